Source: an optimization exercise on an open RTL-to-GDS flow (aim: small area, a short achievable clock period and few clock cycles per item). Production flows keep margins and buffers that such runs may drop.
The RTL was checked by simulation tests, not by an equivalence proof against the original design.
The runs stand in the order in which they began. Some may have run side by side, so a run need not build on the results above it, and the first need not be the original design.
Some runs may be left out. An edit can pass the tests and still lose a function that they never use.

==> flow/design.v <==
package real_mul_arbiter_pkg;
  typedef enum logic [1:0] {
    ST_IDLE = 2'd0,
    ST_BUSY = 2'd1,
    ST_RESP = 2'd2
  } state_t;
  localparam int OP_W  = 64;   
  localparam int CNT_W = 16;   
  localparam int LAT_W = 4;    
endpackage
module real_mul #(
  parameter int IS_DOUBLE = 0,
  parameter int STAGES    = 1
) (
  input  logic            clk,
  input  logic            rst,
  input  logic [real_mul_arbiter_pkg::OP_W-1:0] op1,
  input  logic [real_mul_arbiter_pkg::OP_W-1:0] op2,
  output logic [real_mul_arbiter_pkg::OP_W-1:0] result
);
  localparam int EW    = (IS_DOUBLE != 0) ? 11 : 8;
  localparam int MW    = (IS_DOUBLE != 0) ? 52 : 23;
  localparam int FW    = 1 + EW + MW;
  localparam int LANES = real_mul_arbiter_pkg::OP_W / FW;
  localparam int BIAS  = (1 << (EW - 1)) - 1;
  localparam int EMAX  = (1 << EW) - 1;
  function automatic logic [FW-1:0] fmul(input logic [FW-1:0] a, input logic [FW-1:0] b);
    logic          sgn;
    logic [EW-1:0] ea, eb;
    logic [MW-1:0] ma, mb;
    logic [2*MW+1:0] prod, norm;
    logic [MW:0]   mr;
    logic          rnd;
    int            e;
    sgn  = a[FW-1] ^ b[FW-1];
    ea   = a[FW-2:MW];
    eb   = b[FW-2:MW];
    ma   = a[MW-1:0];
    mb   = b[MW-1:0];
    prod = {{(MW+1){1'b0}}, 1'b1, ma} * {{(MW+1){1'b0}}, 1'b1, mb};
    norm = prod[2*MW+1] ? prod : (prod << 1);
    e    = int'(ea) + int'(eb) - BIAS + (prod[2*MW+1] ? 1 : 0);
    rnd  = norm[MW] & ((|norm[MW-1:0]) | norm[MW+1]);
    mr   = {1'b0, norm[2*MW:MW+1]} + {{MW{1'b0}}, rnd};
    if (mr[MW]) e = e + 1;
    if (((&ea) && ma != '0) || ((&eb) && mb != '0) ||
        ((&ea) && eb == '0) || ((&eb) && ea == '0))
      fmul = {1'b0, {EW{1'b1}}, 1'b1, {(MW-1){1'b0}}};
    else if ((&ea) || (&eb))
      fmul = {sgn, {EW{1'b1}}, {MW{1'b0}}};
    else if (ea == '0 || eb == '0)
      fmul = {sgn, {(FW-1){1'b0}}};
    else if (e >= EMAX)
      fmul = {sgn, {EW{1'b1}}, {MW{1'b0}}};
    else if (e <= 0)
      fmul = {sgn, {(FW-1){1'b0}}};
    else
      fmul = {sgn, e[EW-1:0], mr[MW-1:0]};
  endfunction
  logic [real_mul_arbiter_pkg::OP_W-1:0] comb_res;
  always_comb begin
    comb_res = '0;
    for (int l = 0; l < LANES; l++)
      comb_res[l*FW +: FW] = fmul(op1[l*FW +: FW], op2[l*FW +: FW]);
  end
  if (STAGES > 0) begin : g_reg
    always_ff @(posedge clk or negedge rst) begin
      if (!rst) result <= '0;
      else      result <= comb_res;
    end
  end else begin : g_comb
    assign result = comb_res;
  end
endmodule
module real_mul_arbiter #(
  parameter  int N_REQ     = 4,
  parameter  int IS_DOUBLE = 0,
  parameter  int MUL_LAT   = 2,
  localparam int ID_W      = $clog2(N_REQ)
) (
  input  logic                  clk,
  input  logic                  rst,
  input  logic [N_REQ-1:0]      req_valid,
  output logic [N_REQ-1:0]      req_ready,
  input  logic [real_mul_arbiter_pkg::OP_W*N_REQ-1:0] req_op1,
  input  logic [real_mul_arbiter_pkg::OP_W*N_REQ-1:0] req_op2,
  output logic                  rsp_valid,
  input  logic                  rsp_ready,
  output logic [ID_W-1:0]       rsp_id,
  output logic [real_mul_arbiter_pkg::OP_W-1:0] rsp_result,
  output logic                  busy,
  output logic [real_mul_arbiter_pkg::CNT_W-1:0] ops_done
);
  real_mul_arbiter_pkg::state_t          state;
  logic [ID_W-1:0] rr_ptr;
  logic [ID_W-1:0] gnt_idx;
  logic [ID_W-1:0] idx;
  logic            gnt_any;
  logic [real_mul_arbiter_pkg::LAT_W-1:0] lat_cnt;
  logic [real_mul_arbiter_pkg::OP_W-1:0] op1_q;
  logic [real_mul_arbiter_pkg::OP_W-1:0] op2_q;
  logic [real_mul_arbiter_pkg::OP_W-1:0] mul_res;
  always_comb begin
    gnt_any = 1'b0;
    gnt_idx = '0;
    idx     = '0;
    for (int k = N_REQ - 1; k >= 0; k--) begin
      idx = ID_W'((int'(rr_ptr) + k) % N_REQ);
      if (req_valid[idx]) begin
        gnt_any = 1'b1;
        gnt_idx = idx;
      end
    end
  end
  always_comb begin
    req_ready = '0;
    if (rst && state == real_mul_arbiter_pkg::ST_IDLE && gnt_any) req_ready[gnt_idx] = 1'b1;
  end
  assign busy = (state != real_mul_arbiter_pkg::ST_IDLE);
  always_ff @(posedge clk or negedge rst) begin
    if (!rst) begin
      state      <= real_mul_arbiter_pkg::ST_IDLE;
      rr_ptr     <= '0;
      lat_cnt    <= '0;
      op1_q      <= '0;
      op2_q      <= '0;
      rsp_id     <= '0;
      rsp_valid  <= 1'b0;
      rsp_result <= '0;
      ops_done   <= '0;
    end else begin
      case (state)
        real_mul_arbiter_pkg::ST_IDLE: begin
          if (gnt_any) begin
            op1_q   <= req_op1[gnt_idx*real_mul_arbiter_pkg::OP_W +: real_mul_arbiter_pkg::OP_W];
            op2_q   <= req_op2[gnt_idx*real_mul_arbiter_pkg::OP_W +: real_mul_arbiter_pkg::OP_W];
            rsp_id  <= gnt_idx;
            rr_ptr  <= (gnt_idx == ID_W'(N_REQ - 1)) ? '0 : gnt_idx + 1'b1;
            lat_cnt <= real_mul_arbiter_pkg::LAT_W'(MUL_LAT - 1);
            state   <= real_mul_arbiter_pkg::ST_BUSY;
          end
        end
        real_mul_arbiter_pkg::ST_BUSY: begin
          if (lat_cnt == '0) begin
            rsp_result <= mul_res;
            rsp_valid  <= 1'b1;
            state      <= real_mul_arbiter_pkg::ST_RESP;
          end else begin
            lat_cnt <= lat_cnt - 1'b1;
          end
        end
        real_mul_arbiter_pkg::ST_RESP: begin
          if (rsp_ready) begin
            rsp_valid <= 1'b0;
            ops_done  <= ops_done + 1'b1;
            state     <= real_mul_arbiter_pkg::ST_IDLE;
          end
        end
        default: state <= real_mul_arbiter_pkg::ST_IDLE;
      endcase
    end
  end
  real_mul #(
    .IS_DOUBLE(IS_DOUBLE),
    .STAGES   ((MUL_LAT >= 2) ? 1 : 0)
  ) u_mul (
    .clk   (clk),
    .rst   (rst),
    .op1   (op1_q),
    .op2   (op2_q),
    .result(mul_res)
  );
endmodule
==> flow/run.sh <==
#!/bin/bash
# synth_recipe.tcl (not shown) runs the flow's synth.tcl, then flattens the netlist and writes it again
# the make line also repeats each setting of config.mk as NAME=value (left out here)
make -C /OpenROAD-flow-scripts/flow DESIGN_CONFIG=/design/flow/config.mk WORK_HOME=/design/flow/orfs CLKGATE_MAP_FILE= SYNTH_SCRIPT=/design/flow/synth_recipe.tcl finish
==> flow/config.mk <==
export PLATFORM = sky130hd
export DESIGN_NAME = real_mul_arbiter
export DESIGN_NICKNAME = real_mul_arbiter
export VERILOG_FILES = /design/flow/design.v
export SDC_FILE = /design/flow/constraint.sdc
export NUM_CORES = 4
export LEC_CHECK = 0
export CAP_MARGIN = 20
export CORE_MARGIN = 2
export CORE_UTILIZATION = 40
export SLEW_MARGIN = 20
==> flow/constraint.sdc <==
create_clock -name core_clock -period 10.5 [get_ports {clk}]
set_input_delay 2.1000 -clock core_clock [delete_from_list [all_inputs] [get_ports {clk}]]
set_output_delay 2.1000 -clock core_clock [all_outputs]
set_load 0.01 [all_outputs]
==> results of run 1 <==
## layer usage
metal	up-vias	part of all wire, %	GRT usage, %
li1	22458	-	-
met4	2	3.6	9.02
met2	1936	46	44.1
met1	24487	42	37.4
met3	323	8.3	5.42
met5	-	0.0056	0
## cell usage in the layout, fill, tap and decap left out, types with 55 or more instances in the layout
cell type and count:
a21oi_1 158, and2_1 458, nor2_1 533, nand2_1 1159, o21ai_0 304, xnor2_1 112
mux2_2 70, clkdlybuf4s50_1 605, nand4_1 56, nand3_1 255, buf_4 299, fa_1 966
nor3_1 55, inv_1 1156, dfrtp_1 233, ha_1 379
## sequential cells by signal, indices dropped and copies added (netlist names)
register	count
rsp_valid	1
lat_cnt	4
ops_done	16
state	2
u_mul.result	64
op2_q	64
rsp_id	2
rsp_result	64
rr_ptr	2
op1_q	64
## through the flow
| step | cells | hold WS, ns | worst slack (ns) | util [%] | area (µm²) |
|---|---|---|---|---|---|
| final | 9351 | 0.460 | 0.412 | 48.1 | 67200 |
| after global routing | 9350 | 0.461 | 0.00256 | 48.1 | 67200 |
| after CTS | 9350 | 0.446 | 0.181 | 48.0 | 67100 |
| after detailed placement | 9284 | 0.463 | 0.204 | 47.1 | 65800 |
| after global placement | 9283 | 0.459 | 0.337 | 47.1 | 65800 |
| after floorplan | 6864 | 0.456 | 0.306 | - | 56400 |
## area by class of cell
class	instances	area [µm²]	area share (%)
Tap cell	1876	2350	3.49
Timing Repair Buffer	913	8460	12.6
Clock inverter	16	228	0.339
Inverter	1166	4400	6.54
Sequential cell	283	7160	10.7
Antenna cell	1	2.50	0.00372
Clock buffer	50	1060	1.57
Multi-Input combinational cell	5046	43600	64.8
## cell families (layout without fill, tap and decap cells)
| family | after synthesis | in the layout |
|---|---|---|
| and+or+nand+nor | 2696 | 2696 |
| buffers and inverters | 1535 | 2145 |
| adders and majority gates | 1345 | 1345 |
| AOI/OAI and AO/OA | 750 | 750 |
| DFF | 283 | 283 |
| xor gates and xnor gates | 167 | 167 |
| muxes | 88 | 88 |
| other | 0 | 1 |
## path summary, 6_finish.rpt
kind                       cells after the start                          to                        from
max reg2reg                                   35  u_mul.result[42]$_DFF_PN0_       op2_q[51]$_DFFE_PN0P_
max in group asynchronous                      3       op2_q[39]$_DFFE_PN0P_                         rst
min in group asynchronous                      1       op2_q[11]$_DFFE_PN0P_                         rst
min reg2reg                                    1  rsp_result[26]$_DFFE_PN0P_  u_mul.result[26]$_DFF_PN0_
max                                           35  u_mul.result[42]$_DFF_PN0_       op2_q[51]$_DFFE_PN0P_
min                                            1  rsp_result[26]$_DFFE_PN0P_  u_mul.result[26]$_DFF_PN0_
## repair_timing
item | 4_1_cts | 5_1_grt
endpoints found under the setup margin | 0 | 46
hold buffers | 0 | 0
hold endpoints to repair | 0 | 0
gates resized for setup | 0 | 67
==> summary.txt, run 1 <==
Status
  – Status: finished clean

Synth
  – Mapped Nets: around 8700
  – EDFF count, synth: 0
  – FF+latch count, synth: 283
  – Avg Synthesized Cell Area: 8.22 µm²
  – Main combinational cell family by area after synthesis: adder cells
  – Sequential element share of the synthesized area: about an eighth
  – Simple-gate share of the synthesized area: a little over a fifth
  – Post-synthesis compound-gate area fraction: 8.13%
  – Distinct cells, synth: 92
  – Largest cells by area after synthesis: fa_1 (34%), dfrtp_1 (13%), ha_1 (8.4%), nand2_1 (7.7%), inv_1 (7.7%)
  – Asr flop ratio synth: 100%
  – Xor-xnor portion of the synthesized cell area: 2.67%
  – Yosys warns: 2
  – Adder-Cell Fraction of Synth Area: 42.7%
  – Most used flip-flop cell after synthesis: dfrtp_1
  – Synth top area share: between 30 and 40%
  – Commonest cells post-synth: nand2_1 (1159), inv_1 (1156), fa_1 (966)
  – Mux contribution to synthesized area: 1.72%
  – Gate Count Post-Synth: 6864
  – Post-Synthesis Cell Area: 56400 µm²
  – Cell taking the most area after synthesis: fa_1
  – Top-count cell post-synth: nand2_1

Die
  – Initial core utilization: 40.4%
  – I/O pin total: slightly above 600
  – Die Width: about 380 µm
  – Core ar.: 140000 µm²
  – Die span in y: 380 µm
  – Die area: 144000 µm²
  – # rows: between 100 and 150

CTS
  – CTS Buf Count: 38
  – Root buf cell: clkbuf_16
  – Postcts setup bufs: 0
  – Worst-path clk slew: 0.07 ns
  – Clock latency (worst-skew pair): 0.63 ns
  – CTS tree: done
  – Clk sinks: 283
  – H-Tree Level Count: 2
  – Longest Clk Path Bufs: 3

Drt
  – DR vias/cell: 5.26
  – Final WL: around 200 mm
  – Initial DRC Count: 3626
  – Drt first pass iters: 8
  – Via count: 49206
  – DRC Markers: 0
  – Antenna viol nets, final: 0
  – Post-DR wirelength/cell: 21.2 µm

STA
  – Max Clk Rate: 0.0991 GHz
  – Worst-margin pin slew: 1.16 ns
  – Final TNS setup: 0 ns
  – RSZ-0062 raised after global routing: false
  – Period utilization: 96.1%
  – Slew headroom: 21.9%
  – Max-slew violations: 0
  – Final setup fails: 0
  – Fin. Hold Viols: 0
  – Skew final: 0.0370 ns
  – Minimum clock period: 10.09 ns

Global routing
  – Largest net degree at the start of global routing: 118
  – GRT overflow: 0
  – Initial antenna violation count: 9
  – First-pass GRT wire length: 307 mm
  – Total Routing Usage GR: approximately 28%
  – Vias in the first global route: about 52000

Cells and area
  – Share of cells above drive strength 1: under 10%
  – Area Overhead vs Synth: 19.2%
  – Fin nets: 9312
  – Filler cells: 13672

Worst setup path
  – Crit path required time: about 11 ns
  – Slowest cell on crit path: dfrtp_1
  – CP Capture Type: register
  – Arrival time at the worst endpoint: 10.62 ns
  – Delay-heaviest family, CP: adder cells
  – WP buf/inv: 6
  – Worst-path fanout max: 23
  – CP startpoint kind: register
  – Cell mode on critical path: fa_1
  – R2R Setup Slk: 0.41 ns
  – Kind of critical path: register to register
  – Crit-path max cell delay: 0.88 ns

Hold path
  – Hold Path Class: register to register

Place
  – Gpl congestion: 0.972
  – IO buf count: 606
  – HPWL after detailed placement: roughly 160 mm

Job
  – Number of max-cap violations: 0
Testbench counts, summed over its fixed seeds: cycles 12,800, items 3,200.
Power of run 1 is left out: the tool's default activity adds up to more than one toggle a clock period on the data nets, which glitch-free logic cannot reach.
==> run 2: changes to the inputs <==
==> flow/design.v (replaced) <==
package real_mul_arbiter_pkg;
  localparam int OP_W  = 64;   
  localparam int CNT_W = 16;   
  localparam int MID_W = 39;   
endpackage
module real_mul_mid (
  input  logic [31:0] a,
  input  logic [31:0] b,
  output logic [38:0] mid
);
  logic        sgn;
  logic [7:0]  ea, eb;
  logic [22:0] ma, mb;
  logic [47:0] prod;
  logic        nan, inf, zero;
  logic [8:0]  esum;
  assign sgn  = a[31] ^ b[31];
  assign ea   = a[30:23];
  assign eb   = b[30:23];
  assign ma   = a[22:0];
  assign mb   = b[22:0];
  assign prod = {1'b1, ma} * {1'b1, mb};
  assign esum = {1'b0, ea} + {1'b0, eb};
  assign nan  = ((&ea) && ma != '0) || ((&eb) && mb != '0) ||
                ((&ea) && eb == '0) || ((&eb) && ea == '0);
  assign inf  = (&ea) || (&eb);
  assign zero = (ea == '0) || (eb == '0);
  assign mid = {nan | inf, nan | zero, sgn, esum, prod[47:22], |prod[21:0]};
endmodule
module real_mul_fin (
  input  logic [38:0] mid,
  output logic [31:0] res
);
  logic        cls1, cls0, sgn, sticky, rnd;
  logic [8:0]  esum;
  logic [25:0] ph;
  logic [23:0] keep;
  logic        g, s;
  logic [24:0] mr;
  logic [9:0]  e;
  assign {cls1, cls0, sgn, esum, ph, sticky} = mid;
  always_comb begin
    if (ph[25]) begin
      keep = ph[25:2];
      g    = ph[1];
      s    = ph[0] | sticky;
    end else begin
      keep = ph[24:1];
      g    = ph[0];
      s    = sticky;
    end
  end
  assign rnd = g & (s | keep[0]);
  assign mr  = {1'b0, keep} + 25'(rnd);
  assign e   = 10'(esum) - 10'd127 + 10'(ph[25]) + 10'(mr[24]);
  always_comb begin
    case ({cls1, cls0})
      2'b11:   res = 32'h7FC00000;
      2'b10:   res = {sgn, 8'hFF, 23'd0};
      2'b01:   res = {sgn, 31'd0};
      default: begin
        if (!e[9] && e >= 10'd255)      res = {sgn, 8'hFF, 23'd0};
        else if (e[9] || e == 10'd0)    res = {sgn, 31'd0};
        else                            res = {sgn, e[7:0], mr[22:0]};
      end
    endcase
  end
endmodule
module real_mul_arbiter #(
  parameter  int N_REQ = 4,
  localparam int ID_W  = $clog2(N_REQ)
) (
  input  logic                  clk,
  input  logic                  rst,
  input  logic [N_REQ-1:0]      req_valid,
  output logic [N_REQ-1:0]      req_ready,
  input  logic [real_mul_arbiter_pkg::OP_W*N_REQ-1:0] req_op1,
  input  logic [real_mul_arbiter_pkg::OP_W*N_REQ-1:0] req_op2,
  output logic                  rsp_valid,
  input  logic                  rsp_ready,
  output logic [ID_W-1:0]       rsp_id,
  output logic [real_mul_arbiter_pkg::OP_W-1:0] rsp_result,
  output logic                  busy,
  output logic [real_mul_arbiter_pkg::CNT_W-1:0] ops_done
);
  localparam int OP_W = real_mul_arbiter_pkg::OP_W;
  localparam int MW   = real_mul_arbiter_pkg::MID_W;
  logic [ID_W-1:0]  rr_ptr;
  logic [ID_W-1:0]  gnt_idx;
  logic             gnt_any;
  logic             adv;
  logic             acc;
  logic [OP_W-1:0]  op1_s, op2_s;
  logic [2*MW-1:0]  mid_d, mid_q;
  always_comb begin
    gnt_any = 1'b0;
    gnt_idx = '0;
    for (int k = N_REQ - 1; k >= 0; k--) begin
      if (req_valid[ID_W'((int'(rr_ptr) + k) % N_REQ)]) begin
        gnt_any = 1'b1;
        gnt_idx = ID_W'((int'(rr_ptr) + k) % N_REQ);
      end
    end
  end
  assign adv = !rsp_valid || rsp_ready;
  assign acc = rst && adv && gnt_any;
  always_comb begin
    req_ready = '0;
    if (acc) req_ready[gnt_idx] = 1'b1;
  end
  assign op1_s = req_op1[gnt_idx*OP_W +: OP_W];
  assign op2_s = req_op2[gnt_idx*OP_W +: OP_W];
  assign busy = rsp_valid;
  always_ff @(posedge clk or negedge rst) begin
    if (!rst) begin
      rr_ptr    <= '0;
      rsp_valid <= 1'b0;
      rsp_id    <= '0;
      ops_done  <= '0;
    end else begin
      if (adv) begin
        rsp_valid <= gnt_any;
        rsp_id    <= gnt_idx;
      end
      if (acc) rr_ptr <= gnt_idx + 1'b1;
      if (rsp_valid && rsp_ready) ops_done <= ops_done + 1'b1;
    end
  end
  always_ff @(posedge clk) begin
    if (adv) mid_q <= mid_d;
  end
  real_mul_mid u_mid0 (.a(op1_s[31:0]),  .b(op2_s[31:0]),  .mid(mid_d[MW-1:0]));
  real_mul_mid u_mid1 (.a(op1_s[63:32]), .b(op2_s[63:32]), .mid(mid_d[2*MW-1:MW]));
  real_mul_fin u_fin0 (.mid(mid_q[MW-1:0]),      .res(rsp_result[31:0]));
  real_mul_fin u_fin1 (.mid(mid_q[2*MW-1:MW]),   .res(rsp_result[63:32]));
endmodule
==> run 2 against run 1 <==
Still clean. Area after synthesis fell by 15%. Non-clock buffer count rose by 452. Wire length fell by 7.0%. Clock-buffer cell count fell by 41. Flip-flop and latch count fell by 184. Largest cell class unchanged.
==> summary.txt, run 2 <==
CTS
  – CTS Buf Count: 9 (-76%)
  – H-Tree Level Count: 3 (+1)
  – Worst-path clk slew: 0.09 ns (+0.02 ns)
  – CTS tree: done
  – Longest Clk Path Bufs: 2 (-1)
  – Hold_buf cts: 0 (unchanged)
  – Clock latency (worst-skew pair): 0.43 ns (-0.20 ns)
  – Clk sinks: 99 (-65%)
  – Root buf cell: clkbuf_16

STA
  – Fin. Hold Viols: 0 (unchanged)
  – Max Clk Rate: 0.0966 GHz (-2.5%)
  – Hold Slack: 0.478 ns (+0.0179 ns)
  – Final setup fails: 0 (unchanged)
  – Fin worst setup slack: 0.152 ns (-0.260 ns)
  – Slew headroom: 28.8% (+6.9 points)
  – Max-slew violations: 0 (unchanged)
  – Skew final: 0.0161 ns (-0.0208 ns)
  – Minimum clock period: 10.35 ns (+0.260 ns)
  – Worst-margin pin slew: 1.06 ns (-0.102 ns)
  – RSZ-0062 raised after global routing: true
  – Period utilization: 98.6% (+2.5 points)

Drt
  – Final WL: 184 mm (-7.0%)
  – Via count: 43125 (-12%)
  – DR vias/cell: 5.15 (-2.0%)
  – Post-DR wirelength/cell: 22.0 µm (+4.0%)
  – Drt first pass iters: 7 (-1)
  – Antenna viol nets, final: 0 (unchanged)
  – Initial DRC Count: 3075 (-15%)
  – DRC Markers: 0 (unchanged)

Global routing
  – Met1 usage: 38.9% (+1.5 points)
  – GRT overflow: 0 (unchanged)
  – Global routing usage on met2: 48.8% (+4.7 points)
  – First-pass GRT wire length: 273 mm (-11%)
  – Total Routing Usage GR: 30.0% (+2.5 points)
  – Busiest grt layer: met2
  – Routing usage on met3: 7.74% (+2.3 points)
  – Vias in the first global route: 44554 (-14%)
  – Largest net degree at the start of global routing: 51 (-57%)
  – Initial antenna violation count: 11 (+2)

Hold path
  – WHS Endpoint: ops_done[15]$_DFFE_PN0P_
  – Hold depth: 1 (unchanged)
  – Hold Path Class: register to register
  – Hold_sp: ops_done[15]$_DFFE_PN0P_

Cells and area
  – Most frequent cells in the layout: inv_1 (1192), fa_1 (945), nand2_1 (860)
  – Biggest regs: mid_q x78, ops_done x16
  – Fin nets: 8687 (-6.7%)
  – Filler cells: 10894 (-20%)
  – Max reg flops: 78
  – Leading cell type in the layout, fill and taps excluded: inv_1
  – Area Overhead vs Synth: 32.1%
  – Top reg by flops: mid_q
  – Share of cells above drive strength 1: 15.5% (+8.3 points)

Synth
  – FF+latch count, synth: 99 (-65%)
  – Post-Synthesis Cell Area: 47700 µm² (-15%)
  – Post-synthesis compound-gate area fraction: 5.79% (-2.3 points)
  – Synth top area share: 40.6% (+6.3 points)
  – Sequential element share of the synthesized area: 6.01% (-6.5 points)
  – Top-count cell post-synth: inv_1
  – Simple-gate share of the synthesized area: 16.2% (-5.7 points)
  – Adder-Cell Fraction of Synth Area: 50.6% (+7.9 points)
  – EDFF count, synth: 78 (+78)
  – Largest cells by area after synthesis: fa_1 (41%), ha_1 (10%), inv_1 (9.7%), nand2_1 (7.0%), nor2_1 (5.1%)
  – Yosys warns: 2 (unchanged)
  – Most used flip-flop cell after synthesis: edfxtp_1
  – Cell taking the most area after synthesis: fa_1
  – Gate Count Post-Synth: 5714 (-17%)
  – Avg Synthesized Cell Area: 8.35 µm² (+1.6%)
  – Commonest cells post-synth: inv_1 (1234), fa_1 (968), nand2_1 (888)
  – Xor-xnor portion of the synthesized cell area: 3.54% (+0.87 points)
  – Main combinational cell family by area after synthesis: adder cells
  – Mux contribution to synthesized area: 5.66% (+3.9 points)
  – Asr flop ratio synth: 21.2% (-79 points)
  – Mapped Nets: 7582 (-13%)
  – Distinct cells, synth: 75 (-18%)

Worst setup path
  – Reg-to-reg endpoint: mid_q[62]$_DFFE_PN_
  – R2R cell count: 38 (+8.6%)
  – Arrival time at the worst endpoint: 10.51 ns (-0.11 ns)
  – WP buf/inv: 17 (+11)
  – R2R Setup Slk: 1.46 ns (+1.05 ns)
  – Worst-path fanout max: 6 (-74%)
  – Reg2reg start: rr_ptr[0]$_DFFE_PN0P_
  – WP depth: 40 (+14%)
  – CP startpoint kind: input pin
  – Delay-heaviest family, CP: adder cells
  – Kind of critical path: input pin to register
  – Crit-path max cell delay: 0.55 ns (-0.33 ns)
  – Cell mode on critical path: fa_1
  – CP Capture Type: register
  – Crit path required time: 10.67 ns (-0.36 ns)
  – Slowest cell on crit path: fa_1

Die
  – Core ar.: 118000 µm² (-15%)
  – I/O pin total: 607 (unchanged)
  – Die Width: 349 µm (-7.9%)
  – Die area: 122000 µm² (-15%)
  – Initial core utilization: 40.4% (about the same)
  – Die span in y: 349 µm (-7.9%)
  – # rows: 126 (-8.0%)

Place
  – IO buf count: 606 (unchanged)
  – Post-place setup slack: -1.33 ns (-1.53 ns)
  – Gpl congestion: 1.02 (+4.4%)
  – HPWL after detailed placement: 161 mm (-1.3%)

Status
  – Status: finished clean

Job
  – Number of max-cap violations: 0 (unchanged)
-- run 2: cell types whose count changed after synthesis, sizes merged, moves of 128 or more --
cell / change
and2: -394
o21ai: -230
nand2: -271
clkbuf: -128
mux2i: +202
nand3: -202
dfrtp: -262
-- run 2: final cells by class --
type	instances	area [µm²]	share of cell area (%)
inverter	1253	4760	7.56
multi-input combinational	4091	39900	63.4
clock buffer	9	225	0.357
tap	1536	1920	3.05
timing repair buffer	1365	13200	20.9
antenna	6	15.0	0.0238
sequential	99	2870	4.55
clock inverter	7	91.3	0.145
-- run 2: kinds of logic after synthesis --
logic type	count (synthesis)
AO/OA/AOI/OAI	424
XOR/XNOR	193
adder cells (fa/ha/maj)	1349
buffers and inverters	1524
flip-flops	99
multiplexers	264
AND/OR/NAND/NOR	1861
-- run 2: routing by layer --
layer | vias up | share of wire (%)
li1 | 19516 | -
met5 | - | 0.026
met2 | 1962 | 45
met4 | 6 | 4.0
met3 | 312 | 11
met1 | 21329 | 40
-- run 2: metrics by stage --
| stage | utilization (%) | cell area, µm² | TNS (ns) | std cells |
|---|---|---|---|---|
| after floorplan | - | 47700 | 0 | 5714 |
| after global placement | 51.2 | 60600 | -29.02 | 8260 |
| after detailed placement | 51.2 | 60600 | -30.64 | 8260 |
| after CTS | 52.6 | 62100 | -0.0249 | 8317 |
| after global routing | 53.3 | 63000 | -0.297 | 8364 |
| final | 53.3 | 63000 | 0 | 8366 |
-- run 2: how the worst max path moves through the flow --
stage / startpoint / to / slack, ns
floorplan: req_valid[0] / mid_q[26]$_DFFE_PN_ / 0.03
global placement: req_valid[0] / mid_q[64]$_DFFE_PN_ / -1.34
detailed placement: req_valid[0] / mid_q[62]$_DFFE_PN_ / -1.33
CTS: req_valid[2] / mid_q[60]$_DFFE_PN_ / -0.02
global route: req_valid[0] / mid_q[62]$_DFFE_PN_ / -0.1
finish: req_valid[0] / mid_q[62]$_DFFE_PN_ / 0.15
-- run 2: repair_timing --
action / 4_1_cts / 5_1_grt
setup buffers: 33 / 45
gates resized for setup: 181 / 159
pin swaps: 56 / 91
gates cloned: 8 / 2
endpoints found under the setup margin: 36 / 44
-- run 2: worst reg2reg max path, delay by kind of cell, from the launching register on --
| kind | cells | cell delay [ns] |
|---|---|---|
| adders and majority gates | 8 | 3.75 |
| DFF | 1 | 0.50 |
| and+or+nand+nor | 3 | 0.28 |
| AOI/OAI and AO/OA | 11 | 2.39 |
| buffers and inverters | 15 | 1.73 |
| xor gates and xnor gates | 1 | 0.15 |
Testbench counts for the RTL of run 2, summed over its fixed seeds: cycles 3,208, items 3,200.
Power of run 2 is left out for the same reason.
--- run 3: outline of the changes from run 2 ---
flow/design.v: 136 -> 3454 lines; modules unchanged: 1
  real_mul_mid: edited, 24 -> 1891 lines, shown in part
  real_mul_fin: edited, 39 -> 1490 lines, not shown
  code outside the modules changed too, not shown
==> module real_mul_mid, changes in run 3, first 109 of 1904 lines <==
@@ -1,24 +1,1891 @@
 module real_mul_mid (
   input  logic [31:0] a,
   input  logic [31:0] b,
-  output logic [38:0] mid
+  output logic [110:0] mid
 );
-  logic        sgn;
+  logic [23:0] x, y;
   logic [7:0]  ea, eb;
-  logic [22:0] ma, mb;
-  logic [47:0] prod;
   logic        nan, inf, zero;
-  logic [8:0]  esum;
-  assign sgn  = a[31] ^ b[31];
+  logic [9:0]  e0;
+  logic [2:0]  ovf, unf, finf, fzero;
+  logic one1;
+  logic two2;
+  logic pp3;
+  logic pp4;
+  logic pp5;
+  logic pp6;
+  logic pp7;
+  logic pp8;
+  logic pp9;
+  logic pp10;
+  logic pp11;
+  logic pp12;
+  logic pp13;
+  logic pp14;
+  logic pp15;
+  logic pp16;
+  logic pp17;
+  logic pp18;
+  logic pp19;
+  logic pp20;
+  logic pp21;
+  logic pp22;
+  logic pp23;
+  logic pp24;
+  logic pp25;
+  logic pp26;
+  logic pp27;
+  logic ns28;
+  logic one29;
+  logic two30;
+  logic pp31;
+  logic pp32;
+  logic pp33;
+  logic pp34;
+  logic pp35;
+  logic pp36;
+  logic pp37;
+  logic pp38;
+  logic pp39;
+  logic pp40;
+  logic pp41;
+  logic pp42;
+  logic pp43;
+  logic pp44;
+  logic pp45;
+  logic pp46;
+  logic pp47;
+  logic pp48;
+  logic pp49;
+  logic pp50;
+  logic pp51;
+  logic pp52;
+  logic pp53;
+  logic pp54;
+  logic pp55;
+  logic ns56;
+  logic one57;
+  logic two58;
+  logic pp59;
+  logic pp60;
+  logic pp61;
+  logic pp62;
+  logic pp63;
+  logic pp64;
+  logic pp65;
+  logic pp66;
+  logic pp67;
+  logic pp68;
+  logic pp69;
+  logic pp70;
+  logic pp71;
+  logic pp72;
+  logic pp73;
+  logic pp74;
+  logic pp75;
+  logic pp76;
+  logic pp77;
+  logic pp78;
+  logic pp79;
+  logic pp80;
+  logic pp81;
+  logic pp82;
+  logic pp83;
+  logic ns84;
+  logic one85;
+  logic two86;
+  logic pp87;
+  logic pp88;
+  logic pp89;
+  logic pp90;
+  logic pp91;
+  logic pp92;
--- a/flow/config.mk
+++ b/flow/config.mk
@@ -5,6 +5,7 @@
 export SDC_FILE = /design/flow/constraint.sdc
 export NUM_CORES = 4
 export LEC_CHECK = 0
+export ABC_AREA = 1
 export CAP_MARGIN = 20
 export CORE_MARGIN = 2
 export CORE_UTILIZATION = 40
==> run 3 against run 2 <==
Hold slack better by 0.0012 ns. Still clean. Sequential share of layout area is 8.2 points higher. Flip-flop and latch count is 144 higher. Non-clock buffer count is 665 lower. Die area is 1.1% higher. First-iteration DRC count is 43% higher. Highest routed layer unchanged.
==> summary.txt, run 3 <==
Status
  – Status: finished clean

STA
  – Final setup fails: 0 (unchanged)
  – Slew headroom: 28.1% (-0.74 points)
  – Fin. Hold Viols: 0 (unchanged)
  – Period utilization: 83.6% (-15 points)
  – Max-slew violations: 0 (unchanged)
  – Minimum clock period: 8.77 ns (-1.57 ns)
  – RSZ-0062 raised after global routing: false
  – Skew final: 0.0350 ns (+0.0188 ns)
  – Worst-margin pin slew: 1.07 ns (+0.0131 ns)
  – Fin worst setup slack: 1.73 ns (+1.57 ns)
  – Max Clk Rate: 0.114 GHz (+18%)
  – Final TNS setup: 0 ns (unchanged)

Cells and area
  – Max reg flops: 222 (+180%)
  – Most frequent cells in the layout: nand2_1 (1216), inv_1 (987), clkdlybuf4s50_1 (606)
  – Leading cell type in the layout, fill and taps excluded: nand2_1
  – Area Overhead vs Synth: 16.7%
  – Biggest regs: mid_q x222, ops_done x16
  – Share of cells above drive strength 1: 8.34% (-7.2 points)
  – Filler cells: 11872 (+9.0%)
  – Top reg by flops: mid_q
  – Fin nets: 7812 (-10%)

Synth
  – Synth top area share: 20.5% (-20 points)
  – Cell taking the most area after synthesis: fa_1
  – Gate Count Post-Synth: 6151 (+7.6%)
  – Yosys warns: 2 (unchanged)
  – Most used flip-flop cell after synthesis: edfxtp_1
  – Avg Synthesized Cell Area: 7.85 µm² (-6.1%)
  – Post-Synthesis Cell Area: 48300 µm² (+1.1%)
  – Mapped Nets: 7423 (-2.1%)
  – Largest cells by area after synthesis: fa_1 (20%), edfxtp_1 (14%), xor2_1 (11%), nand2_1 (9.5%), inv_1 (7.7%)
  – Commonest cells post-synth: nand2_1 (1219), inv_1 (988), xor2_1 (591)
  – Asr flop ratio synth: 8.64% (-13 points)
  – Top-count cell post-synth: nand2_1
  – EDFF count, synth: 222 (+180%)
  – Distinct cells, synth: 75 (unchanged)
  – Sequential element share of the synthesized area: 14.9% (+8.9 points)
  – FF+latch count, synth: 243 (+150%)

Worst setup path
  – Crit path required time: 10.84 ns (+0.17 ns)
  – Kind of critical path: input pin to register
  – Slowest cell on crit path: nand2_1
  – Worst-path fanout max: 93 (+87)
  – Cell mode on critical path: nand2_1
  – Reg2reg start: rr_ptr[0]$_DFFE_PN0P_
  – Delay-heaviest family, CP: adder cells
  – Arrival time at the worst endpoint: 9.11 ns (-1.40 ns)
  – R2R cell count: 28 (-26%)
  – Reg-to-reg endpoint: mid_q[30]$_DFFE_PN_
  – R2R Setup Slk: 3.00 ns (+1.54 ns)
  – CP startpoint kind: input pin
  – Crit-path max cell delay: 0.57 ns (+0.02 ns)
  – WP buf/inv: 8 (-9)
  – CP Capture Type: register
  – Critical Path Start: req_valid[1]

Global routing
  – Initial antenna violation count: 10 (-1)
  – Total Routing Usage GR: 29.4% (-0.54 points)
  – Largest net degree at the start of global routing: 135 (+160%)
  – Busiest grt layer: met2
  – Vias in the first global route: 44331 (-0.50%)
  – Routing usage on met3: 7.37% (-0.37 points)
  – GRT overflow: 0 (unchanged)
  – Met1 usage: 39.6% (+0.69 points)
  – Global routing usage on met2: 45.8% (-3.0 points)
  – First-pass GRT wire length: 275 mm (+0.75%)

Hold path
  – Hold_sp: ops_done[15]$_DFFE_PN0P_
  – Hold Path Class: register to register
  – WHS Endpoint: ops_done[15]$_DFFE_PN0P_
  – Hold depth: 1 (unchanged)

Drt
  – Initial DRC Count: 4389 (+43%)
  – Post-DR wirelength/cell: 22.7 µm (+3.1%)
  – Final WL: 185 mm (+0.84%)
  – Antenna viol nets, final: 0 (unchanged)
  – DRC Markers: 0 (unchanged)
  – DR vias/cell: 5.47 (+6.2%)
  – Via count: 44789 (+3.9%)
  – Drt first pass iters: 6 (-1)

CTS
  – Hold_buf cts: 0 (unchanged)
  – Post-CTS resize count: 0 (-100%)
  – Postcts setup bufs: 0 (-100%)
  – Longest Clk Path Bufs: 3 (+1)
  – Worst-path clk slew: 0.05 ns (-0.04 ns)
  – Root buf cell: clkbuf_16
  – H-Tree Level Count: 2 (-1)
  – Clock latency (worst-skew pair): 0.66 ns (+0.23 ns)
  – Clk sinks: 243 (+150%)
  – CTS Buf Count: 35 (+26)
  – CTS tree: done

Place
  – HPWL after detailed placement: 144 mm (-10%)
  – Gpl congestion: 0.953 (-6.1%)
  – Post-place setup slack: 1.23 ns (+2.56 ns)
  – IO buf count: 606 (unchanged)

Die
  – Die span in y: 351 µm (+0.55%)
  – I/O pin total: 607 (unchanged)
  – Die Width: 351 µm (+0.55%)
  – Die area: 123000 µm² (+1.1%)
  – Core ar.: 120000 µm² (+1.3%)
  – Initial core utilization: 40.3% (-0.084 points)
  – # rows: 127 (+0.79%)

Job
  – Number of max-cap violations: 0 (unchanged)
## run 3: worst max path at each step
stage / endpoint / cells past startpoint
after CTS: mid_q[30]$_DFFE_PN_ / 29
after floorplan: req_ready[0] / 4
final: mid_q[30]$_DFFE_PN_ / 29
after global placement: mid_q[133]$_DFFE_PN_ / 27
after detailed placement: mid_q[30]$_DFFE_PN_ / 29
after global routing: mid_q[141]$_DFFE_PN_ / 29
## run 3: logic make-up (layout without fill, tap and decap cells)
kind of cell / after synthesis / in the layout / share of synthesized area, %
AND/OR/NAND/NOR: 2244 / 2244 / 21.1
multiplexers: 3 / 3 / 0.0622
adder cells (fa/ha/maj): 754 / 754 / 27.2
flip-flops: 243 / 243 / 14.9
AO/OA/AOI/OAI: 876 / 876 / 12.9
XOR/XNOR: 631 / 631 / 11.5
buffers and inverters: 1400 / 1816 / 12.4
other: 0 / 3 / 0
## run 3: final cells by class
cell class | count | area, µm² | share of cell area [%]
clock inverters | 19 | 236 | 0.420
repair buffers | 700 | 6830 | 12.1
clock buffers | 45 | 913 | 1.62
well taps | 1612 | 2020 | 3.58
multi-input cells | 4508 | 35200 | 62.4
flip-flops and latches | 243 | 7190 | 12.8
inverters | 1052 | 3980 | 7.07
diodes | 3 | 7.51 | 0.0133
## run 3: routing by layer
layer  wire length, µm  up-vias
met3             19600      390
li1                  -    20526
met1             78400    21520
met2             80500     2345
met5                48        -
met4              7080        8
## run 3: through the flow
stage | util [%] | hold WS (ns) | instances | cell area [µm²]
after floorplan | - | 0.504 | 6151 | 48300
after global placement | 46.0 | 0.459 | 8115 | 55200
after detailed placement | 46.0 | 0.474 | 8115 | 55200
after CTS | 47.0 | 0.483 | 8179 | 56300
after global routing | 47.0 | 0.516 | 8180 | 56300
final | 47.0 | 0.479 | 8182 | 56300
Testbench counts for the RTL of run 3, summed over its fixed seeds: cycles 3,208, items 3,200.
Power of run 3 is left out for the same reason.
==> run 4: too many edits to list; what changed since run 3 <==
flow/design.v: 3454 -> 3466 lines; modules unchanged: 0
  real_mul_mid: edited, 1891 -> 1883 lines, shown in part
  real_mul_fin: edited, 1490 -> 1490 lines, not shown
  real_mul_arbiter: edited, 68 -> 88 lines
==> module real_mul_mid, changes in run 4, first 44 of 1330 lines <==
@@ -936,10 +936,6 @@
   logic k926;
   logic s927;
   logic k928;
-  logic s929;
-  logic k930;
-  logic s931;
-  logic k932;
   assign ea   = a[30:23];
   assign eb   = b[30:23];
   assign x    = {1'b1, a[22:0]};
@@ -980,8 +976,8 @@
   assign pp23 = ((one1 & x[20]) | (two2 & x[19])) ^ y[1];
   assign pp24 = ((one1 & x[21]) | (two2 & x[20])) ^ y[1];
   assign pp25 = ((one1 & x[22]) | (two2 & x[21])) ^ y[1];
-  assign pp26 = ((one1 & x[23]) | (two2 & x[22])) ^ y[1];
-  assign pp27 = ((two2 & x[23])) ^ y[1];
+  assign pp26 = ((one1 & 1'b1) | (two2 & x[22])) ^ y[1];
+  assign pp27 = ((two2 & 1'b1)) ^ y[1];
   assign ns28 = ~y[1];
   assign one29 = y[2] ^ y[1];
   assign two30 = (y[3] & ~y[2] & ~y[1]) | (~y[3] & y[2] & y[1]);
@@ -1008,8 +1004,8 @@
   assign pp51 = ((one29 & x[20]) | (two30 & x[19])) ^ y[3];
   assign pp52 = ((one29 & x[21]) | (two30 & x[20])) ^ y[3];
   assign pp53 = ((one29 & x[22]) | (two30 & x[21])) ^ y[3];
-  assign pp54 = ((one29 & x[23]) | (two30 & x[22])) ^ y[3];
-  assign pp55 = ((two30 & x[23])) ^ y[3];
+  assign pp54 = ((one29 & 1'b1) | (two30 & x[22])) ^ y[3];
+  assign pp55 = ((two30 & 1'b1)) ^ y[3];
   assign ns56 = ~y[3];
   assign one57 = y[4] ^ y[3];
   assign two58 = (y[5] & ~y[4] & ~y[3]) | (~y[5] & y[4] & y[3]);
@@ -1036,8 +1032,8 @@
   assign pp79 = ((one57 & x[20]) | (two58 & x[19])) ^ y[5];
   assign pp80 = ((one57 & x[21]) | (two58 & x[20])) ^ y[5];
   assign pp81 = ((one57 & x[22]) | (two58 & x[21])) ^ y[5];
-  assign pp82 = ((one57 & x[23]) | (two58 & x[22])) ^ y[5];
-  assign pp83 = ((two58 & x[23])) ^ y[5];
+  assign pp82 = ((one57 & 1'b1) | (two58 & x[22])) ^ y[5];
+  assign pp83 = ((two58 & 1'b1)) ^ y[5];
   assign ns84 = ~y[5];
   assign one85 = y[6] ^ y[5];
   assign two86 = (y[7] & ~y[6] & ~y[5]) | (~y[7] & y[6] & y[5]);
==> module real_mul_arbiter as of run 4 <==
module real_mul_arbiter #(
  parameter  int N_REQ = 4,
  localparam int ID_W  = $clog2(N_REQ)
) (
  input  logic                  clk,
  input  logic                  rst,
  input  logic [N_REQ-1:0]      req_valid,
  output logic [N_REQ-1:0]      req_ready,
  input  logic [real_mul_arbiter_pkg::OP_W*N_REQ-1:0] req_op1,
  input  logic [real_mul_arbiter_pkg::OP_W*N_REQ-1:0] req_op2,
  output logic                  rsp_valid,
  input  logic                  rsp_ready,
  output logic [ID_W-1:0]       rsp_id,
  output logic [real_mul_arbiter_pkg::OP_W-1:0] rsp_result,
  output logic                  busy,
  output logic [real_mul_arbiter_pkg::CNT_W-1:0] ops_done
);
  localparam int OP_W = real_mul_arbiter_pkg::OP_W;
  localparam int MW   = real_mul_arbiter_pkg::MID_W;
  logic [ID_W-1:0]  rr_ptr, ptr_n, sel_idx;
  logic [N_REQ-1:0] sel, ahead, sel_n, ahead_n;
  logic             hit;
  logic             adv;
  logic             acc;
  logic [OP_W-1:0]  op1_s, op2_s;
  logic [2*MW-1:0]  mid_d, mid_q;
  assign adv = !rsp_valid || rsp_ready;
  assign hit = |(sel & req_valid) && !(|(ahead & req_valid));
  assign acc = rst && adv && hit;
  assign req_ready = acc ? sel : '0;
  always_comb begin
    sel_idx = '0;
    for (int i = 0; i < N_REQ; i++)
      if (sel[i]) sel_idx = ID_W'(i);
  end
  assign ptr_n = acc ? ((sel_idx == ID_W'(N_REQ - 1)) ? '0 : sel_idx + 1'b1) : rr_ptr;
  always_comb begin
    logic found;
    sel_n   = '0;
    ahead_n = '0;
    found   = 1'b0;
    for (int k = 0; k < N_REQ; k++) begin
      if (!found) begin
        if (req_valid[ID_W'((int'(ptr_n) + k) % N_REQ)]) begin
          sel_n[ID_W'((int'(ptr_n) + k) % N_REQ)] = 1'b1;
          found = 1'b1;
        end else begin
          ahead_n[ID_W'((int'(ptr_n) + k) % N_REQ)] = 1'b1;
        end
      end
    end
  end
  always_comb begin
    op1_s = '0;
    op2_s = '0;
    for (int i = 0; i < N_REQ; i++) begin
      op1_s = op1_s | (req_op1[i*OP_W +: OP_W] & {OP_W{sel[i]}});
      op2_s = op2_s | (req_op2[i*OP_W +: OP_W] & {OP_W{sel[i]}});
    end
  end
  assign busy = rsp_valid;
  always_ff @(posedge clk or negedge rst) begin
    if (!rst) begin
      rr_ptr    <= '0;
      sel       <= N_REQ'(1);
      ahead     <= '0;
      rsp_valid <= 1'b0;
      rsp_id    <= '0;
      ops_done  <= '0;
    end else begin
      rr_ptr <= ptr_n;
      sel    <= sel_n;
      ahead  <= ahead_n;
      if (adv) begin
        rsp_valid <= hit;
        rsp_id    <= sel_idx;
      end
      if (rsp_valid && rsp_ready) ops_done <= ops_done + 1'b1;
    end
  end
  always_ff @(posedge clk) begin
    if (adv) mid_q <= mid_d;
  end
  real_mul_mid u_mid0 (.a(op1_s[31:0]),  .b(op2_s[31:0]),  .mid(mid_d[MW-1:0]));
  real_mul_mid u_mid1 (.a(op1_s[63:32]), .b(op2_s[63:32]), .mid(mid_d[2*MW-1:MW]));
  real_mul_fin u_fin0 (.mid(mid_q[MW-1:0]),      .res(rsp_result[31:0]));
  real_mul_fin u_fin1 (.mid(mid_q[2*MW-1:MW]),   .res(rsp_result[63:32]));
endmodule
==> run 4 against run 3 <==
Still clean on timing, DRC and antenna. Fmax grew 0.82%. Register-to-register slack better by 0.24 ns. Wire length fell by 8.4%. Core utilization increased by 1.2 points. Synthesized cell count fell by 9.6%. Critical path type is now register to primary output. Highest routed layer unchanged.
==> summary.txt, run 4 <==
Synth
  – Sequential element share of the synthesized area: 16.3% (+1.4 points)
  – Top-count cell post-synth: inv_1
  – Synth top area share: 22.0% (+1.5 points)
  – Most used flip-flop cell after synthesis: edfxtp_1
  – Distinct cells, synth: 67 (-11%)
  – Mux contribution to synthesized area: 0.0885% (+0.026 points)
  – Adder-Cell Fraction of Synth Area: 29.1% (+1.8 points)
  – Yosys warns: 2 (unchanged)
  – Main combinational cell family by area after synthesis: adder cells
  – Cell taking the most area after synthesis: fa_1
  – Commonest cells post-synth: inv_1 (961), nand2_1 (773), xor2_1 (536)
  – FF+latch count, synth: 251 (+3.3%)
  – Largest cells by area after synthesis: fa_1 (22%), edfxtp_1 (15%), xor2_1 (10%), inv_1 (8.0%), ha_1 (7.0%)
  – Post-synthesis compound-gate area fraction: 16.5% (+3.7 points)
  – Mapped Nets: 6834 (-7.9%)
  – Asr flop ratio synth: 11.6% (+2.9 points)
  – EDFF count, synth: 222 (unchanged)
  – Post-Synthesis Cell Area: 45300 µm² (-6.2%)
  – Avg Synthesized Cell Area: 8.14 µm² (+3.7%)
  – Xor-xnor portion of the synthesized cell area: 11.2% (-0.25 points)
  – Gate Count Post-Synth: 5562 (-9.6%)
  – Simple-gate share of the synthesized area: 15.6% (-5.5 points)

Cells and area
  – Biggest regs: mid_q x222, ops_done x16
  – Top reg by flops: mid_q
  – Share of cells above drive strength 1: 6.30% (-2.0 points)
  – Antenna Cells: 0 (-3)
  – Most frequent cells in the layout: inv_1 (960), nand2_1 (771), clkdlybuf4s50_1 (606)
  – Area Overhead vs Synth: 19.7%
  – Max reg flops: 222 (unchanged)
  – Fin util: 48.2% (+1.2 points)
  – Leading cell type in the layout, fill and taps excluded: inv_1
  – Fin nets: 7276 (-6.9%)

Global routing
  – Met1 usage: 37.9% (-1.7 points)
  – Vias in the first global route: 41774 (-5.8%)
  – GRT overflow: 0 (unchanged)
  – First-pass GRT wire length: 256 mm (-6.6%)
  – Routing usage on met3: 7.47% (+0.096 points)
  – Largest net degree at the start of global routing: 100 (-26%)
  – Total Routing Usage GR: 28.7% (-0.73 points)
  – Initial antenna violation count: 1 (-9)
  – Busiest grt layer: met2
  – Global routing usage on met2: 45.7% (-0.070 points)

Drt
  – Drt first pass iters: 8 (+2)
  – Antenna viol nets, final: 0 (unchanged)
  – Final WL: 170 mm (-8.4%)
  – DR vias/cell: 5.56 (+1.5%)
  – DRC Markers: 0 (unchanged)
  – Post-DR wirelength/cell: 22.6 µm (-0.47%)
  – Via count: 41854 (-6.6%)
  – Initial DRC Count: 3916 (-11%)

STA
  – Minimum clock period: 8.70 ns (-0.0718 ns)
  – Period utilization: 82.9% (-0.68 points)
  – RSZ-0062 raised after global routing: false
  – Skew final: 0.0236 ns (-0.0113 ns)
  – Final TNS setup: 0 ns (unchanged)
  – Hold Slack: 0.468 ns (-0.0108 ns)
  – Max-slew violations: 0 (unchanged)
  – Fin. Hold Viols: 0 (unchanged)
  – Final setup fails: 0 (unchanged)
  – Slew headroom: 25.0% (-3.1 points)
  – Max Clk Rate: 0.115 GHz (+0.82%)
  – Worst-margin pin slew: 1.12 ns (+0.0539 ns)

CTS
  – Longest Clk Path Bufs: 3 (unchanged)
  – H-Tree Level Count: 2 (unchanged)
  – Worst-path clk slew: 0.05 ns (about the same)
  – Hold_buf cts: 0 (unchanged)
  – Clock latency (worst-skew pair): 0.57 ns (-0.09 ns)
  – Post-CTS resize count: 0 (unchanged)
  – CTS Buf Count: 37 (+5.7%)
  – Postcts setup bufs: 0 (unchanged)
  – CTS tree: done
  – Root buf cell: clkbuf_16
  – Clk sinks: 251 (+3.3%)

Worst setup path
  – CP startpoint kind: register
  – Worst-path fanout max: 15 (-84%)
  – Reg-to-reg endpoint: mid_q[132]$_DFFE_PN_
  – Critical Path End: rsp_result[26]
  – Arrival time at the worst endpoint: 6.60 ns (-2.51 ns)
  – Slowest cell on crit path: clkdlybuf4s50_1
  – Delay-heaviest family, CP: simple AND/OR/NAND/NOR gates
  – Crit-path max cell delay: 0.57 ns (about the same)
  – R2R cell count: 16 (-43%)
  – Crit path required time: 8.40 ns (-2.44 ns)
  – CP Capture Type: primary output
  – Critical Path Start: mid_q[50]$_DFFE_PN_
  – WP depth: 27 (-6.9%)
  – Cell mode on critical path: nand2_1
  – Reg2reg start: sel[3]$_DFF_PN0_
  – R2R Setup Slk: 3.24 ns (+0.24 ns)
  – Kind of critical path: register to primary output
  – WP buf/inv: 5 (-3)

Die
  – Die Width: 340 µm (-3.1%)
  – I/O pin total: 607 (unchanged)
  – Initial core utilization: 40.3% (about the same)
  – Die area: 116000 µm² (-6.1%)
  – # rows: 123 (-3.1%)
  – Core ar.: 112000 µm² (-6.2%)
  – Die span in y: 340 µm (-3.1%)

Status
  – Status: finished clean

Place
  – IO buf count: 606 (unchanged)
  – HPWL after detailed placement: 132 mm (-8.4%)
  – Gpl congestion: 0.979 (+2.7%)

Hold path
  – Hold Path Class: register to register
  – Hold depth: 1 (unchanged)

Job
  – Number of max-cap violations: 0 (unchanged)
==> run 4: cell type report <==
cell class	instances	area, µm²
Clock buffer	43	958
Clock inverter	24	263
Fill cell	10900	58200
Inverter	1002	3770
Multi-Input combinational cell	3996	33000
Sequential cell	251	7410
Tap cell	1500	1880
Timing Repair Buffer	716	6900
==> run 4: worst min-delay path by stage <==
stage	end	startpoint	slack [ns]
global route	ops_done[15]$_DFFE_PN0P_	ops_done[15]$_DFFE_PN0P_	0.48
finish	ops_done[15]$_DFFE_PN0P_	ops_done[15]$_DFFE_PN0P_	0.47
CTS	ops_done[15]$_DFFE_PN0P_	ops_done[15]$_DFFE_PN0P_	0.47
global placement	ops_done[15]$_DFFE_PN0P_	ops_done[15]$_DFFE_PN0P_	0.46
floorplan	ops_done[15]$_DFFE_PN0P_	ops_done[15]$_DFFE_PN0P_	0.50
detailed placement	ops_done[15]$_DFFE_PN0P_	ops_done[15]$_DFFE_PN0P_	0.46
==> run 4: logic make-up (layout without fill, tap and decap cells) <==
logic type / count (synthesis) / count (layout)
simple gates: 1564 / 1564
buf+inv: 1315 / 1785
compound gates: 1097 / 1097
fa+ha+maj: 753 / 753
xor+xnor: 578 / 578
flops: 251 / 251
mux: 4 / 4
==> run 4: metal layers <==
layer / routed length (µm) / up-vias
li1: - / 19246
met1: 69900 / 19968
met2: 75200 / 2284
met3: 18500 / 354
met4: 6410 / 2
met5: 13 / -
==> run 4: stage by stage <==
stage	cells	setup WS, ns	area [µm²]
floorplan	5562	0.712	45300
global placement	7465	2.06	52900
detailed placement	7465	2.06	53000
CTS	7532	1.74	54200
global route	7532	1.36	54200
finish	7532	1.80	54200
Testbench counts for the RTL of run 4, summed over its fixed seeds: cycles 3,208, items 3,200.
Power of run 4 is left out for the same reason.
==> run 5: too many edits to list; what changed since run 4 <==
flow/design.v: 3466 -> 3629 lines; modules unchanged: 0
  real_mul_pre: new, 220 lines
  real_mul_mid: edited, 1883 -> 2876 lines, shown in part
  real_mul_fin: edited, 1490 -> 426 lines, not shown
  real_mul_arbiter: edited, 88 -> 101 lines
  code outside the modules changed too, not shown
==> module real_mul_pre as of run 5 <==
module real_mul_pre (
  input  logic [31:0] a,
  input  logic [31:0] b,
  output logic [73:0] pre
);
  logic [7:0]  ea, eb;
  logic        nan, inf, zero;
  logic [9:0]  e0;
  logic [2:0]  ovf, unf, finf, fzero;
  logic n1;
  logic n2;
  logic n3;
  logic n4;
  logic n5;
  logic n6;
  logic n7;
  logic n8;
  logic n9;
  logic n10;
  logic n11;
  logic n12;
  logic n13;
  logic n14;
  logic n15;
  logic n16;
  logic n17;
  logic n18;
  logic n19;
  logic n20;
  logic n21;
  logic n22;
  logic n23;
  logic n24;
  logic n25;
  logic n26;
  logic n27;
  logic n28;
  logic n29;
  logic n30;
  logic n31;
  logic n32;
  logic n33;
  logic n34;
  logic n35;
  logic n36;
  logic n37;
  logic n38;
  logic n39;
  logic n40;
  logic n41;
  logic n42;
  logic n43;
  logic n44;
  logic n45;
  logic n46;
  logic n47;
  logic n48;
  logic n49;
  logic n50;
  logic n51;
  logic n52;
  logic n53;
  logic n54;
  logic n55;
  logic n56;
  logic n57;
  logic n58;
  logic n59;
  logic n60;
  logic n61;
  logic n62;
  logic n63;
  logic n64;
  logic n65;
  logic n66;
  logic n67;
  logic n68;
  logic n69;
  logic n70;
  logic n71;
  logic n72;
  logic n73;
  logic n74;
  logic n75;
  logic n76;
  logic n77;
  logic n78;
  logic n79;
  logic n80;
  logic n81;
  logic n82;
  logic n83;
  logic n84;
  logic n85;
  logic n86;
  logic n87;
  logic n88;
  logic n89;
  logic n90;
  logic n91;
  logic n92;
  logic n93;
  logic n94;
  logic n95;
  logic n96;
  logic n97;
  logic n98;
  assign ea   = a[30:23];
  assign eb   = b[30:23];
  assign e0   = {2'b0, ea} + {2'b0, eb} - 10'd127;
  assign nan  = ((&ea) && a[22:0] != '0) || ((&eb) && b[22:0] != '0) ||
                ((&ea) && eb == '0) || ((&eb) && ea == '0);
  assign inf  = (&ea) || (&eb);
  assign zero = (ea == '0) || (eb == '0);
  for (genvar d = 0; d < 3; d++) begin : g_flags
    assign ovf[d]   = !e0[9] && (e0[8:0] >= 9'(255 - d));
    assign unf[d]   = e0[9] ? (d == 0 || e0 <= 10'(1024 - d)) : (d == 0 && e0 == '0);
    assign finf[d]  = inf | (!zero & ovf[d]);
    assign fzero[d] = !inf & (zero | unf[d]);
  end
  assign n1 = ~b[0];
  assign n2 = b[1] & n1;
  assign n3 = ~b[1];
  assign n4 = n3 & b[0];
  assign n5 = b[2] ^ b[1];
  assign n6 = ~b[2];
  assign n7 = b[3] & n6;
  assign n8 = ~b[1];
  assign n9 = n7 & n8;
  assign n10 = ~b[3];
  assign n11 = n10 & b[2];
  assign n12 = n11 & b[1];
  assign n13 = n9 | n12;
  assign n14 = b[4] ^ b[3];
  assign n15 = ~b[4];
  assign n16 = b[5] & n15;
  assign n17 = ~b[3];
  assign n18 = n16 & n17;
  assign n19 = ~b[5];
  assign n20 = n19 & b[4];
  assign n21 = n20 & b[3];
  assign n22 = n18 | n21;
  assign n23 = b[6] ^ b[5];
  assign n24 = ~b[6];
  assign n25 = b[7] & n24;
  assign n26 = ~b[5];
  assign n27 = n25 & n26;
  assign n28 = ~b[7];
  assign n29 = n28 & b[6];
  assign n30 = n29 & b[5];
  assign n31 = n27 | n30;
  assign n32 = b[8] ^ b[7];
  assign n33 = ~b[8];
  assign n34 = b[9] & n33;
  assign n35 = ~b[7];
  assign n36 = n34 & n35;
  assign n37 = ~b[9];
  assign n38 = n37 & b[8];
  assign n39 = n38 & b[7];
  assign n40 = n36 | n39;
  assign n41 = b[10] ^ b[9];
  assign n42 = ~b[10];
  assign n43 = b[11] & n42;
  assign n44 = ~b[9];
  assign n45 = n43 & n44;
  assign n46 = ~b[11];
  assign n47 = n46 & b[10];
  assign n48 = n47 & b[9];
  assign n49 = n45 | n48;
  assign n50 = b[12] ^ b[11];
  assign n51 = ~b[12];
  assign n52 = b[13] & n51;
  assign n53 = ~b[11];
  assign n54 = n52 & n53;
  assign n55 = ~b[13];
  assign n56 = n55 & b[12];
  assign n57 = n56 & b[11];
  assign n58 = n54 | n57;
  assign n59 = b[14] ^ b[13];
  assign n60 = ~b[14];
  assign n61 = b[15] & n60;
  assign n62 = ~b[13];
  assign n63 = n61 & n62;
  assign n64 = ~b[15];
  assign n65 = n64 & b[14];
  assign n66 = n65 & b[13];
  assign n67 = n63 | n66;
  assign n68 = b[16] ^ b[15];
  assign n69 = ~b[16];
  assign n70 = b[17] & n69;
  assign n71 = ~b[15];
  assign n72 = n70 & n71;
  assign n73 = ~b[17];
  assign n74 = n73 & b[16];
  assign n75 = n74 & b[15];
  assign n76 = n72 | n75;
  assign n77 = b[18] ^ b[17];
  assign n78 = ~b[18];
  assign n79 = b[19] & n78;
  assign n80 = ~b[17];
  assign n81 = n79 & n80;
  assign n82 = ~b[19];
  assign n83 = n82 & b[18];
  assign n84 = n83 & b[17];
  assign n85 = n81 | n84;
  assign n86 = b[20] ^ b[19];
  assign n87 = ~b[20];
  assign n88 = b[21] & n87;
  assign n89 = ~b[19];
  assign n90 = n88 & n89;
  assign n91 = ~b[21];
  assign n92 = n91 & b[20];
  assign n93 = n92 & b[19];
  assign n94 = n90 | n93;
  assign n95 = b[22] ^ b[21];
  assign n96 = ~b[22];
  assign n97 = ~b[21];
  assign n98 = n96 & n97;
  assign pre = {nan, finf, fzero, a[31] ^ b[31], e0[7:0], n98, n95, b[21], n94, n86, b[19], n85, n77, b[17], n76, n68, b[15], n67, n59, b[13], n58, n50, b[11], n49, n41, b[9], n40, n32, b[7], n31, n23, b[5], n22, n14, b[3], n13, n5, b[1], n2, b[0], a[22], a[21], a[20], a[19], a[18], a[17], a[16], a[15], a[14], a[13], a[12], a[11], a[10], a[9], a[8], a[7], a[6], a[5], a[4], a[3], a[2], a[1], a[0]};
endmodule
==> module real_mul_mid as of run 5, first 118 of 2876 lines <==
module real_mul_mid (
  input  logic [73:0] pre,
  output logic [42:0] mid
);
  logic [57:0] u;
  logic pp99;
  logic pp100;
  logic pp101;
  logic pp102;
  logic pp103;
  logic pp104;
  logic pp105;
  logic pp106;
  logic pp107;
  logic pp108;
  logic pp109;
  logic pp110;
  logic pp111;
  logic pp112;
  logic pp113;
  logic pp114;
  logic pp115;
  logic pp116;
  logic pp117;
  logic pp118;
  logic pp119;
  logic pp120;
  logic pp121;
  logic pp122;
  logic pp123;
  logic n124;
  logic pp125;
  logic pp126;
  logic pp127;
  logic pp128;
  logic pp129;
  logic pp130;
  logic pp131;
  logic pp132;
  logic pp133;
  logic pp134;
  logic pp135;
  logic pp136;
  logic pp137;
  logic pp138;
  logic pp139;
  logic pp140;
  logic pp141;
  logic pp142;
  logic pp143;
  logic pp144;
  logic pp145;
  logic pp146;
  logic pp147;
  logic pp148;
  logic pp149;
  logic n150;
  logic pp151;
  logic pp152;
  logic pp153;
  logic pp154;
  logic pp155;
  logic pp156;
  logic pp157;
  logic pp158;
  logic pp159;
  logic pp160;
  logic pp161;
  logic pp162;
  logic pp163;
  logic pp164;
  logic pp165;
  logic pp166;
  logic pp167;
  logic pp168;
  logic pp169;
  logic pp170;
  logic pp171;
  logic pp172;
  logic pp173;
  logic pp174;
  logic pp175;
  logic n176;
  logic pp177;
  logic pp178;
  logic pp179;
  logic pp180;
  logic pp181;
  logic pp182;
  logic pp183;
  logic pp184;
  logic pp185;
  logic pp186;
  logic pp187;
  logic pp188;
  logic pp189;
  logic pp190;
  logic pp191;
  logic pp192;
  logic pp193;
  logic pp194;
  logic pp195;
  logic pp196;
  logic pp197;
  logic pp198;
  logic pp199;
  logic pp200;
  logic pp201;
  logic n202;
  logic pp203;
  logic pp204;
  logic pp205;
  logic pp206;
  logic pp207;
  logic pp208;
  logic pp209;
  logic pp210;
  logic pp211;
==> module real_mul_arbiter, changes in run 5 <==
@@ -16,6 +16,7 @@
   output logic [real_mul_arbiter_pkg::CNT_W-1:0] ops_done
 );
   localparam int OP_W = real_mul_arbiter_pkg::OP_W;
+  localparam int PW   = real_mul_arbiter_pkg::PRE_W;
   localparam int MW   = real_mul_arbiter_pkg::MID_W;
   logic [ID_W-1:0]  rr_ptr, ptr_n, sel_idx;
   logic [N_REQ-1:0] sel, ahead, sel_n, ahead_n;
@@ -23,7 +24,10 @@
   logic             adv;
   logic             acc;
   logic [OP_W-1:0]  op1_s, op2_s;
+  logic [2*PW-1:0]  pre_d, pre_q;
   logic [2*MW-1:0]  mid_d, mid_q;
+  logic             s1_valid;
+  logic [ID_W-1:0]  s1_id;
   assign adv = !rsp_valid || rsp_ready;
   assign hit = |(sel & req_valid) && !(|(ahead & req_valid));
   assign acc = rst && adv && hit;
@@ -58,12 +62,14 @@
       op2_s = op2_s | (req_op2[i*OP_W +: OP_W] & {OP_W{sel[i]}});
     end
   end
-  assign busy = rsp_valid;
+  assign busy = s1_valid || rsp_valid;
   always_ff @(posedge clk or negedge rst) begin
     if (!rst) begin
       rr_ptr    <= '0;
       sel       <= N_REQ'(1);
       ahead     <= '0;
+      s1_valid  <= 1'b0;
+      s1_id     <= '0;
       rsp_valid <= 1'b0;
       rsp_id    <= '0;
       ops_done  <= '0;
@@ -72,17 +78,24 @@
       sel    <= sel_n;
       ahead  <= ahead_n;
       if (adv) begin
-        rsp_valid <= hit;
-        rsp_id    <= sel_idx;
+        s1_valid  <= hit;
+        s1_id     <= sel_idx;
+        rsp_valid <= s1_valid;
+        rsp_id    <= s1_id;
       end
       if (rsp_valid && rsp_ready) ops_done <= ops_done + 1'b1;
     end
   end
   always_ff @(posedge clk) begin
-    if (adv) mid_q <= mid_d;
+    if (adv) begin
+      pre_q <= pre_d;
+      mid_q <= mid_d;
+    end
   end
-  real_mul_mid u_mid0 (.a(op1_s[31:0]),  .b(op2_s[31:0]),  .mid(mid_d[MW-1:0]));
-  real_mul_mid u_mid1 (.a(op1_s[63:32]), .b(op2_s[63:32]), .mid(mid_d[2*MW-1:MW]));
+  real_mul_pre u_pre0 (.a(op1_s[31:0]),  .b(op2_s[31:0]),  .pre(pre_d[PW-1:0]));
+  real_mul_pre u_pre1 (.a(op1_s[63:32]), .b(op2_s[63:32]), .pre(pre_d[2*PW-1:PW]));
+  real_mul_mid u_mid0 (.pre(pre_q[PW-1:0]),    .mid(mid_d[MW-1:0]));
+  real_mul_mid u_mid1 (.pre(pre_q[2*PW-1:PW]), .mid(mid_d[2*MW-1:MW]));
   real_mul_fin u_fin0 (.mid(mid_q[MW-1:0]),      .res(rsp_result[31:0]));
   real_mul_fin u_fin1 (.mid(mid_q[2*MW-1:MW]),   .res(rsp_result[63:32]));
 endmodule
--- a/flow/config.mk
+++ b/flow/config.mk
@@ -5,7 +5,6 @@
 export SDC_FILE = /design/flow/constraint.sdc
 export NUM_CORES = 4
 export LEC_CHECK = 0
-export ABC_AREA = 1
 export CAP_MARGIN = 20
 export CORE_MARGIN = 2
 export CORE_UTILIZATION = 40
==> run 5 against run 4 <==
Wire length is 7.4% higher. Area after synthesis is 3.6% lower. Cell count is 12% lower. Global-route usage is 3.3 points higher. Die area is 3.6% lower. Clock-buffer cell count is 4 lower. Non-clock buffer count is 10 higher. Core utilization hardly changed. Design area is 3.5% lower. Sequential share of layout area is 1.3 points higher. Via count is 7.7% lower.
==> summary.txt, run 5 <==
CTS
  – Root buf cell: clkbuf_16
  – H-Tree Level Count: 2 (unchanged)
  – CTS tree: done
  – Postcts setup bufs: 0 (unchanged)
  – CTS Buf Count: 34 (-8.1%)
  – Clock latency (worst-skew pair): 0.59 ns (+0.02 ns)
  – Hold_buf cts: 0 (unchanged)
  – Longest Clk Path Bufs: 3 (unchanged)
  – Post-CTS resize count: 0 (unchanged)
  – Worst-path clk slew: 0.06 ns (about the same)
  – Clk sinks: 266 (+6.0%)

Die
  – # rows: 121 (-1.6%)
  – Die Width: 334 µm (-1.8%)
  – Initial core utilization: 40.2% (-0.098 points)
  – I/O pin total: 607 (unchanged)
  – Die area: 112000 µm² (-3.6%)
  – Die span in y: 334 µm (-1.8%)
  – Core ar.: 109000 µm² (-3.4%)

Drt
  – Final WL: 182 mm (+7.4%)
  – Antenna viol nets, final: 0 (unchanged)
  – DRC Markers: 0 (unchanged)
  – Post-DR wirelength/cell: 27.7 µm (+23%)
  – DR vias/cell: 5.86 (+5.5%)
  – Initial DRC Count: 4133 (+5.5%)
  – Via count: 38635 (-7.7%)
  – Drt first pass iters: 6 (-2)

Worst setup path
  – Kind of critical path: register to primary output
  – R2R Setup Slk: 3.20 ns (-0.04 ns)
  – Crit-path max cell delay: 0.70 ns (+0.13 ns)
  – CP startpoint kind: register
  – WP depth: 11 (-59%)
  – WP buf/inv: 1 (-4)
  – Critical path cell sequence: nand3_1 -> nor3_1 -> nor3b_2 -> nor2b_1 -> and4_1 -> nor2_1 -> a21o_4 -> nor2_8 -> nand3_4 -> a2111oi_2 -> clkdlybuf4s50_1
  – CP Capture Type: primary output
  – Critical Path End: rsp_result[35]
  – Reg-to-reg endpoint: mid_q[25]$_DFFE_PN_
  – Reg2reg start: pre_q[37]$_DFFE_PN_
  – Delay-heaviest family, CP: simple AND/OR/NAND/NOR gates
  – Critical Path Start: mid_q[44]$_DFFE_PN_
  – R2R cell count: 19 (+3)
  – Crit path required time: 8.40 ns (about the same)
  – Arrival time at the worst endpoint: 5.58 ns (-1.02 ns)
  – Worst-path fanout max: 22 (+7)
  – Slowest cell on crit path: and4_1

Synth
  – Gate Count Post-Synth: 4731 (-15%)
  – Yosys warns: 2 (unchanged)
  – Most used flip-flop cell after synthesis: edfxtp_1
  – Commonest cells post-synth: a22oi_1 (717), inv_1 (663), fa_1 (500)
  – Post-Synthesis Cell Area: 43600 µm² (-3.6%)
  – Distinct cells, synth: 86 (+28%)
  – Top-count cell post-synth: a22oi_1
  – EDFF count, synth: 234 (+5.4%)
  – Synth top area share: 22.9% (+0.92 points)
  – Largest cells by area after synthesis: fa_1 (23%), edfxtp_1 (16%), a22oi_1 (12%), xnor2_1 (9.5%), ha_1 (7.1%)
  – Cell taking the most area after synthesis: fa_1
  – Asr flop ratio synth: 12.0% (+0.48 points)
  – Mapped Nets: 5997 (-12%)
  – Avg Synthesized Cell Area: 9.22 µm² (+13%)
  – FF+latch count, synth: 266 (+6.0%)
  – Sequential element share of the synthesized area: 17.9% (+1.6 points)

STA
  – Final TNS setup: 0 ns (unchanged)
  – Worst-margin pin slew: 1.22 ns (+0.101 ns)
  – Fin. Hold Viols: 0 (unchanged)
  – Minimum clock period: 7.68 ns (-1.02 ns)
  – Max-slew violations: 0 (unchanged)
  – Skew final: 0.0242 ns (+0.000568 ns)
  – Period utilization: 73.2% (-9.7 points)
  – Final setup fails: 0 (unchanged)
  – Slew headroom: 18.4% (-6.7 points)
  – Max Clk Rate: 0.130 GHz (+13%)
  – RSZ-0062 raised after global routing: false

Global routing
  – First-pass GRT wire length: 264 mm (+3.0%)
  – GRT overflow: 0 (unchanged)
  – Total Routing Usage GR: 32.0% (+3.3 points)
  – Largest net degree at the start of global routing: 157 (+57%)
  – Initial antenna violation count: 36 (+35)
  – Vias in the first global route: 38371 (-8.1%)

Cells and area
  – Filler cells: 10173 (-6.7%)
  – Biggest regs: pre_q x148, mid_q x86, ops_done x16
  – Fin nets: 6399 (-12%)
  – Leading cell type in the layout, fill and taps excluded: a22oi_1
  – Share of cells above drive strength 1: 4.57% (-1.7 points)
  – Most frequent cells in the layout: a22oi_1 (717), inv_1 (662), clkdlybuf4s50_1 (605)
  – Area Overhead vs Synth: 19.9%
  – Max reg flops: 148 (-33%)
  – Register area: 7840 µm² (+5.9%)
  – Multi-input gate area: 31900 µm² (-3.4%)
  – Top reg by flops: pre_q

Job
  – Number of max-cap violations: 0 (unchanged)

Place
  – IO buf count: 606 (unchanged)
  – HPWL after detailed placement: 139 mm (+5.6%)
  – Gpl congestion: 0.977 (-0.19%)

Hold path
  – Hold depth: 0 (-1)
  – Hold Path Class: register to register

Status
  – Status: finished clean
[run 5: cell types whose count changed after synthesis, sizes merged, moves of 51 or more]
cell    delta
nor2     -254
a21oi     +51
inv      -319
a22oi    +684
xor2     -294
nand2    -534
nand3    -132
xnor2    +434
o22ai    -454
a22o     -200
clkbuf    +85
[run 5: cell type report]
cell class	count	share of cell area [%]
antenna	18	0.0861
timing repair buffer	726	13.4
sequential	266	15.0
tap	1414	3.38
clock buffer	39	1.70
inverter	673	4.84
clock inverter	23	0.636
multi-input combinational	3432	61.0
[run 5: cell families (layout without fill, tap and decap cells)]
kind of cell               after synthesis  in the layout  synth area share, %
other                                    0             18                    0
AOI/OAI and AO/OA                     1208           1208                 19.8
xor gates and xnor gates               718            718                 14.4
adders and majority gates              747            747                 30.0
buffers and inverters                 1033           1461                 8.94
and+or+nand+nor                        720            720                 7.93
muxes                                   39             39                0.975
DFF                                    266            266                 17.9
[run 5: routing by layer]
layer  vias up  wire [µm]  global-route usage (%)
li1      17049          -                       -
met1     19075      69300                    39.6
met2      2136      83400                    51.7
met3       367      15900                    6.00
met4         8      13900                    19.7
met5         -         45                       0
[run 5: how the worst min path moves through the flow]
stage | startpoint | endpoint | slack, ns
2_1_floorplan | pre_q[58]$_DFFE_PN_ | mid_q[27]$_DFFE_PN_ | 0.40
3_3_place_gp | pre_q[139]$_DFFE_PN_ | mid_q[77]$_DFFE_PN_ | 0.40
3_5_place_dp | pre_q[71]$_DFFE_PN_ | mid_q[40]$_DFFE_PN_ | 0.40
4_1_cts | pre_q[146]$_DFFE_PN_ | mid_q[84]$_DFFE_PN_ | 0.42
5_1_grt | pre_q[72]$_DFFE_PN_ | mid_q[41]$_DFFE_PN_ | 0.43
6_report | pre_q[141]$_DFFE_PN_ | mid_q[79]$_DFFE_PN_ | 0.42
[run 5: per-stage QoR]
step           instance area (µm²)  cells  worst slack [ns]  utilization [%]  hold slack [ns]
2_1_floorplan                43600   4731              2.94                -            0.400
3_3_place_gp                 51000   6509              3.41             47.0            0.403
3_5_place_dp                 51000   6510              3.28             47.0            0.405
4_1_cts                      52200   6572              2.91             48.1            0.417
5_1_grt                      52300   6583              2.61             48.2            0.425
6_report                     52300   6591              2.82             48.2            0.418
Testbench counts for the RTL of run 5, summed over its fixed seeds: cycles 3,216, items 3,200.
Power of run 5 is left out for the same reason.
==> run 6: changes to the inputs <==
==> flow/flow/run.sh (new file) <==
#!/bin/bash
# The standard layout (standard.sh, unchanged synthesis and steps), except that the
# port buffers that global placement inserts on every input and output are plain buf_2 cells
# instead of the delay cells buffer_ports picks by default.
set -euo pipefail
export BUFFER_PORTS_ARGS="-buffer_cell sky130_fd_sc_hd__buf_2"
bash standard.sh > standard_flow.log 2>&1
==> flow/standard.sh (new file) <==
#!/bin/bash
# synth_recipe.tcl (not shown) runs the flow's synth.tcl, then flattens the netlist and writes it again
# the make line also repeats each setting of config.mk as NAME=value (left out here)
make -C /OpenROAD-flow-scripts/flow DESIGN_CONFIG=/design/flow/config.mk WORK_HOME=/design/flow/orfs CLKGATE_MAP_FILE= SYNTH_SCRIPT=/design/flow/synth_recipe.tcl "${@:-finish}"
removed: flow/run.sh
==> run 6 against run 5 <==
Clock-buffer cell count stayed put. Design area down 5.8%. Hold slack worse by 0.0017 ns.
==> summary.txt, run 6 <==
Status
  – Status: finished clean

Worst setup path
  – Reg-to-reg endpoint: mid_q[16]$_DFFE_PN_
  – Critical path cell sequence: a22oi_1 -> xnor2_1 -> fa_1 -> fa_1 -> fa_1 -> fa_1 -> fa_1 -> inv_1 -> ha_1 -> a211oi_1 -> nor2_1 -> o21ai_0 -> nor4bb_1 -> a21oi_1 -> a21oi_1 -> o21bai_1 -> a2111oi_0 -> nor3_1 -> xor2_1
  – R2R cell count: 19 (unchanged)
  – R2R Setup Slk: 3.12 ns (-0.08 ns)
  – Reg2reg start: pre_q[27]$_DFFE_PN_
  – Crit-path max cell delay: 1.16 ns (+0.46 ns)
  – Delay-heaviest family, CP: adder cells
  – Critical Path Start: pre_q[27]$_DFFE_PN_
  – Cell mode on critical path: fa_1
  – Slowest cell on crit path: edfxtp_1
  – CP Capture Type: register
  – Kind of critical path: register to register
  – Crit path required time: 10.82 ns (+2.42 ns)
  – WP buf/inv: 1 (unchanged)
  – Worst-path fanout max: 24 (+9.1%)
  – CP startpoint kind: register
  – Arrival time at the worst endpoint: 7.69 ns (+2.11 ns)

Global routing
  – Vias in the first global route: 38085 (-0.75%)
  – Initial antenna violation count: 62 (+72%)
  – GRT overflow: 0 (unchanged)
  – First-pass GRT wire length: 261 mm (-1.1%)
  – Largest net degree at the start of global routing: 119 (-24%)
  – Total Routing Usage GR: 31.8% (-0.19 points)

STA
  – Period utilization: 70.2% (-2.9 points)
  – Slew headroom: 18.6% (+0.25 points)
  – Fin. Hold Viols: 0 (unchanged)
  – Max Clk Rate: 0.136 GHz (+4.2%)
  – Skew final: 0.0353 ns (+0.0111 ns)
  – RSZ-0062 raised after global routing: false
  – Minimum clock period: 7.38 ns (-0.309 ns)
  – Final setup fails: 0 (unchanged)
  – Worst-margin pin slew: 1.22 ns (-0.00368 ns)
  – Max-slew violations: 0 (unchanged)
  – Fin worst setup slack: 3.12 ns (+0.309 ns)
  – Final TNS setup: 0 ns (unchanged)

Synth
  – Sequential element share of the synthesized area: 17.9% (unchanged)
  – Avg Synthesized Cell Area: 9.22 µm² (unchanged)
  – Cell taking the most area after synthesis: fa_1
  – Largest cells by area after synthesis: fa_1 (23%), edfxtp_1 (16%), a22oi_1 (12%), xnor2_1 (9.5%), ha_1 (7.1%)
  – FF+latch count, synth: 266 (unchanged)
  – Post-Synthesis Cell Area: 43600 µm² (unchanged)
  – Distinct cells, synth: 86 (unchanged)
  – Yosys warns: 2 (unchanged)
  – Asr flop ratio synth: 12.0% (unchanged)
  – Top-count cell post-synth: a22oi_1
  – EDFF count, synth: 234 (unchanged)
  – Synth top area share: 22.9% (unchanged)
  – Most used flip-flop cell after synthesis: edfxtp_1
  – Commonest cells post-synth: a22oi_1 (717), inv_1 (663), fa_1 (500)
  – Mapped Nets: 5997 (unchanged)
  – Gate Count Post-Synth: 4731 (unchanged)

Drt
  – Final WL: 181 mm (-0.67%)
  – Top routing layer used: met5
  – Wire length on met2: 80.6 mm (-3.3%)
  – DR vias/cell: 5.85 (-0.12%)
  – Post-DR wirelength/cell: 27.3 µm (-1.4%)
  – Via count: 38880 (+0.63%)
  – Post-Route M1 WL: 67.6 mm (-2.5%)
  – Drt first pass iters: 6 (unchanged)
  – DRC Markers: 0 (unchanged)
  – Antenna viol nets, final: 0 (unchanged)
  – DR WL met3: 17.2 mm (+8.0%)
  – Initial DRC Count: 4149 (+0.39%)

Place
  – Dpl cell area: 48000 µm² (-5.9%)
  – IO buf count: 606 (unchanged)
  – Post-place setup slack: 3.25 ns (-0.0383 ns)
  – Gpl congestion: 1.00 (+2.3%)
  – HPWL after detailed placement: 139 mm (-0.32%)

Die
  – # rows: 121 (unchanged)
  – Initial core utilization: 40.2% (unchanged)
  – Core ar.: 109000 µm² (unchanged)
  – Die span in y: 334 µm (unchanged)
  – Die area: 112000 µm² (unchanged)
  – I/O pin total: 607 (unchanged)
  – Die Width: 334 µm (unchanged)

Cells and area
  – Max reg flops: 148 (unchanged)
  – Fin util: 45.4% (-2.8 points)
  – Leading cell type in the layout, fill and taps excluded: a22oi_1
  – Share of cells above drive strength 1: 16.3% (+12 points)
  – Area Overhead vs Synth: 13.0%
  – Finished Cell Area: 49300 µm² (-5.8%)
  – Top reg by flops: pre_q
  – Most frequent cells in the layout: a22oi_1 (717), inv_1 (662), buf_2 (606)
  – Filler cells: 10501 (+3.2%)
  – Fin nets: 6404 (+0.078%)
  – Biggest regs: pre_q x148, mid_q x86, ops_done x16

Hold path
  – WHS Endpoint: mid_q[79]$_DFFE_PN_
  – Hold_sp: pre_q[141]$_DFFE_PN_
  – Hold Path Class: register to register
  – Hold depth: 0 (unchanged)

CTS
  – Post-CTS resize count: 0 (unchanged)
  – Hold_buf cts: 0 (unchanged)
  – H-Tree Level Count: 2 (unchanged)
  – Root buf cell: clkbuf_16
  – CTS Buf Count: 34 (unchanged)
  – Postcts setup bufs: 0 (unchanged)
  – Longest Clk Path Bufs: 3 (unchanged)
  – CTS tree: done
  – Worst-path clk slew: 0.06 ns (about the same)
  – Clock latency (worst-skew pair): 0.60 ns (about the same)
  – Clk sinks: 266 (unchanged)

Job
  – Number of max-cap violations: 0 (unchanged)
## run 6: how the worst max path moves through the flow
stage	cells past startpoint	end
2_1_floorplan	4	s1_id[1]$_DFFE_PN0N_
3_3_place_gp	19	mid_q[16]$_DFFE_PN_
3_5_place_dp	19	mid_q[16]$_DFFE_PN_
4_1_cts	19	mid_q[16]$_DFFE_PN_
5_1_grt	19	mid_q[16]$_DFFE_PN_
6_report	19	mid_q[16]$_DFFE_PN_
## run 6: cells by family after synthesis
family	after synthesis	synth area share, %
AOI/OAI and AO/OA	1208	19.8
xor gates and xnor gates	718	14.4
adders and majority gates	747	30.0
buffers and inverters	1033	8.94
DFF	266	17.9
muxes	39	0.975
and+or+nand+nor	720	7.93
## run 6: layout make-up
class	instances	area, µm²	area share, %
well taps	1414	1770	3.59
clock buffers	39	870	1.76
inverters	673	2530	5.14
flip-flops and latches	266	7840	15.9
clock inverters	18	213	0.432
multi-input cells	3432	31900	64.7
diodes	68	170	0.345
repair buffers	731	3980	8.07
## run 6: stage by stage
stage | hold slack [ns] | instances
after global routing | 0.420 | 6623
after CTS | 0.417 | 6572
after floorplan | 0.400 | 4731
after detailed placement | 0.405 | 6515
after global placement | 0.401 | 6515
final | 0.416 | 6641
## run 6: routing by layer
layer  GRT usage [%]  vias up
met1            39.5    19184
li1                -    17114
met4            23.7        4
met3            6.20      363
met5               0        -
met2            49.1     2215
## run 6: worst register-to-register path, stage by stage (launching register included)
cell       delay [ns]
edfxtp_1         1.16
a22oi_1          0.28
xnor2_1          0.28
fa_1             0.49
fa_1             0.57
fa_1             0.46
fa_1             0.53
fa_1             0.51
inv_1            0.04
ha_1             0.35
a211oi_1         0.22
nor2_1           0.09
o21ai_0          0.24
nor4bb_1         0.45
a21oi_1          0.18
a21oi_1          0.32
o21bai_1         0.18
a2111oi_0        0.46
nor3_1           0.13
xor2_1           0.16
Power of run 6 is left out for the same reason.
==> run 7: changes to the inputs <==
==> flow/run.sh (new file) <==
#!/bin/bash
# synth_recipe.tcl (not shown) runs the flow's synth.tcl, then flattens the netlist and writes it again
# the make line also repeats each setting of config.mk as NAME=value (left out here)
make -C /OpenROAD-flow-scripts/flow DESIGN_CONFIG=/design/flow/config.mk WORK_HOME=/design/flow/orfs CLKGATE_MAP_FILE= SYNTH_SCRIPT=/design/flow/synth_recipe.tcl finish
--- a/flow/config.mk
+++ b/flow/config.mk
@@ -8,4 +8,5 @@
 export CAP_MARGIN = 20
 export CORE_MARGIN = 2
 export CORE_UTILIZATION = 40
+export SETUP_SLACK_MARGIN = 4.0
 export SLEW_MARGIN = 20
removed: flow/flow/run.sh
removed: flow/standard.sh
==> run 7 against run 6 <==
Core utilization rose by 4.0 points. Clock skew fell by 0.021 ns. Critical path depth fell by 8. Die area did not move. Global-route usage barely moved. Fmax rose by 15%. Hold slack barely moved. Design area rose by 8.8%. Clock-buffer cell count fell by 6. Sequential share of layout area fell by 1.3 points. Via count rose by 0.75%. Flip-flop and latch count did not move. Highest routed layer unchanged.
==> summary.txt, run 7 <==
Status
  – Status: finished clean

Synth
  – Synth top area share: 22.9% (unchanged)
  – Mapped Nets: 5997 (unchanged)
  – Gate Count Post-Synth: 4731 (unchanged)
  – FF+latch count, synth: 266 (unchanged)
  – Top-count cell post-synth: a22oi_1
  – Yosys warns: 2 (unchanged)
  – Commonest cells post-synth: a22oi_1 (717), inv_1 (663), fa_1 (500)
  – Largest cells by area after synthesis: fa_1 (23%), edfxtp_1 (16%), a22oi_1 (12%), xnor2_1 (9.5%), ha_1 (7.1%)
  – Sequential element share of the synthesized area: 17.9% (unchanged)
  – Asr flop ratio synth: 12.0% (unchanged)
  – Most used flip-flop cell after synthesis: edfxtp_1
  – Avg Synthesized Cell Area: 9.22 µm² (unchanged)
  – Distinct cells, synth: 86 (unchanged)
  – EDFF count, synth: 234 (unchanged)
  – Post-Synthesis Cell Area: 43600 µm² (unchanged)
  – Cell taking the most area after synthesis: fa_1

Cells and area
  – Most frequent cells in the layout: a22oi_1 (709), inv_1 (660), clkdlybuf4s50_1 (589)
  – Multi-input gate area: 32200 µm² (+1.1%)
  – Max reg flops: 148 (unchanged)
  – Fin util: 49.4% (+4.0 points)
  – Biggest regs: pre_q x148, mid_q x86, ops_done x16
  – Filler cells: 10144 (-3.4%)
  – Finished Cell Area: 53600 µm² (+8.8%)
  – Fin nets: 6504 (+1.6%)
  – Top reg by flops: pre_q
  – Share of cells above drive strength 1: 7.68% (-8.6 points)
  – Register area: 7840 µm² (unchanged)
  – Fin cells: 6698 (+0.86%)
  – Leading cell type in the layout, fill and taps excluded: a22oi_1
  – Area Overhead vs Synth: 22.9%

STA
  – Final setup fails: 0 (unchanged)
  – Worst-margin pin slew: 1.19 ns (-0.0346 ns)
  – Max-slew violations: 0 (unchanged)
  – Max Clk Rate: 0.157 GHz (+15%)
  – Skew final: 0.0147 ns (-0.0206 ns)
  – Slew headroom: 20.9% (+2.3 points)
  – Final TNS setup: 0 ns (unchanged)
  – Fin. Hold Viols: 0 (unchanged)
  – RSZ-0062 raised after global routing: true
  – Minimum clock period: 6.39 ns (-0.990 ns)
  – Period utilization: 60.8% (-9.4 points)

CTS
  – CTS Buf Count: 31 (-8.8%)
  – Clock latency (worst-skew pair): 0.62 ns (+0.02 ns)
  – CTS tree: done
  – Worst-path clk slew: 0.06 ns (about the same)
  – Longest Clk Path Bufs: 3 (unchanged)
  – H-Tree Level Count: 1 (-1)
  – Root buf cell: clkbuf_16
  – Hold_buf cts: 0 (unchanged)
  – Clk sinks: 266 (unchanged)

Global routing
  – First-pass GRT wire length: 263 mm (+0.72%)
  – Largest net degree at the start of global routing: 156 (+31%)
  – Initial antenna violation count: 39 (-37%)
  – Vias in the first global route: 38363 (+0.73%)
  – GRT overflow: 0 (unchanged)
  – Total Routing Usage GR: 31.8% (+0.046 points)

Hold path
  – Hold_sp: pre_q[68]$_DFFE_PN_
  – WHS Endpoint: mid_q[37]$_DFFE_PN_
  – Hold depth: 0 (unchanged)
  – Hold Path Class: register to register

Worst setup path
  – Crit path required time: 8.40 ns (-2.42 ns)
  – Worst-path fanout max: 9 (-63%)
  – Kind of critical path: register to primary output
  – CP startpoint kind: register
  – CP Capture Type: primary output
  – Reg-to-reg endpoint: mid_q[23]$_DFFE_PN_
  – Arrival time at the worst endpoint: 4.29 ns (-3.40 ns)
  – Reg2reg start: pre_q[12]$_DFFE_PN_
  – R2R Setup Slk: 4.21 ns (+1.09 ns)
  – R2R cell count: 19 (unchanged)

Drt
  – Antenna viol nets, final: 0 (unchanged)
  – Post-DR wirelength/cell: 27.2 µm (-0.26%)
  – Initial DRC Count: 4108 (-0.99%)
  – Final WL: 182 mm (+0.59%)
  – DRC Markers: 0 (unchanged)
  – DR vias/cell: 5.85 (-0.11%)
  – Drt first pass iters: 7 (+1)
  – Via count: 39170 (+0.75%)

Die
  – Die span in y: 334 µm (unchanged)
  – I/O pin total: 607 (unchanged)
  – Core ar.: 109000 µm² (unchanged)
  – Initial core utilization: 40.2% (unchanged)
  – Die area: 112000 µm² (unchanged)
  – Die Width: 334 µm (unchanged)
  – # rows: 121 (unchanged)

Place
  – HPWL after detailed placement: 137 mm (-1.2%)
  – IO buf count: 606 (unchanged)
  – Placed Cells: 6505 (-0.15%)
  – Gpl congestion: 0.974 (-2.7%)
  – Dpl cell area: 51000 µm² (+6.2%)

Job
  – Number of max-cap violations: 0 (unchanged)
==> run 7: cell counts after synthesis <==
Identical to the previous run, type by type.
==> run 7: cell families after synthesis <==
| group | share of synthesized area (%) |
|---|---|
| and+or+nand+nor | 7.93 |
| xor gates and xnor gates | 14.4 |
| adders and majority gates | 30.0 |
| DFF | 17.9 |
| AOI/OAI and AO/OA | 19.8 |
| buffers and inverters | 8.94 |
| muxes | 0.975 |
==> run 7: area by class of cell <==
cell class | count | share of cell area (%)
clock buffers | 33 | 1.48
clock inverters | 24 | 0.499
inverters | 673 | 4.76
well taps | 1414 | 3.30
diodes | 22 | 0.103
multi-input cells | 3433 | 60.1
repair buffers | 833 | 15.1
flip-flops and latches | 266 | 14.6
==> run 7: per-layer routing <==
| metal | global-route usage, % | vias to the layer above | part of all wire, % |
|---|---|---|---|
| li1 | - | 17269 | - |
| met1 | 39.7 | 19309 | 38 |
| met2 | 51.3 | 2221 | 46 |
| met3 | 6.53 | 357 | 9.6 |
| met4 | 18.0 | 14 | 6.8 |
| met5 | 0.217 | - | 0.071 |
==> run 7: worst max-delay path, stage by stage (launching register included) <==
cell,delay [ns]
edfxtp_1,0.37
nand2_2,0.08
or4_4,0.56
or3b_4,0.45
nor3_4,0.20
a31oi_4,0.22
nor2_2,0.31
nand2_2,0.28
nand2_1,0.34
nor2_1,0.09
a21o_1,0.20
clkdlybuf4s50_1,0.55
==> run 7: how the worst max path moves through the flow <==
stage	startpoint	end	slack, ns
global route	mid_q[51]$_DFFE_PN_	rsp_result[36]	3.96
CTS	mid_q[51]$_DFFE_PN_	rsp_result[40]	4.00
floorplan	pre_q[114]$_DFFE_PN_	mid_q[68]$_DFFE_PN_	4.02
global placement	pre_q[37]$_DFFE_PN_	mid_q[16]$_DFFE_PN_	3.35
finish	mid_q[51]$_DFFE_PN_	rsp_result[54]	4.11
detailed placement	pre_q[37]$_DFFE_PN_	mid_q[16]$_DFFE_PN_	3.15
==> run 7: repair_timing <==
item                                    4_1_cts  5_1_grt
endpoints found under the setup margin       93       63
pin swaps                                     9       10
cloned                                        1        0
resized for setup                            64       78
setup buffers                                76       36
==> run 7: through the flow <==
stage | setup WS, ns | hold WS [ns]
floorplan | 4.02 | 0.400
CTS | 4.00 | 0.416
global route | 3.96 | 0.419
finish | 4.11 | 0.416
detailed placement | 3.15 | 0.405
global placement | 3.35 | 0.401
Power of run 7 is left out for the same reason.
--- run 8: outline of the changes from run 7 ---
flow/design.v: 3629 -> 3401 lines; modules unchanged: 1
  real_mul_tree: new, 1560 lines, shown in part
  real_mul_add: new, 1070 lines, not shown
  real_mul_fin: edited, 426 -> 428 lines
  real_mul_arbiter: edited, 101 -> 116 lines
  removed: real_mul_mid
  code outside the modules changed too, not shown
==> module real_mul_tree as of run 8, first 118 of 1560 lines <==
module real_mul_tree (
  input  logic [73:0] pre,
  output logic [110:0] cs
);
  logic [57:0] u;
  logic pp99;
  logic pp100;
  logic pp101;
  logic pp102;
  logic pp103;
  logic pp104;
  logic pp105;
  logic pp106;
  logic pp107;
  logic pp108;
  logic pp109;
  logic pp110;
  logic pp111;
  logic pp112;
  logic pp113;
  logic pp114;
  logic pp115;
  logic pp116;
  logic pp117;
  logic pp118;
  logic pp119;
  logic pp120;
  logic pp121;
  logic pp122;
  logic pp123;
  logic n124;
  logic pp125;
  logic pp126;
  logic pp127;
  logic pp128;
  logic pp129;
  logic pp130;
  logic pp131;
  logic pp132;
  logic pp133;
  logic pp134;
  logic pp135;
  logic pp136;
  logic pp137;
  logic pp138;
  logic pp139;
  logic pp140;
  logic pp141;
  logic pp142;
  logic pp143;
  logic pp144;
  logic pp145;
  logic pp146;
  logic pp147;
  logic pp148;
  logic pp149;
  logic n150;
  logic pp151;
  logic pp152;
  logic pp153;
  logic pp154;
  logic pp155;
  logic pp156;
  logic pp157;
  logic pp158;
  logic pp159;
  logic pp160;
  logic pp161;
  logic pp162;
  logic pp163;
  logic pp164;
  logic pp165;
  logic pp166;
  logic pp167;
  logic pp168;
  logic pp169;
  logic pp170;
  logic pp171;
  logic pp172;
  logic pp173;
  logic pp174;
  logic pp175;
  logic n176;
  logic pp177;
  logic pp178;
  logic pp179;
  logic pp180;
  logic pp181;
  logic pp182;
  logic pp183;
  logic pp184;
  logic pp185;
  logic pp186;
  logic pp187;
  logic pp188;
  logic pp189;
  logic pp190;
  logic pp191;
  logic pp192;
  logic pp193;
  logic pp194;
  logic pp195;
  logic pp196;
  logic pp197;
  logic pp198;
  logic pp199;
  logic pp200;
  logic pp201;
  logic n202;
  logic pp203;
  logic pp204;
  logic pp205;
  logic pp206;
  logic pp207;
  logic pp208;
  logic pp209;
  logic pp210;
  logic pp211;
==> module real_mul_fin, changes in run 8 <==
@@ -5,7 +5,9 @@
   logic [26:0] v;
   logic        nan, sgn, hi, ov1, ov0;
   logic [2:0]  finf, fzero, dsel;
-  logic [7:0]  e0, e1, e2, ex;
+  logic [7:0]  e0, e1, e2, ex, ek0, ek1, ek2;
+  logic [2:0]  nrm;
+  logic        keep;
   logic [22:0] m1, m0, man;
   logic n1533;
   logic rnd11534;
@@ -415,12 +417,12 @@
   assign dsel = {hi & ov1, hi ? !ov1 : ov0, !hi & !ov0};
   assign e1   = e0 + 8'd1;
   assign e2   = e0 + 8'd2;
-  assign ex   = ({8{dsel[0]}} & e0) | ({8{dsel[1]}} & e1) | ({8{dsel[2]}} & e2);
+  assign ek0  = (nan | finf[0]) ? 8'hFF : fzero[0] ? 8'h00 : e0;
+  assign ek1  = (nan | finf[1]) ? 8'hFF : fzero[1] ? 8'h00 : e1;
+  assign ek2  = (nan | finf[2]) ? 8'hFF : fzero[2] ? 8'h00 : e2;
+  assign nrm  = ~(finf | fzero) & {3{!nan}};
+  assign ex   = ({8{dsel[0]}} & ek0) | ({8{dsel[1]}} & ek1) | ({8{dsel[2]}} & ek2);
+  assign keep = |(dsel & nrm);
   assign man  = hi ? m1 : m0;
-  always_comb begin
-    if (nan)                     res = 32'h7FC00000;
-    else if (|(dsel & finf))     res = {sgn, 8'hFF, 23'd0};
-    else if (|(dsel & fzero))    res = {sgn, 31'd0};
-    else                         res = {sgn, ex, man};
-  end
+  assign res  = {sgn & !nan, ex, (man & {23{keep}}) | {nan, 22'd0}};
 endmodule
==> module real_mul_arbiter as of run 8 <==
module real_mul_arbiter #(
  parameter  int N_REQ = 4,
  localparam int ID_W  = $clog2(N_REQ)
) (
  input  logic                  clk,
  input  logic                  rst,
  input  logic [N_REQ-1:0]      req_valid,
  output logic [N_REQ-1:0]      req_ready,
  input  logic [real_mul_arbiter_pkg::OP_W*N_REQ-1:0] req_op1,
  input  logic [real_mul_arbiter_pkg::OP_W*N_REQ-1:0] req_op2,
  output logic                  rsp_valid,
  input  logic                  rsp_ready,
  output logic [ID_W-1:0]       rsp_id,
  output logic [real_mul_arbiter_pkg::OP_W-1:0] rsp_result,
  output logic                  busy,
  output logic [real_mul_arbiter_pkg::CNT_W-1:0] ops_done
);
  localparam int OP_W = real_mul_arbiter_pkg::OP_W;
  localparam int PW   = real_mul_arbiter_pkg::PRE_W;
  localparam int CW   = real_mul_arbiter_pkg::CS_W;
  localparam int MW   = real_mul_arbiter_pkg::MID_W;
  logic [ID_W-1:0]  rr_ptr, ptr_n, sel_idx;
  logic [N_REQ-1:0] sel, ahead, sel_n, ahead_n;
  logic             hit;
  logic             adv;
  logic             acc;
  logic [OP_W-1:0]  op1_s, op2_s;
  logic [2*PW-1:0]  pre_d, pre_q;
  logic [2*CW-1:0]  cs_d, cs_q;
  logic [2*MW-1:0]  mid_d, mid_q;
  logic [OP_W-1:0]  res_d;
  logic             s1_valid, s2_valid, s3_valid;
  logic [ID_W-1:0]  s1_id, s2_id, s3_id;
  assign adv = !rsp_valid || rsp_ready;
  assign hit = |(sel & req_valid) && !(|(ahead & req_valid));
  assign acc = rst && adv && hit;
  assign req_ready = acc ? sel : '0;
  always_comb begin
    sel_idx = '0;
    for (int i = 0; i < N_REQ; i++)
      if (sel[i]) sel_idx = ID_W'(i);
  end
  assign ptr_n = acc ? ((sel_idx == ID_W'(N_REQ - 1)) ? '0 : sel_idx + 1'b1) : rr_ptr;
  always_comb begin
    logic found;
    sel_n   = '0;
    ahead_n = '0;
    found   = 1'b0;
    for (int k = 0; k < N_REQ; k++) begin
      if (!found) begin
        if (req_valid[ID_W'((int'(ptr_n) + k) % N_REQ)]) begin
          sel_n[ID_W'((int'(ptr_n) + k) % N_REQ)] = 1'b1;
          found = 1'b1;
        end else begin
          ahead_n[ID_W'((int'(ptr_n) + k) % N_REQ)] = 1'b1;
        end
      end
    end
  end
  always_comb begin
    op1_s = '0;
    op2_s = '0;
    for (int i = 0; i < N_REQ; i++) begin
      op1_s = op1_s | (req_op1[i*OP_W +: OP_W] & {OP_W{sel[i]}});
      op2_s = op2_s | (req_op2[i*OP_W +: OP_W] & {OP_W{sel[i]}});
    end
  end
  assign busy = s1_valid || s2_valid || s3_valid || rsp_valid;
  always_ff @(posedge clk or negedge rst) begin
    if (!rst) begin
      rr_ptr    <= '0;
      sel       <= N_REQ'(1);
      ahead     <= '0;
      s1_valid  <= 1'b0;
      s1_id     <= '0;
      s2_valid  <= 1'b0;
      s2_id     <= '0;
      s3_valid  <= 1'b0;
      s3_id     <= '0;
      rsp_valid <= 1'b0;
      rsp_id    <= '0;
      ops_done  <= '0;
    end else begin
      rr_ptr <= ptr_n;
      sel    <= sel_n;
      ahead  <= ahead_n;
      if (adv) begin
        s1_valid  <= hit;
        s1_id     <= sel_idx;
        s2_valid  <= s1_valid;
        s2_id     <= s1_id;
        s3_valid  <= s2_valid;
        s3_id     <= s2_id;
        rsp_valid <= s3_valid;
        rsp_id    <= s3_id;
      end
      if (rsp_valid && rsp_ready) ops_done <= ops_done + 1'b1;
    end
  end
  always_ff @(posedge clk) begin
    if (adv) begin
      pre_q      <= pre_d;
      cs_q       <= cs_d;
      mid_q      <= mid_d;
      rsp_result <= res_d;
    end
  end
  real_mul_pre  u_pre0  (.a(op1_s[31:0]),  .b(op2_s[31:0]),  .pre(pre_d[PW-1:0]));
  real_mul_pre  u_pre1  (.a(op1_s[63:32]), .b(op2_s[63:32]), .pre(pre_d[2*PW-1:PW]));
  real_mul_tree u_tree0 (.pre(pre_q[PW-1:0]),    .cs(cs_d[CW-1:0]));
  real_mul_tree u_tree1 (.pre(pre_q[2*PW-1:PW]), .cs(cs_d[2*CW-1:CW]));
  real_mul_add  u_add0  (.cs(cs_q[CW-1:0]),      .mid(mid_d[MW-1:0]));
  real_mul_add  u_add1  (.cs(cs_q[2*CW-1:CW]),   .mid(mid_d[2*MW-1:MW]));
  real_mul_fin  u_fin0  (.mid(mid_q[MW-1:0]),    .res(res_d[31:0]));
  real_mul_fin  u_fin1  (.mid(mid_q[2*MW-1:MW]), .res(res_d[63:32]));
endmodule
--- a/flow/config.mk
+++ b/flow/config.mk
@@ -8,5 +8,5 @@
 export CAP_MARGIN = 20
 export CORE_MARGIN = 2
 export CORE_UTILIZATION = 40
-export SETUP_SLACK_MARGIN = 4.0
+export SETUP_SLACK_MARGIN = 5.0
 export SLEW_MARGIN = 20
==> run 8 against run 7 <==
Core utilization decreased by 1.2 points. Non-clock buffer count decreased by 81. Sequential share of layout area increased by 12 points. Still clean on timing, DRC and antenna. Via count increased by 8.5%. Flip-flop and latch count increased by 292. Highest routed layer unchanged.
==> summary.txt, run 8 <==
Status
  – Status: finished clean

Die
  – Die area: 135000 µm² (+21%)
  – I/O pin total: 607 (unchanged)
  – Initial core utilization: 40.3% (+0.14 points)
  – Die span in y: 368 µm (+10%)
  – Die Width: 368 µm (+10%)
  – Core ar.: 131000 µm² (+21%)
  – # rows: 133 (+9.9%)

Drt
  – Initial DRC Count: 4362 (+6.2%)
  – Final WL: 194 mm (+6.2%)
  – Drt first pass iters: 6 (-1)
  – DR vias/cell: 5.78 (-1.1%)
  – Antenna viol nets, final: 0 (unchanged)
  – Post-DR wirelength/cell: 26.3 µm (-3.2%)
  – DRC Markers: 0 (unchanged)
  – Via count: 42497 (+8.5%)

CTS
  – Root buf cell: clkbuf_16
  – Clock latency (worst-skew pair): 0.69 ns (+0.07 ns)
  – CTS Buf Count: 70 (+130%)
  – H-Tree Level Count: 3 (+2)
  – Longest Clk Path Bufs: 3 (unchanged)
  – Clk sinks: 558 (+110%)
  – Worst-path clk slew: 0.05 ns (about the same)
  – CTS tree: done

Global routing
  – Total Routing Usage GR: 28.2% (-3.6 points)
  – GRT overflow: 0 (unchanged)
  – Vias in the first global route: 43206 (+13%)
  – Largest net degree at the start of global routing: 186 (+19%)
  – Initial antenna violation count: 43 (+10%)
  – First-pass GRT wire length: 284 mm (+7.9%)

STA
  – Max-slew violations: 0 (unchanged)
  – RSZ-0062 raised after global routing: false
  – Fin worst setup slack: 5.08 ns (+0.964 ns)
  – Final setup fails: 0 (unchanged)
  – Skew final: 0.0297 ns (+0.0150 ns)
  – Minimum clock period: 5.42 ns (-0.964 ns)
  – Slew headroom: 17.1% (-3.8 points)
  – Period utilization: 51.6% (-9.2 points)
  – Fin. Hold Viols: 0 (unchanged)
  – Max Clk Rate: 0.184 GHz (+18%)
  – Worst-margin pin slew: 1.24 ns (+0.0567 ns)
  – Final TNS setup: 0 ns (unchanged)

Place
  – Post-place setup slack: 4.27 ns (+1.12 ns)
  – IO buf count: 606 (unchanged)
  – HPWL after detailed placement: 140 mm (+2.3%)
  – Gpl congestion: 0.905 (-7.0%)

Synth
  – FF+latch count, synth: 558 (+110%)
  – EDFF count, synth: 520 (+120%)
  – Synth top area share: 29.5% (+6.5 points)
  – Asr flop ratio synth: 6.81% (-5.2 points)
  – Mapped Nets: 6331 (+5.6%)
  – Sequential element share of the synthesized area: 31.2% (+13 points)
  – Top-count cell post-synth: a22oi_1
  – Largest cells by area after synthesis: edfxtp_1 (29%), fa_1 (19%), a22oi_1 (9.8%), xor2_1 (6.9%), ha_1 (5.9%)
  – Gate Count Post-Synth: 5065 (+7.1%)
  – Yosys warns: 1 (-1)
  – Avg Synthesized Cell Area: 10.5 µm² (+14%)
  – Cell taking the most area after synthesis: edfxtp_1
  – Post-Synthesis Cell Area: 53000 µm² (+22%)
  – Distinct cells, synth: 107 (+24%)
  – Most used flip-flop cell after synthesis: edfxtp_1
  – Commonest cells post-synth: a22oi_1 (693), inv_1 (630), edfxtp_1 (520)

Cells and area
  – Biggest regs: cs_q x222, pre_q x148, mid_q x86
  – Top reg by flops: cs_q
  – Fin nets: 6787 (+4.4%)
  – Share of cells above drive strength 1: 6.13% (-1.5 points)
  – Most frequent cells in the layout: a22oi_1 (692), inv_1 (629), clkdlybuf4s50_1 (595)
  – Max reg flops: 222 (+50%)
  – Area Overhead vs Synth: 19.6%
  – Leading cell type in the layout, fill and taps excluded: a22oi_1

Worst setup path
  – CP startpoint kind: input pin
  – Crit path required time: 8.40 ns (about the same)
  – CP Capture Type: primary output
  – Critical path cell sequence: clkdlybuf4s15_1 -> nor2b_2 -> buf_6 -> a21oi_2 -> and4_4 -> buf_6 -> buf_6 -> and2_4 -> buf_6
  – Crit-path max cell delay: 0.24 ns (-0.32 ns)
  – Cell mode on critical path: buf_6
  – Slowest cell on crit path: clkdlybuf4s15_1
  – Worst-path fanout max: 4 (-5)
  – Kind of critical path: input pin to primary output
  – Arrival time at the worst endpoint: 3.32 ns (-0.97 ns)

Job
  – Number of max-cap violations: 0 (unchanged)

Hold path
  – Hold Path Class: register to register
run 8: cell count changes after synthesis, sizes merged, moves of 19 or more:
cell    change
inv        -43
xor2      +179
a21oi      -45
xnor2     -139
a31oi      +19
edfxtp    +286
a22oi      -22
run 8: critical path: cells and delay by family:
kind | cells | cell delay, ns
AOI/OAI and AO/OA | 1 | 0.13
buffers and inverters | 5 | 0.65
and+or+nand+nor | 3 | 0.43
run 8: area by class of cell:
cell class | count | area, µm²
repair buffers | 752 | 7190
diodes | 19 | 47.5
inverters | 635 | 2390
flip-flops and latches | 558 | 16600
multi-input cells | 3504 | 32600
clock inverters | 42 | 553
clock buffers | 85 | 1820
well taps | 1755 | 2200
fillers | 12049 | 68100
run 8: cells by family after synthesis:
group | count (synthesis) | share of synthesized area [%]
muxes | 32 | 0.651
buffers and inverters | 1003 | 7.25
and+or+nand+nor | 758 | 6.93
adders and majority gates | 750 | 24.7
xor gates and xnor gates | 758 | 12.6
DFF | 558 | 31.2
AOI/OAI and AO/OA | 1206 | 16.6
run 8: per-layer routing:
| metal | GRT usage (%) | share of wire [%] | up-vias |
|---|---|---|---|
| li1 | - | - | 18619 |
| met1 | 37.3 | 40 | 20969 |
| met2 | 43.1 | 44 | 2449 |
| met3 | 8.08 | 11 | 442 |
| met4 | 12.0 | 4.4 | 18 |
| met5 | 0 | 0.059 | - |
run 8: worst paths after layout:
kind                       slack, ns                 endpoint  cells after the start                 from
hold / removal                  0.42      mid_q[29]$_DFFE_PN_                      0   cs_q[97]$_DFFE_PN_
setup / recovery                5.08             req_ready[3]                      9            rsp_ready
setup reg to reg                5.37       cs_q[18]$_DFFE_PN_                     10  pre_q[28]$_DFFE_PN_
min in group asynchronous       1.43  ops_done[2]$_DFFE_PN0P_                      2                  rst
max in group asynchronous       8.74         sel[0]$_DFF_PN1_                      2                  rst
hold reg to reg                 0.42      mid_q[29]$_DFFE_PN_                      0   cs_q[97]$_DFFE_PN_
run 8: through the flow:
step / util [%] / instances / hold WS [ns] / cell area [µm²]
global placement: 46.3 / 7196 / 0.400 / 60900
global route: 48.2 / 7346 / 0.423 / 63400
CTS: 48.2 / 7328 / 0.415 / 63300
detailed placement: 46.3 / 7196 / 0.405 / 60900
finish: 48.2 / 7350 / 0.417 / 63400
floorplan: - / 5065 / 0.400 / 53000
run 8: timing repair:
action | 4_1_cts | 5_1_grt
endpoints found under the hold margin | 0 | 0
pin swaps | 2 | 3
setup buffers | 5 | 1
endpoints found under the setup margin | 6 | 10
hold buffers | 0 | 0
cloned | 0 | 0
gates resized for setup | 31 | 19
Testbench counts for the RTL of run 8, summed over its fixed seeds: cycles 3,232, items 3,200.
Power of run 8 is left out for the same reason.
==> run 9: changes to the inputs <==
==> flow/design.v: back to that of run 5 <==
==> flow/flow/run.sh (new file) <==
#!/bin/bash
# The standard layout (standard.sh, unchanged synthesis and steps), except that the
# port buffers that global placement inserts on every input and output are plain buf_2 cells
# instead of the delay cells buffer_ports picks by default.
set -euo pipefail
export BUFFER_PORTS_ARGS="-buffer_cell sky130_fd_sc_hd__buf_2"
bash standard.sh > standard_flow.log 2>&1
==> flow/standard.sh (new file) <==
#!/bin/bash
# synth_recipe.tcl (not shown) runs the flow's synth.tcl, then flattens the netlist and writes it again
# the make line also repeats each setting of config.mk as NAME=value (left out here)
make -C /OpenROAD-flow-scripts/flow DESIGN_CONFIG=/design/flow/config.mk WORK_HOME=/design/flow/orfs CLKGATE_MAP_FILE= SYNTH_SCRIPT=/design/flow/synth_recipe.tcl "${@:-finish}"
removed: flow/run.sh
==> run 9 against run 8 <==
Still clean on timing, DRC and antenna. Non-clock buffer count rose by 199. Cell count fell by 7.2%. Area after synthesis fell by 18%. Core utilization rose by 2.1 points. Critical path type is now register to register. Highest routed layer unchanged.
==> summary.txt, run 9 <==
STA
  – Max-slew violations: 0 (unchanged)
  – Fin. Hold Viols: 0 (unchanged)
  – Skew final: 0.0166 ns (-0.0131 ns)
  – Period utilization: 58.0% (+6.4 points)
  – Fin worst setup slack: 4.40 ns (-0.674 ns)
  – Final TNS setup: 0 ns (unchanged)
  – Max Clk Rate: 0.164 GHz (-11%)
  – Worst-margin pin slew: 1.08 ns (-0.163 ns)
  – RSZ-0062 raised after global routing: true
  – Minimum clock period: 6.10 ns (+0.674 ns)
  – Slew headroom: 28.0% (+11 points)
  – Final setup fails: 0 (unchanged)
  – Hold Slack: 0.420 ns (+0.00256 ns)

Global routing
  – Vias in the first global route: 39440 (-8.7%)
  – Largest net degree at the start of global routing: 89 (-52%)
  – GRT overflow: 0 (unchanged)
  – Initial antenna violation count: 28 (-35%)
  – Total Routing Usage GR: 30.4% (+2.2 points)
  – First-pass GRT wire length: 256 mm (-9.9%)

Drt
  – Post-DR wirelength/cell: 25.9 µm (-1.5%)
  – Final WL: 177 mm (-8.6%)
  – DR vias/cell: 5.89 (+1.9%)
  – Initial DRC Count: 4127 (-5.4%)
  – Drt first pass iters: 6 (unchanged)
  – Via count: 40195 (-5.4%)
  – Antenna viol nets, final: 0 (unchanged)
  – DRC Markers: 0 (unchanged)

Cells and area
  – Biggest regs: pre_q x148, mid_q x86, ops_done x16
  – Fin nets: 6626 (-2.4%)
  – Max reg flops: 148 (-33%)
  – Leading cell type in the layout, fill and taps excluded: inv_1
  – Fin cells: 6821 (-7.2%)
  – Area Overhead vs Synth: 25.4%
  – Share of cells above drive strength 1: 26.5% (+20 points)
  – Top reg by flops: pre_q
  – Most frequent cells in the layout: inv_1 (644), a22oi_1 (632), buf_2 (581)

CTS
  – Hold_buf cts: 0 (unchanged)
  – Clock latency (worst-skew pair): 0.62 ns (-0.07 ns)
  – Root buf cell: clkbuf_16
  – Longest Clk Path Bufs: 3 (unchanged)
  – CTS Buf Count: 30 (-57%)
  – CTS tree: done
  – H-Tree Level Count: 1 (-2)
  – Worst-path clk slew: 0.07 ns (+0.02 ns)
  – Clk sinks: 266 (-52%)

Status
  – Status: finished clean

Synth
  – Yosys warns: 2 (+1)
  – Commonest cells post-synth: a22oi_1 (717), inv_1 (663), fa_1 (500)
  – FF+latch count, synth: 266 (-52%)
  – Mapped Nets: 5997 (-5.3%)
  – Most used flip-flop cell after synthesis: edfxtp_1
  – Synth top area share: 22.9% (-6.5 points)
  – Asr flop ratio synth: 12.0% (+5.2 points)
  – Post-Synthesis Cell Area: 43600 µm² (-18%)
  – Sequential element share of the synthesized area: 17.9% (-13 points)
  – EDFF count, synth: 234 (-55%)
  – Gate Count Post-Synth: 4731 (-6.6%)
  – Top-count cell post-synth: a22oi_1
  – Distinct cells, synth: 86 (-20%)
  – Largest cells by area after synthesis: fa_1 (23%), edfxtp_1 (16%), a22oi_1 (12%), xnor2_1 (9.5%), ha_1 (7.1%)
  – Cell taking the most area after synthesis: fa_1
  – Avg Synthesized Cell Area: 9.22 µm² (-12%)

Worst setup path
  – Arrival time at the worst endpoint: 6.45 ns (+3.13 ns)
  – Crit-path max cell delay: 0.57 ns (+0.33 ns)
  – Slowest cell on crit path: fa_1
  – Critical path cell sequence: buf_4 -> a22oi_1 -> xnor2_1 -> fa_1 -> fa_1 -> fa_1 -> inv_1 -> fa_1 -> ha_1 -> a21o_1 -> a21o_1 -> a21o_1 -> a221o_1 -> a221oi_2 -> nand2_2 -> a221o_1 -> a41o_1 -> nor2_2 -> xnor2_1
  – Delay-heaviest family, CP: adder cells
  – CP startpoint kind: register
  – Kind of critical path: register to register
  – Cell mode on critical path: fa_1
  – Worst-path fanout max: 25 (+21)
  – WP buf/inv: 2 (-3)
  – CP Capture Type: register
  – Crit path required time: 10.85 ns (+2.45 ns)

Die
  – I/O pin total: 607 (unchanged)
  – # rows: 121 (-9.0%)
  – Die area: 112000 µm² (-18%)
  – Die span in y: 334 µm (-9.2%)
  – Core ar.: 109000 µm² (-17%)
  – Initial core utilization: 40.2% (-0.14 points)
  – Die Width: 334 µm (-9.2%)

Place
  – Placed Cells: 6510 (-9.5%)
  – Post-place setup slack: 3.71 ns (-0.559 ns)
  – IO buf count: 606 (unchanged)
  – HPWL after detailed placement: 123 mm (-12%)
  – Gpl congestion: 0.898 (-0.78%)

Job
  – Number of max-cap violations: 0 (unchanged)

Hold path
  – Hold Path Class: register to register
run 9: metrics by stage:
step           util, %  instance area, µm²
2_1_floorplan        -               44900
3_3_place_gp      44.7               48600
3_5_place_dp      44.7               48600
4_1_cts           48.7               52800
5_1_grt           50.3               54600
6_report          50.4               54700
run 9: logic make-up after synthesis:
family	after synthesis	synth area share, %
muxes	39	0.975
and+or+nand+nor	720	7.93
buffers and inverters	1033	8.94
AOI/OAI and AO/OA	1208	19.8
xor gates and xnor gates	718	14.4
adders and majority gates	747	30.0
DFF	266	17.9
run 9: layout make-up:
class,count,area [µm²]
fillers,9946,53900
multi-input cells,3438,34300
flip-flops and latches,266,7840
repair buffers,951,7090
inverters,673,2570
well taps,1414,1770
clock buffers,32,779
clock inverters,23,312
diodes,24,60.1
run 9: final timing paths:
| path | start | slack (ns) | end | depth (start not counted) |
|---|---|---|---|---|
| worst min-delay path | pre_q[147]$_DFFE_PN_ | 0.42 | mid_q[85]$_DFFE_PN_ | 0 |
| worst max-delay path | pre_q[76]$_DFFE_PN_ | 4.40 | mid_q[63]$_DFFE_PN_ | 19 |
| worst max register to register | pre_q[76]$_DFFE_PN_ | 4.40 | mid_q[63]$_DFFE_PN_ | 19 |
| max in group asynchronous | rst | 8.71 | sel[2]$_DFF_PN0_ | 1 |
| min in group asynchronous | rst | 1.44 | rsp_id[1]$_DFFE_PN0N_ | 1 |
| worst min register to register | pre_q[147]$_DFFE_PN_ | 0.42 | mid_q[85]$_DFFE_PN_ | 0 |
run 9: what timing repair did:
action / CTS / global route
pin swaps: 124 / 164
gates cloned: 16 / 6
endpoints found under the hold margin: 0 / 0
setup buffers: 151 / 59
gates resized for setup: 333 / 264
endpoints found under the setup margin: 120 / 113
run 9: routing by layer:
layer  wire, µm  part of all wire (%)  global-route usage (%)  vias to the layer above
met1      69900                    40                    40.4                    19788
met5        203                  0.11                       0                        -
met3      21400                    12                    9.34                      429
li1           -                     -                       -                    17539
met4       7080                   4.0                    10.9                       18
met2      78300                    44                    46.6                     2421
Testbench counts for the RTL of run 9, summed over its fixed seeds: cycles 3,216, items 3,200.
Power of run 9 is left out for the same reason.
==> run 10: too many edits to list; what changed since run 9 <==
flow/design.v: 3629 -> 3032 lines; modules unchanged: 0
  real_mul_pre: edited, 220 -> 226 lines
  real_mul_tree: new, 1724 lines, shown in part
  real_mul_add: new, 518 lines, not shown
  real_mul_fin: edited, 426 -> 440 lines, not shown
  real_mul_arbiter: edited, 101 -> 117 lines
  removed: real_mul_mid
  code outside the modules changed too, not shown
==> module real_mul_pre, changes in run 10 <==
@@ -1,12 +1,13 @@
 module real_mul_pre (
   input  logic [31:0] a,
   input  logic [31:0] b,
-  output logic [73:0] pre
+  output logic [71:0] pre
 );
   logic [7:0]  ea, eb;
   logic        nan, inf, zero;
   logic [9:0]  e0;
-  logic [2:0]  ovf, unf, finf, fzero;
+  logic [22:0] za, zb;
+  logic        stz;
   logic n1;
   logic n2;
   logic n3;
@@ -112,11 +113,16 @@
                 ((&ea) && eb == '0) || ((&eb) && ea == '0);
   assign inf  = (&ea) || (&eb);
   assign zero = (ea == '0) || (eb == '0);
-  for (genvar d = 0; d < 3; d++) begin : g_flags
-    assign ovf[d]   = !e0[9] && (e0[8:0] >= 9'(255 - d));
-    assign unf[d]   = e0[9] ? (d == 0 || e0 <= 10'(1024 - d)) : (d == 0 && e0 == '0);
-    assign finf[d]  = inf | (!zero & ovf[d]);
-    assign fzero[d] = !inf & (zero | unf[d]);
+  assign za[0] = 1'b1;
+  assign zb[0] = 1'b1;
+  for (genvar i = 1; i < 23; i++) begin : g_tz
+    assign za[i] = za[i-1] & !a[i-1];
+    assign zb[i] = zb[i-1] & !b[i-1];
+  end
+  always_comb begin
+    stz = 1'b1;
+    for (int i = 0; i <= 22; i++)
+      if (za[i] && zb[22 - i]) stz = 1'b0;
   end
   assign n1 = ~b[0];
   assign n2 = b[1] & n1;
@@ -216,5 +222,5 @@
   assign n96 = ~b[22];
   assign n97 = ~b[21];
   assign n98 = n96 & n97;
-  assign pre = {nan, finf, fzero, a[31] ^ b[31], e0[7:0], n98, n95, b[21], n94, n86, b[19], n85, n77, b[17], n76, n68, b[15], n67, n59, b[13], n58, n50, b[11], n49, n41, b[9], n40, n32, b[7], n31, n23, b[5], n22, n14, b[3], n13, n5, b[1], n2, b[0], a[22], a[21], a[20], a[19], a[18], a[17], a[16], a[15], a[14], a[13], a[12], a[11], a[10], a[9], a[8], a[7], a[6], a[5], a[4], a[3], a[2], a[1], a[0]};
+  assign pre = {nan | inf, nan | (zero & !inf), a[31] ^ b[31], e0, stz, n98, n95, b[21], n94, n86, b[19], n85, n77, b[17], n76, n68, b[15], n67, n59, b[13], n58, n50, b[11], n49, n41, b[9], n40, n32, b[7], n31, n23, b[5], n22, n14, b[3], n13, n5, b[1], n2, b[0], a[22], a[21], a[20], a[19], a[18], a[17], a[16], a[15], a[14], a[13], a[12], a[11], a[10], a[9], a[8], a[7], a[6], a[5], a[4], a[3], a[2], a[1], a[0]};
 endmodule
==> module real_mul_tree as of run 10, first 118 of 1724 lines <==
module real_mul_tree (
  input  logic [71:0] pre,
  output logic [78:0] cs
);
  logic [57:0] u;
  logic pp99;
  logic pp100;
  logic pp101;
  logic pp102;
  logic pp103;
  logic pp104;
  logic pp105;
  logic pp106;
  logic pp107;
  logic pp108;
  logic pp109;
  logic pp110;
  logic pp111;
  logic pp112;
  logic pp113;
  logic pp114;
  logic pp115;
  logic pp116;
  logic pp117;
  logic pp118;
  logic pp119;
  logic pp120;
  logic pp121;
  logic pp122;
  logic pp123;
  logic n124;
  logic pp125;
  logic pp126;
  logic pp127;
  logic pp128;
  logic pp129;
  logic pp130;
  logic pp131;
  logic pp132;
  logic pp133;
  logic pp134;
  logic pp135;
  logic pp136;
  logic pp137;
  logic pp138;
  logic pp139;
  logic pp140;
  logic pp141;
  logic pp142;
  logic pp143;
  logic pp144;
  logic pp145;
  logic pp146;
  logic pp147;
  logic pp148;
  logic pp149;
  logic n150;
  logic pp151;
  logic pp152;
  logic pp153;
  logic pp154;
  logic pp155;
  logic pp156;
  logic pp157;
  logic pp158;
  logic pp159;
  logic pp160;
  logic pp161;
  logic pp162;
  logic pp163;
  logic pp164;
  logic pp165;
  logic pp166;
  logic pp167;
  logic pp168;
  logic pp169;
  logic pp170;
  logic pp171;
  logic pp172;
  logic pp173;
  logic pp174;
  logic pp175;
  logic n176;
  logic pp177;
  logic pp178;
  logic pp179;
  logic pp180;
  logic pp181;
  logic pp182;
  logic pp183;
  logic pp184;
  logic pp185;
  logic pp186;
  logic pp187;
  logic pp188;
  logic pp189;
  logic pp190;
  logic pp191;
  logic pp192;
  logic pp193;
  logic pp194;
  logic pp195;
  logic pp196;
  logic pp197;
  logic pp198;
  logic pp199;
  logic pp200;
  logic pp201;
  logic n202;
  logic pp203;
  logic pp204;
  logic pp205;
  logic pp206;
  logic pp207;
  logic pp208;
  logic pp209;
  logic pp210;
  logic pp211;
==> module real_mul_arbiter as of run 10 <==
module real_mul_arbiter #(
  parameter  int N_REQ = 4,
  localparam int ID_W  = $clog2(N_REQ)
) (
  input  logic                  clk,
  input  logic                  rst,
  input  logic [N_REQ-1:0]      req_valid,
  output logic [N_REQ-1:0]      req_ready,
  input  logic [real_mul_arbiter_pkg::OP_W*N_REQ-1:0] req_op1,
  input  logic [real_mul_arbiter_pkg::OP_W*N_REQ-1:0] req_op2,
  output logic                  rsp_valid,
  input  logic                  rsp_ready,
  output logic [ID_W-1:0]       rsp_id,
  output logic [real_mul_arbiter_pkg::OP_W-1:0] rsp_result,
  output logic                  busy,
  output logic [real_mul_arbiter_pkg::CNT_W-1:0] ops_done
);
  localparam int OP_W = real_mul_arbiter_pkg::OP_W;
  localparam int PW   = real_mul_arbiter_pkg::PRE_W;
  localparam int CW   = real_mul_arbiter_pkg::CS_W;
  localparam int MW   = real_mul_arbiter_pkg::MID_W;
  logic [ID_W-1:0]  rr_ptr, ptr_n, sel_idx;
  logic [N_REQ-1:0] sel, ahead, sel_n, ahead_n;
  logic             hit, nob;
  logic             adv;
  logic             acc;
  logic [OP_W-1:0]  op1_s, op2_s;
  logic [2*PW-1:0]  pre_d, pre_q;
  logic [2*CW-1:0]  cs_d, cs_q;
  logic [2*MW-1:0]  mid_d, mid_q;
  logic [OP_W-1:0]  res_d;
  logic             s1_valid, s2_valid, s3_valid;
  logic [ID_W-1:0]  s1_id, s2_id, s3_id;
  assign adv = !rsp_valid || rsp_ready;
  assign nob = !(|(ahead & req_valid));
  assign hit = |(sel & req_valid) && nob;
  assign acc = rst && adv && hit;
  assign req_ready = sel & req_valid & {N_REQ{nob && rst && adv}};
  always_comb begin
    sel_idx = '0;
    for (int i = 0; i < N_REQ; i++)
      if (sel[i]) sel_idx = ID_W'(i);
  end
  assign ptr_n = acc ? ((sel_idx == ID_W'(N_REQ - 1)) ? '0 : sel_idx + 1'b1) : rr_ptr;
  always_comb begin
    logic found;
    sel_n   = '0;
    ahead_n = '0;
    found   = 1'b0;
    for (int k = 0; k < N_REQ; k++) begin
      if (!found) begin
        if (req_valid[ID_W'((int'(ptr_n) + k) % N_REQ)]) begin
          sel_n[ID_W'((int'(ptr_n) + k) % N_REQ)] = 1'b1;
          found = 1'b1;
        end else begin
          ahead_n[ID_W'((int'(ptr_n) + k) % N_REQ)] = 1'b1;
        end
      end
    end
  end
  always_comb begin
    op1_s = '0;
    op2_s = '0;
    for (int i = 0; i < N_REQ; i++) begin
      op1_s = op1_s | (req_op1[i*OP_W +: OP_W] & {OP_W{sel[i]}});
      op2_s = op2_s | (req_op2[i*OP_W +: OP_W] & {OP_W{sel[i]}});
    end
  end
  assign busy = s1_valid || s2_valid || s3_valid || rsp_valid;
  always_ff @(posedge clk or negedge rst) begin
    if (!rst) begin
      rr_ptr    <= '0;
      sel       <= N_REQ'(1);
      ahead     <= '0;
      s1_valid  <= 1'b0;
      s1_id     <= '0;
      s2_valid  <= 1'b0;
      s2_id     <= '0;
      s3_valid  <= 1'b0;
      s3_id     <= '0;
      rsp_valid <= 1'b0;
      rsp_id    <= '0;
      ops_done  <= '0;
    end else begin
      rr_ptr <= ptr_n;
      sel    <= sel_n;
      ahead  <= ahead_n;
      if (adv) begin
        s1_valid  <= hit;
        s1_id     <= sel_idx;
        s2_valid  <= s1_valid;
        s2_id     <= s1_id;
        s3_valid  <= s2_valid;
        s3_id     <= s2_id;
        rsp_valid <= s3_valid;
        rsp_id    <= s3_id;
      end
      if (rsp_valid && rsp_ready) ops_done <= ops_done + 1'b1;
    end
  end
  always_ff @(posedge clk) begin
    if (adv) begin
      pre_q      <= pre_d;
      cs_q       <= cs_d;
      mid_q      <= mid_d;
      rsp_result <= res_d;
    end
  end
  real_mul_pre  u_pre0  (.a(op1_s[31:0]),  .b(op2_s[31:0]),  .pre(pre_d[PW-1:0]));
  real_mul_pre  u_pre1  (.a(op1_s[63:32]), .b(op2_s[63:32]), .pre(pre_d[2*PW-1:PW]));
  real_mul_tree u_tree0 (.pre(pre_q[PW-1:0]),    .cs(cs_d[CW-1:0]));
  real_mul_tree u_tree1 (.pre(pre_q[2*PW-1:PW]), .cs(cs_d[2*CW-1:CW]));
  real_mul_add  u_add0  (.cs(cs_q[CW-1:0]),      .mid(mid_d[MW-1:0]));
  real_mul_add  u_add1  (.cs(cs_q[2*CW-1:CW]),   .mid(mid_d[2*MW-1:MW]));
  real_mul_fin  u_fin0  (.mid(mid_q[MW-1:0]),    .res(res_d[31:0]));
  real_mul_fin  u_fin1  (.mid(mid_q[2*MW-1:MW]), .res(res_d[63:32]));
endmodule
==> run 10 against run 9 <==
Still clean. Hold slack worse by 0.0098 ns. Cell count up 2.4%. Area after synthesis up 14%. Fmax up 13%. Design area up 3.4%. Wire length down 4.8%. Critical path depth down 12. Sequential share of layout area up 11 points. Critical path type is now input pin to primary output.
==> summary.txt, run 10 <==
Synth
  – Post-Synthesis Cell Area: 49700 µm² (+14%)
  – FF+latch count, synth: 484 (+82%)
  – Gate Count Post-Synth: 4855 (+2.6%)
  – Cell taking the most area after synthesis: edfxtp_1
  – Asr flop ratio synth: 7.85% (-4.2 points)
  – Distinct cells, synth: 85 (-1.2%)
  – Sequential element share of the synthesized area: 28.9% (+11 points)
  – Most used flip-flop cell after synthesis: edfxtp_1
  – Top-count cell post-synth: a22oi_1
  – Commonest cells post-synth: a22oi_1 (703), inv_1 (580), fa_1 (503)
  – Yosys warns: 2 (unchanged)
  – EDFF count, synth: 446 (+91%)
  – Synth top area share: 27.0% (+4.0 points)
  – Mapped Nets: 6090 (+1.6%)
  – Avg Synthesized Cell Area: 10.2 µm² (+11%)
  – Largest cells by area after synthesis: edfxtp_1 (27%), fa_1 (20%), a22oi_1 (11%), xor2_1 (6.8%), xnor2_1 (6.0%)

Die
  – # rows: 129 (+6.6%)
  – Die span in y: 356 µm (+6.6%)
  – Die area: 127000 µm² (+14%)
  – Die Width: 356 µm (+6.6%)
  – I/O pin total: 607 (unchanged)
  – Core ar.: 123000 µm² (+14%)
  – Initial core utilization: 40.2% (about the same)

STA
  – Period utilization: 51.3% (-6.7 points)
  – Slew headroom: 9.12% (-19 points)
  – Max Clk Rate: 0.186 GHz (+13%)
  – Fin worst setup slack: 5.11 ns (+0.708 ns)
  – Minimum clock period: 5.39 ns (-0.708 ns)
  – Max-slew violations: 0 (unchanged)
  – Skew final: 0.0553 ns (+0.0387 ns)
  – Fin. Hold Viols: 0 (unchanged)
  – Worst-margin pin slew: 1.36 ns (+0.283 ns)
  – RSZ-0062 raised after global routing: false
  – Final setup fails: 0 (unchanged)
  – Final TNS setup: 0 ns (unchanged)

CTS
  – CTS tree: done
  – Worst-path clk slew: 0.06 ns (about the same)
  – Hold_buf cts: 0 (unchanged)
  – Clk sinks: 484 (+82%)
  – Clock latency (worst-skew pair): 0.70 ns (+0.08 ns)
  – H-Tree Level Count: 2 (+1)
  – Longest Clk Path Bufs: 3 (unchanged)
  – CTS Buf Count: 58 (+93%)
  – Root buf cell: clkbuf_16

Worst setup path
  – Arrival time at the worst endpoint: 3.29 ns (-3.16 ns)
  – Crit path required time: 8.40 ns (-2.45 ns)
  – R2R Setup Slk: 5.23 ns (+0.83 ns)
  – Kind of critical path: input pin to primary output
  – Worst-path fanout max: 72 (+190%)
  – CP Capture Type: primary output
  – CP startpoint kind: input pin

Global routing
  – First-pass GRT wire length: 253 mm (-1.1%)
  – GRT overflow: 0 (unchanged)
  – Total Routing Usage GR: 26.3% (-4.1 points)
  – Vias in the first global route: 40229 (+2.0%)
  – Largest net degree at the start of global routing: 162 (+82%)
  – Initial antenna violation count: 29 (+3.6%)

Drt
  – Final WL: 169 mm (-4.8%)
  – Initial DRC Count: 3712 (-10%)
  – DR vias/cell: 5.69 (-3.5%)
  – Antenna viol nets, final: 0 (unchanged)
  – Post-DR wirelength/cell: 24.1 µm (-7.0%)
  – Drt first pass iters: 6 (unchanged)
  – Via count: 39745 (-1.1%)
  – DRC Markers: 0 (unchanged)

Hold path
  – Hold Path Class: register to register

Place
  – HPWL after detailed placement: 123 mm (-0.29%)
  – Gpl congestion: 0.897 (about the same)
  – Post-place setup slack: 4.32 ns (+0.613 ns)
  – IO buf count: 606 (unchanged)

Cells and area
  – Fin nets: 6526 (-1.5%)
  – Max reg flops: 158 (+6.8%)
  – Area Overhead vs Synth: 13.8%
  – Most frequent cells in the layout: a22oi_1 (703), buf_2 (605), inv_1 (580)
  – Register area: 14400 µm² (+83%)
  – Filler cells: 11654 (+17%)
  – Fin util: 45.8% (-4.6 points)
  – Multi-input gate area: 31700 µm² (-7.5%)
  – Biggest regs: cs_q x158, pre_q x144, mid_q x80
  – Leading cell type in the layout, fill and taps excluded: a22oi_1
  – Share of cells above drive strength 1: 17.3% (-9.2 points)
  – Top reg by flops: cs_q

Status
  – Status: finished clean

Job
  – Number of max-cap violations: 0 (unchanged)
[run 10: cell types whose count changed after synthesis, sizes merged, moves of 10 or more]
| cell | before | now |
|---|---|---|
| nor2 | 144 | 127 |
| a21oi | 162 | 143 |
| nand3b | 19 | 1 |
| inv | 673 | 582 |
| a31oi | 9 | 22 |
| edfxtp | 234 | 446 |
| nand2 | 281 | 302 |
| a211oi | 21 | 39 |
| xnor2 | 475 | 338 |
| xor2 | 243 | 387 |
| ha | 247 | 213 |
| a22oi | 717 | 703 |
| mux2i | 29 | 19 |
[run 10: worst max-delay path: stages]
cell and delay (ns):
buf_2 0.13, nor2b_4 0.06, bufinv_16 0.40, nand4_1 0.15
buf_4 0.19, nor2_1 0.08, buf_2 0.13
[run 10: repair_timing]
action	4_1_cts	5_1_grt
endpoints found under the setup margin	8	6
resized for setup	8	2
pin swaps	0	1
setup buffers	2	16
endpoints found under the hold margin	0	0
[run 10: per-layer routing]
layer	wire, µm	share of wire [%]	GRT usage (%)	vias to the layer above
li1	-	-	-	17818
met1	71600	42	36.2	19569
met2	74400	44	40.2	1988
met3	15800	9.4	6.02	358
met4	6680	4.0	10.2	12
met5	82	0.049	0	-
[run 10: kinds of logic (layout without fill, tap and decap cells)]
family | count (synthesis) | in the layout | synth area share, %
buf+inv | 962 | 1447 | 7.40
fa+ha+maj | 717 | 717 | 25.7
other cells | 0 | 11 | 0
simple gates | 721 | 721 | 6.97
mux | 27 | 27 | 0.612
compound gates | 1219 | 1219 | 17.7
xor+xnor | 725 | 725 | 12.8
flops | 484 | 484 | 28.9
[run 10: cell type report]
cell class | instances | share of cell area, %
sequential | 484 | 25.4
inverter | 589 | 3.97
timing repair buffer | 749 | 7.37
tap | 1637 | 3.62
clock buffer | 66 | 2.68
clock inverter | 43 | 0.872
multi-input combinational | 3409 | 56.0
antenna | 11 | 0.0487
[run 10: stage by stage]
stage	instance area, µm²	hold WS (ns)	std cells
final	56500	0.410	6988
after global routing	56500	0.418	6984
after CTS	56300	0.403	6959
after detailed placement	54300	0.405	6848
after global placement	54300	0.400	6847
after floorplan	49700	0.400	4855
[run 10: final timing paths]
check | from | endpoint | cells after the start
hold reg to reg | cs_q[148]$_DFFE_PN_ | mid_q[70]$_DFFE_PN_ | 0
max in group asynchronous | rst | sel[0]$_DFF_PN1_ | 1
hold / removal | cs_q[148]$_DFFE_PN_ | mid_q[70]$_DFFE_PN_ | 0
min in group asynchronous | rst | rr_ptr[1]$_DFF_PN0_ | 1
setup / recovery | rsp_ready | req_ready[3] | 7
setup reg to reg | pre_q[17]$_DFFE_PN_ | cs_q[7]$_DFFE_PN_ | 16
Testbench counts for the RTL of run 10, summed over its fixed seeds: cycles 3,232, items 3,200.
Power of run 10 is left out for the same reason.
==> run 11: changes to the inputs <==
==> flow/flow/run.sh (replaced) <==
#!/bin/bash
# The standard layout (standard.sh, unchanged synthesis and steps), except that the
# port buffers that global placement inserts on every input and output are plain buf_1 cells
# instead of the delay cells buffer_ports picks by default.
set -euo pipefail
export BUFFER_PORTS_ARGS="-buffer_cell sky130_fd_sc_hd__buf_1"
bash standard.sh > standard_flow.log 2>&1
--- a/flow/config.mk
+++ b/flow/config.mk
@@ -8,5 +8,6 @@
 export CAP_MARGIN = 20
 export CORE_MARGIN = 2
 export CORE_UTILIZATION = 40
+export CTS_BUF_LIST = sky130_fd_sc_hd__clkbuf_4 sky130_fd_sc_hd__clkbuf_8
 export SETUP_SLACK_MARGIN = 5.0
 export SLEW_MARGIN = 20
==> run 11 against run 10 <==
Non-clock buffer count rose by 15. Register-to-register slack improved by 0.18 ns. Critical path type unchanged. Worst setup slack better by 0.024 ns. Fmax rose by 0.45%. Design area down 1.1%. Global-route usage barely moved. Area after synthesis unchanged. Hold slack better by 0.0018 ns. Clock skew shrank 0.0094 ns. Flip-flop and latch count unchanged. Critical path depth decreased by 1. Clock-buffer cell count rose by 55.
==> summary.txt, run 11 <==
Cells and area
  – Most frequent cells in the layout: a22oi_1 (703), buf_1 (605), inv_1 (580)
  – Register area: 14400 µm² (unchanged)
  – Multi-input gate area: 31700 µm² (about the same)
  – Biggest regs: cs_q x158, pre_q x144, mid_q x80
  – Share of cells above drive strength 1: 7.31% (-10 points)
  – Filler cells: 11757 (+0.88%)
  – Leading cell type in the layout, fill and taps excluded: a22oi_1
  – Fin nets: 6579 (+0.81%)
  – Finished Cell Area: 55900 µm² (-1.1%)
  – Max reg flops: 158 (unchanged)
  – Area Overhead vs Synth: 12.6%
  – Top reg by flops: cs_q

Drt
  – Antenna viol nets, final: 0 (unchanged)
  – Via count: 40288 (+1.4%)
  – Wire length on met2: 74.5 mm (+0.18%)
  – Drt first pass iters: 7 (+1)
  – DR WL met3: 15.3 mm (-3.1%)
  – Final WL: 169 mm (about the same)
  – Post-DR wirelength/cell: 23.9 µm (-0.99%)
  – Top routing layer used: met5
  – DR vias/cell: 5.70 (+0.28%)
  – Post-Route M1 WL: 72.0 mm (+0.51%)
  – DRC Markers: 0 (unchanged)
  – Initial DRC Count: 3918 (+5.5%)

Hold path
  – Hold Path Class: register to register
  – Hold_sp: cs_q[145]$_DFFE_PN_

Worst setup path
  – Cell mode on critical path: buf_1
  – Reg2reg start: pre_q[99]$_DFFE_PN_
  – CP Capture Type: primary output
  – Crit-path max cell delay: 0.27 ns (-0.13 ns)
  – Arrival time at the worst endpoint: 3.26 ns (-0.03 ns)
  – Worst-path fanout max: 45 (-38%)
  – Critical path cell sequence: buf_1 -> nor2b_4 -> inv_16 -> nand4_1 -> nor2_1 -> buf_1
  – Slowest cell on crit path: nand4_1
  – Kind of critical path: input pin to primary output
  – Delay-heaviest family, CP: buffers and inverters
  – Critical Path Start: rsp_ready
  – CP startpoint kind: input pin
  – WP buf/inv: 3 (-1)
  – Crit path required time: 8.40 ns (about the same)

CTS
  – Root buf cell: clkbuf_8
  – Clock latency (worst-skew pair): 0.79 ns (+0.09 ns)
  – Clk sinks: 484 (unchanged)
  – Hold_buf cts: 0 (unchanged)
  – Worst-path clk slew: 0.06 ns (about the same)
  – H-Tree Level Count: 3 (+1)
  – Longest Clk Path Bufs: 3 (unchanged)
  – CTS tree: done
  – CTS Buf Count: 95 (+64%)

STA
  – Minimum clock period: 5.36 ns (-0.0239 ns)
  – Max Clk Rate: 0.186 GHz (+0.45%)
  – RSZ-0062 raised after global routing: false
  – Max-slew violations: 0 (unchanged)
  – Period utilization: 51.1% (-0.23 points)
  – Final TNS setup: 0 ns (unchanged)
  – Fin. Hold Viols: 0 (unchanged)
  – Skew final: 0.0458 ns (-0.00943 ns)
  – Worst-margin pin slew: 1.23 ns (-0.131 ns)
  – Final setup fails: 0 (unchanged)
  – Slew headroom: 17.9% (+8.8 points)

Synth
  – Sequential element share of the synthesized area: 28.9% (unchanged)
  – Synth top area share: 27.0% (unchanged)
  – Cell taking the most area after synthesis: edfxtp_1
  – Top-count cell post-synth: a22oi_1
  – EDFF count, synth: 446 (unchanged)
  – Distinct cells, synth: 85 (unchanged)
  – Post-Synthesis Cell Area: 49700 µm² (unchanged)
  – Commonest cells post-synth: a22oi_1 (703), inv_1 (580), fa_1 (503)
  – Asr flop ratio synth: 7.85% (unchanged)
  – Gate Count Post-Synth: 4855 (unchanged)
  – Most used flip-flop cell after synthesis: edfxtp_1
  – Mapped Nets: 6090 (unchanged)
  – Largest cells by area after synthesis: edfxtp_1 (27%), fa_1 (20%), a22oi_1 (11%), xor2_1 (6.8%), xnor2_1 (6.0%)
  – Yosys warns: 2 (unchanged)
  – Avg Synthesized Cell Area: 10.2 µm² (unchanged)
  – FF+latch count, synth: 484 (unchanged)

Die
  – Core ar.: 123000 µm² (unchanged)
  – Die area: 127000 µm² (unchanged)
  – I/O pin total: 607 (unchanged)
  – Die Width: 356 µm (unchanged)
  – Die span in y: 356 µm (unchanged)
  – # rows: 129 (unchanged)
  – Initial core utilization: 40.2% (unchanged)

Place
  – IO buf count: 606 (unchanged)
  – Dpl cell area: 53600 µm² (-1.3%)
  – Gpl congestion: 0.883 (-1.6%)
  – HPWL after detailed placement: 122 mm (-0.80%)

Status
  – Status: finished clean

Global routing
  – Vias in the first global route: 40622 (+0.98%)
  – Largest net degree at the start of global routing: 155 (-4.3%)
  – Initial antenna violation count: 23 (-21%)
  – Total Routing Usage GR: 26.3% (about the same)
  – GRT overflow: 0 (unchanged)
  – First-pass GRT wire length: 252 mm (-0.40%)

Job
  – Number of max-cap violations: 0 (unchanged)
## run 11: cell counts after synthesis
Identical to the previous run, type by type.
## run 11: worst reg2reg max path: stages (launching register included)
cell	delay [ns]
edfxtp_1	0.98
a22oi_1	0.20
xnor2_1	0.21
fa_1	0.49
inv_1	0.06
fa_1	0.53
inv_1	0.06
fa_1	0.54
inv_1	0.06
fa_1	0.54
inv_1	0.05
fa_1	0.47
inv_1	0.05
ha_1	0.29
nor2b_1	0.13
o21ai_0	0.14
nand2b_1	0.06
## run 11: stage by stage
stage | std cells | util (%) | setup WS [ns] | hold slack, ns
6_report | 7064 | 45.3 | 5.14 | 0.412
5_1_grt | 7064 | 45.3 | 5.02 | 0.422
4_1_cts | 7028 | 45.0 | 5.05 | 0.416
3_5_place_dp | 6854 | 43.4 | 4.17 | 0.405
3_3_place_gp | 6852 | 43.3 | 4.21 | 0.400
2_1_floorplan | 4855 | - | 5.52 | 0.400
## run 11: routing by layer
metal  vias to the layer above  track usage, %
met5                         -               0
met4                         8            10.7
met3                       357            5.94
met2                      2144            40.0
met1                     19853            36.2
li1                      17926               -
## run 11: path summary, 6_finish.rpt
kind | end | slack (ns) | cells past startpoint
hold reg to reg | mid_q[67]$_DFFE_PN_ | 0.41 | 0
hold / removal | mid_q[67]$_DFFE_PN_ | 0.41 | 0
setup reg to reg | cs_q[86]$_DFFE_PN_ | 5.41 | 16
setup / recovery | req_ready[1] | 5.14 | 6
min in group asynchronous | sel[2]$_DFF_PN0_ | 1.25 | 1
max in group asynchronous | s3_id[1]$_DFFE_PN0N_ | 8.75 | 2
## run 11: layout make-up
| type | instances | share of cell area, % |
|---|---|---|
| multi-input cells | 3409 | 56.6 |
| flip-flops and latches | 484 | 25.7 |
| repair buffers | 764 | 6.32 |
| inverters | 589 | 4.00 |
| well taps | 1637 | 3.66 |
| clock buffers | 121 | 2.70 |
| clock inverters | 51 | 0.933 |
| diodes | 8 | 0.0358 |
| repair inverters | 1 | 0.0157 |
## run 11: cell families (layout without fill, tap and decap cells)
logic type	Yosys count	after routing	share of synthesized area, %
AOI/OAI and AO/OA	1219	1219	17.7
xor gates and xnor gates	725	725	12.8
adders and majority gates	717	717	25.7
buffers and inverters	962	1526	7.40
DFF	484	484	28.9
muxes	27	27	0.612
other	0	8	0
and+or+nand+nor	721	721	6.97
## run 11: repair_timing
| action | CTS | global route |
|---|---|---|
| setup endpoints to repair | 8 | 3 |
| gates resized for setup | 8 | 1 |
| setup buffers | 1 | 25 |
| cloned | 1 | 0 |
Power of run 11 is left out for the same reason.
## Run 12: large edit since run 11, in outline
flow/design.v: 3032 -> 2806 lines; modules unchanged: 1
  real_mul_tree: edited, 1724 -> 1720 lines, shown in part
  real_mul_rnd: new, 746 lines, not shown
  real_mul_arbiter: edited, 117 -> 108 lines
  removed: real_mul_add, real_mul_fin
  code outside the modules changed too, not shown
==> module real_mul_tree as of run 12, first 118 of 1720 lines <==
module real_mul_tree (
  input  logic [71:0] pre,
  output logic [78:0] cs
);
  logic [57:0] u;
  logic pp99;
  logic pp100;
  logic pp101;
  logic pp102;
  logic pp103;
  logic pp104;
  logic pp105;
  logic pp106;
  logic pp107;
  logic pp108;
  logic pp109;
  logic pp110;
  logic pp111;
  logic pp112;
  logic pp113;
  logic pp114;
  logic pp115;
  logic pp116;
  logic pp117;
  logic pp118;
  logic pp119;
  logic pp120;
  logic pp121;
  logic pp122;
  logic pp123;
  logic n124;
  logic pp125;
  logic pp126;
  logic pp127;
  logic pp128;
  logic pp129;
  logic pp130;
  logic pp131;
  logic pp132;
  logic pp133;
  logic pp134;
  logic pp135;
  logic pp136;
  logic pp137;
  logic pp138;
  logic pp139;
  logic pp140;
  logic pp141;
  logic pp142;
  logic pp143;
  logic pp144;
  logic pp145;
  logic pp146;
  logic pp147;
  logic pp148;
  logic pp149;
  logic n150;
  logic pp151;
  logic pp152;
  logic pp153;
  logic pp154;
  logic pp155;
  logic pp156;
  logic pp157;
  logic pp158;
  logic pp159;
  logic pp160;
  logic pp161;
  logic pp162;
  logic pp163;
  logic pp164;
  logic pp165;
  logic pp166;
  logic pp167;
  logic pp168;
  logic pp169;
  logic pp170;
  logic pp171;
  logic pp172;
  logic pp173;
  logic pp174;
  logic pp175;
  logic n176;
  logic pp177;
  logic pp178;
  logic pp179;
  logic pp180;
  logic pp181;
  logic pp182;
  logic pp183;
  logic pp184;
  logic pp185;
  logic pp186;
  logic pp187;
  logic pp188;
  logic pp189;
  logic pp190;
  logic pp191;
  logic pp192;
  logic pp193;
  logic pp194;
  logic pp195;
  logic pp196;
  logic pp197;
  logic pp198;
  logic pp199;
  logic pp200;
  logic pp201;
  logic n202;
  logic pp203;
  logic pp204;
  logic pp205;
  logic pp206;
  logic pp207;
  logic pp208;
  logic pp209;
  logic pp210;
  logic pp211;
==> module real_mul_arbiter as of run 12 <==
module real_mul_arbiter #(
  parameter  int N_REQ = 4,
  localparam int ID_W  = $clog2(N_REQ)
) (
  input  logic                  clk,
  input  logic                  rst,
  input  logic [N_REQ-1:0]      req_valid,
  output logic [N_REQ-1:0]      req_ready,
  input  logic [real_mul_arbiter_pkg::OP_W*N_REQ-1:0] req_op1,
  input  logic [real_mul_arbiter_pkg::OP_W*N_REQ-1:0] req_op2,
  output logic                  rsp_valid,
  input  logic                  rsp_ready,
  output logic [ID_W-1:0]       rsp_id,
  output logic [real_mul_arbiter_pkg::OP_W-1:0] rsp_result,
  output logic                  busy,
  output logic [real_mul_arbiter_pkg::CNT_W-1:0] ops_done
);
  localparam int OP_W = real_mul_arbiter_pkg::OP_W;
  localparam int PW   = real_mul_arbiter_pkg::PRE_W;
  localparam int CW   = real_mul_arbiter_pkg::CS_W;
  logic [ID_W-1:0]  rr_ptr, ptr_n, sel_idx;
  logic [N_REQ-1:0] sel, ahead, sel_n, ahead_n;
  logic             hit, nob;
  logic             adv;
  logic             acc;
  logic [OP_W-1:0]  op1_s, op2_s;
  logic [2*PW-1:0]  pre_d, pre_q;
  logic [2*CW-1:0]  cs_d, cs_q;
  logic [OP_W-1:0]  res_d;
  logic             s1_valid, s2_valid;
  logic [ID_W-1:0]  s1_id, s2_id;
  assign adv = !rsp_valid || rsp_ready;
  assign nob = !(|(ahead & req_valid));
  assign hit = |(sel & req_valid) && nob;
  assign acc = rst && adv && hit;
  assign req_ready = sel & req_valid & {N_REQ{nob && rst && adv}};
  always_comb begin
    sel_idx = '0;
    for (int i = 0; i < N_REQ; i++)
      if (sel[i]) sel_idx = ID_W'(i);
  end
  assign ptr_n = acc ? ((sel_idx == ID_W'(N_REQ - 1)) ? '0 : sel_idx + 1'b1) : rr_ptr;
  always_comb begin
    logic found;
    sel_n   = '0;
    ahead_n = '0;
    found   = 1'b0;
    for (int k = 0; k < N_REQ; k++) begin
      if (!found) begin
        if (req_valid[ID_W'((int'(ptr_n) + k) % N_REQ)]) begin
          sel_n[ID_W'((int'(ptr_n) + k) % N_REQ)] = 1'b1;
          found = 1'b1;
        end else begin
          ahead_n[ID_W'((int'(ptr_n) + k) % N_REQ)] = 1'b1;
        end
      end
    end
  end
  always_comb begin
    op1_s = '0;
    op2_s = '0;
    for (int i = 0; i < N_REQ; i++) begin
      op1_s = op1_s | (req_op1[i*OP_W +: OP_W] & {OP_W{sel[i]}});
      op2_s = op2_s | (req_op2[i*OP_W +: OP_W] & {OP_W{sel[i]}});
    end
  end
  assign busy = s1_valid || s2_valid || rsp_valid;
  always_ff @(posedge clk or negedge rst) begin
    if (!rst) begin
      rr_ptr    <= '0;
      sel       <= N_REQ'(1);
      ahead     <= '0;
      s1_valid  <= 1'b0;
      s1_id     <= '0;
      s2_valid  <= 1'b0;
      s2_id     <= '0;
      rsp_valid <= 1'b0;
      rsp_id    <= '0;
      ops_done  <= '0;
    end else begin
      rr_ptr <= ptr_n;
      sel    <= sel_n;
      ahead  <= ahead_n;
      if (adv) begin
        s1_valid  <= hit;
        s1_id     <= sel_idx;
        s2_valid  <= s1_valid;
        s2_id     <= s1_id;
        rsp_valid <= s2_valid;
        rsp_id    <= s2_id;
      end
      if (rsp_valid && rsp_ready) ops_done <= ops_done + 1'b1;
    end
  end
  always_ff @(posedge clk) begin
    if (adv) begin
      pre_q      <= pre_d;
      cs_q       <= cs_d;
      rsp_result <= res_d;
    end
  end
  real_mul_pre  u_pre0  (.a(op1_s[31:0]),  .b(op2_s[31:0]),  .pre(pre_d[PW-1:0]));
  real_mul_pre  u_pre1  (.a(op1_s[63:32]), .b(op2_s[63:32]), .pre(pre_d[2*PW-1:PW]));
  real_mul_tree u_tree0 (.pre(pre_q[PW-1:0]),    .cs(cs_d[CW-1:0]));
  real_mul_tree u_tree1 (.pre(pre_q[2*PW-1:PW]), .cs(cs_d[2*CW-1:CW]));
  real_mul_rnd  u_rnd0  (.cs(cs_q[CW-1:0]),      .res(res_d[31:0]));
  real_mul_rnd  u_rnd1  (.cs(cs_q[2*CW-1:CW]),   .res(res_d[63:32]));
endmodule
==> flow/flow/run.sh (replaced) <==
#!/bin/bash
# The standard layout (standard.sh, unchanged synthesis and steps), except that the
# port buffers that global placement inserts on every input and output are plain buf_2 cells
# instead of the delay cells buffer_ports picks by default.
set -euo pipefail
export BUFFER_PORTS_ARGS="-buffer_cell sky130_fd_sc_hd__buf_2"
bash standard.sh > standard_flow.log 2>&1
--- a/flow/config.mk
+++ b/flow/config.mk
@@ -8,6 +8,5 @@
 export CAP_MARGIN = 20
 export CORE_MARGIN = 2
 export CORE_UTILIZATION = 40
-export CTS_BUF_LIST = sky130_fd_sc_hd__clkbuf_4 sky130_fd_sc_hd__clkbuf_8
 export SETUP_SLACK_MARGIN = 5.0
 export SLEW_MARGIN = 20
==> run 12 against run 11 <==
Design area down 3.2%. Cell count down 4.1%. Worst setup slack worse by 0.019 ns. Synthesized cell count down 2.3%. Clock skew up 0.0071 ns. Largest cell class unchanged. Highest routed layer unchanged. Fmax down 0.36%. Register-to-register slack worse by 0.17 ns. Still clean.
==> summary.txt, run 12 <==
Cells and area
  – Fin nets: 6479 (-1.5%)
  – Register area: 11900 µm² (-17%)
  – Biggest regs: cs_q x158, pre_q x144, rsp_result x64
  – Filler cells: 11204 (-4.7%)
  – Multi-input gate area: 32100 µm² (+1.4%)
  – Finished Cell Area: 54100 µm² (-3.2%)
  – Area Overhead vs Synth: 14.1%
  – Top reg by flops: cs_q
  – Max reg flops: 158 (unchanged)
  – Most frequent cells in the layout: a22oi_1 (718), buf_2 (606), inv_1 (553)
  – Share of cells above drive strength 1: 17.4% (+10 points)
  – Leading cell type in the layout, fill and taps excluded: a22oi_1

STA
  – Max Clk Rate: 0.186 GHz (-0.36%)
  – Final setup fails: 0 (unchanged)
  – Slew headroom: 21.5% (+3.6 points)
  – Fin. Hold Viols: 0 (unchanged)
  – Period utilization: 51.3% (+0.18 points)
  – Minimum clock period: 5.38 ns (+0.0191 ns)
  – RSZ-0062 raised after global routing: false
  – Skew final: 0.0529 ns (+0.00708 ns)
  – Worst-margin pin slew: 1.18 ns (-0.0544 ns)
  – Final TNS setup: 0 ns (unchanged)
  – Max-slew violations: 0 (unchanged)

Synth
  – FF+latch count, synth: 401 (-17%)
  – Commonest cells post-synth: a22oi_1 (718), inv_1 (553), fa_1 (511)
  – Gate Count Post-Synth: 4745 (-2.3%)
  – Post-Synthesis Cell Area: 47500 µm² (-4.4%)
  – Most used flip-flop cell after synthesis: edfxtp_1
  – EDFF count, synth: 366 (-18%)
  – Synth top area share: 23.2% (-3.8 points)
  – Asr flop ratio synth: 8.73% (+0.88 points)
  – Distinct cells, synth: 90 (+5.9%)
  – Avg Synthesized Cell Area: 10.0 µm² (-2.2%)
  – Mapped Nets: 6032 (-0.95%)
  – Largest cells by area after synthesis: edfxtp_1 (23%), fa_1 (22%), a22oi_1 (11%), xor2_1 (7.0%), ha_1 (6.8%)
  – Yosys warns: 2 (unchanged)
  – Cell taking the most area after synthesis: edfxtp_1
  – Sequential element share of the synthesized area: 25.0% (-3.9 points)
  – Top-count cell post-synth: a22oi_1

Die
  – Die area: 121000 µm² (-4.4%)
  – I/O pin total: 607 (unchanged)
  – Die span in y: 348 µm (-2.2%)
  – Core ar.: 118000 µm² (-4.5%)
  – # rows: 126 (-2.3%)
  – Die Width: 348 µm (-2.2%)
  – Initial core utilization: 40.3% (about the same)

Global routing
  – Initial antenna violation count: 10 (-57%)
  – Total Routing Usage GR: 26.4% (+0.13 points)
  – Vias in the first global route: 39270 (-3.3%)
  – GRT overflow: 0 (unchanged)
  – First-pass GRT wire length: 245 mm (-2.7%)
  – Largest net degree at the start of global routing: 144 (-7.1%)

Drt
  – Wire length on met2: 73.0 mm (-2.1%)
  – DRC Markers: 0 (unchanged)
  – Via count: 38990 (-3.2%)
  – Antenna viol nets, final: 0 (unchanged)
  – Final WL: 163 mm (-3.2%)
  – Initial DRC Count: 3867 (-1.3%)
  – Post-DR wirelength/cell: 24.1 µm (+0.88%)
  – Post-Route M1 WL: 70.2 mm (-2.5%)
  – DR vias/cell: 5.75 (+0.89%)
  – Drt first pass iters: 7 (unchanged)
  – DR WL met3: 13.8 mm (-9.8%)
  – Top routing layer used: met5

Worst setup path
  – CP Capture Type: primary output
  – Kind of critical path: input pin to primary output
  – Reg-to-reg endpoint: rsp_result[10]$_DFFE_PN_
  – R2R cell count: 22 (+6)
  – R2R Setup Slk: 5.24 ns (-0.17 ns)
  – Crit path required time: 8.40 ns (about the same)
  – Reg2reg start: cs_q[2]$_DFFE_PN_
  – CP startpoint kind: input pin
  – Worst-path fanout max: 49 (+8.9%)
  – Arrival time at the worst endpoint: 3.28 ns (+0.02 ns)

Place
  – Dpl cell area: 52000 µm² (-3.0%)
  – IO buf count: 606 (unchanged)
  – Gpl congestion: 0.896 (+1.5%)
  – HPWL after detailed placement: 119 mm (-2.2%)

Hold path
  – Hold Path Class: register to register
  – WHS Endpoint: cs_q[156]$_DFFE_PN_
  – Hold_sp: pre_q[142]$_DFFE_PN_
  – Hold depth: 0 (unchanged)

CTS
  – Root buf cell: clkbuf_16
  – CTS tree: done
  – Clock latency (worst-skew pair): 0.68 ns (-0.11 ns)
  – Clk sinks: 401 (-17%)
  – Worst-path clk slew: 0.05 ns (about the same)
  – Longest Clk Path Bufs: 3 (unchanged)
  – CTS Buf Count: 54 (-43%)
  – H-Tree Level Count: 2 (-1)
  – Hold_buf cts: 0 (unchanged)

Status
  – Status: finished clean

Job
  – Number of max-cap violations: 0 (unchanged)
## run 12: cell count changes in the layout (fill, tap and decap cells not counted), moves of 27 or more
cell	before	now
xnor2_1	338	307
ha_1	213	257
buf_1	605	0
inv_1	580	553
buf_2	2	606
edfxtp_1	446	366
clkbuf_16	0	55
clkbuf_8	96	1
## run 12: layout make-up
type	count	share of cell area (%)
Antenna cell	6	0.0277
Tap cell	1536	3.55
Sequential cell	401	22.0
Timing Repair inverter	1	0.0208
Timing Repair Buffer	756	7.80
Multi-Input combinational cell	3419	59.3
Clock inverter	36	0.788
Inverter	559	3.93
Clock buffer	62	2.61
## run 12: how the worst max path moves through the flow
stage,startpoint,to,slack (ns)
after CTS,pre_q[25]$_DFFE_PN_,cs_q[7]$_DFFE_PN_,5.02
after floorplan,pre_q[103]$_DFFE_PN_,cs_q[86]$_DFFE_PN_,5.60
after global routing,cs_q[2]$_DFFE_PN_,rsp_result[10]$_DFFE_PN_,5.01
after global placement,cs_q[81]$_DFFE_PN_,rsp_result[45]$_DFFE_PN_,4.77
after detailed placement,pre_q[25]$_DFFE_PN_,cs_q[7]$_DFFE_PN_,4.67
final,rsp_ready,req_ready[3],5.12
## run 12: cell families (layout without fill, tap and decap cells)
logic type / count (synthesis) / after routing / share of synthesized area (%)
muxes: 31 / 31 / 0.749
DFF: 401 / 401 / 25.0
AOI/OAI and AO/OA: 1253 / 1253 / 18.8
xor gates and xnor gates: 687 / 687 / 12.7
adders and majority gates: 770 / 770 / 28.4
buffers and inverters: 925 / 1414 / 7.45
other: 0 / 6 / 0
and+or+nand+nor: 678 / 678 / 6.91
## run 12: critical path: stages
cell       delay, ns
buf_2           0.11
nor2b_1         0.11
buf_4           0.31
clkinv_16       0.20
nand4_4         0.20
nor2_1          0.06
buf_2           0.13
## run 12: timing repair
action | 4_1_cts | 5_1_grt
endpoints found under the setup margin | 33 | 54
hold endpoints to repair | 0 | 0
setup buffers | 0 | 23
resized for setup | 10 | 14
cloned | 0 | 1
pin swaps | 0 | 0
## run 12: through the flow
stage	instances	setup slack, ns	hold slack [ns]	utilization (%)
finish	6776	5.12	0.417	45.9
global route	6775	5.01	0.425	45.9
CTS	6744	5.02	0.418	45.6
detailed placement	6646	4.67	0.405	44.1
global placement	6646	4.77	0.401	44.1
floorplan	4745	5.60	0.400	-
## run 12: layer usage
metal,track usage [%],up-vias
li1,-,17480
met1,36.3,19331
met2,41.3,1872
met3,5.23,301
met4,9.79,6
met5,0,-
Testbench counts for the RTL of run 12, summed over its fixed seeds: cycles 3,224, items 3,200.
Power of run 12 is left out for the same reason.
==> run 13: changes to the inputs <==
==> flow/flow/run.sh (replaced) <==
#!/bin/bash
# The standard layout (standard.sh, unchanged synthesis and steps), except that the
# port buffers that global placement inserts on every input and output are plain buf_1 cells
# instead of the delay cells buffer_ports picks by default.
set -euo pipefail
export BUFFER_PORTS_ARGS="-buffer_cell sky130_fd_sc_hd__buf_1"
bash standard.sh > standard_flow.log 2>&1
--- a/flow/config.mk
+++ b/flow/config.mk
@@ -8,5 +8,6 @@
 export CAP_MARGIN = 20
 export CORE_MARGIN = 2
 export CORE_UTILIZATION = 40
+export CTS_BUF_LIST = sky130_fd_sc_hd__clkbuf_4 sky130_fd_sc_hd__clkbuf_8
 export SETUP_SLACK_MARGIN = 5.0
 export SLEW_MARGIN = 20
==> run 13 against run 12 <==
Worst setup slack gained 0.031 ns. Wire length grew 0.82%. Global-route usage rose by 0.32 points. Non-clock buffer count increased by 1. Cell count up 0.69%. First-iteration DRC count down 6.7%. Clock skew up 0.022 ns.
==> summary.txt, run 13 <==
Status
  – Status: finished clean

Synth
  – EDFF count, synth: 366 (unchanged)
  – Mapped Nets: 6032 (unchanged)
  – Yosys warns: 2 (unchanged)
  – Synth top area share: 23.2% (unchanged)
  – Distinct cells, synth: 90 (unchanged)
  – Cell taking the most area after synthesis: edfxtp_1
  – Post-Synthesis Cell Area: 47500 µm² (unchanged)
  – Avg Synthesized Cell Area: 10.0 µm² (unchanged)
  – Most used flip-flop cell after synthesis: edfxtp_1
  – FF+latch count, synth: 401 (unchanged)
  – Top-count cell post-synth: a22oi_1
  – Asr flop ratio synth: 8.73% (unchanged)
  – Sequential element share of the synthesized area: 25.0% (unchanged)
  – Commonest cells post-synth: a22oi_1 (718), inv_1 (553), fa_1 (511)
  – Largest cells by area after synthesis: edfxtp_1 (23%), fa_1 (22%), a22oi_1 (11%), xor2_1 (7.0%), ha_1 (6.8%)
  – Gate Count Post-Synth: 4745 (unchanged)

Drt
  – Post-DR wirelength/cell: 24.1 µm (+0.13%)
  – Final WL: 165 mm (+0.82%)
  – Antenna viol nets, final: 0 (unchanged)
  – Initial DRC Count: 3606 (-6.7%)
  – Drt first pass iters: 6 (-1)
  – DRC Markers: 0 (unchanged)
  – DR vias/cell: 5.78 (+0.45%)
  – Via count: 39439 (+1.2%)

Die
  – Initial core utilization: 40.3% (unchanged)
  – # rows: 126 (unchanged)
  – Die area: 121000 µm² (unchanged)
  – I/O pin total: 607 (unchanged)
  – Core ar.: 118000 µm² (unchanged)
  – Die span in y: 348 µm (unchanged)
  – Die Width: 348 µm (unchanged)

Worst setup path
  – Slowest cell on crit path: buf_4
  – CP startpoint kind: input pin
  – Delay-heaviest family, CP: buffers and inverters
  – Worst-path fanout max: 69 (+41%)
  – Crit-path max cell delay: 0.25 ns (-0.06 ns)
  – Arrival time at the worst endpoint: 3.25 ns (-0.03 ns)
  – Kind of critical path: input pin to primary output
  – Cell mode on critical path: buf_1
  – Crit path required time: 8.40 ns (about the same)
  – WP buf/inv: 4 (unchanged)
  – CP Capture Type: primary output
  – Critical path cell sequence: buf_1 -> nor2b_1 -> buf_4 -> clkinv_16 -> nand4_2 -> nor2_1 -> buf_1

CTS
  – CTS tree: done
  – Root buf cell: clkbuf_8
  – Longest Clk Path Bufs: 3 (unchanged)
  – CTS Buf Count: 83 (+54%)
  – Clk sinks: 401 (unchanged)
  – H-Tree Level Count: 3 (+1)
  – Worst-path clk slew: 0.05 ns (about the same)
  – Clock latency (worst-skew pair): 0.78 ns (+0.10 ns)

STA
  – Hold Slack: 0.395 ns (-0.0221 ns)
  – Worst-margin pin slew: 1.18 ns (+0.00730 ns)
  – Minimum clock period: 5.35 ns (-0.0310 ns)
  – Slew headroom: 21.0% (-0.49 points)
  – Fin. Hold Viols: 0 (unchanged)
  – Skew final: 0.0747 ns (+0.0218 ns)
  – RSZ-0062 raised after global routing: true
  – Final setup fails: 0 (unchanged)
  – Period utilization: 51.0% (-0.29 points)
  – Max-slew violations: 0 (unchanged)
  – Final TNS setup: 0 ns (unchanged)
  – Max Clk Rate: 0.187 GHz (+0.58%)

Global routing
  – Busiest grt layer: met2
  – Global routing usage on met2: 41.5% (+0.23 points)
  – Met1 usage: 36.0% (-0.27 points)
  – Initial antenna violation count: 10 (unchanged)
  – First-pass GRT wire length: 247 mm (+0.76%)
  – Vias in the first global route: 39472 (+0.51%)
  – Largest net degree at the start of global routing: 72 (-50%)
  – GRT overflow: 0 (unchanged)
  – Total Routing Usage GR: 26.7% (+0.32 points)
  – Routing usage on met3: 6.22% (+0.99 points)

Hold path
  – Hold Path Class: register to register

Cells and area
  – Most frequent cells in the layout: a22oi_1 (717), buf_1 (605), inv_1 (553)
  – Share of cells above drive strength 1: 6.65% (-11 points)
  – Area Overhead vs Synth: 12.2%
  – Biggest regs: cs_q x158, pre_q x144, rsp_result x64
  – Fin nets: 6508 (+0.45%)
  – Max reg flops: 158 (unchanged)
  – Top reg by flops: cs_q
  – Leading cell type in the layout, fill and taps excluded: a22oi_1

Place
  – HPWL after detailed placement: 121 mm (+1.4%)
  – IO buf count: 606 (unchanged)
  – Gpl congestion: 0.903 (+0.79%)

Job
  – Number of max-cap violations: 0 (unchanged)
## run 13: kinds of logic after synthesis
family,synth area share (%)
muxes,0.749
buffers and inverters,7.45
AOI/OAI and AO/OA,18.8
xor gates and xnor gates,12.7
adders and majority gates,28.4
DFF,25.0
and+or+nand+nor,6.91
## run 13: layout make-up
| type | count | area, µm² |
|---|---|---|
| Clock inverter | 38 | 387 |
| Multi-Input combinational cell | 3419 | 32100 |
| Clock buffer | 106 | 1360 |
| Inverter | 559 | 2130 |
| Sequential cell | 401 | 11900 |
| Timing Repair Buffer | 757 | 3430 |
| Antenna cell | 7 | 17.5 |
| Tap cell | 1536 | 1920 |
| Fill cell | 11226 | 64700 |
## run 13: layer usage
layer / wire [µm] / share of wire [%]
met5: 34 / 0.021
met4: 7100 / 4.3
met3: 15200 / 9.2
met2: 73000 / 44
met1: 69300 / 42
## run 13: per-stage QoR
step	setup WS [ns]	std cells	utilization (%)	instance area, µm²
floorplan	5.60	4745	-	47500
global placement	4.51	6653	43.5	51200
detailed placement	4.69	6654	43.5	51300
CTS	5.05	6798	45.0	53000
global route	4.94	6822	45.1	53200
finish	5.15	6823	45.1	53200
## run 13: path summary, 6_finish.rpt
path	from	end	slack (ns)	cells past startpoint
setup reg to reg	cs_q[81]$_DFFE_PN_	rsp_result[43]$_DFFE_PN_	5.24	21
max in group asynchronous	rst	sel[1]$_DFF_PN0_	8.46	2
hold / removal	pre_q[136]$_DFFE_PN_	cs_q[150]$_DFFE_PN_	0.39	0
hold reg to reg	pre_q[136]$_DFFE_PN_	cs_q[150]$_DFFE_PN_	0.39	0
min in group asynchronous	rst	s1_valid$_DFFE_PN0N_	1.64	2
setup / recovery	rsp_ready	req_ready[2]	5.15	7
## run 13: worst reg2reg max path, cell delays in order, from the launching register on
cell and delay [ns]:
edfxtp_1 0.36, a21o_1 0.18, a21o_1 0.18, a21oi_1 0.27, nor2b_1 0.09, o21ai_0 0.17
nand2b_1 0.11, a21oi_1 0.25, fa_1 0.32, fa_1 0.23, inv_1 0.05, ha_1 0.18
fa_1 0.42, nand3_1 0.15, a21oi_1 0.17, o31ai_4 0.25, a31oi_1 0.16, nor4b_4 0.30
buf_6 0.44, nand3_1 0.24, o21a_4 0.27, nor4_2 0.28
## run 13: what timing repair did
item / 4_1_cts / 5_1_grt
endpoints found under the hold margin: 0 / 0
resized for setup: 8 / 11
setup buffers: 0 / 18
pin swaps: 0 / 1
hold buffers: 0 / 0
endpoints found under the setup margin: 45 / 53
Power of run 13 is left out for the same reason.
==> run 14: changes to the inputs <==
==> flow/flow/run.sh (replaced) <==
#!/bin/bash
# The standard layout (standard.sh, unchanged synthesis and steps), except that:
# - the port buffers that global placement inserts on every input and output are plain
#   buf_1 cells instead of the delay cells buffer_ports picks by default;
set -euo pipefail
export BUFFER_PORTS_ARGS="-buffer_cell sky130_fd_sc_hd__buf_1"
export SETUP_SLACK_MARGIN=5.6
bash standard.sh > standard_flow.log 2>&1
--- a/flow/config.mk
+++ b/flow/config.mk
@@ -9,5 +9,4 @@
 export CORE_MARGIN = 2
 export CORE_UTILIZATION = 40
 export CTS_BUF_LIST = sky130_fd_sc_hd__clkbuf_4 sky130_fd_sc_hd__clkbuf_8
-export SETUP_SLACK_MARGIN = 5.0
 export SLEW_MARGIN = 20
==> run 14 against run 13 <==
Sequential share of layout area fell by 0.23 points. Area after synthesis unchanged. Register-to-register slack better by 0.39 ns. Via count is 0.33% higher. Synthesized cell count did not move. Non-clock buffer count up 14. Clock skew down 0.0079 ns. Design area increased by 1.0%. Critical path depth fell by 2.
==> summary.txt, run 14 <==
Cells and area
  – Max reg flops: 158 (unchanged)
  – Biggest regs: cs_q x158, pre_q x144, rsp_result x64
  – Leading cell type in the layout, fill and taps excluded: a22oi_1
  – Fin cells: 6843 (+0.29%)
  – Most frequent cells in the layout: a22oi_1 (714), buf_1 (595), inv_1 (552)
  – Register area: 11900 µm² (unchanged)
  – Fin nets: 6527 (+0.29%)
  – Area Overhead vs Synth: 13.3%
  – Top reg by flops: cs_q
  – Multi-input gate area: 32300 µm² (+0.71%)
  – Share of cells above drive strength 1: 7.76% (+1.1 points)
  – Filler cells: 11204 (-0.20%)

Die
  – Core ar.: 118000 µm² (unchanged)
  – I/O pin total: 607 (unchanged)
  – Die area: 121000 µm² (unchanged)
  – # rows: 126 (unchanged)
  – Die Width: 348 µm (unchanged)
  – Initial core utilization: 40.3% (unchanged)
  – Die span in y: 348 µm (unchanged)

Worst setup path
  – Crit path required time: 8.40 ns (about the same)
  – Arrival time at the worst endpoint: 2.86 ns (-0.39 ns)
  – Kind of critical path: input pin to primary output
  – CP startpoint kind: input pin
  – Critical path cell sequence: buf_8 -> a22oi_2 -> nand4_4 -> nor2_1 -> buf_2
  – R2R cell count: 20 (-4.8%)
  – Worst-path fanout max: 5 (-93%)
  – Crit-path max cell delay: 0.24 ns (about the same)
  – WP buf/inv: 2 (-2)
  – Slowest cell on crit path: a22oi_2
  – Reg2reg start: cs_q[2]$_DFFE_PN_
  – Delay-heaviest family, CP: simple AND/OR/NAND/NOR gates
  – Reg-to-reg endpoint: rsp_result[11]$_DFFE_PN_
  – R2R Setup Slk: 5.63 ns (+0.39 ns)
  – CP Capture Type: primary output

Synth
  – Avg Synthesized Cell Area: 10.0 µm² (unchanged)
  – EDFF count, synth: 366 (unchanged)
  – Most used flip-flop cell after synthesis: edfxtp_1
  – Gate Count Post-Synth: 4745 (unchanged)
  – Synth top area share: 23.2% (unchanged)
  – Top-count cell post-synth: a22oi_1
  – Asr flop ratio synth: 8.73% (unchanged)
  – Distinct cells, synth: 90 (unchanged)
  – Mapped Nets: 6032 (unchanged)
  – Post-Synthesis Cell Area: 47500 µm² (unchanged)
  – Commonest cells post-synth: a22oi_1 (718), inv_1 (553), fa_1 (511)
  – Largest cells by area after synthesis: edfxtp_1 (23%), fa_1 (22%), a22oi_1 (11%), xor2_1 (7.0%), ha_1 (6.8%)
  – FF+latch count, synth: 401 (unchanged)
  – Sequential element share of the synthesized area: 25.0% (unchanged)
  – Yosys warns: 2 (unchanged)
  – Cell taking the most area after synthesis: edfxtp_1

Place
  – HPWL after detailed placement: 121 mm (unchanged)
  – Post-place setup slack: 4.69 ns (unchanged)
  – Placed Cells: 6654 (unchanged)
  – Gpl congestion: 0.903 (unchanged)
  – IO buf count: 606 (unchanged)

Status
  – Status: finished clean

CTS
  – CTS Buf Count: 83 (unchanged)
  – Clk sinks: 401 (unchanged)
  – Root buf cell: clkbuf_8
  – CTS tree: done
  – Longest Clk Path Bufs: 3 (unchanged)
  – Worst-path clk slew: 0.05 ns (about the same)
  – H-Tree Level Count: 3 (unchanged)
  – Clock latency (worst-skew pair): 0.77 ns (about the same)

Global routing
  – Largest net degree at the start of global routing: 69 (-4.2%)
  – First-pass GRT wire length: 249 mm (+0.78%)
  – Vias in the first global route: 39708 (+0.60%)
  – GRT overflow: 0 (unchanged)
  – Total Routing Usage GR: 27.0% (+0.23 points)
  – Initial antenna violation count: 11 (+1)

STA
  – Max-slew violations: 0 (unchanged)
  – RSZ-0062 raised after global routing: true
  – Skew final: 0.0668 ns (-0.00794 ns)
  – Fin. Hold Viols: 0 (unchanged)
  – Slew headroom: 20.9% (-0.079 points)
  – Minimum clock period: 4.96 ns (-0.389 ns)
  – Fin worst setup slack: 5.54 ns (+0.389 ns)
  – Period utilization: 47.3% (-3.7 points)
  – Final setup fails: 0 (unchanged)
  – Max Clk Rate: 0.202 GHz (+7.8%)
  – Worst-margin pin slew: 1.19 ns (+0.00119 ns)
  – Final TNS setup: 0 ns (unchanged)

Drt
  – Initial DRC Count: 3742 (+3.8%)
  – DRC Markers: 0 (unchanged)
  – Antenna viol nets, final: 0 (unchanged)
  – DR vias/cell: 5.78 (about the same)
  – Drt first pass iters: 6 (unchanged)
  – Final WL: 167 mm (+1.4%)
  – Via count: 39569 (+0.33%)
  – Post-DR wirelength/cell: 24.4 µm (+1.1%)

Hold path
  – WHS Endpoint: cs_q[150]$_DFFE_PN_
  – Hold Path Class: register to register
  – Hold_sp: pre_q[136]$_DFFE_PN_
  – Hold depth: 0 (unchanged)

Job
  – Number of max-cap violations: 0 (unchanged)
run 14: timing repair:
item	in CTS	in global routing
gates cloned	3	6
setup buffers	15	13
pin swaps	11	16
gates resized for setup	59	40
endpoints found under the setup margin	76	68
hold buffers	0	0
run 14: final cells by class:
type                    count  share of cell area [%]
flip-flops and latches    401                    22.1
multi-input cells        3422                    60.1
clock inverters            38                   0.719
repair inverters            2                  0.0326
repair buffers            771                    6.95
diodes                      8                  0.0372
well taps                1536                    3.57
clock buffers             106                    2.53
inverters                 559                    3.94
run 14: routing by layer:
layer	vias up	GRT usage (%)	part of all wire (%)
met1	19590	36.3	42
met3	369	6.17	9.0
met2	1996	42.0	45
met5	-	0	0.028
met4	6	11.0	4.3
li1	17608	-	-
run 14: worst max path at each step:
stage	from	end	slack (ns)	cells after the start
after floorplan	pre_q[103]$_DFFE_PN_	cs_q[86]$_DFFE_PN_	5.60	17
after global placement	req_op1[183]	pre_q[140]$_DFFE_PN_	4.51	14
after detailed placement	cs_q[81]$_DFFE_PN_	rsp_result[33]$_DFFE_PN_	4.69	20
after CTS	req_valid[0]	req_ready[0]	5.56	5
after global routing	cs_q[2]$_DFFE_PN_	rsp_result[11]$_DFFE_PN_	5.47	20
final	req_valid[0]	req_ready[2]	5.54	5
run 14: kinds of logic (layout without fill, tap and decap cells):
group | after synthesis | count (layout) | synth area share (%)
AO/OA/AOI/OAI | 1253 | 1255 | 18.8
XOR/XNOR | 687 | 687 | 12.7
adder cells (fa/ha/maj) | 770 | 770 | 28.4
buffers and inverters | 925 | 1476 | 7.45
flip-flops | 401 | 401 | 25.0
multiplexers | 31 | 31 | 0.749
other | 0 | 8 | 0
AND/OR/NAND/NOR | 678 | 679 | 6.91
run 14: metrics by stage:
step	instance area [µm²]	hold WS [ns]	utilization, %
6_report	53800	0.391	45.6
5_1_grt	53800	0.414	45.6
4_1_cts	53400	0.397	45.3
3_5_place_dp	51300	0.405	43.5
3_3_place_gp	51200	0.401	43.5
2_1_floorplan	47500	0.400	-
Power of run 14 is left out for the same reason.
==> run 15: changes to the inputs <==
--- a/flow/flow/run.sh
+++ b/flow/flow/run.sh
@@ -4,5 +4,5 @@
 #   buf_1 cells instead of the delay cells buffer_ports picks by default;
 set -euo pipefail
 export BUFFER_PORTS_ARGS="-buffer_cell sky130_fd_sc_hd__buf_1"
-export SETUP_SLACK_MARGIN=5.6
+export SETUP_SLACK_MARGIN=6.2
 bash standard.sh > standard_flow.log 2>&1
==> run 15 against run 14 <==
Core utilization grew 2.5 points. Wire length grew 6.3%. Global-route usage grew 1.6 points. Non-clock buffer count grew 139. Design area grew 5.4%. Fmax shrank 1.8%. Largest cell class unchanged.
==> summary.txt, run 15 <==
Cells and area
  – Max reg flops: 158 (unchanged)
  – Finished Cell Area: 56700 µm² (+5.4%)
  – Top reg by flops: cs_q
  – Fin util: 48.1% (+2.5 points)
  – Most frequent cells in the layout: a22oi_1 (688), buf_1 (595), inv_1 (540)
  – Area Overhead vs Synth: 19.4%
  – Leading cell type in the layout, fill and taps excluded: a22oi_1
  – Fin nets: 6662 (+2.1%)
  – Filler cells: 10981 (-2.0%)
  – Biggest regs: cs_q x158, pre_q x144, rsp_result x64
  – Share of cells above drive strength 1: 12.9% (+5.1 points)

Die
  – Die Width: 348 µm (unchanged)
  – Core ar.: 118000 µm² (unchanged)
  – # rows: 126 (unchanged)
  – Die area: 121000 µm² (unchanged)
  – I/O pin total: 607 (unchanged)
  – Initial core utilization: 40.3% (unchanged)
  – Die span in y: 348 µm (unchanged)

CTS
  – Worst-path clk slew: 0.06 ns (about the same)
  – Longest Clk Path Bufs: 3 (unchanged)
  – CTS Buf Count: 78 (-6.0%)
  – H-Tree Level Count: 3 (unchanged)
  – Clk sinks: 401 (unchanged)
  – Clock latency (worst-skew pair): 0.73 ns (-0.04 ns)
  – Root buf cell: clkbuf_8
  – CTS tree: done

Worst setup path
  – CP Capture Type: primary output
  – Arrival time at the worst endpoint: 2.95 ns (+0.09 ns)
  – Worst-path fanout max: 7 (+2)
  – Critical path cell sequence: buf_8 -> a22oi_2 -> nand4_4 -> buf_12 -> nor2_4 -> buf_6
  – CP startpoint kind: input pin
  – Crit path required time: 8.40 ns (about the same)
  – Kind of critical path: input pin to primary output
  – Crit-path max cell delay: 0.25 ns (about the same)
  – Slowest cell on crit path: a22oi_2

Synth
  – Top-count cell post-synth: a22oi_1
  – Largest cells by area after synthesis: edfxtp_1 (23%), fa_1 (22%), a22oi_1 (11%), xor2_1 (7.0%), ha_1 (6.8%)
  – Cell taking the most area after synthesis: edfxtp_1
  – Most used flip-flop cell after synthesis: edfxtp_1
  – FF+latch count, synth: 401 (unchanged)
  – EDFF count, synth: 366 (unchanged)
  – Asr flop ratio synth: 8.73% (unchanged)
  – Post-Synthesis Cell Area: 47500 µm² (unchanged)
  – Distinct cells, synth: 90 (unchanged)
  – Commonest cells post-synth: a22oi_1 (718), inv_1 (553), fa_1 (511)
  – Yosys warns: 2 (unchanged)
  – Avg Synthesized Cell Area: 10.0 µm² (unchanged)
  – Sequential element share of the synthesized area: 25.0% (unchanged)
  – Synth top area share: 23.2% (unchanged)
  – Mapped Nets: 6032 (unchanged)
  – Gate Count Post-Synth: 4745 (unchanged)

Drt
  – Post-Route M1 WL: 69.7 mm (-0.48%)
  – Antenna viol nets, final: 0 (unchanged)
  – DR WL met3: 19.1 mm (+27%)
  – Via count: 40701 (+2.9%)
  – Initial DRC Count: 4149 (+11%)
  – DRC Markers: 0 (unchanged)
  – Top routing layer used: met5
  – DR vias/cell: 5.83 (+0.87%)
  – Post-DR wirelength/cell: 25.4 µm (+4.2%)
  – Drt first pass iters: 7 (+1)
  – Final WL: 177 mm (+6.3%)
  – Wire length on met2: 78.9 mm (+5.8%)

STA
  – RSZ-0062 raised after global routing: true
  – Max Clk Rate: 0.198 GHz (-1.8%)
  – Max-slew violations: 0 (unchanged)
  – Slew headroom: 22.9% (+2.0 points)
  – Skew final: 0.0610 ns (-0.00580 ns)
  – Final setup fails: 0 (unchanged)
  – Fin worst setup slack: 5.45 ns (-0.0906 ns)
  – Worst-margin pin slew: 1.15 ns (-0.0383 ns)
  – Minimum clock period: 5.05 ns (+0.0906 ns)
  – Fin. Hold Viols: 0 (unchanged)
  – Period utilization: 48.1% (+0.86 points)
  – Final TNS setup: 0 ns (unchanged)

Place
  – IO buf count: 606 (unchanged)
  – Gpl congestion: 0.935 (+3.5%)
  – Dpl cell area: 51400 µm² (+0.26%)
  – HPWL after detailed placement: 121 mm (+0.31%)
  – Post-place setup slack: 4.39 ns (-0.300 ns)

Job
  – Number of max-cap violations: 0 (unchanged)

Global routing
  – First-pass GRT wire length: 261 mm (+5.0%)
  – GRT overflow: 0 (unchanged)
  – Initial antenna violation count: 15 (+4)
  – Largest net degree at the start of global routing: 152 (+120%)
  – Total Routing Usage GR: 28.6% (+1.6 points)
  – Vias in the first global route: 41140 (+3.6%)

Status
  – Status: finished clean

Hold path
  – Hold Path Class: register to register
==> run 15: cell counts after synthesis <==
No cell type changed its count.
==> run 15: repair_timing <==
item                       4_1_cts  5_1_grt
pin swaps                       91       81
resized for setup              292      124
setup buffers                  112       39
hold buffers                     0        0
setup endpoints to repair      229      118
cloned                          25        2
==> run 15: metrics by stage <==
stage	instances	hold slack, ns
after CTS	6928	0.418
after global placement	6652	0.401
after global routing	6977	0.425
after detailed placement	6653	0.405
final	6978	0.415
after floorplan	4745	0.400
==> run 15: final cells by class <==
| type | instances | area (µm²) | share of cell area, % |
|---|---|---|---|
| multi-input combinational | 3422 | 33300 | 58.7 |
| clock buffer | 95 | 1210 | 2.13 |
| inverter | 559 | 2160 | 3.82 |
| timing repair inverter | 3 | 26.3 | 0.0463 |
| timing repair buffer | 910 | 5750 | 10.1 |
| antenna | 9 | 22.5 | 0.0397 |
| clock inverter | 43 | 427 | 0.753 |
| sequential | 401 | 11900 | 21.0 |
| tap | 1536 | 1920 | 3.39 |
==> run 15: worst max-delay path: cells and delay by family <==
kind | cells | cell delay (ns)
and+or+nand+nor | 2 | 0.21
buffers and inverters | 3 | 0.38
AOI/OAI and AO/OA | 1 | 0.25
==> run 15: routing by layer <==
layer / vias up / track usage [%]
li1: 17875 / -
met1: 20152 / 36.5
met2: 2233 / 44.3
met3: 431 / 8.10
met4: 10 / 14.4
met5: - / 0.0800
==> run 15: final timing paths <==
| kind | start | endpoint | slack (ns) | cells after the start |
|---|---|---|---|---|
| max | req_valid[0] | req_ready[0] | 5.45 | 6 |
| min | pre_q[66]$_DFFE_PN_ | cs_q[73]$_DFFE_PN_ | 0.42 | 0 |
| max reg2reg | cs_q[0]$_DFFE_PN_ | rsp_result[15]$_DFFE_PN_ | 5.61 | 23 |
| min reg2reg | pre_q[66]$_DFFE_PN_ | cs_q[73]$_DFFE_PN_ | 0.42 | 0 |
| max in group asynchronous | rst | sel[0]$_DFF_PN1_ | 8.68 | 3 |
| min in group asynchronous | rst | ahead[0]$_DFF_PN0_ | 1.54 | 2 |
==> run 15: logic make-up (layout without fill, tap and decap cells) <==
kind of cell / Yosys count / count (layout) / share of synthesized area [%]
other cells: 0 / 9 / 0
simple gates: 678 / 679 / 6.91
xor+xnor: 687 / 687 / 12.7
fa+ha+maj: 770 / 770 / 28.4
compound gates: 1253 / 1255 / 18.8
flops: 401 / 401 / 25.0
mux: 31 / 31 / 0.749
buf+inv: 925 / 1610 / 7.45
Power of run 15 is left out for the same reason.
==> run 16: changes to the inputs <==
--- a/flow/flow/run.sh
+++ b/flow/flow/run.sh
@@ -4,5 +4,5 @@
 #   buf_1 cells instead of the delay cells buffer_ports picks by default;
 set -euo pipefail
 export BUFFER_PORTS_ARGS="-buffer_cell sky130_fd_sc_hd__buf_1"
-export SETUP_SLACK_MARGIN=6.2
+export SETUP_SLACK_MARGIN=5.6
 bash standard.sh > standard_flow.log 2>&1
--- a/flow/config.mk
+++ b/flow/config.mk
@@ -7,6 +7,6 @@
 export LEC_CHECK = 0
 export CAP_MARGIN = 20
 export CORE_MARGIN = 2
-export CORE_UTILIZATION = 40
+export CORE_UTILIZATION = 55
 export CTS_BUF_LIST = sky130_fd_sc_hd__clkbuf_4 sky130_fd_sc_hd__clkbuf_8
 export SLEW_MARGIN = 20
==> run 16 against run 15 <==
Fmax increased by 1.3%. Non-clock buffer count decreased by 137. Global-route usage increased by 7.8 points. Core utilization increased by 14 points. Hold slack got worse by 0.0048 ns. Sequential share of layout area increased by 1.3 points. Flip-flop and latch count unchanged. Critical path depth decreased by 1. Register-to-register slack improved by 0.08 ns. Wire length decreased by 8.5%.
==> summary.txt, run 16 <==
Cells and area
  – Fin nets: 6525 (-2.1%)
  – Most frequent cells in the layout: a22oi_1 (715), buf_1 (596), inv_1 (552)
  – Leading cell type in the layout, fill and taps excluded: a22oi_1
  – Area Overhead vs Synth: 12.3%
  – Biggest regs: cs_q x158, pre_q x144, rsp_result x64
  – Finished Cell Area: 53300 µm² (-6.0%)
  – Top reg by flops: cs_q
  – Max reg flops: 158 (unchanged)
  – Share of cells above drive strength 1: 7.71% (-5.2 points)

Worst setup path
  – Worst-path fanout max: 5 (-2)
  – Kind of critical path: input pin to primary output
  – Crit-path max cell delay: 0.23 ns (-0.02 ns)
  – Crit path required time: 8.40 ns (about the same)
  – Reg2reg start: cs_q[2]$_DFFE_PN_
  – Arrival time at the worst endpoint: 2.89 ns (-0.06 ns)
  – CP Capture Type: primary output
  – CP startpoint kind: input pin
  – R2R cell count: 20 (-13%)
  – Delay-heaviest family, CP: simple AND/OR/NAND/NOR gates
  – Reg-to-reg endpoint: rsp_result[11]$_DFFE_PN_
  – R2R Setup Slk: 5.69 ns (+0.08 ns)
  – Slowest cell on crit path: a22oi_2
  – WP buf/inv: 2 (-1)
  – Critical path cell sequence: buf_8 -> a22oi_2 -> nand4_4 -> nor2_1 -> buf_2

Status
  – Status: finished clean

Hold path
  – Hold Path Class: register to register
  – Hold_sp: pre_q[62]$_DFFE_PN_
  – WHS Endpoint: cs_q[69]$_DFFE_PN_
  – Hold depth: 0 (unchanged)

Synth
  – Avg Synthesized Cell Area: 10.0 µm² (unchanged)
  – Asr flop ratio synth: 8.73% (unchanged)
  – Commonest cells post-synth: a22oi_1 (718), inv_1 (553), fa_1 (511)
  – Largest cells by area after synthesis: edfxtp_1 (23%), fa_1 (22%), a22oi_1 (11%), xor2_1 (7.0%), ha_1 (6.8%)
  – Distinct cells, synth: 90 (unchanged)
  – Most used flip-flop cell after synthesis: edfxtp_1
  – Synth top area share: 23.2% (unchanged)
  – Cell taking the most area after synthesis: edfxtp_1
  – EDFF count, synth: 366 (unchanged)
  – FF+latch count, synth: 401 (unchanged)
  – Gate Count Post-Synth: 4745 (unchanged)
  – Yosys warns: 2 (unchanged)
  – Post-Synthesis Cell Area: 47500 µm² (unchanged)
  – Top-count cell post-synth: a22oi_1
  – Mapped Nets: 6032 (unchanged)
  – Sequential element share of the synthesized area: 25.0% (unchanged)

Drt
  – DR vias/cell: 6.18 (+6.0%)
  – Post-DR wirelength/cell: 25.2 µm (-0.91%)
  – Antenna viol nets, final: 0 (unchanged)
  – Initial DRC Count: 3853 (-7.1%)
  – Drt first pass iters: 8 (+1)
  – DRC Markers: 0 (unchanged)
  – Via count: 39863 (-2.1%)
  – Final WL: 162 mm (-8.5%)

Die
  – I/O pin total: 607 (unchanged)
  – Die area: 88700 µm² (-27%)
  – Core ar.: 85300 µm² (-28%)
  – # rows: 107 (-15%)
  – Die Width: 298 µm (-15%)
  – Die span in y: 298 µm (-15%)
  – Initial core utilization: 55.7% (+15 points)

CTS
  – CTS tree: done
  – Clk sinks: 401 (unchanged)
  – Root buf cell: clkbuf_8
  – CTS Buf Count: 78 (unchanged)
  – H-Tree Level Count: 3 (unchanged)
  – Longest Clk Path Bufs: 3 (unchanged)
  – Worst-path clk slew: 0.06 ns (about the same)
  – Clock latency (worst-skew pair): 0.71 ns (-0.02 ns)

STA
  – Final setup fails: 0 (unchanged)
  – Skew final: 0.0468 ns (-0.0141 ns)
  – Max Clk Rate: 0.200 GHz (+1.3%)
  – Worst-margin pin slew: 1.25 ns (+0.0994 ns)
  – Period utilization: 47.5% (-0.61 points)
  – Slew headroom: 16.9% (-6.0 points)
  – Fin. Hold Viols: 0 (unchanged)
  – RSZ-0062 raised after global routing: true
  – Minimum clock period: 4.99 ns (-0.0641 ns)
  – Max-slew violations: 0 (unchanged)
  – Final TNS setup: 0 ns (unchanged)

Global routing
  – Total Routing Usage GR: 36.4% (+7.8 points)
  – First-pass GRT wire length: 246 mm (-5.6%)
  – Vias in the first global route: 40243 (-2.2%)
  – Met1 usage: 47.8% (+11 points)
  – Busiest grt layer: met2
  – Largest net degree at the start of global routing: 132 (-13%)
  – Routing usage on met3: 8.99% (+0.89 points)
  – Global routing usage on met2: 56.4% (+12 points)
  – Initial antenna violation count: 8 (-7)
  – GRT overflow: 0 (unchanged)

Place
  – Gpl congestion: 0.911 (-2.6%)
  – HPWL after detailed placement: 114 mm (-5.9%)
  – Dpl cell area: 50700 µm² (-1.4%)
  – IO buf count: 606 (unchanged)

Job
  – Number of max-cap violations: 0 (unchanged)
-- run 16: cell counts after synthesis --
No cell type changed its count.
-- run 16: timing repair --
item	CTS	global route
endpoints found under the setup margin	152	69
hold buffers	0	0
resized for setup	66	45
hold endpoints to repair	0	0
setup buffers	23	15
cloned	8	2
pin swaps	9	23
-- run 16: stage by stage --
stage | worst slack (ns) | cells | hold slack, ns | util [%]
6_report | 5.51 | 6447 | 0.410 | 62.5
5_1_grt | 5.46 | 6443 | 0.413 | 62.5
4_1_cts | 5.56 | 6418 | 0.411 | 62.0
3_5_place_dp | 4.49 | 6251 | 0.405 | 59.4
3_3_place_gp | 4.54 | 6251 | 0.401 | 59.4
2_1_floorplan | 5.60 | 4745 | 0.400 | -
-- run 16: worst max-delay path by stage --
| stage | to | slack [ns] | from | cells after the start |
|---|---|---|---|---|
| after floorplan | cs_q[86]$_DFFE_PN_ | 5.60 | pre_q[103]$_DFFE_PN_ | 17 |
| after global placement | req_ready[2] | 4.54 | rsp_ready | 6 |
| after detailed placement | rsp_result[15]$_DFFE_PN_ | 4.49 | cs_q[2]$_DFFE_PN_ | 22 |
| after CTS | req_ready[0] | 5.56 | req_valid[2] | 5 |
| after global routing | req_ready[2] | 5.46 | req_valid[2] | 5 |
| final | req_ready[0] | 5.51 | req_valid[2] | 5 |
-- run 16: kinds of logic after synthesis --
group | count (synthesis) | share of synthesized area, %
buffers and inverters | 925 | 7.45
adder cells (fa/ha/maj) | 770 | 28.4
multiplexers | 31 | 0.749
AO/OA/AOI/OAI | 1253 | 18.8
flip-flops | 401 | 25.0
AND/OR/NAND/NOR | 678 | 6.91
XOR/XNOR | 687 | 12.7
-- run 16: cell type report --
class / instances / area, µm²
multi-input cells: 3422 / 32400
fillers: 7329 / 32000
flip-flops and latches: 401 / 11900
repair buffers: 773 / 3790
inverters: 559 / 2120
well taps: 1144 / 1430
clock buffers: 101 / 1280
clock inverters: 35 / 363
repair inverters: 3 / 26.3
diodes: 9 / 22.5
-- run 16: metal layers --
layer,up-vias,wire (µm),part of all wire [%]
met4,2,7980,4.9
met1,19502,64400,40
met5,-,13,0.0080
met2,2354,72800,45
met3,400,17200,11
li1,17605,-,-
Power of run 16 is left out for the same reason.
==> run 17: changes to the inputs <==
--- a/flow/flow/run.sh
+++ b/flow/flow/run.sh
@@ -4,5 +4,5 @@
 #   buf_1 cells instead of the delay cells buffer_ports picks by default;
 set -euo pipefail
 export BUFFER_PORTS_ARGS="-buffer_cell sky130_fd_sc_hd__buf_1"
-export SETUP_SLACK_MARGIN=5.6
+export SETUP_SLACK_MARGIN=5.8
 bash standard.sh > standard_flow.log 2>&1
--- a/flow/config.mk
+++ b/flow/config.mk
@@ -7,6 +7,6 @@
 export LEC_CHECK = 0
 export CAP_MARGIN = 20
 export CORE_MARGIN = 2
-export CORE_UTILIZATION = 55
+export CORE_UTILIZATION = 40
 export CTS_BUF_LIST = sky130_fd_sc_hd__clkbuf_4 sky130_fd_sc_hd__clkbuf_8
 export SLEW_MARGIN = 20
==> run 17 against run 16 <==
Still clean on timing, DRC and antenna. Core utilization decreased by 16 points. Clock-buffer cell count decreased by 1. Non-clock buffer count increased by 70. Via count increased by 0.55%.
==> summary.txt, run 17 <==
Place
  – IO buf count: 606 (unchanged)
  – Gpl congestion: 0.898 (-1.4%)
  – Dpl cell area: 51200 µm² (+1.0%)
  – HPWL after detailed placement: 119 mm (+4.7%)

STA
  – RSZ-0062 raised after global routing: true
  – Final setup fails: 0 (unchanged)
  – Slew headroom: 18.8% (+1.9 points)
  – Max Clk Rate: 0.201 GHz (+0.40%)
  – Final TNS setup: 0 ns (unchanged)
  – Period utilization: 47.3% (-0.19 points)
  – Skew final: 0.0851 ns (+0.0383 ns)
  – Fin. Hold Viols: 0 (unchanged)
  – Worst-margin pin slew: 1.22 ns (-0.0289 ns)
  – Minimum clock period: 4.97 ns (-0.0196 ns)
  – Max-slew violations: 0 (unchanged)

Drt
  – Final WL: 173 mm (+6.3%)
  – Drt first pass iters: 6 (-2)
  – DRC Markers: 0 (unchanged)
  – Initial DRC Count: 3623 (-6.0%)
  – Antenna viol nets, final: 0 (unchanged)
  – Post-DR wirelength/cell: 25.0 µm (-0.92%)
  – DR vias/cell: 5.79 (-6.3%)
  – Via count: 40084 (+0.55%)

Synth
  – Asr flop ratio synth: 8.73% (unchanged)
  – Largest cells by area after synthesis: edfxtp_1 (23%), fa_1 (22%), a22oi_1 (11%), xor2_1 (7.0%), ha_1 (6.8%)
  – Avg Synthesized Cell Area: 10.0 µm² (unchanged)
  – Cell taking the most area after synthesis: edfxtp_1
  – Commonest cells post-synth: a22oi_1 (718), inv_1 (553), fa_1 (511)
  – Top-count cell post-synth: a22oi_1
  – Post-Synthesis Cell Area: 47500 µm² (unchanged)
  – Mapped Nets: 6032 (unchanged)
  – FF+latch count, synth: 401 (unchanged)
  – Yosys warns: 2 (unchanged)
  – Sequential element share of the synthesized area: 25.0% (unchanged)
  – Distinct cells, synth: 90 (unchanged)
  – EDFF count, synth: 366 (unchanged)
  – Synth top area share: 23.2% (unchanged)
  – Gate Count Post-Synth: 4745 (unchanged)
  – Most used flip-flop cell after synthesis: edfxtp_1

Global routing
  – Vias in the first global route: 39947 (-0.74%)
  – First-pass GRT wire length: 252 mm (+2.4%)
  – Largest net degree at the start of global routing: 154 (+17%)
  – Initial antenna violation count: 10 (+2)
  – GRT overflow: 0 (unchanged)
  – Total Routing Usage GR: 27.4% (-8.9 points)

Die
  – Die Width: 348 µm (+17%)
  – Core ar.: 118000 µm² (+38%)
  – Die span in y: 348 µm (+17%)
  – I/O pin total: 607 (unchanged)
  – # rows: 126 (+18%)
  – Initial core utilization: 40.3% (-15 points)
  – Die area: 121000 µm² (+37%)

CTS
  – Clock latency (worst-skew pair): 0.76 ns (+0.05 ns)
  – Worst-path clk slew: 0.07 ns (about the same)
  – CTS tree: done
  – Clk sinks: 401 (unchanged)
  – Hold_buf cts: 0 (unchanged)
  – Root buf cell: clkbuf_8
  – H-Tree Level Count: 3 (unchanged)
  – Longest Clk Path Bufs: 3 (unchanged)
  – CTS Buf Count: 81 (+3.8%)

Cells and area
  – Share of cells above drive strength 1: 10.8% (+3.1 points)
  – Fin nets: 6600 (+1.1%)
  – Area Overhead vs Synth: 16.6%
  – Leading cell type in the layout, fill and taps excluded: a22oi_1
  – Most frequent cells in the layout: a22oi_1 (708), buf_1 (596), inv_1 (549)
  – Top reg by flops: cs_q
  – Max reg flops: 158 (unchanged)
  – Finished Cell Area: 55300 µm² (+3.8%)
  – Biggest regs: cs_q x158, pre_q x144, rsp_result x64

Worst setup path
  – Worst-path fanout max: 5 (unchanged)
  – CP Capture Type: primary output
  – CP startpoint kind: input pin
  – Reg2reg start: cs_q[80]$_DFFE_PN_
  – Crit path required time: 8.40 ns (about the same)
  – Arrival time at the worst endpoint: 2.87 ns (-0.02 ns)
  – Reg-to-reg endpoint: rsp_result[45]$_DFFE_PN_
  – R2R Setup Slk: 5.86 ns (+0.17 ns)
  – R2R cell count: 20 (unchanged)
  – Kind of critical path: input pin to primary output

Hold path
  – Hold depth: 0 (unchanged)
  – Hold Path Class: register to register
  – WHS Endpoint: cs_q[154]$_DFFE_PN_
  – Hold_sp: pre_q[140]$_DFFE_PN_

Job
  – Number of max-cap violations: 0 (unchanged)

Status
  – Status: finished clean
==> run 17: cell type report <==
cell class / count / area, µm²
Antenna cell: 4 / 10.0
Clock buffer: 100 / 1280
Clock inverter: 47 / 400
Fill cell: 11091 / 62600
Inverter: 559 / 2120
Multi-Input combinational cell: 3424 / 33000
Sequential cell: 401 / 11900
Tap cell: 1536 / 1920
Timing Repair Buffer: 843 / 4730
Timing Repair inverter: 3 / 26.3
==> run 17: layer usage <==
| metal | track usage, % | wire length (µm) | vias to the layer above |
|---|---|---|---|
| li1 | - | - | 17777 |
| met1 | 37.4 | 71500 | 19738 |
| met4 | 11.3 | 7480 | 6 |
| met5 | 0 | 44 | - |
| met3 | 5.51 | 16600 | 370 |
| met2 | 42.6 | 77100 | 2193 |
==> run 17: worst max-delay path, cell delays in order <==
cell	delay, ns
buf_8	0.10
a22oi_2	0.23
nand4_4	0.18
nor2_1	0.11
buf_2	0.14
==> run 17: timing repair <==
action / in CTS / in global routing
setup buffers: 32 / 59
gates cloned: 11 / 20
endpoints found under the setup margin: 114 / 78
pin swaps: 25 / 84
resized for setup: 89 / 186
==> run 17: worst max path at each step <==
stage	startpoint	endpoint	slack, ns	depth (start not counted)
after global placement	cs_q[81]$_DFFE_PN_	rsp_result[45]$_DFFE_PN_	4.68	20
final	req_valid[2]	req_ready[2]	5.53	5
after detailed placement	cs_q[81]$_DFFE_PN_	rsp_result[45]$_DFFE_PN_	4.59	20
after floorplan	req_valid[0]	req_ready[1]	5.73	3
after global routing	req_valid[2]	req_ready[3]	5.45	5
after CTS	req_valid[0]	req_ready[1]	5.52	5
==> run 17: cells by family after synthesis <==
group / share of synthesized area (%)
AND/OR/NAND/NOR: 6.91
AO/OA/AOI/OAI: 18.8
XOR/XNOR: 12.7
adder cells (fa/ha/maj): 28.4
multiplexers: 0.749
flip-flops: 25.0
buffers and inverters: 7.45
==> run 17: metrics by stage <==
stage               util (%)  setup WS [ns]  instances  hold WS (ns)
floorplan                  -           5.73       4745         0.400
detailed placement      43.4           4.59       6644         0.405
global placement        43.4           4.68       6644         0.401
CTS                     45.5           5.52       6834         0.407
global route            46.9           5.45       6916         0.411
finish                  46.9           5.53       6917         0.405
Power of run 17 is left out for the same reason.

-- afterwards: timing with drivers on the ports --
Ports are ideal in the flow. The routed layouts listed here were re-timed in OpenROAD. Step 1 assumes that a clkbuf_16 drives the clock port and a buf_2 every other input. Step 2, shift: input delay + t, output delay - t, t = (earliest + latest rising clock arrival at the registers) / 2. This alone moves slack from input paths to output paths. Slacks: ideal / step 1 / step 2; pairs: ideal / step 1.
run	t, ns	setup WS [ns]	clock arrival spread, ns
run 1	0.693	0.412 / 0.412 / 0.412	0.041 / 0.040
run 2	0.495	0.152 / 0.176 / -0.319	0.024 / 0.024
run 3	0.698	1.726 / 1.771 / 1.073	0.066 / 0.066
run 4	0.631	1.798 / 1.729 / 1.910	0.035 / 0.035
run 5	0.655	2.816 / 2.741 / 3.204	0.031 / 0.031
run 6	0.655	3.125 / 3.115 / 3.125	0.036 / 0.035
run 7	0.699	4.114 / 4.032 / 4.040	0.017 / 0.016
run 8	0.752	5.079 / 5.039 / 4.539	0.039 / 0.039
run 9	0.684	4.405 / 4.379 / 4.405	0.019 / 0.019
run 10	0.739	5.113 / 5.087 / 4.837	0.056 / 0.056
run 11	0.845	5.137 / 5.105 / 5.002	0.049 / 0.049
run 12	0.722	5.118 / 5.100 / 4.809	0.053 / 0.053
run 13	0.813	5.149 / 5.123 / 5.123	0.075 / 0.076
run 14	0.807	5.538 / 5.493 / 5.149	0.067 / 0.068
run 15	0.766	5.447 / 5.374 / 5.374	0.061 / 0.061
run 16	0.762	5.512 / 5.472 / 5.151	0.047 / 0.048
run 17	0.786	5.531 / 5.487 / 5.334	0.086 / 0.086
Met with ideal ports but missed after step 2: setup timing in run 2. The setup slack of run 3, which loses most, moves by +0.045 ns with the drivers and by -0.653 ns with both steps.
